What follows belongs to an exercise in optimizing a design on an open flow for a short achievable clock period and few clock cycles per item; a production flow would make more cautious choices.
Where RTL was checked, it was by simulation tests only, not by an equivalence proof against the original.
The runs stand in the order in which they began. Some may have run side by side, so a run need not build on the results above it, and the first need not be the original design.
Not every run is shown, and edits may drop behaviour that the tests do not exercise.
Function not checked in runs 2 to 7: the RTL went through the layout flow alone.
No activity file was given, so power comes from the tool's default toggle rates.

==> design/flow/design.v <==
`default_nettype none
package ep_pkg;
    localparam int DATA_W     = 32;     
    localparam int REG_ADDR_W = 5;      
    localparam int NUM_REGS   = 1 << REG_ADDR_W;
    localparam logic [6:0] FMT_TYPE_MRD32 = 7'b00_00000;   
    localparam logic [6:0] FMT_TYPE_MWR32 = 7'b10_00000;   
    localparam logic [6:0] FMT_TYPE_CPLD  = 7'b10_01010;   
    localparam logic [DATA_W-1:0] ID_REG_VALUE = 32'hE9D0_0001;
    typedef logic [DATA_W-1:0]     tlp_dw_t;
    typedef logic [REG_ADDR_W-1:0] reg_addr_t;
    typedef logic [3:0]            byte_en_t;    
    typedef logic [15:0]           req_id_t;     
endpackage
`default_nettype wire
`default_nettype none
import ep_pkg::*;
module ep_rx_engine (
    input  logic    clk,
    input  logic    rst_n,
    input  logic [31:0] trn_rd_i,
    input  logic    trn_rsof_n_i,
    input  logic    trn_reof_n_i,
    input  logic    trn_rsrc_rdy_n_i,
    output logic         trn_rdst_rdy_n_o,
    output logic         req_compl_o,
    output logic [2:0]   req_tc_o,
    output logic [1:0]   req_attr_o,
    output logic [15:0]      req_rid_o,
    output logic [7:0]   req_tag_o,
    output logic [3:0]      req_be_o,
    output logic [4:0]     req_addr_o,
    input  logic    compl_done_i,
    output logic         wr_en_o,
    output logic [4:0]     wr_addr_o,
    output logic [3:0]      wr_be_o,
    output logic [31:0]      wr_data_o,
    input  logic    wr_busy_i
);
    typedef enum logic [2:0] {
        RX_DW0,      
        RX_DW1,      
        RX_DW2,      
        RX_DATA,     
        RX_SKIP      
    } rx_state_e;
    rx_state_e  state;
    logic       is_wr_q;
    logic       req_compl_q;
    logic       wr_en_q;
    logic       beat_ok;
    logic [6:0] fmt_type;
    logic       one_dw;
    logic [2:0] tc_q;
    logic [1:0] attr_q;
    logic [15:0]    rid_q;
    logic [7:0] tag_q;
    logic [3:0]    be_q;
    logic [4:0]   addr_q;
    logic [31:0]    wr_data_q;
    assign beat_ok  = !trn_rsrc_rdy_n_i && !trn_rdst_rdy_n_o;
    assign fmt_type = trn_rd_i[30:24];
    assign one_dw   = (trn_rd_i[9:0] == 10'd1);
    assign trn_rdst_rdy_n_o = req_compl_q || wr_busy_i;
    always_ff @(posedge clk) begin
        if (!rst_n) begin
            state       <= RX_DW0;
            is_wr_q     <= 1'b0;
            req_compl_q <= 1'b0;
            wr_en_q     <= 1'b0;
        end else begin
            wr_en_q <= 1'b0;
            if (compl_done_i)
                req_compl_q <= 1'b0;
            if (beat_ok) begin
                case (state)
                    RX_DW0: begin
                        if (!trn_rsof_n_i && trn_reof_n_i) begin
                            if (one_dw && fmt_type == FMT_TYPE_MRD32) begin
                                is_wr_q <= 1'b0;
                                state   <= RX_DW1;
                            end else if (one_dw && fmt_type == FMT_TYPE_MWR32) begin
                                is_wr_q <= 1'b1;
                                state   <= RX_DW1;
                            end else begin
                                state <= RX_SKIP;
                            end
                        end
                    end
                    RX_DW1: state <= trn_reof_n_i ? RX_DW2 : RX_DW0;
                    RX_DW2: begin
                        if (!trn_reof_n_i) begin
                            state <= RX_DW0;
                            if (!is_wr_q)
                                req_compl_q <= 1'b1;     
                        end else begin
                            state <= is_wr_q ? RX_DATA : RX_SKIP;
                        end
                    end
                    RX_DATA: begin
                        wr_en_q <= 1'b1;
                        state   <= trn_reof_n_i ? RX_SKIP : RX_DW0;
                    end
                    RX_SKIP: if (!trn_reof_n_i) state <= RX_DW0;
                    default: state <= RX_DW0;
                endcase
            end
        end
    end
    always_ff @(posedge clk) begin
        if (beat_ok) begin
            case (state)
                RX_DW0: begin
                    tc_q   <= trn_rd_i[22:20];
                    attr_q <= trn_rd_i[13:12];
                end
                RX_DW1: begin
                    rid_q <= trn_rd_i[31:16];
                    tag_q <= trn_rd_i[15:8];
                    be_q  <= trn_rd_i[3:0];      
                end
                RX_DW2:  addr_q    <= trn_rd_i[REG_ADDR_W+1:2];
                RX_DATA: wr_data_q <= {trn_rd_i[7:0], trn_rd_i[15:8],
                                       trn_rd_i[23:16], trn_rd_i[31:24]};
                default: ;
            endcase
        end
    end
    assign req_compl_o = req_compl_q;
    assign req_tc_o    = tc_q;
    assign req_attr_o  = attr_q;
    assign req_rid_o   = rid_q;
    assign req_tag_o   = tag_q;
    assign req_be_o    = be_q;
    assign req_addr_o  = addr_q;
    assign wr_en_o   = wr_en_q;
    assign wr_addr_o = addr_q;
    assign wr_be_o   = be_q;
    assign wr_data_o = wr_data_q;
endmodule
`default_nettype wire
`default_nettype none
import ep_pkg::*;
module ep_mem_access (
    input  logic      clk,
    input  logic      rst_n,
    input  logic      wr_en_i,
    input  logic [4:0]  wr_addr_i,
    input  logic [3:0]   wr_be_i,
    input  logic [31:0]   wr_data_i,    
    output logic           wr_busy_o,
    input  logic [4:0]  rd_addr_i,
    input  logic [3:0]   rd_be_i,
    output logic [31:0]        rd_data_o
);
    logic [31:0] regs [NUM_REGS];
    logic    wr_busy_q;
    logic [31:0] rd_word;
    logic [31:0] be_mask;
    always_ff @(posedge clk) begin
        if (!rst_n) begin
            for (int i = 0; i < NUM_REGS; i++)
                regs[i] <= '0;
            wr_busy_q <= 1'b0;
        end else begin
            wr_busy_q <= wr_en_i;
            if (wr_en_i && wr_addr_i != '0) begin
                for (int b = 0; b < 4; b++) begin
                    if (wr_be_i[b])
                        regs[wr_addr_i][8*b +: 8] <= wr_data_i[8*b +: 8];
                end
            end
        end
    end
    assign wr_busy_o = wr_busy_q;
    assign rd_word = (rd_addr_i == '0) ? ID_REG_VALUE : regs[rd_addr_i];
    assign be_mask = {{8{rd_be_i[3]}}, {8{rd_be_i[2]}},
                      {8{rd_be_i[1]}}, {8{rd_be_i[0]}}};
    always_ff @(posedge clk) begin
        rd_data_o <= rd_word & be_mask;      
    end
endmodule
`default_nettype wire
`default_nettype none
import ep_pkg::*;
module ep_tx_engine (
    input  logic      clk,
    input  logic      rst_n,
    output logic [31:0]        trn_td_o,
    output logic           trn_tsof_n_o,
    output logic           trn_teof_n_o,
    output logic           trn_tsrc_rdy_n_o,
    input  logic      trn_tdst_rdy_n_i,
    input  logic [15:0]   cfg_completer_id_i,
    input  logic       req_compl_i,
    input  logic [2:0] req_tc_i,
    input  logic [1:0] req_attr_i,
    input  logic [15:0]    req_rid_i,
    input  logic [7:0] req_tag_i,
    input  logic [3:0]    req_be_i,
    input  logic [4:0]   req_addr_i,
    output logic            compl_done_o,    
    output logic [4:0]       rd_addr_o,
    output logic [3:0]        rd_be_o,
    input  logic [31:0]   rd_data_i
);
    typedef enum logic [1:0] {TX_IDLE, TX_READ, TX_SEND} tx_state_e;
    tx_state_e   state;
    logic [1:0]  beat_q;
    logic [1:0]  nxt_idx;
    logic        beat_ok;
    logic [31:0]     data_q;
    logic [31:0]     nxt_beat;
    logic [1:0]  lo_idx;
    logic [1:0]  hi_idx;
    logic [11:0] byte_cnt;
    logic [6:0]  lower_addr;
    assign rd_addr_o = req_addr_i;
    assign rd_be_o   = req_be_i;
    assign beat_ok = !trn_tsrc_rdy_n_o && !trn_tdst_rdy_n_i;
    assign nxt_idx = (state == TX_READ) ? 2'd0 : beat_q + 2'd1;
    assign compl_done_o = beat_ok && !trn_teof_n_o;
    always_comb begin
        casez (req_be_i)
            4'b???1: lo_idx = 2'd0;
            4'b??10: lo_idx = 2'd1;
            4'b?100: lo_idx = 2'd2;
            4'b1000: lo_idx = 2'd3;
            default: lo_idx = 2'd0;
        endcase
        casez (req_be_i)
            4'b1???: hi_idx = 2'd3;
            4'b01??: hi_idx = 2'd2;
            4'b001?: hi_idx = 2'd1;
            default: hi_idx = 2'd0;
        endcase
    end
    assign byte_cnt   = (req_be_i == 4'b0000) ? 12'd1 :
                        {10'd0, hi_idx} - {10'd0, lo_idx} + 12'd1;
    assign lower_addr = {req_addr_i, 2'b00} + {5'd0, lo_idx};
    always_comb begin
        case (nxt_idx)
            2'd0: nxt_beat = {1'b0, FMT_TYPE_CPLD, 1'b0, req_tc_i, 4'b0000,
                              1'b0, 1'b0, req_attr_i, 2'b00, 10'd1};
            2'd1: nxt_beat = {cfg_completer_id_i, 3'b000, 1'b0, byte_cnt};  
            2'd2: nxt_beat = {req_rid_i, req_tag_i, 1'b0, lower_addr};
            default: nxt_beat = {data_q[7:0], data_q[15:8], data_q[23:16], data_q[31:24]};
        endcase
    end
    always_ff @(posedge clk) begin
        if (!rst_n) begin
            state            <= TX_IDLE;
            beat_q           <= 2'd0;
            trn_tsrc_rdy_n_o <= 1'b1;
            trn_tsof_n_o     <= 1'b1;
            trn_teof_n_o     <= 1'b1;
        end else begin
            case (state)
                TX_IDLE: if (req_compl_i) state <= TX_READ;
                TX_READ: begin
                    state            <= TX_SEND;
                    beat_q           <= nxt_idx;
                    trn_tsrc_rdy_n_o <= 1'b0;
                    trn_tsof_n_o     <= 1'b0;
                    trn_teof_n_o     <= 1'b1;
                end
                TX_SEND: begin
                    if (beat_ok) begin
                        trn_tsof_n_o <= 1'b1;
                        if (!trn_teof_n_o) begin
                            state            <= TX_IDLE;
                            trn_tsrc_rdy_n_o <= 1'b1;
                            trn_teof_n_o     <= 1'b1;
                        end else begin
                            beat_q       <= nxt_idx;
                            trn_teof_n_o <= (nxt_idx != 2'd3);
                        end
                    end
                end
                default: state <= TX_IDLE;
            endcase
        end
    end
    always_ff @(posedge clk) begin
        if (state == TX_READ)
            data_q <= rd_data_i;
        if (state == TX_READ || (state == TX_SEND && beat_ok && trn_teof_n_o))
            trn_td_o <= nxt_beat;
    end
endmodule
`default_nettype wire
`default_nettype none
import ep_pkg::*;
module ep_top (
    input  logic    clk,
    input  logic    rst_n,
    input  logic [31:0] trn_rd_i,
    input  logic    trn_rsof_n_i,
    input  logic    trn_reof_n_i,
    input  logic    trn_rsrc_rdy_n_i,
    output logic         trn_rdst_rdy_n_o,
    output logic [31:0]      trn_td_o,
    output logic         trn_tsof_n_o,
    output logic         trn_teof_n_o,
    output logic         trn_tsrc_rdy_n_o,
    input  logic    trn_tdst_rdy_n_i,
    input  logic [15:0] cfg_completer_id_i
);
    logic [4:0]  rd_addr;
    logic [3:0]   rd_be;
    logic [31:0]   rd_data;
    logic       req_compl;
    logic       compl_done;
    logic [2:0] req_tc;
    logic [1:0] req_attr;
    logic [15:0]    req_rid;
    logic [7:0] req_tag;
    logic [3:0]    req_be;
    logic [4:0]   req_addr;
    logic       wr_en;
    logic [4:0]   wr_addr;
    logic [3:0]    wr_be;
    logic [31:0]    wr_data;
    logic       wr_busy;
    ep_rx_engine i_rx (
        .clk              (clk),
        .rst_n            (rst_n),
        .trn_rd_i         (trn_rd_i),
        .trn_rsof_n_i     (trn_rsof_n_i),
        .trn_reof_n_i     (trn_reof_n_i),
        .trn_rsrc_rdy_n_i (trn_rsrc_rdy_n_i),
        .trn_rdst_rdy_n_o (trn_rdst_rdy_n_o),
        .req_compl_o      (req_compl),
        .req_tc_o         (req_tc),
        .req_attr_o       (req_attr),
        .req_rid_o        (req_rid),
        .req_tag_o        (req_tag),
        .req_be_o         (req_be),
        .req_addr_o       (req_addr),
        .compl_done_i     (compl_done),
        .wr_en_o          (wr_en),
        .wr_addr_o        (wr_addr),
        .wr_be_o          (wr_be),
        .wr_data_o        (wr_data),
        .wr_busy_i        (wr_busy)
    );
    ep_mem_access i_mem (
        .clk       (clk),
        .rst_n     (rst_n),
        .wr_en_i   (wr_en),
        .wr_addr_i (wr_addr),
        .wr_be_i   (wr_be),
        .wr_data_i (wr_data),
        .wr_busy_o (wr_busy),
        .rd_addr_i (rd_addr),
        .rd_be_i   (rd_be),
        .rd_data_o (rd_data)
    );
    ep_tx_engine i_tx (
        .clk                (clk),
        .rst_n              (rst_n),
        .trn_td_o           (trn_td_o),
        .trn_tsof_n_o       (trn_tsof_n_o),
        .trn_teof_n_o       (trn_teof_n_o),
        .trn_tsrc_rdy_n_o   (trn_tsrc_rdy_n_o),
        .trn_tdst_rdy_n_i   (trn_tdst_rdy_n_i),
        .cfg_completer_id_i (cfg_completer_id_i),
        .req_compl_i        (req_compl),
        .req_tc_i           (req_tc),
        .req_attr_i         (req_attr),
        .req_rid_i          (req_rid),
        .req_tag_i          (req_tag),
        .req_be_i           (req_be),
        .req_addr_i         (req_addr),
        .compl_done_o       (compl_done),
        .rd_addr_o          (rd_addr),
        .rd_be_o            (rd_be),
        .rd_data_i          (rd_data)
    );
endmodule
`default_nettype wire
==> design/flow/run.sh <==
#!/bin/bash
# synth_recipe.tcl (not shown) runs the flow's synth.tcl, then flattens the netlist and writes it again
# the make line also repeats each setting of config.mk as NAME=value (left out here)
make -C /OpenROAD-flow-scripts/flow DESIGN_CONFIG=/design/flow/config.mk WORK_HOME=/design/flow/orfs CLKGATE_MAP_FILE= SYNTH_SCRIPT=/design/flow/synth_recipe.tcl finish
==> design/flow/config.mk <==
export PLATFORM = sky130hd
export DESIGN_NAME = ep_top
export DESIGN_NICKNAME = ep_top
export VERILOG_FILES = /design/flow/design.v
export SDC_FILE = /design/flow/constraint.sdc
export NUM_CORES = 4
export LEC_CHECK = 0
export CAP_MARGIN = 20
export CORE_MARGIN = 2
export CORE_UTILIZATION = 40
export SLEW_MARGIN = 20
==> design/flow/constraint.sdc <==
create_clock -name core_clock -period 4.0 [get_ports {clk}]
set_input_delay 0.8000 -clock core_clock [delete_from_list [all_inputs] [get_ports {clk}]]
set_output_delay 0.8000 -clock core_clock [all_outputs]
set_load 0.01 [all_outputs]
==> results of run 1 <==
==> layout make-up <==
cell class | instances | area [sq um] | share of cell area
Tap cell | 1768 | 2210 | 0.0360
Timing Repair Buffer | 285 | 2790 | 0.0454
Inverter | 23 | 86.3 | 0.00140
Clock buffer | 151 | 3220 | 0.0524
Sequential cell | 1209 | 35800 | 0.582
Multi-Input combinational cell | 2097 | 16700 | 0.272
Antenna cell | 3 | 7.51 | 0.000122
Clock inverter | 73 | 658 | 0.0107
==> cell usage in the layout, fill, tap and decap left out, drive strengths merged, types with 7 or more instances in the layout <==
cell,n
and2,360
ha,7
o22ai,22
conb,32
bufinv,11
nand2b,8
a221o,12
and3,641
clkdlybuf4s50,88
clkinv,53
nand2,213
nand3,22
edfxtp,1158
nor2,155
o21ai,69
dfxtp,51
clkbuf,152
mux2i,133
mux2,14
nand3b,7
clkinvlp,7
buf,196
inv,25
a22oi,31
a2111oi,19
mux4,229
nor2b,7
a21oi,45
a22o,8
==> power by group through the flow <==
stage               combinational, mW  sequential [mW]  clock, mW
floorplan                       0.363             14.5          0
global placement                0.641             14.6          0
detailed placement              0.648             14.6          0
CTS                             0.651             14.3       11.4
global route                    0.689             14.3       11.9
finish                          0.647             14.3       11.3
==> worst paths after layout <==
check	start	end	cells past startpoint
worst max-delay path	i_rx.addr_q[1]	i_mem.regs[9][8]	6
worst min-delay path	rst_n	i_tx.trn_teof_n_o	2
worst max register to register	i_rx.addr_q[1]	i_mem.regs[9][8]	6
worst min register to register	i_mem.rd_data_o[26]	i_tx.data_q[26]	0
==> per-layer routing <==
metal,vias to the layer above,GRT usage,share of wire
met5,-,0,0.00031
met4,6,0.0706,0.033
met3,257,0.0406,0.075
met2,1295,0.355,0.48
met1,16605,0.309,0.42
li1,14038,-,-
==> sequential cells by signal, summed over array words and instances, names as in the netlist, named ones only <==
signal / count
i_mem.regs: 1024
i_rx.req_compl_q: 1
i_tx.trn_teof_n_o: 1
i_tx.trn_tsof_n_o: 1
i_mem.wr_busy_q: 1
i_rx.attr_q: 2
i_rx.state: 3
i_rx.wr_en_q: 1
i_rx.tag_q: 8
i_rx.addr_q: 5
i_rx.is_wr_q: 1
i_tx.beat_q: 2
i_rx.be_q: 4
i_tx.state: 2
i_mem.rd_data_o: 32
i_rx.wr_data_q: 32
i_tx.data_q: 32
i_rx.tc_q: 3
i_tx.trn_tsrc_rdy_n_o: 1
i_tx.trn_td_o: 32
i_rx.rid_q: 16
==> through the flow <==
step / hold WS [ns] / setup TNS [ns]
6_report: 0.352 / 0
5_1_grt: 0.320 / 0
4_1_cts: 0.297 / 0
3_5_place_dp: 0.389 / 0
3_3_place_gp: 0.389 / -0.272
2_1_floorplan: 0.386 / 0
==> cells by family (layout without fill, tap and decap cells) <==
kind of cell | after synthesis | after routing | share of synthesized area
and+or+nand+nor | 1443 | 1443 | 0.150
DFF | 1209 | 1209 | 0.663
buffers and inverters | 396 | 532 | 0.0327
muxes | 376 | 376 | 0.123
AOI/OAI and AO/OA | 238 | 238 | 0.0294
adders and majority gates | 8 | 8 | 0.00199
other | 1 | 35 | 0.0000694
==> key figures, run 1 <==
Placed design
  – Cell Area, Placed: ~57000 sq um
  – Port Buffers: 89
  – Post-Place Setup Slack: 0.429 ns
  – HPWL Detailed: 101000 microns
  – DP Cell Count: 5370
  – Placer Congestion: between 0.8 and 0.9

Global route
  – Largest net degree at the start of global routing: 180
  – All-Layer GR Usage: 0.223
  – Number of global-route vias before repair: ~32000
  – GR Overflow Total: 0
  – Initial antenna violation count: 8
  – First-pass GRT wire length: approximately 220000 microns

Synthesis
  – Synth unique cells: 64
  – Syn Inst Count: 3671
  – Area contributors post-synth: edfxtp_1 (64%), mux4_2 (9.5%), and3_1 (7.4%), and2_1 (4.2%), mux2i_1 (2.5%)
  – Post-synthesis cell area: 54000 sq um
  – Top cells by count, synth: edfxtp_1 (1158), and3_1 (641), and2_1 (359), clkbuf_1 (282), mux4_2 (229)
  – Main flop type after synthesis: edfxtp_1
  – Yosys top cell area share: 0.644
  – Top-count cell post-synth: edfxtp_1
  – Async SR Flop Fraction: 0
  – Yosys top cell by area: edfxtp_1
  – FF+latch count, synth: 1209
  – Synth warn: 3
  – Syn avg cell area: around 15 sq um
  – Post-synth EDFFs: 1158
  – Sequential cell area fraction in the yosys report: 0.663

Worst setup path
  – Critical path buffer and inverter count: 1
  – Slowest CP cell: nand2_1
  – Startpoint Class: register
  – R2R Setup Slk: between 0.3 and 0.4 ns
  – CP max FO: 14
  – Crit. End Element: register
  – CP Class: reg -> reg
  – Worst Path Required: ~4.5 ns
  – Worst path cell trace: nor3_2 > nand2_1 > nand2_1 > buf_4 > nor2_1 > and2_1
  – Critical Path AT: 4.13 ns
  – Worst path top cell family by delay: simple AND/OR/NAND/NOR gates
  – Top cell by count, worst path: nand2_1
  – Crit-path max cell delay: 0.75 ns

Timing
  – Final setup fails: 0
  – Worst setup margin: between 0.3 and 0.4 ns
  – Skew final: 0.0331 ns
  – Rel. slew slack: 0.184
  – Max Freq: 0.275 GHz
  – Final worst path period need: 3.64 ns
  – Final cycle utilization of the critical path: 0.910
  – Unrepaired setup endpoints after global routing: false
  – Worst-Margin Slew: 1.22 ns
  – Hold Vio Cnt, Final: 0
  – Final slew viol count: 0

Power
  – Sw frac: 0.206
  – Reg power frac: 0.545
  – Power Total: around 26 mW
  – Leakage: roughly 24 nW
  – Cell internal pwr: 20.8 mW
  – Peak VDD IR: 0.328 mV
  – Pwr Density: between 400 and 500 nW/um^2
  – Clk pwr share: 0.430
  – P_sw: ~5.4 mW
  – Logic pwr share: 0.025

Flow run
  – Number of max-cap violations: 0

Detailed routing
  – Total wire length: about 150000 microns
  – Remaining antenna violation count: 0
  – Number of DRC markers in iteration 0: 3863
  – Routed vias/inst: 5.74
  – DR vias: 32201
  – WL per Instance: 27.4 microns
  – DRC viols: 0
  – Drt first pass iters: 7

Clocking
  – Clock slew at reported path FFs: 0.06 ns
  – Post-CTS Setup Inserts: 0
  – Clk Latency, worst-skew pair: 0.75 ns
  – CTS Buf Count: 120
  – Post-cts sizing count: 0
  – Clk root buf: clkbuf_16
  – Worst-case clock buffer depth: 3
  – # hold bufs at CTS: 0
  – H-tree depth: 3
  – Clock sink total: 1209
  – CTS tree: built

Cells and area
  – Final core occ: 0.460
  – Design area: roughly 61000 sq um
  – Nets@finish: 3798
  – P&R area growth vs syn: 13.8%
  – Fill count: 11612
  – Finished Layout Cells: roughly 5600
  – Share of cells above drive strength 1: 0.173

Die
  – Die Wd: 371 microns
  – Starting Density: 0.404
  – DIE AREA: approximately 140000 sq um
  – Io pins: 90
  – Die H: 371 microns
  – Core ar.: 134000 sq um
  – Standard-cell rows: 134

Status
  – Status: finished clean

Min path
  – HP Class: in -> reg
Testbench counts, summed over its fixed seeds: cycles 33,419, tlps 4,800.
==> inputs of run 2 (changes only) <==
==> design/flow/design.v (replaced) <==
`default_nettype none
package ep_pkg;
    localparam int DATA_W     = 32;     
    localparam int REG_ADDR_W = 5;      
    localparam int NUM_REGS   = 1 << REG_ADDR_W;
    localparam logic [6:0] FMT_TYPE_MRD32 = 7'b00_00000;   
    localparam logic [6:0] FMT_TYPE_MWR32 = 7'b10_00000;   
    localparam logic [6:0] FMT_TYPE_CPLD  = 7'b10_01010;   
    localparam logic [DATA_W-1:0] ID_REG_VALUE = 32'hE9D0_0001;
    typedef logic [DATA_W-1:0]     tlp_dw_t;
    typedef logic [REG_ADDR_W-1:0] reg_addr_t;
    typedef logic [3:0]            byte_en_t;    
    typedef logic [15:0]           req_id_t;     
endpackage
`default_nettype wire
`default_nettype none
import ep_pkg::*;
module ep_rx_engine (
    input  logic         clk,
    input  logic         rst_n,
    input  logic [31:0]  trn_rd_i,
    input  logic         trn_rsof_n_i,
    input  logic         trn_reof_n_i,
    input  logic         trn_rsrc_rdy_n_i,
    output logic         trn_rdst_rdy_n_o,
    input  logic         stall_i,           
    output logic         rd_go_o,
    output logic [2:0]   rd_tc_o,
    output logic [1:0]   rd_attr_o,
    output logic [15:0]  rd_rid_o,
    output logic [7:0]   rd_tag_o,
    output logic [3:0]   rd_be_o,
    output logic [4:0]   rd_addr_o,
    output logic [NUM_REGS*4-1:0] wr_en_o,
    output logic [31:0]  wr_data_o           
);
    typedef enum logic [2:0] {
        RX_DW0,      
        RX_DW1,      
        RX_DW2,      
        RX_DATA,     
        RX_SKIP      
    } rx_state_e;
    logic [31:0] in_d;
    logic        in_v;
    logic        in_sof;
    logic        in_eof;
    logic        in_mrd;
    logic        in_mwr;
    logic        rdst_n_q;
    always_ff @(posedge clk) begin
        in_d   <= trn_rd_i;
        in_sof <= !trn_rsof_n_i;
        in_eof <= !trn_reof_n_i;
        in_mrd <= (trn_rd_i[30:24] == FMT_TYPE_MRD32) && (trn_rd_i[9:0] == 10'd1);
        in_mwr <= (trn_rd_i[30:24] == FMT_TYPE_MWR32) && (trn_rd_i[9:0] == 10'd1);
        in_v   <= rst_n && !trn_rsrc_rdy_n_i && !rdst_n_q;
    end
    always_ff @(posedge clk) begin
        if (!rst_n)
            rdst_n_q <= 1'b0;
        else
            rdst_n_q <= stall_i;
    end
    assign trn_rdst_rdy_n_o = rdst_n_q;
    rx_state_e  state;
    logic       is_wr_q;
    logic       rd_go_q;
    logic [2:0]  tc_q;
    logic [1:0]  attr_q;
    logic [15:0] rid_q;
    logic [7:0]  tag_q;
    logic [3:0]  be_q;
    logic [4:0]  addr_q;
    logic [NUM_REGS-1:0] wsel_q;
    logic [NUM_REGS*4-1:0] wen_q;
    logic [31:0] wdata_q;
    always_ff @(posedge clk) begin
        if (!rst_n) begin
            state   <= RX_DW0;
            is_wr_q <= 1'b0;
            rd_go_q <= 1'b0;
        end else begin
            rd_go_q <= 1'b0;
            if (in_v) begin
                case (state)
                    RX_DW0: begin
                        if (in_sof && !in_eof) begin
                            if (in_mrd) begin
                                is_wr_q <= 1'b0;
                                state   <= RX_DW1;
                            end else if (in_mwr) begin
                                is_wr_q <= 1'b1;
                                state   <= RX_DW1;
                            end else begin
                                state <= RX_SKIP;
                            end
                        end
                    end
                    RX_DW1: state <= in_eof ? RX_DW0 : RX_DW2;
                    RX_DW2: begin
                        if (in_eof) begin
                            state <= RX_DW0;
                            if (!is_wr_q)
                                rd_go_q <= 1'b1;         
                        end else begin
                            state <= is_wr_q ? RX_DATA : RX_SKIP;
                        end
                    end
                    RX_DATA: state <= in_eof ? RX_DW0 : RX_SKIP;
                    RX_SKIP: if (in_eof) state <= RX_DW0;
                    default: state <= RX_DW0;
                endcase
            end
        end
    end
    always_ff @(posedge clk) begin
        if (in_v) begin
            case (state)
                RX_DW0: begin
                    tc_q   <= in_d[22:20];
                    attr_q <= in_d[13:12];
                end
                RX_DW1: begin
                    rid_q <= in_d[31:16];
                    tag_q <= in_d[15:8];
                    be_q  <= in_d[3:0];      
                end
                RX_DW2: begin
                    addr_q <= in_d[REG_ADDR_W+1:2];
                    for (int i = 0; i < NUM_REGS; i++)
                        wsel_q[i] <= (in_d[REG_ADDR_W+1:2] == i) && (i != 0);
                end
                default: ;
            endcase
        end
    end
    always_ff @(posedge clk) begin
        if (!rst_n) begin
            wen_q <= '0;
        end else begin
            for (int i = 0; i < NUM_REGS; i++)
                for (int b = 0; b < 4; b++)
                    wen_q[4*i+b] <= in_v && (state == RX_DATA) && wsel_q[i] && be_q[b];
        end
        wdata_q <= {in_d[7:0], in_d[15:8], in_d[23:16], in_d[31:24]};
    end
    assign rd_go_o   = rd_go_q;
    assign rd_tc_o   = tc_q;
    assign rd_attr_o = attr_q;
    assign rd_rid_o  = rid_q;
    assign rd_tag_o  = tag_q;
    assign rd_be_o   = be_q;
    assign rd_addr_o = addr_q;
    assign wr_en_o   = wen_q;
    assign wr_data_o = wdata_q;
endmodule
`default_nettype wire
`default_nettype none
import ep_pkg::*;
module ep_mem_access (
    input  logic                  clk,
    input  logic                  rst_n,
    input  logic [NUM_REGS*4-1:0] wr_en_i,
    input  logic [31:0]           wr_data_i,    
    input  logic [4:0]            rd_addr_i,
    output logic [4*32-1:0]       rd_grp_o      
);
    logic [31:0] regs [1:NUM_REGS-1];
    logic [31:0] words [NUM_REGS];
    logic        rst_q;
    logic [31:0] rd_grp_q [4];
    always_ff @(posedge clk)
        rst_q <= rst_n;
    always_ff @(posedge clk) begin
        for (int i = 1; i < NUM_REGS; i++) begin
            for (int b = 0; b < 4; b++) begin
                if (!rst_q)
                    regs[i][8*b +: 8] <= '0;
                else if (wr_en_i[4*i+b])
                    regs[i][8*b +: 8] <= wr_data_i[8*b +: 8];
            end
        end
    end
    always_comb begin
        words[0] = ID_REG_VALUE;
        for (int i = 1; i < NUM_REGS; i++)
            words[i] = regs[i];
    end
    always_ff @(posedge clk) begin
        for (int g = 0; g < 4; g++)
            rd_grp_q[g] <= words[{g[1:0], rd_addr_i[2:0]}];
    end
    always_comb begin
        for (int g = 0; g < 4; g++)
            rd_grp_o[32*g +: 32] = rd_grp_q[g];
    end
endmodule
`default_nettype wire
`default_nettype none
import ep_pkg::*;
module ep_tx_engine (
    input  logic         clk,
    input  logic         rst_n,
    output logic [31:0]  trn_td_o,
    output logic         trn_tsof_n_o,
    output logic         trn_teof_n_o,
    output logic         trn_tsrc_rdy_n_o,
    input  logic         trn_tdst_rdy_n_i,
    input  logic [15:0]  cfg_completer_id_i,
    input  logic         rd_go_i,
    input  logic [2:0]   rd_tc_i,
    input  logic [1:0]   rd_attr_i,
    input  logic [15:0]  rd_rid_i,
    input  logic [7:0]   rd_tag_i,
    input  logic [3:0]   rd_be_i,
    input  logic [4:0]   rd_addr_i,
    output logic         stall_o,
    input  logic [4*32-1:0] rd_grp_i
);
    localparam int QD      = 8;      
    localparam int QW      = 3;
    localparam int STALL_AT = 6;     
    logic [15:0] cfg_q;
    always_ff @(posedge clk)
        cfg_q <= cfg_completer_id_i;
    logic [1:0]  lo_idx;
    logic [1:0]  hi_idx;
    logic [11:0] byte_cnt;
    logic [6:0]  lower_addr;
    always_comb begin
        casez (rd_be_i)
            4'b???1: lo_idx = 2'd0;
            4'b??10: lo_idx = 2'd1;
            4'b?100: lo_idx = 2'd2;
            4'b1000: lo_idx = 2'd3;
            default: lo_idx = 2'd0;
        endcase
        casez (rd_be_i)
            4'b1???: hi_idx = 2'd3;
            4'b01??: hi_idx = 2'd2;
            4'b001?: hi_idx = 2'd1;
            default: hi_idx = 2'd0;
        endcase
    end
    assign byte_cnt   = (rd_be_i == 4'b0000) ? 12'd1 :
                        {10'd0, hi_idx} - {10'd0, lo_idx} + 12'd1;
    assign lower_addr = {rd_addr_i, 2'b00} + {5'd0, lo_idx};
    logic        s1_v;
    logic [31:0] s1_b0;
    logic [31:0] s1_b1;
    logic [31:0] s1_b2;
    logic [1:0]  s1_grp;
    logic [3:0]  s1_be;
    always_ff @(posedge clk) begin
        if (!rst_n)
            s1_v <= 1'b0;
        else
            s1_v <= rd_go_i;
        s1_b0  <= {1'b0, FMT_TYPE_CPLD, 1'b0, rd_tc_i, 4'b0000,
                   1'b0, 1'b0, rd_attr_i, 2'b00, 10'd1};
        s1_b1  <= {cfg_q, 3'b000, 1'b0, byte_cnt};      
        s1_b2  <= {rd_rid_i, rd_tag_i, 1'b0, lower_addr};
        s1_grp <= rd_addr_i[4:3];
        s1_be  <= rd_be_i;
    end
    logic [31:0] word;
    logic [31:0] masked;
    assign word   = rd_grp_i[32*s1_grp +: 32];
    assign masked = word & {{8{s1_be[3]}}, {8{s1_be[2]}}, {8{s1_be[1]}}, {8{s1_be[0]}}};
    logic         s2_v;
    logic [127:0] s2_cpl;
    always_ff @(posedge clk) begin
        if (!rst_n)
            s2_v <= 1'b0;
        else
            s2_v <= s1_v;
        s2_cpl <= {s1_b0, s1_b1, s1_b2,
                   masked[7:0], masked[15:8], masked[23:16], masked[31:24]};
    end
    logic [127:0] q_mem [QD];
    logic [QW:0]  wptr;
    logic [QW:0]  rptr;
    logic [QW:0]  credits;
    logic         q_empty;
    logic [127:0] head;
    logic         head_v;
    logic         pop;
    logic         refill;
    logic [QW:0]  credits_nxt;
    assign q_empty     = (wptr == rptr);
    assign credits_nxt = credits + {{QW{1'b0}}, rd_go_i} - {{QW{1'b0}}, refill};
    assign stall_o     = (credits_nxt >= STALL_AT);    
    assign refill  = !head_v && !q_empty;
    always_ff @(posedge clk) begin
        if (s2_v)
            q_mem[wptr[QW-1:0]] <= s2_cpl;
        if (refill)
            head <= q_mem[rptr[QW-1:0]];
    end
    always_ff @(posedge clk) begin
        if (!rst_n) begin
            wptr    <= '0;
            rptr    <= '0;
            credits <= '0;
            head_v  <= 1'b0;
        end else begin
            if (s2_v)
                wptr <= wptr + 1'b1;
            if (refill)
                rptr <= rptr + 1'b1;
            credits <= credits_nxt;
            if (refill)
                head_v <= 1'b1;
            else if (pop)
                head_v <= 1'b0;
        end
    end
    logic [95:0] cur;
    logic [1:0]  idx;
    logic        mid;
    logic        adv;
    logic [31:0] cur_beat;
    assign mid = !trn_tsrc_rdy_n_o && trn_teof_n_o;
    assign adv = trn_tsrc_rdy_n_o || !trn_tdst_rdy_n_i;
    assign pop = adv && !mid && head_v;
    always_comb begin
        case (idx)
            2'd1:    cur_beat = cur[95:64];
            2'd2:    cur_beat = cur[63:32];
            default: cur_beat = cur[31:0];
        endcase
    end
    always_ff @(posedge clk) begin
        if (!rst_n) begin
            trn_tsrc_rdy_n_o <= 1'b1;
            trn_tsof_n_o     <= 1'b1;
            trn_teof_n_o     <= 1'b1;
            idx              <= 2'd1;
        end else if (adv) begin
            if (mid) begin
                trn_tsof_n_o <= 1'b1;
                trn_teof_n_o <= (idx != 2'd3);
                idx          <= idx + 2'd1;
            end else if (head_v) begin
                trn_tsrc_rdy_n_o <= 1'b0;
                trn_tsof_n_o     <= 1'b0;
                trn_teof_n_o     <= 1'b1;
                idx              <= 2'd1;
            end else begin
                trn_tsrc_rdy_n_o <= 1'b1;
                trn_tsof_n_o     <= 1'b1;
                trn_teof_n_o     <= 1'b1;
            end
        end
    end
    always_ff @(posedge clk) begin
        if (adv)
            trn_td_o <= mid ? cur_beat : head[127:96];
        if (!mid)
            cur <= head[95:0];
    end
endmodule
`default_nettype wire
`default_nettype none
import ep_pkg::*;
module ep_top (
    input  logic    clk,
    input  logic    rst_n,
    input  logic [31:0] trn_rd_i,
    input  logic    trn_rsof_n_i,
    input  logic    trn_reof_n_i,
    input  logic    trn_rsrc_rdy_n_i,
    output logic         trn_rdst_rdy_n_o,
    output logic [31:0]      trn_td_o,
    output logic         trn_tsof_n_o,
    output logic         trn_teof_n_o,
    output logic         trn_tsrc_rdy_n_o,
    input  logic    trn_tdst_rdy_n_i,
    input  logic [15:0] cfg_completer_id_i
);
    logic                  stall;
    logic                  rd_go;
    logic [2:0]            rd_tc;
    logic [1:0]            rd_attr;
    logic [15:0]           rd_rid;
    logic [7:0]            rd_tag;
    logic [3:0]            rd_be;
    logic [4:0]            rd_addr;
    logic [NUM_REGS*4-1:0] wr_en;
    logic [31:0]           wr_data;
    logic [4*32-1:0]       rd_grp;
    ep_rx_engine i_rx (
        .clk              (clk),
        .rst_n            (rst_n),
        .trn_rd_i         (trn_rd_i),
        .trn_rsof_n_i     (trn_rsof_n_i),
        .trn_reof_n_i     (trn_reof_n_i),
        .trn_rsrc_rdy_n_i (trn_rsrc_rdy_n_i),
        .trn_rdst_rdy_n_o (trn_rdst_rdy_n_o),
        .stall_i          (stall),
        .rd_go_o          (rd_go),
        .rd_tc_o          (rd_tc),
        .rd_attr_o        (rd_attr),
        .rd_rid_o         (rd_rid),
        .rd_tag_o         (rd_tag),
        .rd_be_o          (rd_be),
        .rd_addr_o        (rd_addr),
        .wr_en_o          (wr_en),
        .wr_data_o        (wr_data)
    );
    ep_mem_access i_mem (
        .clk       (clk),
        .rst_n     (rst_n),
        .wr_en_i   (wr_en),
        .wr_data_i (wr_data),
        .rd_addr_i (rd_addr),
        .rd_grp_o  (rd_grp)
    );
    ep_tx_engine i_tx (
        .clk                (clk),
        .rst_n              (rst_n),
        .trn_td_o           (trn_td_o),
        .trn_tsof_n_o       (trn_tsof_n_o),
        .trn_teof_n_o       (trn_teof_n_o),
        .trn_tsrc_rdy_n_o   (trn_tsrc_rdy_n_o),
        .trn_tdst_rdy_n_i   (trn_tdst_rdy_n_i),
        .cfg_completer_id_i (cfg_completer_id_i),
        .rd_go_i            (rd_go),
        .rd_tc_i            (rd_tc),
        .rd_attr_i          (rd_attr),
        .rd_rid_i           (rd_rid),
        .rd_tag_i           (rd_tag),
        .rd_be_i            (rd_be),
        .rd_addr_i          (rd_addr),
        .stall_o            (stall),
        .rd_grp_i           (rd_grp)
    );
endmodule
`default_nettype wire
==> key figures, run 2 <==
Cells and area
  – Most frequent cells in the layout: dfxtp_1 (1499), mux2i_1 (1137), nor2b_1 (1025)
  – Finished Layout Cells: 10107
  – Nets@finish: 6804
  – Reg with most FFs: i_mem.regs
  – P&R area growth vs syn: 13.1%
  – Most common cell after layout, fill and taps aside: dfxtp_1
  – Max reg flops: roughly 1000
  – Share of cells above drive strength 1: 0.136

Worst setup path
  – Worst Path Required: about 4.8 ns
  – Worst path cell trace: nand2_1 > nor2_2 > buf_4 > a22o_1 > o32a_1
  – Critical Path AT: 3.96 ns
  – Worst R2R Start: i_rx.addr_q[0]
  – Crit-path max cell delay: ~0.80 ns
  – CP startpoint: i_rx.addr_q[0]
  – CP max FO: 16
  – Critical path buffer and inverter count: 1
  – Slowest CP cell: nor2_2
  – Crit. End Element: register
  – CP Class: reg -> reg
  – Startpoint Class: register
  – Worst path top cell family by delay: simple AND/OR/NAND/NOR gates

Die
  – Io pins: 90
  – Die Wd: roughly 490 microns
  – Die H: 491 microns
  – DIE AREA: 241000 sq um
  – Starting Density: 0.403
  – Standard-cell rows: 178
  – Core ar.: 235000 sq um

Synthesis
  – Synth unique cells: 68
  – FF+latch count, synth: roughly 2500
  – Syn Inst Count: 6851
  – Post-synthesis cell area: 94800 sq um
  – Yosys top cell area share: 0.318
  – Async SR Flop Fraction: 0
  – Main flop type after synthesis: dfxtp_1
  – Sequential cell area fraction in the yosys report: 0.634
  – Yosys top cell by area: dfxtp_1
  – Synth warn: 6
  – Post-synth EDFFs: between 900 and 1000
  – Top-count cell post-synth: dfxtp_1
  – Area contributors post-synth: dfxtp_1 (32%), edfxtp_1 (32%), mux2i_1 (12%), nor2b_1 (6.8%), mux4_2 (5.6%)
  – Syn avg cell area: 13.8 sq um
  – Top cells by count, synth: dfxtp_1 (1508), mux2i_1 (1137), nor2b_1 (1030), edfxtp_1 (996), clkbuf_1 (432)

Timing
  – Skew final: ~0.033 ns
  – Max Freq: 0.319 GHz
  – Rel. slew slack: 0.182
  – Worst-Margin Slew: 1.23 ns
  – Fin Setup TNS: 0 ns
  – Hold Vio Cnt, Final: 0
  – Hold Slack: approximately 0.31 ns
  – Unrepaired setup endpoints after global routing: false
  – Final cycle utilization of the critical path: 0.783
  – Final slew viol count: 0
  – Final worst path period need: 3.13 ns
  – Final setup fails: 0

Global route
  – GR Overflow Total: 0
  – Number of global-route vias before repair: 53397
  – First-pass GRT wire length: 366000 microns
  – All-Layer GR Usage: 0.202
  – Largest net degree at the start of global routing: 182
  – Initial antenna violation count: 15

Clocking
  – CTS Buf Count: 238
  – H-tree depth: 4
  – Post-cts sizing count: 0
  – Clock sink total: about 2500
  – Clock slew at reported path FFs: approximately 0.07 ns
  – Clk root buf: clkbuf_16
  – Post-CTS Setup Inserts: 0
  – # hold bufs at CTS: 0
  – Clk Latency, worst-skew pair: 0.89 ns
  – CTS tree: built
  – Worst-case clock buffer depth: 3

Min path
  – HP Class: reg -> reg
  – Hold path start: i_tx.s1_b1[1]

Placed design
  – Port Buffers: 89
  – DP Cell Count: 9645
  – Placer Congestion: roughly 0.8
  – HPWL Detailed: 146000 microns

Detailed routing
  – Drt first pass iters: 5
  – WL per Instance: 24.6 microns
  – Routed vias/inst: 5.27
  – Remaining antenna violation count: 0
  – DRC viols: 0
  – Total wire length: 248000 microns
  – Number of DRC markers in iteration 0: 4363
  – DR vias: 53228

Power
  – Power Total: approximately 54 mW
  – Peak VDD IR: 0.403 mV
  – Leakage: 34.9 nW
  – Pwr Density: 501 nW/um^2

Flow run
  – Number of max-cap violations: 0

Status
  – Status: finished clean
-- run 2: changes by cell type in the layout (fill, tap and decap cells not counted), moves of 100 or more --
| cell | delta |
|---|---|
| nand2_1 | -131 |
| clkbuf_16 | +125 |
| and3_1 | -503 |
| nor2b_1 | +1021 |
| edfxtp_1 | -162 |
| nor2_1 | +132 |
| mux2_2 | +100 |
| mux2i_1 | +1004 |
| and2_1 | -314 |
| dfxtp_1 | +1453 |
-- run 2: power breakdown --
group          internal (mW)  leakage, nW  switching [mW]
registers               27.1         21.5           0.362
clock network           13.8         4.16            9.92
logic                   1.22         9.29            1.36
total                   42.1         34.9            11.6
-- run 2: worst paths after layout --
check | end | slack (ns) | cells after the start
min reg2reg | i_tx.s2_cpl[65] | 0.31 | 0
min | i_tx.s2_cpl[65] | 0.31 | 0
max reg2reg | i_mem.rd_grp_q[1][30] | 0.87 | 5
max | i_mem.rd_grp_q[1][30] | 0.87 | 5
-- run 2: routing by layer --
| layer | global-route usage | share of wire | vias to the layer above |
|---|---|---|---|
| li1 | - | - | 24411 |
| met1 | 0.285 | 0.46 | 27074 |
| met2 | 0.321 | 0.46 | 1367 |
| met3 | 0.0318 | 0.055 | 372 |
| met4 | 0.0580 | 0.026 | 4 |
| met5 | 0 | 0.000085 | - |
-- run 2: kinds of logic (layout without fill, tap and decap cells) --
family / after synthesis / after routing / share of synthesized area
AO/OA/AOI/OAI: 535 / 535 / 0.0428
other: 0 / 11 / 0
adder cells (fa/ha/maj): 15 / 15 / 0.00214
XOR/XNOR: 9 / 9 / 0.000831
multiplexers: 1509 / 1509 / 0.192
buffers and inverters: 606 / 701 / 0.0278
flip-flops: 2504 / 2504 / 0.634
AND/OR/NAND/NOR: 1673 / 1673 / 0.101
-- run 2: per-stage QoR --
| step | setup WS (ns) | util | cell area (sq um) |
|---|---|---|---|
| after floorplan | -0.974 | - | 94900 |
| after global placement | 1.02 | 0.420 | 98800 |
| after detailed placement | 0.954 | 0.420 | 98800 |
| after CTS | 0.915 | 0.455 | 107000 |
| after global routing | 0.802 | 0.455 | 107000 |
| final | 0.869 | 0.456 | 107000 |
-- run 2: cell type report --
type | count | area (sq um)
repair buffers | 225 | 2370
flip-flops and latches | 2504 | 60100
well taps | 3150 | 3940
diodes | 11 | 27.5
fillers | 20599 | 128000
multi-input cells | 3741 | 32300
clock buffers | 357 | 7190
inverters | 25 | 104
clock inverters | 94 | 1210
==> inputs of run 3 (changes only) <==
--- a/design/flow/config.mk
+++ b/design/flow/config.mk
@@ -5,7 +5,9 @@
 export SDC_FILE = /design/flow/constraint.sdc
 export NUM_CORES = 4
 export LEC_CHECK = 0
+export ABC_CLOCK_PERIOD_IN_PS = 1800
 export CAP_MARGIN = 20
 export CORE_MARGIN = 2
 export CORE_UTILIZATION = 40
+export SETUP_SLACK_MARGIN = 2.2
 export SLEW_MARGIN = 20
==> key figures, run 3 <==
Status
  – Status: finished clean

Synthesis
  – FF+latch count, synth: 2504
  – Sequential cell area fraction in the yosys report: 0.634
  – Top cells by count, synth: dfxtp_1 (1508), mux2i_1 (1137), nor2b_1 (1030), edfxtp_1 (996), clkbuf_1 (432)
  – Yosys top cell area share: 0.318
  – Synth unique cells: around 70
  – Post-synthesis cell area: around 95000 sq um
  – Top-count cell post-synth: dfxtp_1
  – Synth warn: 6
  – Main flop type after synthesis: dfxtp_1
  – Post-synth EDFFs: 996
  – Async SR Flop Fraction: 0
  – Syn Inst Count: 6851
  – Area contributors post-synth: dfxtp_1 (32%), edfxtp_1 (32%), mux2i_1 (12%), nor2b_1 (6.8%), mux4_2 (5.6%)
  – Syn avg cell area: about 14 sq um
  – Yosys top cell by area: dfxtp_1

Die
  – DIE AREA: 241000 sq um
  – Die H: between 400 and 500 microns
  – Starting Density: 0.403
  – Core ar.: around 240000 sq um
  – Die Wd: 491 microns
  – Standard-cell rows: 178
  – Io pins: 90

Global route
  – Largest net degree at the start of global routing: 127
  – First-pass GRT wire length: 413000 microns
  – Initial antenna violation count: 26
  – Number of global-route vias before repair: 56238
  – All-Layer GR Usage: 0.234
  – GR Overflow Total: 0

Worst setup path
  – Worst R2R Start: i_rx.addr_q[1]
  – Crit-path max cell delay: 0.43 ns
  – Reg-to-Reg End: i_mem.rd_grp_q[1][15]
  – FF-to-FF path depth: 9
  – R2R Setup Slk: 1.80 ns
  – Critical path buffer and inverter count: 1
  – CP max FO: 1
  – CP Class: reg -> out
  – Worst Path Required: 3.20 ns
  – Critical Path AT: about 1.5 ns
  – Crit. End Element: output port
  – Slowest CP cell: edfxtp_1
  – Worst path cell trace: buf_2
  – Startpoint Class: register
  – Worst path top cell family by delay: flip-flops

Timing
  – Rel. slew slack: 0.369
  – Skew final: 0.0315 ns
  – Max Freq: 0.438 GHz
  – Worst-Margin Slew: 0.946 ns
  – Fin Setup TNS: 0 ns
  – Unrepaired setup endpoints after global routing: true
  – Final slew viol count: 0
  – Final setup fails: 0
  – Hold Vio Cnt, Final: 0
  – Final cycle utilization of the critical path: 0.570
  – Hold Slack: 0.317 ns
  – Final worst path period need: 2.28 ns

Cells and area
  – Share of cells above drive strength 1: 0.226
  – Nets@finish: between 7000 and 8000
  – Most frequent cells in the layout: dfxtp_1 (1486), mux2i_1 (1122), nor2b_1 (1021)
  – Max reg flops: 992
  – Fill count: between 15000 and 20000
  – Finished Layout Cells: 10489
  – Reg with most FFs: i_mem.regs
  – Most common cell after layout, fill and taps aside: dfxtp_1
  – P&R area growth vs syn: 22.5%

Min path
  – HP Class: reg -> reg
  – Hold path start: i_tx.s1_b2[24]
  – Worst hold endpoint: i_tx.s2_cpl[56]
  – Hold Path Stages: 0

Flow run
  – Number of max-cap violations: 0

Clocking
  – Clk root buf: clkbuf_16
  – H-tree depth: 4
  – Clock sink total: 2504
  – Clk Latency, worst-skew pair: around 0.90 ns
  – Worst-case clock buffer depth: 3
  – Clock slew at reported path FFs: 0.07 ns
  – CTS tree: built
  – CTS Buf Count: 239

Power
  – Pwr Density: ~480 nW/um^2
  – Leakage: roughly 39 nW
  – Peak VDD IR: 0.448 mV

Detailed routing
  – Remaining antenna violation count: 0
  – Drt first pass iters: 7
  – DRC viols: 0
  – WL per Instance: about 28 microns
  – DR vias: 57437
  – Number of DRC markers in iteration 0: 5616
  – Total wire length: roughly 300000 microns
  – Routed vias/inst: 5.48

Placed design
  – Port Buffers: 89
  – DP Cell Count: between 9000 and 10000
  – HPWL Detailed: 146000 microns
  – Placer Congestion: 0.796
[run 3: cell counts after synthesis]
No cell type changed its count.
[run 3: worst max path at each step]
stage	startpoint	endpoint	cells past startpoint
finish	i_tx.trn_td_o[12]	trn_td_o[12]	1
global route	i_tx.trn_td_o[12]	trn_td_o[12]	1
CTS	i_tx.trn_td_o[12]	trn_td_o[12]	1
detailed placement	i_tx.rptr[1]	i_tx.head[9]	4
global placement	i_tx.rptr[2]	i_rx.rdst_n_q	9
floorplan	i_tx.rptr[0]	i_rx.rdst_n_q	11
[run 3: cell type report]
class	instances	area [sq um]	area share
Tap cell	3150	3940	0.0339
Clock buffer	326	6740	0.0580
Multi-Input combinational cell	3746	34600	0.298
Timing Repair inverter	3	26.3	0.000226
Clock inverter	130	1490	0.0128
Inverter	25	160	0.00138
Timing Repair Buffer	585	9050	0.0779
Sequential cell	2504	60200	0.518
Antenna cell	20	50.0	0.000431
[run 3: power breakdown]
group          switching, mW  leakage, nW  total (mW)  internal [mW]
logic                   2.01         13.3        4.26           2.25
clock network           10.1         4.02        23.5           13.4
registers              0.377         21.5        27.4           27.1
total                   12.5         38.8        55.2           42.7
[run 3: repair_timing]
item                       in CTS  in global routing
pin swaps                     111                127
resized for setup             792                249
setup buffers                 208                 41
cloned                        101                 15
setup endpoints to repair     821                671
hold buffers                    0                  0
[run 3: routing by layer]
| layer | global-route usage | routed length (microns) | vias to the layer above |
|---|---|---|---|
| met2 | 0.374 | 135000 | 2313 |
| met3 | 0.0365 | 20300 | 566 |
| met1 | 0.321 | 126000 | 29283 |
| met4 | 0.0908 | 12300 | 6 |
| met5 | 0 | 40 | - |
| li1 | - | - | 25269 |
[run 3: through the flow]
stage               setup WS [ns]  power [mW]  instance area (sq um)   util
finish                       1.72        55.2                 116000  0.494
global route                 1.66        56.8                 116000  0.493
CTS                          1.64        55.2                 114000  0.486
detailed placement           1.25        30.6                  98700  0.419
global placement             1.27        30.6                  98700  0.419
floorplan                  0.0570        29.8                  95000      -
[run 3: cell families (layout without fill, tap and decap cells)]
family                     after synthesis  in the layout  synth area share
adders and majority gates               15             15           0.00214
xor gates and xnor gates                 9              9          0.000831
buffers and inverters                  606           1069            0.0278
other                                    0             20                 0
DFF                                   2504           2504             0.634
and+or+nand+nor                       1673           1678             0.101
muxes                                 1509           1509             0.192
AOI/OAI and AO/OA                      535            535            0.0428
==> inputs of run 4 (changes only) <==
--- a/design/flow/design.v
+++ b/design/flow/design.v
@@ -31,6 +31,7 @@
     output logic [7:0]   rd_tag_o,
     output logic [3:0]   rd_be_o,
     output logic [4:0]   rd_addr_o,
+    output logic [NUM_REGS-1:0] rd_sel_o,     
     output logic [NUM_REGS*4-1:0] wr_en_o,
     output logic [31:0]  wr_data_o           
 );
@@ -73,6 +74,7 @@
     logic [3:0]  be_q;
     logic [4:0]  addr_q;
     logic [NUM_REGS-1:0] wsel_q;
+    logic [NUM_REGS-1:0] rsel_q;
     logic [NUM_REGS*4-1:0] wen_q;
     logic [31:0] wdata_q;
     always_ff @(posedge clk) begin
@@ -128,8 +130,10 @@
                 end
                 RX_DW2: begin
                     addr_q <= in_d[REG_ADDR_W+1:2];
-                    for (int i = 0; i < NUM_REGS; i++)
+                    for (int i = 0; i < NUM_REGS; i++) begin
+                        rsel_q[i] <= (in_d[REG_ADDR_W+1:2] == i);
                         wsel_q[i] <= (in_d[REG_ADDR_W+1:2] == i) && (i != 0);
+                    end
                 end
                 default: ;
             endcase
@@ -152,6 +156,7 @@
     assign rd_tag_o  = tag_q;
     assign rd_be_o   = be_q;
     assign rd_addr_o = addr_q;
+    assign rd_sel_o  = rsel_q;
     assign wr_en_o   = wen_q;
     assign wr_data_o = wdata_q;
 endmodule
@@ -163,7 +168,7 @@
     input  logic                  rst_n,
     input  logic [NUM_REGS*4-1:0] wr_en_i,
     input  logic [31:0]           wr_data_i,    
-    input  logic [4:0]            rd_addr_i,
+    input  logic [NUM_REGS-1:0]   rd_sel_i,     
     output logic [4*32-1:0]       rd_grp_o      
 );
     logic [31:0] regs [1:NUM_REGS-1];
@@ -188,8 +193,13 @@
             words[i] = regs[i];
     end
     always_ff @(posedge clk) begin
-        for (int g = 0; g < 4; g++)
-            rd_grp_q[g] <= words[{g[1:0], rd_addr_i[2:0]}];
+        for (int g = 0; g < 4; g++) begin
+            logic [31:0] acc;
+            acc = '0;
+            for (int k = 0; k < 8; k++)
+                acc = acc | (words[8*g+k] & {32{rd_sel_i[8*g+k]}});
+            rd_grp_q[g] <= acc;
+        end
     end
     always_comb begin
         for (int g = 0; g < 4; g++)
@@ -218,15 +228,16 @@
     output logic         stall_o,
     input  logic [4*32-1:0] rd_grp_i
 );
-    localparam int QD      = 8;      
-    localparam int QW      = 3;
-    localparam int STALL_AT = 6;     
+    localparam int QD       = 4;     
+    localparam int QW       = 2;
+    localparam int STALL_AT = 3;     
+    localparam int EW       = 71;    
     logic [15:0] cfg_q;
     always_ff @(posedge clk)
         cfg_q <= cfg_completer_id_i;
     logic [1:0]  lo_idx;
     logic [1:0]  hi_idx;
-    logic [11:0] byte_cnt;
+    logic [2:0]  byte_cnt;
     logic [6:0]  lower_addr;
     always_comb begin
         casez (rd_be_i)
@@ -243,55 +254,47 @@
             default: hi_idx = 2'd0;
         endcase
     end
-    assign byte_cnt   = (rd_be_i == 4'b0000) ? 12'd1 :
-                        {10'd0, hi_idx} - {10'd0, lo_idx} + 12'd1;
+    assign byte_cnt   = (rd_be_i == 4'b0000) ? 3'd1 :
+                        {1'b0, hi_idx} - {1'b0, lo_idx} + 3'd1;
     assign lower_addr = {rd_addr_i, 2'b00} + {5'd0, lo_idx};
     logic        s1_v;
-    logic [31:0] s1_b0;
-    logic [31:0] s1_b1;
-    logic [31:0] s1_b2;
-    logic [1:0]  s1_grp;
+    logic [38:0] s1_hdr;      
     logic [3:0]  s1_be;
     always_ff @(posedge clk) begin
         if (!rst_n)
             s1_v <= 1'b0;
         else
             s1_v <= rd_go_i;
-        s1_b0  <= {1'b0, FMT_TYPE_CPLD, 1'b0, rd_tc_i, 4'b0000,
-                   1'b0, 1'b0, rd_attr_i, 2'b00, 10'd1};
-        s1_b1  <= {cfg_q, 3'b000, 1'b0, byte_cnt};      
-        s1_b2  <= {rd_rid_i, rd_tag_i, 1'b0, lower_addr};
-        s1_grp <= rd_addr_i[4:3];
+        s1_hdr <= {rd_tc_i, rd_attr_i, byte_cnt, rd_rid_i, rd_tag_i, lower_addr};
         s1_be  <= rd_be_i;
     end
     logic [31:0] word;
     logic [31:0] masked;
-    assign word   = rd_grp_i[32*s1_grp +: 32];
+    assign word   = rd_grp_i[31:0] | rd_grp_i[63:32] | rd_grp_i[95:64] | rd_grp_i[127:96];
     assign masked = word & {{8{s1_be[3]}}, {8{s1_be[2]}}, {8{s1_be[1]}}, {8{s1_be[0]}}};
-    logic         s2_v;
-    logic [127:0] s2_cpl;
+    logic          s2_v;
+    logic [EW-1:0] s2_cpl;
     always_ff @(posedge clk) begin
         if (!rst_n)
             s2_v <= 1'b0;
         else
             s2_v <= s1_v;
-        s2_cpl <= {s1_b0, s1_b1, s1_b2,
-                   masked[7:0], masked[15:8], masked[23:16], masked[31:24]};
+        s2_cpl <= {s1_hdr, masked[7:0], masked[15:8], masked[23:16], masked[31:24]};
     end
-    logic [127:0] q_mem [QD];
-    logic [QW:0]  wptr;
-    logic [QW:0]  rptr;
-    logic [QW:0]  credits;
-    logic         q_empty;
-    logic [127:0] head;
-    logic         head_v;
-    logic         pop;
-    logic         refill;
-    logic [QW:0]  credits_nxt;
+    logic [EW-1:0] q_mem [QD];
+    logic [QW:0]   wptr;
+    logic [QW:0]   rptr;
+    logic [QW:0]   credits;
+    logic [QW:0]   credits_nxt;
+    logic          q_empty;
+    logic [EW-1:0] head;
+    logic          head_v;
+    logic          pop;
+    logic          refill;
     assign q_empty     = (wptr == rptr);
+    assign refill      = !head_v && !q_empty;
     assign credits_nxt = credits + {{QW{1'b0}}, rd_go_i} - {{QW{1'b0}}, refill};
     assign stall_o     = (credits_nxt >= STALL_AT);    
-    assign refill  = !head_v && !q_empty;
     always_ff @(posedge clk) begin
         if (s2_v)
             q_mem[wptr[QW-1:0]] <= s2_cpl;
@@ -316,18 +319,21 @@
                 head_v <= 1'b0;
         end
     end
-    logic [95:0] cur;
+    logic [65:0] cur;         
     logic [1:0]  idx;
     logic        mid;
     logic        adv;
+    logic [31:0] head_beat0;
     logic [31:0] cur_beat;
     assign mid = !trn_tsrc_rdy_n_o && trn_teof_n_o;
     assign adv = trn_tsrc_rdy_n_o || !trn_tdst_rdy_n_i;
     assign pop = adv && !mid && head_v;
+    assign head_beat0 = {1'b0, FMT_TYPE_CPLD, 1'b0, head[70:68], 4'b0000,
+                         1'b0, 1'b0, head[67:66], 2'b00, 10'd1};
     always_comb begin
         case (idx)
-            2'd1:    cur_beat = cur[95:64];
-            2'd2:    cur_beat = cur[63:32];
+            2'd1:    cur_beat = {cfg_q, 3'b000, 1'b0, 9'd0, cur[65:63]};    
+            2'd2:    cur_beat = {cur[62:39], 1'b0, cur[38:32]};
             default: cur_beat = cur[31:0];
         endcase
     end
@@ -356,9 +362,9 @@
     end
     always_ff @(posedge clk) begin
         if (adv)
-            trn_td_o <= mid ? cur_beat : head[127:96];
+            trn_td_o <= mid ? cur_beat : head_beat0;
         if (!mid)
-            cur <= head[95:0];
+            cur <= head[65:0];
     end
 endmodule
 `default_nettype wire
@@ -387,6 +393,7 @@
     logic [7:0]            rd_tag;
     logic [3:0]            rd_be;
     logic [4:0]            rd_addr;
+    logic [NUM_REGS-1:0]   rd_sel;
     logic [NUM_REGS*4-1:0] wr_en;
     logic [31:0]           wr_data;
     logic [4*32-1:0]       rd_grp;
@@ -406,6 +413,7 @@
         .rd_tag_o         (rd_tag),
         .rd_be_o          (rd_be),
         .rd_addr_o        (rd_addr),
+        .rd_sel_o         (rd_sel),
         .wr_en_o          (wr_en),
         .wr_data_o        (wr_data)
     );
@@ -414,7 +422,7 @@
         .rst_n     (rst_n),
         .wr_en_i   (wr_en),
         .wr_data_i (wr_data),
-        .rd_addr_i (rd_addr),
+        .rd_sel_i  (rd_sel),
         .rd_grp_o  (rd_grp)
     );
     ep_tx_engine i_tx (
==> key figures, run 4 <==
Global route
  – Number of global-route vias before repair: 41935
  – Largest net degree at the start of global routing: 148
  – Initial antenna violation count: 9
  – All-Layer GR Usage: 0.198
  – GR Overflow Total: 0
  – First-pass GRT wire length: 278000 microns

Synthesis
  – Area contributors post-synth: dfxtp_1 (41%), edfxtp_1 (22%), mux2i_1 (14%), nor2b_1 (8.6%), a22oi_1 (4.8%)
  – Mux contribution to synthesized area: 0.160
  – Top-count cell post-synth: dfxtp_1
  – Post-synthesis cell area: 72300 sq um
  – Main flop type after synthesis: dfxtp_1
  – Top cells by count, synth: dfxtp_1 (1467), nor2b_1 (994), mux2i_1 (993), edfxtp_1 (523), a22oi_1 (458)
  – Simple-gate portion of the synthesized area: 0.119
  – Sequential cell area fraction in the yosys report: 0.623
  – Yosys top cell by area: dfxtp_1
  – XOR/XNOR share of the synthesized area: 0.00119
  – Synth warn: 6
  – Compound-cell area share of the yosys netlist: 0.0640
  – Syn Inst Count: 5644
  – Post-synth EDFFs: 523
  – Yosys top cell area share: 0.406
  – Async SR Flop Fraction: 0
  – Largest family of logic cells by synthesized area: multiplexers
  – Syn avg cell area: 12.8 sq um
  – Synth unique cells: around 60
  – FF+latch count, synth: 1990
  – Post-synthesis adder-cell area fraction: 0.00253

Timing
  – Max Freq: 0.445 GHz
  – Unrepaired setup endpoints after global routing: true
  – Fin Setup TNS: 0 ns
  – Skew final: 0.0485 ns
  – Final cycle utilization of the critical path: 0.561
  – Hold Vio Cnt, Final: 0
  – Worst-Margin Slew: roughly 0.93 ns
  – Rel. slew slack: 0.378
  – Final worst path period need: ~2.2 ns
  – Final slew viol count: 0
  – Final setup fails: 0

Status
  – Status: finished clean

Placed design
  – Placer Congestion: 0.770
  – Cell Area, Placed: 75100 sq um
  – Port Buffers: 89
  – HPWL Detailed: roughly 110000 microns

Die
  – Die H: 429 microns
  – Starting Density: 0.401
  – DIE AREA: 184000 sq um
  – Die Wd: 429 microns
  – Core ar.: about 180000 sq um
  – Standard-cell rows: 156
  – Io pins: 90

Power
  – Leakage: between 20 and 30 nW
  – Peak VDD IR: 0.489 mV
  – Pwr Density: 510 nW/um^2

Clocking
  – Clock sink total: 1990
  – Clk root buf: clkbuf_16
  – Worst-case clock buffer depth: 3
  – CTS tree: built
  – Clk Latency, worst-skew pair: roughly 0.84 ns
  – Clock slew at reported path FFs: 0.06 ns
  – H-tree depth: 4
  – CTS Buf Count: around 200

Worst setup path
  – CP Class: reg -> out
  – Crit-path max cell delay: approximately 0.44 ns
  – Slowest CP cell: edfxtp_1
  – Crit. End Element: output port
  – Worst Path Required: 3.20 ns
  – Critical path buffer and inverter count: 1
  – Startpoint Class: register
  – Critical Path AT: approximately 1.5 ns
  – Worst path top cell family by delay: flip-flops
  – CP max FO: 1
  – Worst path cell trace: buf_2

Cells and area
  – Most common cell after layout, fill and taps aside: dfxtp_1
  – Design area: 82300 sq um
  – Most frequent cells in the layout: dfxtp_1 (1451), mux2i_1 (993), nor2b_1 (993)
  – Final core occ: 0.457
  – P&R area growth vs syn: 13.8%
  – Reg with most FFs: i_mem.regs
  – Nets@finish: between 5000 and 6000
  – Max reg flops: 992
  – Share of cells above drive strength 1: 0.110

Detailed routing
  – Remaining antenna violation count: 0
  – WL per Instance: 23.0 microns
  – Number of DRC markers in iteration 0: 3274
  – Drt first pass iters: 8
  – DRC viols: 0
  – DR vias: 42546
  – Routed vias/inst: 5.25
  – Total wire length: 187000 microns

Min path
  – HP Class: reg -> reg

Flow run
  – Number of max-cap violations: 0
## run 4: cells by family after synthesis
kind of cell / count (synthesis)
muxes: 1064
AOI/OAI and AO/OA: 604
DFF: 1990
and+or+nand+nor: 1422
xor gates and xnor gates: 9
buffers and inverters: 541
adders and majority gates: 14
## run 4: worst paths after layout
check                          from               to  slack [ns]  depth (start not counted)
hold / removal      i_tx.s1_hdr[19]  i_tx.s2_cpl[51]        0.31                          0
setup / recovery  i_tx.trn_td_o[16]     trn_td_o[16]        1.75                          1
setup reg to reg       i_tx.wptr[0]    i_rx.rdst_n_q        1.87                         10
hold reg to reg     i_tx.s1_hdr[19]  i_tx.s2_cpl[51]        0.31                          0
## run 4: cell type report
class | count | area, sq um
sequential | 1990 | 45100
fill | 16083 | 97800
clock buffer | 280 | 5600
antenna | 3 | 7.51
multi-input combinational | 3122 | 25300
timing repair buffer | 240 | 2270
tap | 2370 | 2970
clock inverter | 87 | 1010
inverter | 17 | 90.1
## run 4: metal layers
layer,global-route usage,vias up,share of wire
met5,0,-,0
met4,0.0550,0,0.025
met3,0.0292,254,0.047
met2,0.327,1008,0.47
met1,0.271,21302,0.45
li1,-,19982,-
## run 4: report_power, final
| group | internal (mW) | switching [mW] |
|---|---|---|
| clock network | 10.8 | 7.84 |
| logic | 0.826 | 1.05 |
| registers | 21.2 | 0.263 |
## run 4: per-stage QoR
| stage | power, mW | std cells | hold slack [ns] | setup slack, ns |
|---|---|---|---|---|
| 4_1_cts | 42.4 | 8089 | 0.306 | 1.66 |
| 3_3_place_gp | 23.6 | 7687 | 0.311 | 1.16 |
| 6_report | 42.0 | 8109 | 0.306 | 1.75 |
| 2_1_floorplan | 23.0 | 5644 | 0.310 | 0.728 |
| 5_1_grt | 43.4 | 8106 | 0.316 | 1.69 |
| 3_5_place_dp | 23.6 | 7687 | 0.312 | 1.12 |
## run 4: repair_timing
item / in CTS / in global routing
cloned: 11 / 1
pin swaps: 9 / 5
hold buffers: 0 / 0
gates resized for setup: 192 / 17
setup buffers: 24 / 16
setup endpoints to repair: 889 / 169
==> inputs of run 5 (changes only) <==
--- a/design/flow/design.v
+++ b/design/flow/design.v
@@ -31,9 +31,11 @@
     output logic [7:0]   rd_tag_o,
     output logic [3:0]   rd_be_o,
     output logic [4:0]   rd_addr_o,
-    output logic [NUM_REGS-1:0] rd_sel_o,     
-    output logic [NUM_REGS*4-1:0] wr_en_o,
-    output logic [31:0]  wr_data_o           
+    output logic [NUM_REGS-1:0] rd_sel_o,   
+    output logic         wr_en_o,
+    output logic [NUM_REGS-1:0] wr_sel_o,   
+    output logic [3:0]   wr_be_o,
+    output logic [31:0]  wr_data_o          
 );
     typedef enum logic [2:0] {
         RX_DW0,      
@@ -73,10 +75,8 @@
     logic [7:0]  tag_q;
     logic [3:0]  be_q;
     logic [4:0]  addr_q;
-    logic [NUM_REGS-1:0] wsel_q;
     logic [NUM_REGS-1:0] rsel_q;
-    logic [NUM_REGS*4-1:0] wen_q;
-    logic [31:0] wdata_q;
+    logic [NUM_REGS-1:0] wsel_q;
     always_ff @(posedge clk) begin
         if (!rst_n) begin
             state   <= RX_DW0;
@@ -139,16 +139,6 @@
             endcase
         end
     end
-    always_ff @(posedge clk) begin
-        if (!rst_n) begin
-            wen_q <= '0;
-        end else begin
-            for (int i = 0; i < NUM_REGS; i++)
-                for (int b = 0; b < 4; b++)
-                    wen_q[4*i+b] <= in_v && (state == RX_DATA) && wsel_q[i] && be_q[b];
-        end
-        wdata_q <= {in_d[7:0], in_d[15:8], in_d[23:16], in_d[31:24]};
-    end
     assign rd_go_o   = rd_go_q;
     assign rd_tc_o   = tc_q;
     assign rd_attr_o = attr_q;
@@ -157,24 +147,27 @@
     assign rd_be_o   = be_q;
     assign rd_addr_o = addr_q;
     assign rd_sel_o  = rsel_q;
-    assign wr_en_o   = wen_q;
-    assign wr_data_o = wdata_q;
+    assign wr_en_o   = in_v && (state == RX_DATA);
+    assign wr_sel_o  = wsel_q;
+    assign wr_be_o   = be_q;
+    assign wr_data_o = {in_d[7:0], in_d[15:8], in_d[23:16], in_d[31:24]};
 endmodule
 `default_nettype wire
 `default_nettype none
 import ep_pkg::*;
 module ep_mem_access (
-    input  logic                  clk,
-    input  logic                  rst_n,
-    input  logic [NUM_REGS*4-1:0] wr_en_i,
-    input  logic [31:0]           wr_data_i,    
-    input  logic [NUM_REGS-1:0]   rd_sel_i,     
-    output logic [4*32-1:0]       rd_grp_o      
+    input  logic                clk,
+    input  logic                rst_n,
+    input  logic                wr_en_i,
+    input  logic [NUM_REGS-1:0] wr_sel_i,     
+    input  logic [3:0]          wr_be_i,
+    input  logic [31:0]         wr_data_i,    
+    input  logic [NUM_REGS-1:0] rd_sel_i,     
+    output logic [31:0]         rd_data_o
 );
     logic [31:0] regs [1:NUM_REGS-1];
     logic [31:0] words [NUM_REGS];
     logic        rst_q;
-    logic [31:0] rd_grp_q [4];
     always_ff @(posedge clk)
         rst_q <= rst_n;
     always_ff @(posedge clk) begin
@@ -182,7 +175,7 @@
             for (int b = 0; b < 4; b++) begin
                 if (!rst_q)
                     regs[i][8*b +: 8] <= '0;
-                else if (wr_en_i[4*i+b])
+                else if (wr_en_i && wr_sel_i[i] && wr_be_i[b])
                     regs[i][8*b +: 8] <= wr_data_i[8*b +: 8];
             end
         end
@@ -192,18 +185,10 @@
         for (int i = 1; i < NUM_REGS; i++)
             words[i] = regs[i];
     end
-    always_ff @(posedge clk) begin
-        for (int g = 0; g < 4; g++) begin
-            logic [31:0] acc;
-            acc = '0;
-            for (int k = 0; k < 8; k++)
-                acc = acc | (words[8*g+k] & {32{rd_sel_i[8*g+k]}});
-            rd_grp_q[g] <= acc;
-        end
-    end
     always_comb begin
-        for (int g = 0; g < 4; g++)
-            rd_grp_o[32*g +: 32] = rd_grp_q[g];
+        rd_data_o = '0;
+        for (int i = 0; i < NUM_REGS; i++)
+            rd_data_o = rd_data_o | (words[i] & {32{rd_sel_i[i]}});
     end
 endmodule
 `default_nettype wire
@@ -226,19 +211,17 @@
     input  logic [3:0]   rd_be_i,
     input  logic [4:0]   rd_addr_i,
     output logic         stall_o,
-    input  logic [4*32-1:0] rd_grp_i
+    input  logic [31:0]  rd_data_i
 );
     localparam int QD       = 4;     
     localparam int QW       = 2;
     localparam int STALL_AT = 3;     
     localparam int EW       = 71;    
-    logic [15:0] cfg_q;
-    always_ff @(posedge clk)
-        cfg_q <= cfg_completer_id_i;
     logic [1:0]  lo_idx;
     logic [1:0]  hi_idx;
     logic [2:0]  byte_cnt;
     logic [6:0]  lower_addr;
+    logic [31:0] masked;
     always_comb begin
         casez (rd_be_i)
             4'b???1: lo_idx = 2'd0;
@@ -257,66 +240,36 @@
     assign byte_cnt   = (rd_be_i == 4'b0000) ? 3'd1 :
                         {1'b0, hi_idx} - {1'b0, lo_idx} + 3'd1;
     assign lower_addr = {rd_addr_i, 2'b00} + {5'd0, lo_idx};
-    logic        s1_v;
-    logic [38:0] s1_hdr;      
-    logic [3:0]  s1_be;
-    always_ff @(posedge clk) begin
-        if (!rst_n)
-            s1_v <= 1'b0;
-        else
-            s1_v <= rd_go_i;
-        s1_hdr <= {rd_tc_i, rd_attr_i, byte_cnt, rd_rid_i, rd_tag_i, lower_addr};
-        s1_be  <= rd_be_i;
-    end
-    logic [31:0] word;
-    logic [31:0] masked;
-    assign word   = rd_grp_i[31:0] | rd_grp_i[63:32] | rd_grp_i[95:64] | rd_grp_i[127:96];
-    assign masked = word & {{8{s1_be[3]}}, {8{s1_be[2]}}, {8{s1_be[1]}}, {8{s1_be[0]}}};
-    logic          s2_v;
-    logic [EW-1:0] s2_cpl;
-    always_ff @(posedge clk) begin
-        if (!rst_n)
-            s2_v <= 1'b0;
-        else
-            s2_v <= s1_v;
-        s2_cpl <= {s1_hdr, masked[7:0], masked[15:8], masked[23:16], masked[31:24]};
-    end
+    assign masked     = rd_data_i & {{8{rd_be_i[3]}}, {8{rd_be_i[2]}},
+                                     {8{rd_be_i[1]}}, {8{rd_be_i[0]}}};
     logic [EW-1:0] q_mem [QD];
     logic [QW:0]   wptr;
     logic [QW:0]   rptr;
     logic [QW:0]   credits;
     logic [QW:0]   credits_nxt;
-    logic          q_empty;
-    logic [EW-1:0] head;
     logic          head_v;
+    logic [EW-1:0] head;
     logic          pop;
-    logic          refill;
-    assign q_empty     = (wptr == rptr);
-    assign refill      = !head_v && !q_empty;
-    assign credits_nxt = credits + {{QW{1'b0}}, rd_go_i} - {{QW{1'b0}}, refill};
+    assign head_v      = (wptr != rptr);
+    assign head        = q_mem[rptr[QW-1:0]];
+    assign credits_nxt = credits + {{QW{1'b0}}, rd_go_i} - {{QW{1'b0}}, pop};
     assign stall_o     = (credits_nxt >= STALL_AT);    
     always_ff @(posedge clk) begin
-        if (s2_v)
-            q_mem[wptr[QW-1:0]] <= s2_cpl;
-        if (refill)
-            head <= q_mem[rptr[QW-1:0]];
+        if (rd_go_i)
+            q_mem[wptr[QW-1:0]] <= {rd_tc_i, rd_attr_i, byte_cnt, rd_rid_i, rd_tag_i, lower_addr,
+                                    masked[7:0], masked[15:8], masked[23:16], masked[31:24]};
     end
     always_ff @(posedge clk) begin
         if (!rst_n) begin
             wptr    <= '0;
             rptr    <= '0;
             credits <= '0;
-            head_v  <= 1'b0;
         end else begin
-            if (s2_v)
+            if (rd_go_i)
                 wptr <= wptr + 1'b1;
-            if (refill)
+            if (pop)
                 rptr <= rptr + 1'b1;
             credits <= credits_nxt;
-            if (refill)
-                head_v <= 1'b1;
-            else if (pop)
-                head_v <= 1'b0;
         end
     end
     logic [65:0] cur;         
@@ -325,6 +278,8 @@
     logic        adv;
     logic [31:0] head_beat0;
     logic [31:0] cur_beat;
+    logic [31:0] td_nxt;
+    logic [31:0] td_hold;     
     assign mid = !trn_tsrc_rdy_n_o && trn_teof_n_o;
     assign adv = trn_tsrc_rdy_n_o || !trn_tdst_rdy_n_i;
     assign pop = adv && !mid && head_v;
@@ -332,11 +287,12 @@
                          1'b0, 1'b0, head[67:66], 2'b00, 10'd1};
     always_comb begin
         case (idx)
-            2'd1:    cur_beat = {cfg_q, 3'b000, 1'b0, 9'd0, cur[65:63]};    
+            2'd1:    cur_beat = {cfg_completer_id_i, 3'b000, 1'b0, 9'd0, cur[65:63]};  
             2'd2:    cur_beat = {cur[62:39], 1'b0, cur[38:32]};
             default: cur_beat = cur[31:0];
         endcase
     end
+    assign td_nxt = mid ? cur_beat : head_beat0;
     always_ff @(posedge clk) begin
         if (!rst_n) begin
             trn_tsrc_rdy_n_o <= 1'b1;
@@ -361,8 +317,8 @@
         end
     end
     always_ff @(posedge clk) begin
-        if (adv)
-            trn_td_o <= mid ? cur_beat : head_beat0;
+        trn_td_o <= adv ? td_nxt : td_hold;
+        td_hold  <= adv ? td_nxt : td_hold;
         if (!mid)
             cur <= head[65:0];
     end
@@ -394,9 +350,11 @@
     logic [3:0]            rd_be;
     logic [4:0]            rd_addr;
     logic [NUM_REGS-1:0]   rd_sel;
-    logic [NUM_REGS*4-1:0] wr_en;
+    logic                  wr_en;
+    logic [NUM_REGS-1:0]   wr_sel;
+    logic [3:0]            wr_be;
     logic [31:0]           wr_data;
-    logic [4*32-1:0]       rd_grp;
+    logic [31:0]           rd_data;
     ep_rx_engine i_rx (
         .clk              (clk),
         .rst_n            (rst_n),
@@ -415,15 +373,19 @@
         .rd_addr_o        (rd_addr),
         .rd_sel_o         (rd_sel),
         .wr_en_o          (wr_en),
+        .wr_sel_o         (wr_sel),
+        .wr_be_o          (wr_be),
         .wr_data_o        (wr_data)
     );
     ep_mem_access i_mem (
         .clk       (clk),
         .rst_n     (rst_n),
         .wr_en_i   (wr_en),
+        .wr_sel_i  (wr_sel),
+        .wr_be_i   (wr_be),
         .wr_data_i (wr_data),
         .rd_sel_i  (rd_sel),
-        .rd_grp_o  (rd_grp)
+        .rd_data_o (rd_data)
     );
     ep_tx_engine i_tx (
         .clk                (clk),
@@ -442,7 +404,7 @@
         .rd_be_i            (rd_be),
         .rd_addr_i          (rd_addr),
         .stall_o            (stall),
-        .rd_grp_i           (rd_grp)
+        .rd_data_i          (rd_data)
     );
 endmodule
 `default_nettype wire
--- a/design/flow/config.mk
+++ b/design/flow/config.mk
@@ -8,6 +8,6 @@
 export ABC_CLOCK_PERIOD_IN_PS = 1800
 export CAP_MARGIN = 20
 export CORE_MARGIN = 2
-export CORE_UTILIZATION = 40
+export CORE_UTILIZATION = 65
 export SETUP_SLACK_MARGIN = 2.2
 export SLEW_MARGIN = 20
==> key figures, run 5 <==
Worst setup path
  – Crit. End Element: register
  – Startpoint Class: register
  – FF-to-FF path depth: 13
  – Worst Path Required: roughly 4.6 ns
  – CP max FO: 3
  – Reg-to-Reg End: i_tx.trn_tsof_n_o
  – CP Class: reg -> reg
  – Critical Path AT: about 3.2 ns
  – Worst R2R Start: i_tx.wptr[2]
  – R2R Setup Slk: approximately 1.5 ns

Cells and area
  – Most frequent cells in the layout: dfxtp_1 (1033), nor2b_1 (994), mux2i_1 (987)
  – Finished Layout Cells: between 6000 and 7000
  – Max reg flops: 992
  – Share of cells above drive strength 1: 0.209
  – Reg with most FFs: i_mem.regs
  – Most common cell after layout, fill and taps aside: dfxtp_1
  – Design area: 75600 sq um
  – Fill count: 5606
  – Nets@finish: approximately 5400
  – P&R area growth vs syn: 21.3%

Min path
  – Worst hold endpoint: i_rx.in_v
  – HP Class: reg -> reg
  – Hold path start: i_rx.rdst_n_q
  – Hold Path Stages: 1

Detailed routing
  – WL per Instance: 30.4 microns
  – Total wire length: approximately 200000 microns
  – Routed vias/inst: 6.49
  – Number of DRC markers in iteration 0: 5072
  – Remaining antenna violation count: 0
  – DRC viols: 0
  – DR vias: 43462
  – Drt first pass iters: 8

Power
  – Peak VDD IR: 0.488 mV
  – Pwr Density: 442 nW/um^2
  – Leakage: 32.3 nW

Clocking
  – Clock sink total: around 1500
  – Worst-case clock buffer depth: 3
  – Clk Latency, worst-skew pair: a little under 0.8 ns
  – Clock slew at reported path FFs: 0.06 ns
  – H-tree depth: 4
  – CTS Buf Count: 152
  – Clk root buf: clkbuf_16
  – # hold bufs at CTS: 0
  – CTS tree: built

Timing
  – Final cycle utilization of the critical path: 0.635
  – Hold Slack: approximately 0.43 ns
  – Skew final: 0.0284 ns
  – Final worst path period need: 2.54 ns
  – Fin Setup TNS: 0 ns
  – Hold Vio Cnt, Final: 0
  – Final setup fails: 0
  – Unrepaired setup endpoints after global routing: true
  – Rel. slew slack: 0.276
  – Final slew viol count: 0
  – Max Freq: 0.394 GHz
  – Worst-Margin Slew: between 1 and 1.5 ns

Synthesis
  – Sequential cell area fraction in the yosys report: 0.556
  – Syn Inst Count: around 5000
  – FF+latch count, synth: 1504
  – Post-synth EDFFs: 452
  – Async SR Flop Fraction: 0
  – Top cells by count, synth: dfxtp_1 (1052), nor2b_1 (997), mux2i_1 (993), edfxtp_1 (452), clkbuf_1 (296)
  – Post-synthesis cell area: roughly 62000 sq um
  – Yosys top cell area share: 0.338
  – Area contributors post-synth: dfxtp_1 (34%), edfxtp_1 (22%), mux2i_1 (16%), nor2b_1 (10%), a22oi_1 (2.9%)
  – Yosys top cell by area: dfxtp_1
  – Main flop type after synthesis: dfxtp_1
  – Top-count cell post-synth: dfxtp_1
  – Synth warn: 5
  – Syn avg cell area: 12.4 sq um
  – Synth unique cells: 51

Global route
  – Initial antenna violation count: 9
  – M1 GR Usage: 0.534
  – All-Layer GR Usage: 0.402
  – Grt met2 use: 0.638
  – Number of global-route vias before repair: 42716
  – GR Util met3: 0.0790
  – GR Overflow Total: 0
  – First-pass GRT wire length: 291000 microns
  – GR peak layer: met2
  – Largest net degree at the start of global routing: 210

Status
  – Status: finished clean

Flow run
  – Number of max-cap violations: 0

Placed design
  – HPWL Detailed: 110000 microns
  – DP Cell Count: 6110
  – Placer Congestion: around 0.85
  – Port Buffers: 89
  – Cell Area, Placed: around 65000 sq um

Die
  – Core ar.: 95000 sq um
  – Die H: 314 microns
  – DIE AREA: around 98000 sq um
  – Starting Density: 0.656
  – Io pins: 90
  – Standard-cell rows: 113
  – Die Wd: between 300 and 400 microns
==> run 5: logic make-up (layout without fill, tap and decap cells) <==
family / count (synthesis) / in the layout / synth area share
AND/OR/NAND/NOR: 1389 / 1393 / 0.149
multiplexers: 1064 / 1064 / 0.185
flip-flops: 1504 / 1504 / 0.556
adder cells (fa/ha/maj): 14 / 14 / 0.00293
AO/OA/AOI/OAI: 598 / 598 / 0.0763
other: 0 / 2 / 0
buffers and inverters: 428 / 846 / 0.0295
XOR/XNOR: 9 / 9 / 0.00127
==> run 5: area by class of cell <==
type                       count  area, sq um  share of cell area
clock buffer                 225         4450              0.0589
tap                         1265         1580              0.0209
sequential                  1504        34700               0.459
antenna                        2         5.00           0.0000662
clock inverter                42          514             0.00680
multi-input combinational   3078        27700               0.367
timing repair inverter         1         7.51           0.0000993
inverter                      20          118             0.00156
timing repair buffer         558         6500              0.0860
==> run 5: what timing repair did <==
item	4_1_cts	5_1_grt
setup buffers	225	62
resized for setup	522	148
endpoints found under the setup margin	1553	1271
gates cloned	26	3
pin swaps	147	122
==> run 5: power breakdown <==
group | total, mW | leakage (nW) | internal (mW) | switching [mW]
combinational | 2.62 | 17.2 | 1.18 | 1.44
sequential | 16.3 | 12.6 | 16.1 | 0.217
clock | 14.4 | 2.45 | 8.44 | 5.98
total | 33.4 | 32.3 | 25.7 | 7.64
==> run 5: worst max path at each step <==
stage,slack [ns],startpoint,depth (start not counted),end
2_1_floorplan,1.48,trn_tdst_rdy_n_i,11,i_rx.rdst_n_q
3_3_place_gp,0.78,trn_tdst_rdy_n_i,12,i_rx.rdst_n_q
3_5_place_dp,0.78,trn_tdst_rdy_n_i,12,i_rx.rdst_n_q
4_1_cts,1.55,i_tx.rptr[0],11,i_rx.rdst_n_q
5_1_grt,1.42,i_tx.wptr[2],13,i_tx.trn_tsof_n_o
6_report,1.46,i_tx.wptr[2],13,i_tx.trn_tsof_n_o
==> run 5: critical path, cell delays in order (launching register included) <==
cell,delay (ns)
dfxtp_4,0.36
xor2_4,0.19
o31ai_4,0.29
inv_2,0.09
buf_4,0.14
buf_4,0.12
buf_4,0.12
buf_4,0.12
buf_4,0.12
buf_4,0.12
buf_4,0.13
buf_4,0.13
buf_6,0.13
o21ai_0,0.33
==> run 5: per-stage QoR <==
stage,utilization,power (mW),setup slack (ns)
after floorplan,-,18.0,1.48
after global placement,0.681,18.8,0.777
after detailed placement,0.681,18.9,0.776
after CTS,0.781,33.2,1.55
after global routing,0.796,34.1,1.42
final,0.796,33.4,1.46
==> run 5: routing by layer <==
metal | vias up | routed length [microns]
li1 | 18910 | -
met1 | 21572 | 79000
met2 | 2378 | 94200
met3 | 600 | 19500
met4 | 2 | 10700
met5 | - | 16
==> inputs of run 6 (changes only) <==
--- a/design/flow/design.v
+++ b/design/flow/design.v
@@ -250,9 +250,10 @@
     logic          head_v;
     logic [EW-1:0] head;
     logic          pop;
+    logic          pop_q;     
     assign head_v      = (wptr != rptr);
     assign head        = q_mem[rptr[QW-1:0]];
-    assign credits_nxt = credits + {{QW{1'b0}}, rd_go_i} - {{QW{1'b0}}, pop};
+    assign credits_nxt = credits + {{QW{1'b0}}, rd_go_i} - {{QW{1'b0}}, pop_q};
     assign stall_o     = (credits_nxt >= STALL_AT);    
     always_ff @(posedge clk) begin
         if (rd_go_i)
@@ -264,7 +265,9 @@
             wptr    <= '0;
             rptr    <= '0;
             credits <= '0;
+            pop_q   <= 1'b0;
         end else begin
+            pop_q   <= pop;
             if (rd_go_i)
                 wptr <= wptr + 1'b1;
             if (pop)
@@ -318,7 +321,7 @@
     end
     always_ff @(posedge clk) begin
         trn_td_o <= adv ? td_nxt : td_hold;
-        td_hold  <= adv ? td_nxt : td_hold;
+        td_hold  <= adv ? td_nxt : trn_td_o;
         if (!mid)
             cur <= head[65:0];
     end
--- a/design/flow/config.mk
+++ b/design/flow/config.mk
@@ -8,6 +8,6 @@
 export ABC_CLOCK_PERIOD_IN_PS = 1800
 export CAP_MARGIN = 20
 export CORE_MARGIN = 2
-export CORE_UTILIZATION = 65
+export CORE_UTILIZATION = 40
 export SETUP_SLACK_MARGIN = 2.2
 export SLEW_MARGIN = 20
==> key figures, run 6 <==
Cells and area
  – Share of cells above drive strength 1: 0.225
  – Design area: 79100 sq um
  – P&R area growth vs syn: 25.2%
  – Most frequent cells in the layout: dfxtp_1 (1069), nor2b_1 (1008), mux2i_1 (985)
  – Nets@finish: around 5500
  – Reg with most FFs: i_mem.regs
  – Most common cell after layout, fill and taps aside: dfxtp_1
  – Max reg flops: 992

Synthesis
  – Synth unique cells: 55
  – Synth warn: 5
  – Syn avg cell area: 12.4 sq um
  – Yosys top cell area share: 0.354
  – Syn Inst Count: 5082
  – Main flop type after synthesis: dfxtp_1
  – Area contributors post-synth: dfxtp_1 (35%), edfxtp_1 (20%), mux2i_1 (16%), nor2b_1 (10%), mux4_2 (2.5%)
  – Top-count cell post-synth: dfxtp_1
  – Sequential cell area fraction in the yosys report: 0.554
  – Post-synthesis cell area: between 60000 and 70000 sq um
  – Post-synth EDFFs: 420
  – Yosys top cell by area: dfxtp_1
  – FF+latch count, synth: between 1500 and 2000
  – Top cells by count, synth: dfxtp_1 (1117), nor2b_1 (1011), mux2i_1 (993), edfxtp_1 (420), clkbuf_1 (314)
  – Async SR Flop Fraction: 0

Placed design
  – HPWL Detailed: between 100000 and 150000 microns
  – Placer Congestion: 0.838
  – Port Buffers: 89
  – Cell Area, Placed: between 60000 and 70000 sq um

Die
  – Die Wd: 401 microns
  – Standard-cell rows: roughly 150
  – DIE AREA: 161000 sq um
  – Die H: 401 microns
  – Core ar.: 157000 sq um
  – Io pins: 90
  – Starting Density: 0.404

Global route
  – All-Layer GR Usage: 0.253
  – Largest net degree at the start of global routing: approximately 140
  – GR Overflow Total: 0
  – Number of global-route vias before repair: 41877
  – First-pass GRT wire length: 302000 microns
  – Initial antenna violation count: 5

Min path
  – Hold Path Stages: 1
  – Worst hold endpoint: i_tx.trn_td_o[18]
  – Hold path start: i_tx.td_hold[18]
  – HP Class: reg -> reg

Worst setup path
  – Crit. End Element: register
  – Worst Path Required: about 4.5 ns
  – CP max FO: 16
  – Critical Path AT: 2.82 ns
  – Worst R2R Start: i_rx.rsel_q[29]
  – FF-to-FF path depth: 5
  – R2R Setup Slk: 1.69 ns
  – CP Class: reg -> reg
  – Reg-to-Reg End: i_tx.q_mem[0][17]
  – Startpoint Class: register
  – CP startpoint: i_rx.rsel_q[29]

Timing
  – Final worst path period need: 2.31 ns
  – Skew final: 0.0300 ns
  – Final cycle utilization of the critical path: 0.576
  – Max Freq: 0.434 GHz
  – Fin Setup TNS: 0 ns
  – Final setup fails: 0
  – Hold Vio Cnt, Final: 0
  – Rel. slew slack: 0.357
  – Unrepaired setup endpoints after global routing: true
  – Worst-Margin Slew: roughly 0.96 ns
  – Final slew viol count: 0

Clocking
  – Worst-case clock buffer depth: 3
  – CTS Buf Count: 163
  – Clk root buf: clkbuf_16
  – Clk Latency, worst-skew pair: around 0.8 ns
  – Clock sink total: 1537
  – Clock slew at reported path FFs: ~0.060 ns
  – # hold bufs at CTS: 0
  – H-tree depth: 4
  – CTS tree: built

Flow run
  – Number of max-cap violations: 0

Status
  – Status: finished clean

Detailed routing
  – WL per Instance: 27.5 microns
  – Drt first pass iters: 6
  – Routed vias/inst: 5.62
  – Number of DRC markers in iteration 0: 3991
  – DR vias: between 40000 and 50000
  – Total wire length: approximately 210000 microns
  – DRC viols: 0
  – Remaining antenna violation count: 0

Power
  – Leakage: between 30 and 40 nW
  – Peak VDD IR: around 0.36 mV
  – Pwr Density: 435 nW/um^2
[run 6: cell count changes after synthesis, moves of 10 or more]
| cell | previous run | this run |
|---|---|---|
| nor3_1 | 5 | 18 |
| nor2b_1 | 997 | 1011 |
| edfxtp_1 | 452 | 420 |
| a21oi_1 | 43 | 27 |
| clkbuf_1 | 296 | 314 |
| dfxtp_1 | 1052 | 1117 |
| buf_2 | 72 | 58 |
| nor2_1 | 95 | 51 |
| o21a_1 | 1 | 14 |
| a21o_1 | 2 | 51 |
| a22oi_1 | 241 | 212 |
| a221oi_1 | 118 | 142 |
| nand3b_1 | 4 | 14 |
[run 6: critical path, cell delays in order (launching register included)]
cell	delay (ns)
edfxtp_1	0.44
buf_4	0.19
buf_8	0.18
a222oi_1	0.42
nand4_1	0.30
o31a_1	0.45
[run 6: how the worst max path moves through the flow]
| stage | to | slack, ns | depth (start not counted) |
|---|---|---|---|
| floorplan | i_tx.q_mem[0][65] | 2.07 | 10 |
| global placement | i_tx.trn_td_o[19] | 1.11 | 4 |
| detailed placement | i_tx.q_mem[1][4] | 1.18 | 5 |
| CTS | i_tx.q_mem[3][4] | 1.71 | 4 |
| global route | i_tx.q_mem[2][10] | 1.71 | 4 |
| finish | i_tx.q_mem[0][17] | 1.69 | 5 |
[run 6: power breakdown]
part           leakage, nW  internal (mW)  switching (mW)
clock network         2.70           9.01            6.46
registers             12.7           16.4           0.215
logic                 18.1           1.10            1.26
total                 33.5           26.5            7.93
[run 6: per-layer routing]
layer	vias to the layer above	wire length [microns]	track usage
li1	19352	-	-
met1	21755	92200	0.351
met2	1503	96900	0.403
met3	371	13500	0.0392
met4	2	7180	0.0871
met5	-	13	0
[run 6: what timing repair did]
item,4_1_cts,5_1_grt
setup endpoints to repair,1557,1324
pin swaps,109,93
setup buffers,235,101
hold endpoints to repair,0,0
resized for setup,616,164
gates cloned,32,2
[run 6: area by class of cell]
| type | count | area [sq um] |
|---|---|---|
| Sequential cell | 1537 | 35100 |
| Clock buffer | 244 | 4770 |
| Antenna cell | 1 | 2.50 |
| Tap cell | 2058 | 2570 |
| Timing Repair Buffer | 608 | 7450 |
| Clock inverter | 61 | 734 |
| Fill cell | 13293 | 77500 |
| Multi-Input combinational cell | 3119 | 28400 |
| Inverter | 18 | 68.8 |
[run 6: through the flow]
stage          worst slack (ns)   util  power [mW]  hold WS [ns]  std cells
2_1_floorplan              2.07      -        18.1         0.403       5082
3_3_place_gp               1.11  0.425        18.8         0.409       6970
6_report                   1.69  0.505        34.4         0.423       7646
3_5_place_dp               1.18  0.425        18.9         0.412       6970
5_1_grt                    1.71  0.505        35.4         0.416       7645
4_1_cts                    1.71  0.494        34.5         0.376       7542
[run 6: cell families after synthesis]
kind of cell	Yosys count	synth area share
compound gates	647	0.0827
fa+ha+maj	14	0.00289
mux	1064	0.183
xor+xnor	9	0.00125
flops	1537	0.554
buf+inv	433	0.0292
simple gates	1378	0.148
==> inputs of run 7 (changes only) <==
--- a/design/flow/config.mk
+++ b/design/flow/config.mk
@@ -9,5 +9,6 @@
 export CAP_MARGIN = 20
 export CORE_MARGIN = 2
 export CORE_UTILIZATION = 40
-export SETUP_SLACK_MARGIN = 2.2
+export SETUP_SLACK_MARGIN = 2.0
 export SLEW_MARGIN = 20
+export TNS_END_PERCENT = 10
==> key figures, run 7 <==
Synthesis
  – Synth unique cells: 55
  – Yosys top cell area share: 0.354
  – Post-synthesis cell area: 63200 sq um
  – Async SR Flop Fraction: 0
  – Yosys top cell by area: dfxtp_1
  – Area contributors post-synth: dfxtp_1 (35%), edfxtp_1 (20%), mux2i_1 (16%), nor2b_1 (10%), mux4_2 (2.5%)
  – Sequential cell area fraction in the yosys report: 0.554
  – Syn Inst Count: 5082
  – Syn avg cell area: between 10 and 15 sq um
  – FF+latch count, synth: roughly 1500
  – Main flop type after synthesis: dfxtp_1
  – Top cells by count, synth: dfxtp_1 (1117), nor2b_1 (1011), mux2i_1 (993), edfxtp_1 (420), clkbuf_1 (314)
  – Top-count cell post-synth: dfxtp_1
  – Synth warn: 5
  – Post-synth EDFFs: 420

Detailed routing
  – DRC viols: 0
  – Routed vias/inst: 5.60
  – WL per Instance: 27.0 microns
  – Drt first pass iters: 6
  – DR vias: 41613
  – Number of DRC markers in iteration 0: 4192
  – Total wire length: 201000 microns
  – Remaining antenna violation count: 0

Cells and area
  – Finished Layout Cells: roughly 7400
  – FF/Latch Area: 35000 sq um
  – Nets@finish: 5310
  – Multi-input logic area: 27900 sq um
  – Most frequent cells in the layout: dfxtp_1 (1089), nor2b_1 (1009), mux2i_1 (993)
  – Fill count: 13712
  – Share of cells above drive strength 1: 0.178
  – Reg with most FFs: i_mem.regs
  – Most common cell after layout, fill and taps aside: dfxtp_1
  – Max reg flops: 992
  – P&R area growth vs syn: 19.2%

Timing
  – Worst-Margin Slew: 1.13 ns
  – Hold Vio Cnt, Final: 0
  – Unrepaired setup endpoints after global routing: true
  – Final setup fails: 0
  – Final cycle utilization of the critical path: 0.585
  – Final slew viol count: 0
  – Skew final: around 0.023 ns
  – Fin Setup TNS: 0 ns
  – Final worst path period need: 2.34 ns
  – Rel. slew slack: 0.247
  – Max Freq: about 0.43 GHz
  – Hold Slack: 0.422 ns

Die
  – Starting Density: 0.404
  – Die Wd: 401 microns
  – Core ar.: 157000 sq um
  – Io pins: 90
  – Standard-cell rows: 145
  – Die H: 401 microns
  – DIE AREA: 161000 sq um

Clocking
  – CTS Buf Count: 161
  – H-tree depth: 4
  – # hold bufs at CTS: 0
  – Worst-case clock buffer depth: 3
  – CTS tree: built
  – Clock slew at reported path FFs: 0.06 ns
  – Clock sink total: 1537
  – Clk root buf: clkbuf_16
  – Clk Latency, worst-skew pair: 0.82 ns

Global route
  – Initial antenna violation count: 6
  – Largest net degree at the start of global routing: 190
  – All-Layer GR Usage: 0.240
  – First-pass GRT wire length: 287000 microns
  – Number of global-route vias before repair: 40002
  – GR Overflow Total: 0

Power
  – Peak VDD IR: 0.337 mV
  – Pwr Density: 445 nW/um^2
  – Leakage: 31.7 nW

Placed design
  – Placer Congestion: 0.836
  – DP Cell Count: roughly 7000
  – HPWL Detailed: 121000 microns
  – Port Buffers: 89

Worst setup path
  – CP max FO: 4
  – FF-to-FF path depth: 5
  – Top cell by count, worst path: buf_12
  – Startpoint Class: register
  – Crit-path max cell delay: slightly above 0.6 ns
  – Critical Path AT: between 2 and 3 ns
  – CP Class: reg -> reg
  – Worst path cell trace: buf_12 > buf_12 > a222oi_1 > nand4_1 > o31a_1
  – Worst Path Required: 4.53 ns
  – Crit. End Element: register
  – Slowest CP cell: a222oi_1

Flow run
  – Number of max-cap violations: 0

Status
  – Status: finished clean

Min path
  – HP Class: in -> reg
  – Hold Path Stages: 1
[run 7: kinds of logic (layout without fill, tap and decap cells)]
family                   after synthesis  after routing  synth area share
AO/OA/AOI/OAI                        647            647            0.0827
buffers and inverters                433            722            0.0292
other                                  0              2                 0
XOR/XNOR                               9              9           0.00125
multiplexers                        1064           1064             0.183
flip-flops                          1537           1537             0.554
AND/OR/NAND/NOR                     1378           1378             0.148
adder cells (fa/ha/maj)               14             14           0.00289
[run 7: what timing repair did]
action,CTS,global route
pin swaps,58,60
cloned,5,5
setup buffers,112,46
setup endpoints to repair,1306,1185
gates resized for setup,382,109
[run 7: per-stage QoR]
step           instance area (sq um)  power, mW  setup WS, ns  utilization
2_1_floorplan                  63200       18.1          1.34            -
3_3_place_gp                   66400       18.9          1.13        0.424
3_5_place_dp                   66500       18.9          1.29        0.424
4_1_cts                        74300       33.7          1.77        0.474
5_1_grt                        75300       34.5          1.66        0.481
6_report                       75300       33.5          1.66        0.481
[run 7: metal layers]
metal / track usage / wire [microns] / vias up
met5: 0 / 29 / -
met4: 0.0817 / 6740 / 4
met3: 0.0502 / 13800 / 311
met2: 0.375 / 90800 / 1431
met1: 0.331 / 89100 / 20904
li1: - / - / 18963
[run 7: worst max-delay path: cells and delay by family, from the launching register on]
kind,cells,cell delay [ns]
AOI/OAI and AO/OA,2,0.98
DFF,1,0.51
buffers and inverters,2,0.35
and+or+nand+nor,1,0.20
[run 7: final cells by class]
cell class	count	share of cell area
diodes	2	0.0000664
clock buffers	243	0.0627
clock inverters	49	0.00703
inverters	18	0.000913
multi-input cells	3112	0.370
flip-flops and latches	1537	0.465
well taps	2058	0.0342
repair buffers	412	0.0602
[run 7: final timing paths]
| path | startpoint | to | slack (ns) |
|---|---|---|---|
| min reg2reg | i_tx.td_hold[28] | i_tx.trn_td_o[28] | 0.42 |
| max | i_rx.rsel_q[21] | i_tx.q_mem[3][20] | 1.66 |
| max reg2reg | i_rx.rsel_q[21] | i_tx.q_mem[3][20] | 1.66 |
| min | trn_rd_i[17] | i_rx.in_d[17] | 0.42 |
[run 7: power breakdown]
| group | internal, mW | leakage [nW] | switching, mW |
|---|---|---|---|
| Sequential | 16.4 | 12.7 | 0.219 |
| Combinational | 0.903 | 16.5 | 1.13 |
| Clock | 8.47 | 2.56 | 6.43 |
==> inputs of run 8 (changes only) <==
--- a/design/flow/design.v
+++ b/design/flow/design.v
@@ -32,9 +32,7 @@
     output logic [3:0]   rd_be_o,
     output logic [4:0]   rd_addr_o,
     output logic [NUM_REGS-1:0] rd_sel_o,   
-    output logic         wr_en_o,
-    output logic [NUM_REGS-1:0] wr_sel_o,   
-    output logic [3:0]   wr_be_o,
+    output logic [NUM_REGS*4-1:0] wr_en_o,
     output logic [31:0]  wr_data_o          
 );
     typedef enum logic [2:0] {
@@ -147,10 +145,20 @@
     assign rd_be_o   = be_q;
     assign rd_addr_o = addr_q;
     assign rd_sel_o  = rsel_q;
-    assign wr_en_o   = in_v && (state == RX_DATA);
-    assign wr_sel_o  = wsel_q;
-    assign wr_be_o   = be_q;
-    assign wr_data_o = {in_d[7:0], in_d[15:8], in_d[23:16], in_d[31:24]};
+    logic [NUM_REGS*4-1:0] wen_q;
+    logic [31:0]           wdata_q;
+    always_ff @(posedge clk) begin
+        if (!rst_n) begin
+            wen_q <= '0;
+        end else begin
+            for (int i = 0; i < NUM_REGS; i++)
+                for (int b = 0; b < 4; b++)
+                    wen_q[4*i+b] <= in_v && (state == RX_DATA) && wsel_q[i] && be_q[b];
+        end
+        wdata_q <= {in_d[7:0], in_d[15:8], in_d[23:16], in_d[31:24]};
+    end
+    assign wr_en_o   = wen_q;
+    assign wr_data_o = wdata_q;
 endmodule
 `default_nettype wire
 `default_nettype none
@@ -158,12 +166,10 @@
 module ep_mem_access (
     input  logic                clk,
     input  logic                rst_n,
-    input  logic                wr_en_i,
-    input  logic [NUM_REGS-1:0] wr_sel_i,     
-    input  logic [3:0]          wr_be_i,
+    input  logic [NUM_REGS*4-1:0] wr_en_i,    
     input  logic [31:0]         wr_data_i,    
     input  logic [NUM_REGS-1:0] rd_sel_i,     
-    output logic [31:0]         rd_data_o
+    output logic [4*32-1:0]     rd_grp_o      
 );
     logic [31:0] regs [1:NUM_REGS-1];
     logic [31:0] words [NUM_REGS];
@@ -175,7 +181,7 @@
             for (int b = 0; b < 4; b++) begin
                 if (!rst_q)
                     regs[i][8*b +: 8] <= '0;
-                else if (wr_en_i && wr_sel_i[i] && wr_be_i[b])
+                else if (wr_en_i[4*i+b])
                     regs[i][8*b +: 8] <= wr_data_i[8*b +: 8];
             end
         end
@@ -185,10 +191,19 @@
         for (int i = 1; i < NUM_REGS; i++)
             words[i] = regs[i];
     end
+    logic [31:0] rd_grp_q [4];
+    always_ff @(posedge clk) begin
+        for (int g = 0; g < 4; g++) begin
+            logic [31:0] acc;
+            acc = '0;
+            for (int k = 0; k < 8; k++)
+                acc = acc | (words[8*g+k] & {32{rd_sel_i[8*g+k]}});
+            rd_grp_q[g] <= acc;
+        end
+    end
     always_comb begin
-        rd_data_o = '0;
-        for (int i = 0; i < NUM_REGS; i++)
-            rd_data_o = rd_data_o | (words[i] & {32{rd_sel_i[i]}});
+        for (int g = 0; g < 4; g++)
+            rd_grp_o[32*g +: 32] = rd_grp_q[g];
     end
 endmodule
 `default_nettype wire
@@ -211,11 +226,11 @@
     input  logic [3:0]   rd_be_i,
     input  logic [4:0]   rd_addr_i,
     output logic         stall_o,
-    input  logic [31:0]  rd_data_i
+    input  logic [4*32-1:0] rd_grp_i
 );
     localparam int QD       = 4;     
     localparam int QW       = 2;
-    localparam int STALL_AT = 3;     
+    localparam int STALL_AT = 4;     
     localparam int EW       = 71;    
     logic [1:0]  lo_idx;
     logic [1:0]  hi_idx;
@@ -240,8 +255,20 @@
     assign byte_cnt   = (rd_be_i == 4'b0000) ? 3'd1 :
                         {1'b0, hi_idx} - {1'b0, lo_idx} + 3'd1;
     assign lower_addr = {rd_addr_i, 2'b00} + {5'd0, lo_idx};
-    assign masked     = rd_data_i & {{8{rd_be_i[3]}}, {8{rd_be_i[2]}},
-                                     {8{rd_be_i[1]}}, {8{rd_be_i[0]}}};
+    logic        s1_v;
+    logic [38:0] s1_hdr;      
+    logic [3:0]  s1_be;
+    logic [31:0] word;
+    always_ff @(posedge clk) begin
+        if (!rst_n)
+            s1_v <= 1'b0;
+        else
+            s1_v <= rd_go_i;
+        s1_hdr <= {rd_tc_i, rd_attr_i, byte_cnt, rd_rid_i, rd_tag_i, lower_addr};
+        s1_be  <= rd_be_i;
+    end
+    assign word   = rd_grp_i[31:0] | rd_grp_i[63:32] | rd_grp_i[95:64] | rd_grp_i[127:96];
+    assign masked = word & {{8{s1_be[3]}}, {8{s1_be[2]}}, {8{s1_be[1]}}, {8{s1_be[0]}}};
     logic [EW-1:0] q_mem [QD];
     logic [QW:0]   wptr;
     logic [QW:0]   rptr;
@@ -256,9 +283,8 @@
     assign credits_nxt = credits + {{QW{1'b0}}, rd_go_i} - {{QW{1'b0}}, pop_q};
     assign stall_o     = (credits_nxt >= STALL_AT);    
     always_ff @(posedge clk) begin
-        if (rd_go_i)
-            q_mem[wptr[QW-1:0]] <= {rd_tc_i, rd_attr_i, byte_cnt, rd_rid_i, rd_tag_i, lower_addr,
-                                    masked[7:0], masked[15:8], masked[23:16], masked[31:24]};
+        if (s1_v)
+            q_mem[wptr[QW-1:0]] <= {s1_hdr, masked[7:0], masked[15:8], masked[23:16], masked[31:24]};
     end
     always_ff @(posedge clk) begin
         if (!rst_n) begin
@@ -268,7 +294,7 @@
             pop_q   <= 1'b0;
         end else begin
             pop_q   <= pop;
-            if (rd_go_i)
+            if (s1_v)
                 wptr <= wptr + 1'b1;
             if (pop)
                 rptr <= rptr + 1'b1;
@@ -353,11 +379,9 @@
     logic [3:0]            rd_be;
     logic [4:0]            rd_addr;
     logic [NUM_REGS-1:0]   rd_sel;
-    logic                  wr_en;
-    logic [NUM_REGS-1:0]   wr_sel;
-    logic [3:0]            wr_be;
+    logic [NUM_REGS*4-1:0] wr_en;
     logic [31:0]           wr_data;
-    logic [31:0]           rd_data;
+    logic [4*32-1:0]       rd_grp;
     ep_rx_engine i_rx (
         .clk              (clk),
         .rst_n            (rst_n),
@@ -376,19 +400,15 @@
         .rd_addr_o        (rd_addr),
         .rd_sel_o         (rd_sel),
         .wr_en_o          (wr_en),
-        .wr_sel_o         (wr_sel),
-        .wr_be_o          (wr_be),
         .wr_data_o        (wr_data)
     );
     ep_mem_access i_mem (
         .clk       (clk),
         .rst_n     (rst_n),
         .wr_en_i   (wr_en),
-        .wr_sel_i  (wr_sel),
-        .wr_be_i   (wr_be),
         .wr_data_i (wr_data),
         .rd_sel_i  (rd_sel),
-        .rd_data_o (rd_data)
+        .rd_grp_o  (rd_grp)
     );
     ep_tx_engine i_tx (
         .clk                (clk),
@@ -407,7 +427,7 @@
         .rd_be_i            (rd_be),
         .rd_addr_i          (rd_addr),
         .stall_o            (stall),
-        .rd_data_i          (rd_data)
+        .rd_grp_i           (rd_grp)
     );
 endmodule
 `default_nettype wire
--- a/design/flow/config.mk
+++ b/design/flow/config.mk
@@ -9,6 +9,5 @@
 export CAP_MARGIN = 20
 export CORE_MARGIN = 2
 export CORE_UTILIZATION = 40
-export SETUP_SLACK_MARGIN = 2.0
+export SETUP_SLACK_MARGIN = 2.2
 export SLEW_MARGIN = 20
-export TNS_END_PERCENT = 10
==> key figures, run 8 <==
Status
  – Status: finished clean

Synthesis
  – Top-count cell post-synth: dfxtp_1
  – Syn Inst Count: 5566
  – Async SR Flop Fraction: 0
  – Top cells by count, synth: dfxtp_1 (1444), nor2b_1 (998), mux2i_1 (995), a22oi_1 (455), edfxtp_1 (420)
  – Yosys top cell by area: dfxtp_1
  – Sequential cell area fraction in the yosys report: 0.598
  – Post-synthesis cell area: 69500 sq um
  – Yosys top cell area share: 0.416
  – Main flop type after synthesis: dfxtp_1
  – Synth unique cells: 71
  – Area contributors post-synth: dfxtp_1 (42%), edfxtp_1 (18%), mux2i_1 (14%), nor2b_1 (9.0%), a22oi_1 (4.9%)
  – FF+latch count, synth: approximately 1900
  – Syn avg cell area: 12.5 sq um
  – Synth warn: 6
  – Post-synth EDFFs: 420

Min path
  – Hold Path Stages: 1
  – Hold path start: rst_n
  – HP Class: in -> reg
  – Worst hold endpoint: i_mem.rst_q

Worst setup path
  – Startpoint Class: register
  – Crit-path max cell delay: 0.36 ns
  – Crit. End Element: output port
  – FF-to-FF path depth: 4
  – Slowest CP cell: dfxtp_2
  – Critical Path AT: 1.29 ns
  – Critical path buffer and inverter count: 1
  – CP Class: reg -> out
  – Worst R2R Start: i_rx.state[2]
  – R2R Setup Slk: 2.24 ns
  – CP max FO: 2
  – Worst path cell trace: buf_6
  – Worst Path Required: 3.20 ns
  – Reg-to-Reg End: i_rx.rsel_q[22]
  – Worst path top cell family by delay: flip-flops

Detailed routing
  – Drt first pass iters: 6
  – Routed vias/inst: roughly 5.2
  – Number of DRC markers in iteration 0: about 3000
  – WL per Instance: 23.2 microns
  – DRC viols: 0
  – Total wire length: 185000 microns
  – Remaining antenna violation count: 0
  – DR vias: roughly 42000

Timing
  – Rel. slew slack: 0.406
  – Final cycle utilization of the critical path: 0.523
  – Hold Vio Cnt, Final: 0
  – Fin Setup TNS: 0 ns
  – Worst setup margin: 1.91 ns
  – Hold Slack: between 0.2 and 0.3 ns
  – Worst-Margin Slew: 0.891 ns
  – Final worst path period need: between 2 and 2.5 ns
  – Skew final: 0.0313 ns
  – Unrepaired setup endpoints after global routing: true
  – Final setup fails: 0
  – Final slew viol count: 0
  – Max Freq: 0.478 GHz

Die
  – Starting Density: 0.404
  – Die H: between 400 and 500 microns
  – Io pins: 90
  – DIE AREA: between 150000 and 200000 sq um
  – Die Wd: between 400 and 500 microns
  – Standard-cell rows: between 150 and 200
  – Core ar.: 172000 sq um

Placed design
  – Post-Place Setup Slack: about 1.1 ns
  – Placer Congestion: about 0.77
  – HPWL Detailed: approximately 110000 microns
  – Cell Area, Placed: 71900 sq um
  – Port Buffers: 89

Global route
  – M1 GR Usage: 0.277
  – Initial antenna violation count: 6
  – Largest net degree at the start of global routing: between 150 and 200
  – Grt met2 use: 0.340
  – GR Util met3: 0.0354
  – GR Overflow Total: 0
  – All-Layer GR Usage: 0.206
  – GR peak layer: met2
  – First-pass GRT wire length: 275000 microns
  – Number of global-route vias before repair: 41585

Power
  – Leakage: about 26 nW
  – Sw frac: 0.221
  – Peak VDD IR: 0.378 mV
  – Logic pwr share: 0.046
  – Reg power frac: 0.501
  – Pwr Density: 500 nW/um^2
  – Cell internal pwr: 31.0 mW
  – P_sw: 8.76 mW
  – Clk pwr share: 0.453

Cells and area
  – Reg with most FFs: i_mem.regs
  – Share of cells above drive strength 1: 0.126
  – Design area: 79400 sq um
  – Nets@finish: 5583
  – P&R area growth vs syn: 14.3%
  – Max reg flops: 992
  – Most common cell after layout, fill and taps aside: dfxtp_1
  – Final core occ: 0.461
  – Most frequent cells in the layout: dfxtp_1 (1398), nor2b_1 (997), mux2i_1 (995)

Clocking
  – Clk Latency, worst-skew pair: slightly above 0.8 ns
  – Clock slew at reported path FFs: approximately 0.06 ns
  – H-tree depth: 4
  – CTS tree: built
  – Clk root buf: clkbuf_16
  – Clock sink total: 1864
  – # hold bufs at CTS: 0
  – Worst-case clock buffer depth: 3
  – CTS Buf Count: around 180

Flow run
  – Number of max-cap violations: 0
-- run 8: changes by cell type after synthesis, moves of 64 or more --
cell,before,now
a22oi_1,212,455
clkbuf_1,314,378
a221oi_1,142,23
and3_1,0,121
nand3_2,64,0
dfxtp_1,1117,1444
a22o_1,125,11
-- run 8: worst max path at each step --
stage	slack (ns)	endpoint	cells after the start	start
after detailed placement	1.12	i_rx.wen_q[127]	5	rst_n
after global routing	1.85	trn_td_o[2]	1	i_tx.trn_td_o[2]
after global placement	1.15	i_rx.wen_q[127]	5	rst_n
after floorplan	1.55	i_tx.td_hold[22]	6	i_tx.trn_tsrc_rdy_n_o
final	1.91	trn_td_o[20]	1	i_tx.trn_td_o[20]
after CTS	1.84	trn_td_o[2]	1	i_tx.trn_td_o[2]
-- run 8: what timing repair did --
item                       CTS  global route
pin swaps                    6             6
resized for setup          239            21
setup endpoints to repair  582           590
cloned                       8             1
setup buffers               63            10
-- run 8: final cells by class --
class | count | area (sq um)
antenna | 5 | 12.5
clock buffer | 261 | 5300
clock inverter | 78 | 1100
fill | 15280 | 92700
inverter | 19 | 83.8
multi-input combinational | 3164 | 25700
sequential | 1864 | 41600
tap | 2310 | 2890
timing repair buffer | 281 | 2730
timing repair inverter | 1 | 7.51
-- run 8: routing by layer --
| metal | vias to the layer above | part of all wire |
|---|---|---|
| met3 | 256 | 0.053 |
| met5 | - | 0.000038 |
| met4 | 2 | 0.024 |
| met2 | 1002 | 0.47 |
| li1 | 19756 | - |
| met1 | 20889 | 0.45 |
-- run 8: kinds of logic after synthesis --
kind of cell,after synthesis,share of synthesized area
flops,1864,0.598
simple gates,1442,0.126
xor+xnor,10,0.00126
compound gates,625,0.0704
fa+ha+maj,14,0.00263
buf+inv,545,0.0356
mux,1066,0.166
-- run 8: power by group through the flow --
| stage | clock network [mW] | registers, mW | logic (mW) |
|---|---|---|---|
| floorplan | 0 | 20.1 | 1.12 |
| global placement | 0 | 20.4 | 1.52 |
| detailed placement | 0 | 20.4 | 1.55 |
| CTS | 18.3 | 19.9 | 1.81 |
| global route | 19.1 | 19.9 | 1.97 |
| finish | 18.0 | 19.9 | 1.83 |
-- run 8: metrics by stage --
step,total power [mW],cells
after floorplan,21.3,5566
after global placement,21.9,7555
after detailed placement,21.9,7557
after CTS,40.0,7967
after global routing,41.0,7978
final,39.7,7983
Testbench counts for the RTL of run 8, summed over its fixed seeds: cycles 16,914, tlps 4,800.
==> inputs of run 9 (changes only) <==
--- a/design/flow/config.mk
+++ b/design/flow/config.mk
@@ -9,5 +9,7 @@
 export CAP_MARGIN = 20
 export CORE_MARGIN = 2
 export CORE_UTILIZATION = 40
+export CTS_CLUSTER_DIAMETER = 100
+export CTS_CLUSTER_SIZE = 28
 export SETUP_SLACK_MARGIN = 2.2
 export SLEW_MARGIN = 20
==> key figures, run 9 <==
Die
  – Die Wd: between 400 and 500 microns
  – Die H: 421 microns
  – DIE AREA: ~180000 sq um
  – Io pins: 90
  – Standard-cell rows: 152
  – Starting Density: 0.404
  – Core ar.: ~170000 sq um

Synthesis
  – Top cells by count, synth: dfxtp_1 (1444), nor2b_1 (998), mux2i_1 (995), a22oi_1 (455), edfxtp_1 (420)
  – Mux contribution to synthesized area: 0.166
  – Syn Inst Count: 5566
  – Largest family of logic cells by synthesized area: multiplexers
  – Main flop type after synthesis: dfxtp_1
  – Post-synth EDFFs: 420
  – Simple-gate portion of the synthesized area: 0.126
  – Post-synthesis adder-cell area fraction: 0.00263
  – Post-synthesis cell area: 69500 sq um
  – FF+latch count, synth: 1864
  – Yosys top cell area share: 0.416
  – Synth warn: 6
  – Async SR Flop Fraction: 0
  – Sequential cell area fraction in the yosys report: 0.598
  – Synth unique cells: 71
  – Compound-cell area share of the yosys netlist: 0.0704
  – XOR/XNOR share of the synthesized area: 0.00126
  – Yosys top cell by area: dfxtp_1
  – Syn avg cell area: about 12 sq um
  – Area contributors post-synth: dfxtp_1 (42%), edfxtp_1 (18%), mux2i_1 (14%), nor2b_1 (9.0%), a22oi_1 (4.9%)
  – Top-count cell post-synth: dfxtp_1

Timing
  – Final slew viol count: 0
  – Final setup fails: 0
  – Final cycle utilization of the critical path: 0.499
  – Skew final: 0.0366 ns
  – Unrepaired setup endpoints after global routing: true
  – Max Freq: 0.501 GHz
  – Final worst path period need: roughly 2 ns
  – Rel. slew slack: 0.401
  – Fin Setup TNS: 0 ns
  – Hold Vio Cnt, Final: 0
  – Worst-Margin Slew: 0.899 ns
  – Worst setup margin: 2.00 ns

Clocking
  – Clk root buf: clkbuf_16
  – CTS tree: built
  – Clock slew at reported path FFs: 0.11 ns
  – # hold bufs at CTS: 0
  – Clock sink total: 1864
  – Worst-case clock buffer depth: 3
  – H-tree depth: 3
  – Clk Latency, worst-skew pair: about 0.7 ns
  – CTS Buf Count: 77

Worst setup path
  – Worst path depth: 1
  – Crit-path max cell delay: 0.37 ns
  – CP Class: reg -> out
  – R2R Setup Slk: 2.23 ns
  – Reg-to-Reg End: i_rx.rsel_q[22]
  – Worst R2R Start: i_rx.state[2]
  – Worst path top cell family by delay: flip-flops
  – Startpoint Class: register
  – Worst Path Required: between 3 and 4 ns
  – Crit. End Element: output port
  – Worst path cell trace: buf_6
  – Slowest CP cell: dfxtp_2
  – FF-to-FF path depth: 4
  – Critical Path AT: 1.20 ns
  – Critical path buffer and inverter count: 1
  – CP max FO: 2

Min path
  – Worst hold endpoint: i_rx.wdata_q[31]
  – Hold path start: i_rx.in_d[7]
  – Hold Path Stages: 0
  – HP Class: reg -> reg

Power
  – Peak VDD IR: between 0.2 and 0.3 mV
  – Reg power frac: 0.636
  – Sw frac: 0.226
  – Leakage: 23.8 nW
  – Cell internal pwr: 24.2 mW
  – P_sw: 7.07 mW
  – Logic pwr share: 0.058
  – Clk pwr share: 0.307
  – Pwr Density: about 420 nW/um^2

Placed design
  – DP Cell Count: 7557
  – Cell Area, Placed: 71900 sq um
  – HPWL Detailed: 109000 microns
  – Placer Congestion: 0.766
  – Post-Place Setup Slack: ~1.1 ns
  – Port Buffers: 89

Cells and area
  – Share of cells above drive strength 1: 0.0912
  – Max reg flops: 992
  – Design area: 75200 sq um
  – Finished Layout Cells: approximately 7800
  – Nets@finish: 5477
  – FF/Latch Area: around 42000 sq um
  – Fill count: between 15000 and 20000
  – Most common cell after layout, fill and taps aside: dfxtp_1
  – Reg with most FFs: i_mem.regs
  – Most frequent cells in the layout: dfxtp_1 (1399), nor2b_1 (997), mux2i_1 (995)
  – P&R area growth vs syn: 8.27%
  – Multi-input logic area: 25700 sq um

Flow run
  – Number of max-cap violations: 0

Detailed routing
  – Total wire length: about 180000 microns
  – Drt first pass iters: 6
  – DR vias: 41017
  – Number of DRC markers in iteration 0: 2995
  – Routed vias/inst: 5.28
  – Remaining antenna violation count: 0
  – DRC viols: 0
  – WL per Instance: 23.6 microns

Status
  – Status: finished clean

Global route
  – First-pass GRT wire length: approximately 270000 microns
  – Number of global-route vias before repair: roughly 40000
  – Largest net degree at the start of global routing: roughly 170
  – Initial antenna violation count: 9
  – GR Overflow Total: 0
  – All-Layer GR Usage: 0.203
run 9: changes by cell type in the layout (fill, tap and decap cells not counted), sizes merged, moves of 2 or more:
cell	previous run	this run
clkbuf	263	112
clkinv	48	2
bufinv	18	0
clkinvlp	9	4
diode	5	3
run 9: cell type report:
cell class                 instances  area share
timing repair buffer             281      0.0366
clock buffer                     111      0.0282
clock inverter                     8     0.00113
sequential                      1864       0.553
tap                             2310      0.0384
timing repair inverter             1   0.0000998
inverter                          19     0.00116
antenna                            3   0.0000998
multi-input combinational       3165       0.341
run 9: cell families (layout without fill, tap and decap cells):
logic type,count (synthesis),after routing
mux,1066,1066
fa+ha+maj,14,14
flops,1864,1864
simple gates,1442,1450
buf+inv,545,420
xor+xnor,10,10
other cells,0,3
compound gates,625,625
run 9: timing repair:
item | 4_1_cts | 5_1_grt
pin swaps | 5 | 4
setup buffers | 64 | 9
gates resized for setup | 246 | 15
cloned | 9 | 1
endpoints found under the setup margin | 624 | 228
run 9: per-stage QoR:
| step | hold slack (ns) | util | power (mW) |
|---|---|---|---|
| after global placement | 0.318 | 0.418 | 21.9 |
| after global routing | 0.349 | 0.437 | 32.4 |
| final | 0.337 | 0.437 | 31.3 |
| after floorplan | 0.310 | - | 21.3 |
| after detailed placement | 0.312 | 0.418 | 21.9 |
| after CTS | 0.338 | 0.436 | 31.6 |
run 9: how the worst max path moves through the flow:
| stage | end | slack (ns) | from |
|---|---|---|---|
| after floorplan | i_tx.td_hold[22] | 1.55 | i_tx.trn_tsrc_rdy_n_o |
| after global routing | trn_td_o[20] | 1.95 | i_tx.trn_td_o[20] |
| after global placement | i_rx.wen_q[127] | 1.15 | rst_n |
| final | trn_td_o[20] | 2.00 | i_tx.trn_td_o[20] |
| after CTS | trn_tsrc_rdy_n_o | 1.93 | i_tx.trn_tsrc_rdy_n_o |
| after detailed placement | i_rx.wen_q[127] | 1.12 | rst_n |
run 9: routing by layer:
metal	vias up	routed length [microns]	GRT usage
li1	19407	-	-
met1	20573	85000	0.279
met4	4	3760	0.0501
met3	174	8110	0.0264
met5	-	26	0
met2	859	86100	0.338
run 9: power by group through the flow:
stage          registers [mW]  clock network (mW)  logic [mW]
6_report                 19.9                9.59        1.80
3_5_place_dp             20.4                   0        1.55
2_1_floorplan            20.1                   0        1.12
5_1_grt                  19.9                10.5        1.95
4_1_cts                  19.9                9.87        1.82
3_3_place_gp             20.4                   0        1.52
==> inputs of run 10 (changes only) <==
--- a/design/flow/config.mk
+++ b/design/flow/config.mk
@@ -8,8 +8,8 @@
 export ABC_CLOCK_PERIOD_IN_PS = 1800
 export CAP_MARGIN = 20
 export CORE_MARGIN = 2
-export CORE_UTILIZATION = 40
-export CTS_CLUSTER_DIAMETER = 100
+export CORE_UTILIZATION = 60
+export CTS_CLUSTER_DIAMETER = 80
 export CTS_CLUSTER_SIZE = 28
 export SETUP_SLACK_MARGIN = 2.2
 export SLEW_MARGIN = 20
==> key figures, run 10 <==
Worst setup path
  – Worst path cell trace: buf_6
  – Critical Path AT: 1.18 ns
  – Worst path top cell family by delay: flip-flops
  – CP Class: reg -> out
  – Reg-to-Reg End: i_mem.rd_grp_q[1][10]
  – Worst path depth: 1
  – CP startpoint: i_tx.credits[2]
  – Startpoint Class: register
  – CP max FO: 2
  – Critical Path Sink: trn_rdst_rdy_n_o
  – FF-to-FF path depth: 3
  – R2R Setup Slk: 2.23 ns
  – Worst R2R Start: i_rx.rsel_q[9]
  – Crit. End Element: output port
  – Slowest CP cell: dfxtp_4
  – Crit-path max cell delay: ~0.38 ns
  – Worst Path Required: between 3 and 4 ns
  – Critical path buffer and inverter count: 1

Cells and area
  – Max reg flops: 992
  – Share of cells above drive strength 1: 0.0927
  – Finished Layout Cells: 6955
  – Final core occ: 0.648
  – Reg with most FFs: i_mem.regs
  – Fill count: 8862
  – FF/Latch Area: 41600 sq um
  – Most common cell after layout, fill and taps aside: dfxtp_1
  – Design area: ~74000 sq um
  – Multi-input logic area: 25700 sq um
  – Nets@finish: 5464
  – P&R area growth vs syn: 7.01%
  – Most frequent cells in the layout: dfxtp_1 (1395), nor2b_1 (996), mux2i_1 (995)

Timing
  – Final cycle utilization of the critical path: 0.495
  – Final setup fails: 0
  – Hold Slack: between 0.3 and 0.4 ns
  – Rel. slew slack: 0.405
  – Final slew viol count: 0
  – Fin Setup TNS: 0 ns
  – Worst setup margin: slightly above 2 ns
  – Unrepaired setup endpoints after global routing: true
  – Max Freq: 0.505 GHz
  – Final worst path period need: about 2.0 ns
  – Worst-Margin Slew: 0.893 ns
  – Hold Vio Cnt, Final: 0
  – Skew final: 0.0299 ns

Die
  – DIE AREA: 119000 sq um
  – Starting Density: 0.606
  – Die Wd: between 300 and 400 microns
  – Core ar.: approximately 110000 sq um
  – Standard-cell rows: approximately 120
  – Die H: 344 microns
  – Io pins: 90

Global route
  – First-pass GRT wire length: 259000 microns
  – Number of global-route vias before repair: 39550
  – Largest net degree at the start of global routing: 199
  – All-Layer GR Usage: 0.290
  – GR Overflow Total: 0
  – Initial antenna violation count: 4

Placed design
  – Cell Area, Placed: about 71000 sq um
  – DP Cell Count: between 6000 and 7000
  – Placer Congestion: 0.786
  – Port Buffers: 89
  – Post-Place Setup Slack: 0.808 ns
  – HPWL Detailed: ~100000 microns

Power
  – Power Total: 31.3 mW
  – Pwr Density: 421 nW/um^2
  – Leakage: 23.8 nW
  – Peak VDD IR: 0.364 mV

Detailed routing
  – Total wire length: roughly 180000 microns
  – DR vias: slightly above 40000
  – WL per Instance: about 25 microns
  – Drt first pass iters: 6
  – Routed vias/inst: 5.89
  – DRC viols: 0
  – Remaining antenna violation count: 0
  – Number of DRC markers in iteration 0: between 3000 and 4000

Synthesis
  – Main flop type after synthesis: dfxtp_1
  – Area contributors post-synth: dfxtp_1 (42%), edfxtp_1 (18%), mux2i_1 (14%), nor2b_1 (9.0%), a22oi_1 (4.9%)
  – Syn avg cell area: 12.5 sq um
  – Post-synth EDFFs: 420
  – Synth warn: 6
  – Yosys top cell area share: 0.416
  – Async SR Flop Fraction: 0
  – Top cells by count, synth: dfxtp_1 (1444), nor2b_1 (998), mux2i_1 (995), a22oi_1 (455), edfxtp_1 (420)
  – Syn Inst Count: 5566
  – FF+latch count, synth: between 1500 and 2000
  – Post-synthesis cell area: 69500 sq um
  – Synth unique cells: 71
  – Sequential cell area fraction in the yosys report: 0.598
  – Yosys top cell by area: dfxtp_1
  – Top-count cell post-synth: dfxtp_1

Min path
  – Hold Path Stages: 0
  – HP Class: reg -> reg

Clocking
  – Clock sink total: roughly 1900
  – CTS Buf Count: 78
  – Clock slew at reported path FFs: between 0.1 and 0.15 ns
  – Clk Latency, worst-skew pair: 0.70 ns
  – Worst-case clock buffer depth: 3
  – Clk root buf: clkbuf_16
  – H-tree depth: 3
  – CTS tree: built
  – # hold bufs at CTS: 0

Flow run
  – Number of max-cap violations: 0

Status
  – Status: finished clean
[run 10: cell types whose count changed in the layout (fill, tap and decap cells not counted), sizes merged]
cell	change
bufbuf	+1
diode	+1
clkdlybuf4s15	-1
buf	-18
clkinv	+6
clkdlybuf4s50	+1
clkbuf	+3
clkinvlp	-1
nor2	-1
[run 10: worst min-delay path by stage]
stage | slack (ns) | start | to
after CTS | 0.35 | i_rx.in_d[31] | i_rx.wdata_q[7]
after floorplan | 0.31 | i_rx.in_d[7] | i_rx.wdata_q[31]
final | 0.35 | i_rx.in_d[31] | i_rx.wdata_q[7]
after detailed placement | 0.33 | i_rx.addr_q[0] | i_tx.s1_hdr[2]
after global routing | 0.35 | i_rx.rid_q[6] | i_tx.s1_hdr[21]
after global placement | 0.32 | i_rx.tag_q[7] | i_tx.s1_hdr[14]
[run 10: kinds of logic (layout without fill, tap and decap cells)]
logic type | after synthesis | after routing | share of synthesized area
flops | 1864 | 1864 | 0.598
simple gates | 1442 | 1449 | 0.126
mux | 1066 | 1066 | 0.166
compound gates | 625 | 625 | 0.0704
buf+inv | 545 | 411 | 0.0356
fa+ha+maj | 14 | 14 | 0.00263
xor+xnor | 10 | 10 | 0.00126
other cells | 0 | 4 | 0
[run 10: final cells by class]
class                   count  area share
flip-flops and latches   1864       0.560
multi-input cells        3164       0.345
repair buffers            268      0.0375
clock buffers             110      0.0289
well taps                1512      0.0255
clock inverters            13     0.00160
inverters                  19     0.00123
diodes                      4    0.000135
repair inverters            1    0.000101
[run 10: report_power, final]
| part | switching [mW] | internal [mW] |
|---|---|---|
| registers | 0.292 | 19.6 |
| clock network | 5.77 | 3.84 |
| logic | 0.943 | 0.833 |
[run 10: repair_timing]
item / CTS / global route
pin swaps: 6 / 3
gates cloned: 12 / 5
setup endpoints to repair: 578 / 415
gates resized for setup: 244 / 28
setup buffers: 35 / 22
[run 10: per-layer routing]
layer / vias up / track usage / share of wire
li1: 19389 / - / -
met1: 20422 / 0.410 / 0.46
met2: 980 / 0.474 / 0.47
met3: 172 / 0.0417 / 0.053
met4: 0 / 0.0700 / 0.022
met5: - / 0 / 0
==> inputs of run 11 (changes only) <==
--- a/design/flow/design.v
+++ b/design/flow/design.v
@@ -127,16 +127,18 @@
                     be_q  <= in_d[3:0];      
                 end
                 RX_DW2: begin
-                    addr_q <= in_d[REG_ADDR_W+1:2];
-                    for (int i = 0; i < NUM_REGS; i++) begin
-                        rsel_q[i] <= (in_d[REG_ADDR_W+1:2] == i);
+                    for (int i = 0; i < NUM_REGS; i++)
                         wsel_q[i] <= (in_d[REG_ADDR_W+1:2] == i) && (i != 0);
-                    end
                 end
                 default: ;
             endcase
         end
     end
+    always_ff @(posedge clk) begin
+        addr_q <= in_d[REG_ADDR_W+1:2];
+        for (int i = 0; i < NUM_REGS; i++)
+            rsel_q[i] <= (in_d[REG_ADDR_W+1:2] == i);
+    end
     assign rd_go_o   = rd_go_q;
     assign rd_tc_o   = tc_q;
     assign rd_attr_o = attr_q;
--- a/design/flow/config.mk
+++ b/design/flow/config.mk
@@ -8,8 +8,8 @@
 export ABC_CLOCK_PERIOD_IN_PS = 1800
 export CAP_MARGIN = 20
 export CORE_MARGIN = 2
-export CORE_UTILIZATION = 60
-export CTS_CLUSTER_DIAMETER = 80
+export CORE_UTILIZATION = 40
+export CTS_CLUSTER_DIAMETER = 100
 export CTS_CLUSTER_SIZE = 28
 export SETUP_SLACK_MARGIN = 2.2
 export SLEW_MARGIN = 20
==> key figures, run 11 <==
Status
  – Status: finished clean

Die
  – Starting Density: 0.403
  – DIE AREA: about 180000 sq um
  – Die H: between 400 and 500 microns
  – Standard-cell rows: 152
  – Core ar.: 172000 sq um
  – Die Wd: 420 microns
  – Io pins: 90

Timing
  – Skew final: between 0.03 and 0.04 ns
  – Max Freq: 0.490 GHz
  – Rel. slew slack: 0.257
  – Final worst path period need: 2.04 ns
  – Unrepaired setup endpoints after global routing: true
  – Fin Setup TNS: 0 ns
  – Final slew viol count: 0
  – Final cycle utilization of the critical path: 0.511
  – Worst-Margin Slew: 1.11 ns
  – Hold Vio Cnt, Final: 0
  – Final setup fails: 0

Placed design
  – Placer Congestion: 0.805
  – HPWL Detailed: about 120000 microns
  – Cell Area, Placed: 72200 sq um
  – Port Buffers: 89

Power
  – Clk pwr share: 0.301
  – Cell internal pwr: 25.0 mW
  – Pwr Density: ~430 nW/um^2
  – Reg power frac: 0.630
  – Sw frac: 0.232
  – Power Total: 32.5 mW
  – Leakage: 24.0 nW
  – Peak VDD IR: 0.348 mV
  – P_sw: 7.54 mW
  – Logic pwr share: 0.069

Worst setup path
  – Worst Path Required: around 3.2 ns
  – Worst path depth: 1
  – Critical path buffer and inverter count: 1
  – CP max FO: 2
  – Crit-path max cell delay: between 0.4 and 0.5 ns
  – FF-to-FF path depth: 8
  – Critical Path Sink: trn_td_o[9]
  – CP startpoint: i_tx.trn_td_o[9]
  – Startpoint Class: register
  – CP Class: reg -> out
  – Worst path top cell family by delay: flip-flops
  – Crit. End Element: output port
  – Worst R2R Start: i_tx.idx[0]
  – Worst path cell trace: buf_6
  – Critical Path AT: 1.24 ns
  – R2R Setup Slk: 2.06 ns
  – Slowest CP cell: dfxtp_4
  – Reg-to-Reg End: i_tx.trn_td_o[12]

Min path
  – Hold Path Stages: 0
  – HP Class: reg -> reg

Synthesis
  – Syn Inst Count: 5554
  – Post-synthesis adder-cell area fraction: 0.00264
  – Async SR Flop Fraction: 0
  – Yosys top cell area share: 0.426
  – Post-synthesis cell area: 69300 sq um
  – Largest family of logic cells by synthesized area: multiplexers
  – Top cells by count, synth: dfxtp_1 (1476), mux2i_1 (994), nor2b_1 (994), a22oi_1 (468), clkbuf_1 (435)
  – Area contributors post-synth: dfxtp_1 (43%), edfxtp_1 (18%), mux2i_1 (14%), nor2b_1 (9.0%), a22oi_1 (5.1%)
  – FF+latch count, synth: 1890
  – Mux contribution to synthesized area: 0.167
  – Compound-cell area share of the yosys netlist: 0.0711
  – Synth warn: 6
  – XOR/XNOR share of the synthesized area: 0.00114
  – Main flop type after synthesis: dfxtp_1
  – Sequential cell area fraction in the yosys report: 0.606
  – Synth unique cells: 56
  – Top-count cell post-synth: dfxtp_1
  – Syn avg cell area: 12.5 sq um
  – Post-synth EDFFs: 414
  – Yosys top cell by area: dfxtp_1
  – Simple-gate portion of the synthesized area: 0.124

Clocking
  – CTS tree: built
  – Clock slew at reported path FFs: between 0.1 and 0.15 ns
  – Clock sink total: 1890
  – Clk Latency, worst-skew pair: roughly 0.7 ns
  – Worst-case clock buffer depth: 3
  – # hold bufs at CTS: 0
  – H-tree depth: 3
  – Clk root buf: clkbuf_16
  – CTS Buf Count: between 70 and 80

Global route
  – GR Overflow Total: 0
  – All-Layer GR Usage: 0.213
  – Largest net degree at the start of global routing: around 160
  – Number of global-route vias before repair: 40697
  – First-pass GRT wire length: 280000 microns
  – Initial antenna violation count: 11

Cells and area
  – Max reg flops: 992
  – Most frequent cells in the layout: dfxtp_1 (1406), mux2i_1 (994), nor2b_1 (993)
  – Design area: approximately 76000 sq um
  – Most common cell after layout, fill and taps aside: dfxtp_1
  – Share of cells above drive strength 1: 0.0898
  – Nets@finish: 5463
  – P&R area growth vs syn: 9.03%
  – Reg with most FFs: i_mem.regs

Detailed routing
  – Drt first pass iters: 8
  – DRC viols: 0
  – DR vias: between 40000 and 50000
  – WL per Instance: ~25 microns
  – Number of DRC markers in iteration 0: about 3800
  – Remaining antenna violation count: 0
  – Total wire length: a little under 200000 microns
  – Routed vias/inst: 5.35

Flow run
  – Number of max-cap violations: 0
[run 11: changes by cell type after synthesis, sizes merged, moves of 6 or more]
cell / previous run / this run
o21a: 8 / 0
edfxtp: 420 / 414
o211ai: 6 / 0
a221oi: 23 / 9
o21ai: 6 / 16
nor2: 69 / 56
nand2b: 3 / 14
buf: 123 / 62
a21o: 29 / 43
clkbuf: 403 / 435
dfxtp: 1444 / 1476
a22oi: 455 / 468
nor3: 18 / 5
[run 11: power groups by stage]
stage | registers (mW) | logic (mW) | clock network, mW
floorplan | 20.6 | 1.41 | 0
global placement | 21.0 | 1.87 | 0
detailed placement | 21.0 | 1.91 | 0
CTS | 20.5 | 2.20 | 10.0
global route | 20.5 | 2.40 | 10.7
finish | 20.5 | 2.24 | 9.77
[run 11: worst min path at each step]
stage                 startpoint          endpoint
floorplan           i_rx.in_d[7]  i_rx.wdata_q[31]
global route        i_rx.tc_q[0]   i_tx.s1_hdr[36]
finish              i_rx.in_d[7]  i_rx.wdata_q[31]
detailed placement  i_rx.in_d[7]  i_rx.wdata_q[31]
global placement    i_rx.in_d[7]  i_rx.wdata_q[31]
CTS                 i_rx.in_d[7]  i_rx.wdata_q[31]
[run 11: cells by family after synthesis]
| logic type | count (synthesis) |
|---|---|
| buffers and inverters | 514 |
| multiplexers | 1066 |
| XOR/XNOR | 9 |
| AND/OR/NAND/NOR | 1423 |
| AO/OA/AOI/OAI | 638 |
| flip-flops | 1890 |
| adder cells (fa/ha/maj) | 14 |
[run 11: worst reg2reg max path, delay by kind of cell (launching register included)]
family / cells / cell delay, ns
DFF: 1 / 0.38
and+or+nand+nor: 2 / 0.64
buffers and inverters: 3 / 0.35
AOI/OAI and AO/OA: 2 / 0.26
adders and majority gates: 1 / 0.24
[run 11: per-layer routing]
layer,track usage,part of all wire
met1,0.294,0.46
met2,0.347,0.47
met3,0.0296,0.051
met4,0.0612,0.026
met5,0,0.00012
[run 11: timing repair]
action | in CTS | in global routing
gates resized for setup | 263 | 38
pin swaps | 12 | 15
endpoints found under the hold margin | 0 | 0
setup buffers | 49 | 9
cloned | 8 | 6
endpoints found under the setup margin | 716 | 688
[run 11: metrics by stage]
stage,setup WS (ns),std cells,utilization,hold WS (ns)
floorplan,2.01,5554,-,0.310
global placement,1.12,7553,0.420,0.320
detailed placement,1.11,7553,0.420,0.323
CTS,1.93,7731,0.437,0.348
global route,1.91,7747,0.440,0.361
finish,1.96,7754,0.440,0.345
[run 11: final cells by class]
type / count / area (sq um)
antenna: 8 / 20.0
fill: 15742 / 96300
inverter: 17 / 66.3
tap: 2310 / 2890
sequential: 1890 / 42100
clock inverter: 7 / 88.8
timing repair buffer: 248 / 2510
multi-input combinational: 3160 / 25700
clock buffer: 114 / 2170
Testbench counts for the RTL of run 11, summed over its fixed seeds: cycles 16,914, tlps 4,800.
==> inputs of run 12 (changes only) <==
--- a/design/flow/config.mk
+++ b/design/flow/config.mk
@@ -8,8 +8,8 @@
 export ABC_CLOCK_PERIOD_IN_PS = 1800
 export CAP_MARGIN = 20
 export CORE_MARGIN = 2
-export CORE_UTILIZATION = 40
-export CTS_CLUSTER_DIAMETER = 100
-export CTS_CLUSTER_SIZE = 28
+export CORE_UTILIZATION = 60
+export CTS_CLUSTER_DIAMETER = 60
+export CTS_CLUSTER_SIZE = 34
 export SETUP_SLACK_MARGIN = 2.2
 export SLEW_MARGIN = 20
==> key figures, run 12 <==
Synthesis
  – Synth warn: 6
  – Area contributors post-synth: dfxtp_1 (43%), edfxtp_1 (18%), mux2i_1 (14%), nor2b_1 (9.0%), a22oi_1 (5.1%)
  – Syn Inst Count: between 5000 and 6000
  – Top-count cell post-synth: dfxtp_1
  – FF+latch count, synth: 1890
  – Yosys top cell area share: 0.426
  – Syn avg cell area: 12.5 sq um
  – Async SR Flop Fraction: 0
  – Post-synthesis cell area: 69300 sq um
  – Sequential cell area fraction in the yosys report: 0.606
  – Top cells by count, synth: dfxtp_1 (1476), mux2i_1 (994), nor2b_1 (994), a22oi_1 (468), clkbuf_1 (435)
  – Main flop type after synthesis: dfxtp_1
  – Yosys top cell by area: dfxtp_1
  – Synth unique cells: 56
  – Post-synth EDFFs: 414

Clocking
  – H-tree depth: 4
  – Clk Latency, worst-skew pair: 0.78 ns
  – # hold bufs at CTS: 0
  – Clock slew at reported path FFs: 0.09 ns
  – Clk root buf: clkbuf_16
  – Worst-case clock buffer depth: 3
  – CTS Buf Count: 140
  – CTS tree: built
  – Clock sink total: around 1900

Placed design
  – Post-Place Setup Slack: about 1.1 ns
  – Cell Area, Placed: 71200 sq um
  – DP Cell Count: 6750
  – Placer Congestion: roughly 0.80
  – Port Buffers: 89
  – HPWL Detailed: ~110000 microns

Power
  – Peak VDD IR: 0.462 mV
  – Pwr Density: roughly 490 nW/um^2
  – Leakage: around 25 nW

Die
  – Io pins: 90
  – Standard-cell rows: 124
  – DIE AREA: 118000 sq um
  – Core ar.: between 100000 and 150000 sq um
  – Die H: 344 microns
  – Starting Density: 0.605
  – Die Wd: 344 microns

Global route
  – First-pass GRT wire length: 270000 microns
  – Number of global-route vias before repair: 40177
  – Initial antenna violation count: 20
  – All-Layer GR Usage: 0.308
  – GR Overflow Total: 0
  – Largest net degree at the start of global routing: 120

Timing
  – Final worst path period need: 2.07 ns
  – Worst-Margin Slew: 1.26 ns
  – Hold Vio Cnt, Final: 0
  – Final setup fails: 0
  – Worst setup margin: 1.93 ns
  – Skew final: 0.0337 ns
  – Rel. slew slack: 0.158
  – Final cycle utilization of the critical path: 0.517
  – Max Freq: 0.484 GHz
  – Fin Setup TNS: 0 ns
  – Final slew viol count: 0
  – Unrepaired setup endpoints after global routing: true

Worst setup path
  – Startpoint Class: register
  – CP max FO: 2
  – Worst path top cell family by delay: flip-flops
  – FF-to-FF path depth: 3
  – Critical Path AT: 1.27 ns
  – Crit. End Element: output port
  – Crit-path max cell delay: approximately 0.4 ns
  – Worst path cell trace: buf_6
  – Critical path buffer and inverter count: 1
  – Worst Path Required: 3.20 ns
  – CP Class: reg -> out
  – Slowest CP cell: dfxtp_4
  – Worst path depth: 1

Min path
  – Hold Path Stages: 0
  – HP Class: reg -> reg

Detailed routing
  – DRC viols: 0
  – Remaining antenna violation count: 0
  – DR vias: 42357
  – Total wire length: about 190000 microns
  – Number of DRC markers in iteration 0: 3961
  – WL per Instance: 26.6 microns
  – Routed vias/inst: roughly 6
  – Drt first pass iters: 6

Cells and area
  – Most frequent cells in the layout: dfxtp_1 (1402), mux2i_1 (994), nor2b_1 (993)
  – Reg with most FFs: i_mem.regs
  – P&R area growth vs syn: 11.3%
  – Nets@finish: approximately 5500
  – Share of cells above drive strength 1: 0.115
  – Finished Layout Cells: 7084
  – Max reg flops: 992
  – FF/Latch Area: 42100 sq um
  – Most common cell after layout, fill and taps aside: dfxtp_1
  – Multi-input logic area: between 20000 and 30000 sq um
  – Fill count: 8634
  – Design area: 77200 sq um

Status
  – Status: finished clean

Flow run
  – Number of max-cap violations: 0
run 12: area by class of cell:
class,count,share of cell area
Sequential cell,1890,0.546
Multi-Input combinational cell,3159,0.333
Clock buffer,158,0.0478
Timing Repair Buffer,239,0.0313
Tap cell,1512,0.0245
Clock inverter,93,0.0163
Inverter,17,0.000859
Antenna cell,16,0.000519
run 12: what timing repair did:
| action | CTS | global route |
|---|---|---|
| setup endpoints to repair | 426 | 325 |
| setup buffers | 27 | 29 |
| pin swaps | 12 | 16 |
| gates resized for setup | 243 | 45 |
| cloned | 3 | 8 |
run 12: through the flow:
stage	utilization	power, mW	hold slack (ns)
after global routing	0.674	38.9	0.336
after CTS	0.669	38.0	0.326
after global placement	0.622	22.8	0.317
final	0.674	37.9	0.321
after detailed placement	0.622	22.8	0.312
after floorplan	-	22.0	0.310
run 12: final timing paths:
kind,from,slack [ns],endpoint
setup / recovery,i_tx.trn_td_o[5],1.93,trn_td_o[5]
hold / removal,i_rx.tag_q[6],0.32,i_tx.s1_hdr[13]
setup reg to reg,i_tx.wptr[0],2.03,i_tx.q_mem[1][2]
hold reg to reg,i_rx.tag_q[6],0.32,i_tx.s1_hdr[13]
run 12: cells by family after synthesis:
kind of cell,synth area share
AND/OR/NAND/NOR,0.124
AO/OA/AOI/OAI,0.0711
adder cells (fa/ha/maj),0.00264
multiplexers,0.167
buffers and inverters,0.0286
flip-flops,0.606
XOR/XNOR,0.00114
run 12: power by group:
group / switching [mW] / internal, mW
clock network: 7.18 / 8.06
registers: 0.440 / 20.0
logic: 1.14 / 1.05
total: 8.75 / 29.1
run 12: routing by layer:
layer	up-vias	part of all wire	GRT usage
li1	19588	-	-
met1	21270	0.45	0.443
met2	1252	0.47	0.488
met3	225	0.061	0.0504
met4	22	0.020	0.0773
met5	-	0.00079	0
==> inputs of run 13 (changes only) <==
--- a/design/flow/config.mk
+++ b/design/flow/config.mk
@@ -8,8 +8,8 @@
 export ABC_CLOCK_PERIOD_IN_PS = 1800
 export CAP_MARGIN = 20
 export CORE_MARGIN = 2
-export CORE_UTILIZATION = 60
-export CTS_CLUSTER_DIAMETER = 60
-export CTS_CLUSTER_SIZE = 34
+export CORE_UTILIZATION = 50
+export CTS_CLUSTER_DIAMETER = 100
+export CTS_CLUSTER_SIZE = 28
 export SETUP_SLACK_MARGIN = 2.2
 export SLEW_MARGIN = 20
==> key figures, run 13 <==
Status
  – Status: finished clean

Timing
  – Final cycle utilization of the critical path: 0.506
  – Rel. slew slack: 0.197
  – Skew final: about 0.026 ns
  – Final slew viol count: 0
  – Worst-Margin Slew: 1.21 ns
  – Unrepaired setup endpoints after global routing: true
  – Max Freq: 0.495 GHz
  – Hold Vio Cnt, Final: 0
  – Final setup fails: 0
  – Final worst path period need: 2.02 ns
  – Fin Setup TNS: 0 ns

Clocking
  – Clock sink total: 1890
  – # hold bufs at CTS: 0
  – Clk root buf: clkbuf_16
  – CTS tree: built
  – CTS Buf Count: 77
  – Clk Latency, worst-skew pair: 0.72 ns
  – Clock slew at reported path FFs: 0.11 ns
  – Worst-case clock buffer depth: 3
  – H-tree depth: 3

Detailed routing
  – Met3 wire length: between 9000 and 10000 microns
  – DRC viols: 0
  – Metal2 WL: 87000 microns
  – Remaining antenna violation count: 0
  – Routed vias/inst: around 5.7
  – Total wire length: 192000 microns
  – WL per Instance: 26.5 microns
  – Drt first pass iters: 6
  – Metal-1 WL: 90100 microns
  – DR vias: 41459
  – Number of DRC markers in iteration 0: ~3800
  – Max layer used: met5

Synthesis
  – Post-synthesis adder-cell area fraction: 0.00264
  – Area contributors post-synth: dfxtp_1 (43%), edfxtp_1 (18%), mux2i_1 (14%), nor2b_1 (9.0%), a22oi_1 (5.1%)
  – FF+latch count, synth: 1890
  – Synth warn: 6
  – XOR/XNOR share of the synthesized area: 0.00114
  – Simple-gate portion of the synthesized area: 0.124
  – Top cells by count, synth: dfxtp_1 (1476), mux2i_1 (994), nor2b_1 (994), a22oi_1 (468), clkbuf_1 (435)
  – Largest family of logic cells by synthesized area: multiplexers
  – Main flop type after synthesis: dfxtp_1
  – Synth unique cells: 56
  – Top-count cell post-synth: dfxtp_1
  – Post-synth EDFFs: approximately 410
  – Sequential cell area fraction in the yosys report: 0.606
  – Compound-cell area share of the yosys netlist: 0.0711
  – Post-synthesis cell area: 69300 sq um
  – Async SR Flop Fraction: 0
  – Syn avg cell area: 12.5 sq um
  – Yosys top cell area share: 0.426
  – Yosys top cell by area: dfxtp_1
  – Mux contribution to synthesized area: 0.167
  – Syn Inst Count: 5554

Cells and area
  – Reg with most FFs: i_mem.regs
  – Fill count: 11590
  – Most frequent cells in the layout: dfxtp_1 (1400), mux2i_1 (994), nor2b_1 (993)
  – P&R area growth vs syn: 7.92%
  – Share of cells above drive strength 1: 0.0923
  – Max reg flops: 992
  – FF/Latch Area: 42100 sq um
  – Multi-input logic area: 25700 sq um
  – Nets@finish: about 5500
  – Most common cell after layout, fill and taps aside: dfxtp_1
  – Design area: 74800 sq um

Placed design
  – Placer Congestion: 0.791
  – HPWL Detailed: 115000 microns
  – Cell Area, Placed: 71600 sq um
  – Port Buffers: 89

Power
  – Reg power frac: 0.634
  – Peak VDD IR: 0.321 mV
  – P_sw: 7.45 mW
  – Pwr Density: 431 nW/um^2
  – Logic pwr share: 0.069
  – Clk pwr share: 0.297
  – Leakage: 23.9 nW
  – Sw frac: 0.231
  – Cell internal pwr: 24.8 mW

Worst setup path
  – Worst path cell trace: buf_6
  – CP max FO: 2
  – Crit. End Element: output port
  – CP startpoint: i_tx.trn_td_o[7]
  – Startpoint Class: register
  – Critical Path AT: approximately 1.2 ns
  – CP Class: reg -> out
  – Worst path top cell family by delay: flip-flops
  – Critical path buffer and inverter count: 1
  – Worst Path Required: 3.20 ns
  – Crit-path max cell delay: 0.38 ns
  – Worst R2R Start: i_tx.idx[0]
  – Slowest CP cell: dfxtp_4

Min path
  – HP Class: reg -> reg
  – Hold path start: i_rx.in_d[7]

Die
  – Die H: 376 microns
  – Starting Density: 0.504
  – Die Wd: 376 microns
  – Standard-cell rows: about 140
  – DIE AREA: ~140000 sq um
  – Core ar.: 137000 sq um
  – Io pins: 90

Global route
  – All-Layer GR Usage: 0.264
  – Initial antenna violation count: 21
  – Number of global-route vias before repair: 40006
  – First-pass GRT wire length: 278000 microns
  – GR Overflow Total: 0
  – Largest net degree at the start of global routing: 194

Flow run
  – Number of max-cap violations: 0
-- run 13: cell counts after synthesis --
No cell type changed its count.
-- run 13: logic make-up after synthesis --
| kind of cell | after synthesis |
|---|---|
| xor+xnor | 9 |
| compound gates | 638 |
| simple gates | 1423 |
| fa+ha+maj | 14 |
| mux | 1066 |
| flops | 1890 |
| buf+inv | 514 |
-- run 13: repair_timing --
item | CTS | global route
gates cloned | 6 | 4
setup buffers | 35 | 28
gates resized for setup | 247 | 42
setup endpoints to repair | 516 | 619
pin swaps | 10 | 11
-- run 13: worst paths after layout --
path | end | slack, ns | depth (start not counted)
worst min register to register | i_rx.wdata_q[31] | 0.34 | 0
worst min-delay path | i_rx.wdata_q[31] | 0.34 | 0
worst max register to register | i_tx.trn_td_o[13] | 2.15 | 7
worst max-delay path | trn_td_o[7] | 1.98 | 1
-- run 13: power groups by stage --
stage | Sequential (mW) | Combinational, mW | Clock [mW]
finish | 20.5 | 2.23 | 9.58
global route | 20.5 | 2.38 | 10.4
CTS | 20.5 | 2.15 | 9.84
detailed placement | 21.0 | 1.90 | 0
global placement | 21.0 | 1.88 | 0
floorplan | 20.6 | 1.41 | 0
-- run 13: layer usage --
metal  vias to the layer above  track usage
li1                      19405            -
met1                     20829        0.388
met2                       995        0.416
met3                       214       0.0273
met4                        16       0.0728
met5                         -            0
-- run 13: stage by stage --
| stage | hold WS, ns | setup slack (ns) | std cells | power (mW) | util |
|---|---|---|---|---|---|
| 2_1_floorplan | 0.310 | 2.01 | 5554 | 22.0 | - |
| 3_3_place_gp | 0.314 | 1.01 | 7043 | 22.9 | 0.521 |
| 3_5_place_dp | 0.318 | 1.02 | 7043 | 22.9 | 0.521 |
| 4_1_cts | 0.345 | 1.91 | 7201 | 32.5 | 0.540 |
| 5_1_grt | 0.354 | 1.93 | 7234 | 33.3 | 0.544 |
| 6_report | 0.341 | 1.98 | 7243 | 32.3 | 0.544 |
-- run 13: final cells by class --
class,count,share of cell area
flip-flops and latches,1890,0.563
multi-input cells,3157,0.343
repair buffers,259,0.0341
well taps,1794,0.0300
clock buffers,111,0.0282
inverters,17,0.000853
clock inverters,6,0.000803
diodes,9,0.000301
==> inputs of run 14 (changes only) <==
--- a/design/flow/config.mk
+++ b/design/flow/config.mk
@@ -8,8 +8,8 @@
 export ABC_CLOCK_PERIOD_IN_PS = 1800
 export CAP_MARGIN = 20
 export CORE_MARGIN = 2
-export CORE_UTILIZATION = 50
-export CTS_CLUSTER_DIAMETER = 100
-export CTS_CLUSTER_SIZE = 28
+export CORE_UTILIZATION = 40
+export CTS_CLUSTER_DIAMETER = 90
+export CTS_CLUSTER_SIZE = 30
 export SETUP_SLACK_MARGIN = 2.2
 export SLEW_MARGIN = 20
==> key figures, run 14 <==
Status
  – Status: finished clean

Worst setup path
  – Reg-to-Reg End: i_tx.td_hold[3]
  – Crit. End Element: output port
  – Slowest CP cell: dfxtp_4
  – Worst path cell trace: buf_6
  – Worst R2R Start: i_tx.idx[1]
  – Critical Path AT: 1.24 ns
  – Worst path depth: 1
  – Startpoint Class: register
  – Worst Path Required: 3.20 ns
  – Worst path top cell family by delay: flip-flops
  – CP Class: reg -> out
  – FF-to-FF path depth: 8
  – CP max FO: 2
  – R2R Setup Slk: 2.06 ns
  – Critical path buffer and inverter count: 1
  – Crit-path max cell delay: 0.42 ns

Global route
  – Initial antenna violation count: 14
  – Largest net degree at the start of global routing: 159
  – First-pass GRT wire length: 283000 microns
  – Number of global-route vias before repair: 40775
  – All-Layer GR Usage: 0.215
  – GR Overflow Total: 0

Synthesis
  – FF+latch count, synth: 1890
  – Yosys top cell area share: 0.426
  – Compound-cell area share of the yosys netlist: 0.0711
  – Main flop type after synthesis: dfxtp_1
  – Async SR Flop Fraction: 0
  – Area contributors post-synth: dfxtp_1 (43%), edfxtp_1 (18%), mux2i_1 (14%), nor2b_1 (9.0%), a22oi_1 (5.1%)
  – XOR/XNOR share of the synthesized area: 0.00114
  – Mux contribution to synthesized area: 0.167
  – Syn Inst Count: 5554
  – Syn avg cell area: 12.5 sq um
  – Post-synthesis adder-cell area fraction: 0.00264
  – Largest family of logic cells by synthesized area: multiplexers
  – Synth warn: 6
  – Yosys top cell by area: dfxtp_1
  – Sequential cell area fraction in the yosys report: 0.606
  – Top-count cell post-synth: dfxtp_1
  – Synth unique cells: 56
  – Simple-gate portion of the synthesized area: 0.124
  – Post-synthesis cell area: 69300 sq um
  – Post-synth EDFFs: roughly 410
  – Top cells by count, synth: dfxtp_1 (1476), mux2i_1 (994), nor2b_1 (994), a22oi_1 (468), clkbuf_1 (435)

Power
  – Pwr Density: 429 nW/um^2
  – Leakage: 23.9 nW
  – Clk pwr share: 0.297
  – P_sw: 7.64 mW
  – Sw frac: 0.235
  – Power Total: approximately 32 mW
  – Logic pwr share: 0.071
  – Peak VDD IR: about 0.35 mV
  – Reg power frac: 0.632
  – Cell internal pwr: 24.8 mW

Cells and area
  – Most common cell after layout, fill and taps aside: dfxtp_1
  – Most frequent cells in the layout: dfxtp_1 (1406), mux2i_1 (994), nor2b_1 (993)
  – Share of cells above drive strength 1: 0.0915
  – Max reg flops: 992
  – Finished Layout Cells: 7761
  – P&R area growth vs syn: 9.07%
  – Nets@finish: 5464
  – Fill count: ~16000
  – Reg with most FFs: i_mem.regs
  – Design area: 75600 sq um
  – Final core occ: 0.440

Detailed routing
  – Remaining antenna violation count: 0
  – DR vias: about 42000
  – Number of DRC markers in iteration 0: 3861
  – Drt first pass iters: 5
  – WL per Instance: 25.2 microns
  – Total wire length: between 150000 and 200000 microns
  – DRC viols: 0
  – Routed vias/inst: 5.38

Timing
  – Final setup fails: 0
  – Worst-Margin Slew: 1.15 ns
  – Rel. slew slack: 0.235
  – Skew final: 0.0534 ns
  – Fin Setup TNS: 0 ns
  – Final cycle utilization of the critical path: 0.511
  – Worst setup margin: between 1.5 and 2 ns
  – Hold Vio Cnt, Final: 0
  – Final slew viol count: 0
  – Unrepaired setup endpoints after global routing: true
  – Final worst path period need: 2.04 ns
  – Max Freq: 0.490 GHz
  – Hold Slack: 0.347 ns

Min path
  – HP Class: reg -> reg
  – Worst hold endpoint: i_rx.wdata_q[31]
  – Hold Path Stages: 0
  – Hold path start: i_rx.in_d[7]

Clocking
  – Clock sink total: 1890
  – Clk Latency, worst-skew pair: 0.74 ns
  – CTS tree: built
  – Worst-case clock buffer depth: 3
  – Clock slew at reported path FFs: 0.11 ns
  – CTS Buf Count: 74
  – Clk root buf: clkbuf_16
  – H-tree depth: 3

Flow run
  – Number of max-cap violations: 0

Placed design
  – Port Buffers: between 80 and 90
  – Post-Place Setup Slack: 1.11 ns
  – DP Cell Count: 7553
  – Cell Area, Placed: 72200 sq um
  – HPWL Detailed: 116000 microns
  – Placer Congestion: ~0.80

Die
  – Starting Density: 0.403
  – Io pins: 90
  – DIE AREA: 177000 sq um
  – Die Wd: approximately 420 microns
  – Core ar.: approximately 170000 sq um
  – Standard-cell rows: 152
  – Die H: 420 microns
[run 14: cell counts after synthesis]
Identical to the previous run, type by type.
[run 14: timing repair]
action                                  in CTS  in global routing
resized for setup                          275                 36
endpoints found under the setup margin     820                618
pin swaps                                   12                 22
gates cloned                                15                  4
endpoints found under the hold margin        0                  0
hold buffers                                 0                  0
setup buffers                               54                  4
[run 14: area by class of cell]
class | instances | area (sq um) | share of cell area
inverter | 17 | 66.3 | 0.000877
clock inverter | 11 | 133 | 0.00175
sequential | 1890 | 42100 | 0.557
tap | 2310 | 2890 | 0.0382
clock buffer | 109 | 2050 | 0.0271
antenna | 11 | 27.5 | 0.000364
multi-input combinational | 3164 | 25800 | 0.342
timing repair buffer | 249 | 2520 | 0.0333
[run 14: logic make-up after synthesis]
kind of cell | after synthesis
xor+xnor | 9
fa+ha+maj | 14
buf+inv | 514
flops | 1890
simple gates | 1423
mux | 1066
compound gates | 638
[run 14: power groups by stage]
stage,clock network [mW],registers (mW),logic [mW]
3_5_place_dp,0,21.0,1.91
5_1_grt,10.5,20.5,2.46
6_report,9.64,20.5,2.30
2_1_floorplan,0,20.6,1.41
3_3_place_gp,0,21.0,1.87
4_1_cts,9.87,20.5,2.23
[run 14: metal layers]
metal  share of wire  routed length, microns  GRT usage  vias up
li1                -                       -          -    19396
met1            0.45                   88300      0.295    21099
met2            0.47                   91800      0.353     1036
met3           0.052                   10200     0.0296      242
met4           0.028                    5520     0.0658        4
met5         0.00013                      26          0        -
[run 14: worst max path at each step]
| stage | startpoint | end |
|---|---|---|
| after floorplan | trn_tdst_rdy_n_i | i_tx.td_hold[16] |
| after global placement | trn_tdst_rdy_n_i | i_tx.trn_td_o[12] |
| after detailed placement | trn_tdst_rdy_n_i | i_tx.trn_td_o[12] |
| after CTS | i_tx.trn_td_o[9] | trn_td_o[9] |
| after global routing | i_tx.trn_td_o[9] | trn_td_o[9] |
| final | i_tx.trn_td_o[9] | trn_td_o[9] |

-- re-timing with driven ports --
No port has a modelled driver above. Below, the same layouts with a new extraction and two added sets of constraints. Step 1 sets driving cells, clkbuf_16 on the clock port and buf_2 on the other inputs (assumed; they add their load-dependent delay and slew). Step 2 adds t to the input delays and takes it off the output delays; t is the mean of the earliest and latest rising clock arrival at the registers after step 1. Input paths then give back, and output paths get back, about the clock's delay inside the block. Three values: no drivers, after step 1, after step 2; two values: the first two.
| run | t (ns) | setup slack, ns | slew at the worst register clock pin (ns) |
|---|---|---|---|
| run 1 | 0.807 | 0.359 / 0.359 / 0.359 | 0.07 / 0.07 |
| run 2 | 0.965 | 0.869 / 0.869 / 0.869 | 0.07 / 0.07 |
| run 3 | 0.976 | 1.718 / 1.624 / 1.224 | 0.07 / 0.07 |
| run 4 | 0.907 | 1.754 / 1.665 / 1.445 | 0.07 / 0.07 |
| run 5 | 0.835 | 1.459 / 1.459 / 0.720 | 0.08 / 0.08 |
| run 6 | 0.887 | 1.695 / 1.695 / 1.442 | 0.07 / 0.07 |
| run 7 | 0.885 | 1.659 / 1.659 / 1.401 | 0.07 / 0.07 |
| run 8 | 0.901 | 1.908 / 1.820 / 1.562 | 0.07 / 0.07 |
| run 9 | 0.791 | 2.004 / 1.915 / 1.553 | 0.11 / 0.11 |
| run 10 | 0.754 | 2.020 / 1.949 / 1.569 | 0.11 / 0.11 |
| run 11 | 0.790 | 1.958 / 1.872 / 1.330 | 0.11 / 0.11 |
| run 12 | 0.839 | 1.932 / 1.854 / 1.450 | 0.10 / 0.10 |
| run 13 | 0.786 | 1.978 / 1.901 / 1.668 | 0.12 / 0.12 |
| run 14 | 0.796 | 1.957 / 1.874 / 1.326 | 0.12 / 0.12 |
After both steps setup and hold are still met in every run listed. For run 5, which loses most, drivers alone change the setup slack by 0.000 ns; drivers and shift together by -0.739 ns.
